What follows belongs to an exercise in optimizing a design on an open flow for small area and a short achievable clock period; a production flow would make more cautious choices.
At most, simulation tests tie the RTL to the original design; equivalence was not proved.
Runs are listed by start time; runs that overlapped did not see each other's results, and the first one shown may already differ from the original design.
Some runs may be left out. An edit can pass the tests and still lose a function that they never use.
No functional check of the RTL was part of runs 2 and 3.
The flow treats the clock pin as an ideal source, which a real chip does not have.
Power figures rest on the tool's default switching activity, not on a simulated workload.

--- flow/run.sh ---
#!/bin/bash
# synth_recipe.tcl (not shown) runs the flow's synth.tcl, then flattens the netlist and writes it again
# the make line also repeats each setting of config.mk as NAME=value (left out here)
make -C /OpenROAD-flow-scripts/flow DESIGN_CONFIG=/design/flow/config.mk WORK_HOME=/design/flow/orfs CLKGATE_MAP_FILE= SYNTH_SCRIPT=/design/flow/synth_recipe.tcl finish
--- flow/config.mk ---
export PLATFORM = sky130hd
export DESIGN_NAME = aixh_mxc_upper_hchain
export DESIGN_NICKNAME = aixh_mxc_upper_hchain
export VERILOG_FILES = /design/flow/design.v
export SDC_FILE = /design/flow/constraint.sdc
export NUM_CORES = 4
export LEC_CHECK = 0
export CAP_MARGIN = 20
export CORE_MARGIN = 2
export CORE_UTILIZATION = 40
export SLEW_MARGIN = 20
--- flow/constraint.sdc ---
create_clock -name core_clock -period 5.5 [get_ports {aixh_core_clk2x}]
set_input_delay 1.1000 -clock core_clock [delete_from_list [all_inputs] [get_ports {aixh_core_clk2x}]]
set_output_delay 1.1000 -clock core_clock [all_outputs]
set_load 0.01 [all_outputs]
--- flow/design.v ---
package aixh_mxc_upper_hchain_pkg;
    localparam int HCHAIN_TID_MAX_W = 8;
    typedef logic [HCHAIN_TID_MAX_W-1:0] hchain_tid_t;
    localparam logic [255:0] HCHAIN_DEFAULT_REPEATER_MASK = '0;
    function automatic int hchain_fifo_aw(input int depth);
        hchain_fifo_aw = (depth > 1) ? $clog2(depth) : 1;
    endfunction
    function automatic hchain_tid_t hchain_next_tid(input hchain_tid_t tid, input int ntile);
        hchain_next_tid = (int'(tid) >= ntile - 1) ? '0 : tid + hchain_tid_t'(1);
    endfunction
endpackage
module aixh_mxc_upper_bwd_fifo
#(
    parameter int DEPTH  = 4,
    parameter int DWIDTH = 64
) (
    input  logic              clk,
    input  logic              rst_n,
    input  logic              push,
    input  logic [DWIDTH-1:0] wdat,
    input  logic              pop,
    output logic [DWIDTH-1:0] rdat,
    output logic              empty,
    output logic              ovf
);
    localparam int AW = aixh_mxc_upper_hchain_pkg::hchain_fifo_aw(DEPTH);
    logic [DWIDTH-1:0] mem [DEPTH];
    logic [AW-1:0]     wptr;
    logic [AW-1:0]     rptr;
    logic [AW:0]       count;
    logic              full;
    logic              do_push;
    logic              do_pop;
    assign full    = (count == (AW+1)'(DEPTH));
    assign empty   = (count == '0);
    assign do_pop  = pop & ~empty;
    assign do_push = push & (~full | do_pop);
    assign ovf     = push & full & ~do_pop;
    assign rdat    = mem[rptr];
    always_ff @(posedge clk or negedge rst_n) begin
        if (!rst_n) begin
            wptr  <= '0;
            rptr  <= '0;
            count <= '0;
        end else begin
            if (do_push) wptr <= wptr + AW'(1);
            if (do_pop)  rptr <= rptr + AW'(1);
            case ({do_push, do_pop})
                2'b10:   count <= count + (AW+1)'(1);
                2'b01:   count <= count - (AW+1)'(1);
                default: count <= count;
            endcase
        end
    end
    always_ff @(posedge clk) begin
        if (do_push) mem[wptr] <= wdat;
    end
endmodule
module aixh_mxc_upper_hchain
#(
    parameter int               NTILE         = 8,
    parameter int               CWIDTH        = 32,
    parameter int               DWIDTH        = 64,
    parameter int               FIFO_DEPTH    = 4,
    parameter logic [NTILE-1:0] REPEATER_MASK = 8'b10101010
) (
    input  logic                      aixh_core_clk2x,
    input  logic                      aixh_core_rstn,
    input  logic                      i_fwd_vld,
    input  logic [CWIDTH-1:0]         i_fwd_cmd,
    output logic [NTILE-1:0]          o_tile_cmd_vld,
    output logic [NTILE*CWIDTH-1:0]   o_tile_cmd,
    input  logic [NTILE-1:0]          i_tile_bwd_vld,
    input  logic [NTILE*DWIDTH-1:0]   i_tile_bwd_dat,
    output logic                      o_bwd_vld,
    output logic [DWIDTH-1:0]         o_bwd_dat,
    output logic [$clog2(NTILE)-1:0]  o_bwd_tid,
    input  logic                      i_bwd_rdy,
    output logic [NTILE-1:0]          o_ovf,
    input  logic                      i_ovf_clr
);
    localparam int TIDW = $clog2(NTILE);
    logic              tile_vld [NTILE];
    logic [CWIDTH-1:0] tile_cmd [NTILE];
    for (genvar x = 0; x < NTILE; x++) begin : g_fwd
        logic              prev_vld;
        logic [CWIDTH-1:0] prev_cmd;
        if (x == 0) begin : g_src
            assign prev_vld = i_fwd_vld;
            assign prev_cmd = i_fwd_cmd;
        end else begin : g_chain
            assign prev_vld = tile_vld[x-1];
            assign prev_cmd = tile_cmd[x-1];
        end
        if (REPEATER_MASK[x]) begin : g_hop
            logic              hop_vld;
            logic [CWIDTH-1:0] hop_cmd;
            always_ff @(posedge aixh_core_clk2x or negedge aixh_core_rstn) begin
                if (!aixh_core_rstn) begin
                    hop_vld <= 1'b0;
                    hop_cmd <= '0;
                end else begin
                    hop_vld <= prev_vld;
                    if (prev_vld) hop_cmd <= prev_cmd;
                end
            end
            assign tile_vld[x] = hop_vld;
            assign tile_cmd[x] = hop_cmd;
        end else begin : g_thru
            assign tile_vld[x] = prev_vld;
            assign tile_cmd[x] = prev_cmd;
        end
        assign o_tile_cmd_vld[x]                = tile_vld[x];
        assign o_tile_cmd[x*CWIDTH +: CWIDTH]   = tile_cmd[x];
    end
    logic [DWIDTH-1:0] fifo_rdat [NTILE];
    logic [NTILE-1:0]  fifo_empty;
    logic [NTILE-1:0]  fifo_ovf;
    logic [NTILE-1:0]  fifo_pop;
    logic              load_en;
    logic              grant_vld;
    logic [TIDW-1:0]   grant;
    for (genvar x = 0; x < NTILE; x++) begin : g_bwd
        assign fifo_pop[x] = load_en & grant_vld & (grant == TIDW'(x));
        aixh_mxc_upper_bwd_fifo #(
            .DEPTH  (FIFO_DEPTH),
            .DWIDTH (DWIDTH)
        ) u_fifo (
            .clk   (aixh_core_clk2x),
            .rst_n (aixh_core_rstn),
            .push  (i_tile_bwd_vld[x]),
            .wdat  (i_tile_bwd_dat[x*DWIDTH +: DWIDTH]),
            .pop   (fifo_pop[x]),
            .rdat  (fifo_rdat[x]),
            .empty (fifo_empty[x]),
            .ovf   (fifo_ovf[x])
        );
    end
    logic              out_vld;
    logic [DWIDTH-1:0] out_dat;
    logic [TIDW-1:0]   out_tid;
    logic [TIDW-1:0]   ptr;
    logic [NTILE-1:0]  ovf_q;
    assign load_en = ~out_vld | i_bwd_rdy;
    int              rr_idx;
    logic [TIDW-1:0] rr_cand;
    always_comb begin
        grant_vld = 1'b0;
        grant     = '0;
        rr_idx    = 0;
        rr_cand   = '0;
        for (int i = 0; i < NTILE; i++) begin
            rr_idx = int'(ptr) + i;
            if (rr_idx >= NTILE) rr_idx = rr_idx - NTILE;
            rr_cand = rr_idx[TIDW-1:0];
            if (!grant_vld && !fifo_empty[rr_cand]) begin
                grant_vld = 1'b1;
                grant     = rr_cand;
            end
        end
    end
    always_ff @(posedge aixh_core_clk2x or negedge aixh_core_rstn) begin
        if (!aixh_core_rstn) begin
            out_vld <= 1'b0;
            out_dat <= '0;
            out_tid <= '0;
            ptr     <= '0;
        end else if (load_en) begin
            out_vld <= grant_vld;
            if (grant_vld) begin
                out_dat <= fifo_rdat[grant];
                out_tid <= grant;
                ptr     <= TIDW'(aixh_mxc_upper_hchain_pkg::hchain_next_tid(aixh_mxc_upper_hchain_pkg::hchain_tid_t'(grant), NTILE));
            end
        end
    end
    always_ff @(posedge aixh_core_clk2x or negedge aixh_core_rstn) begin
        if (!aixh_core_rstn) ovf_q <= '0;
        else                 ovf_q <= (ovf_q & ~{NTILE{i_ovf_clr}}) | fifo_ovf;
    end
    assign o_bwd_vld = out_vld;
    assign o_bwd_dat = out_dat;
    assign o_bwd_tid = out_tid;
    assign o_ovf   = ovf_q;
endmodule
==> results_dict.tcl, run 1 <==
set metrics [dict create \
    drt-total-wl_um 285000 \
    relSlewSlack_pct 25.2 \
    netlist.top_cell.by_area "edfxtp_1" \
    grt_use_total_pct 24.3 \
    critPathLaunchType "flop" \
    synth_cell_type_count 76 \
    drt_iter0_drc 5082 \
    yosysSeqAreaShare_pct 75.2 \
    synth.avg_cell_area_um2 20.5 \
    pin_count 897 \
    clkSinkCount 2315 \
    leakage_nw 37.2 \
    cp-end-kind "flop" \
    dr_total_vias 48800 \
    grt_pass1_vias 49000 \
    rows 174 \
    path_clk_slew_ns 0.06 \
    synth_seq_cells 2315 \
    hp-class "in2async" \
    place_congestion 0.944 \
    setup_viol 0 \
    root_buffer "clkbuf_16" \
    timing.final.crit_share_pct 95.7 \
    async_flop_share_pct 11.5 \
    n_fill_cell 18200 \
    critPathMaxFanout 28 \
    hold_viol 0 \
    dr.pass1.iters 6 \
    required_ns 6.31 \
    grt_pass1_wl_um 390000 \
    power.density_mw_per_mm2 626 \
    cts_tree "done" \
    clk_latency_ns 0.92 \
    syn_area_mm2 0.0906 \
    dominantRegCellSynth "edfxtp_1" \
    crit_chain "or3_1 > mux4_2 > a311oi_2 > a21boi_4 > o21ai_1 > or4_1 > a2bb2oi_1 > buf_4 > inv_1 > ha_1 > ha_4 > or4_1 > a31oi_4 > buf_12 > buf_12 > a21oi_1 > a31oi_1" \
    io_buffers 896 \
    skew_ns 0.0832 \
    die_w_um 480 \
    ant_nets 0 \
    htree_levels 4 \
    synthCells 4425 \
    hpwl_um 203000 \
    worst_path_largest_cell_delay_ns 0.57 \
    initial_core_util_pct 40.3 \
    syn_to_final_growth_pct 24.3 \
    synth-edff-count 2048 \
    rsz0062_at_grt "no" \
    antenna_found_initial 148 \
    grt_max_degree 96 \
    post_drt_wl_per_cell_um 32.7 \
    crit_arrival_ns 6.07 \
    vias_per_cell 5.61 \
    grt_overflow_total 0 \
    total_power_w 0.0705 \
    nNetsFinal 6074 \
    drive_above_1_share_pct 24.5 \
    drv_cap 0 \
    synth_top_area_share_pct 67.9 \
    worst-setup-path-type "reg2reg" \
    worst_pin_slew_ns 1.12 \
    outcome "timing/DRC/antenna clean" \
    drv_slew 0 \
    drc 0 \
    setup_tns_ns 0 \
    yosysWarnings 7 \
    ir_drop_uv 1040 \
    synth_area_leaders "edfxtp_1 (68%), mux4_2 (13%), dfrtp_1 (7.4%)" \
    cts_buffers 232 \
    worst_path_max_delay_cell "or4_1" \
    period_needed_ns 5.26 \
    die_area_mm2 0.230 \
    clock.fmax_mhz 190 \
    cts_buffer_depth 3 \
    fp.dieH_um 480 \
    core_area_mm2 0.225 \
]
[final cells by class]
class | count | area (µm²) | share of cell area, %
flip-flops and latches | 2315 | 68200 | 60.6
multi-input cells | 1657 | 20400 | 18.1
repair buffers | 1204 | 12100 | 10.8
clock buffers | 299 | 6160 | 5.47
well taps | 2992 | 3740 | 3.32
clock inverters | 137 | 1660 | 1.48
inverters | 59 | 221 | 0.197
diodes | 49 | 123 | 0.109
[logic make-up after synthesis]
| group | count (synthesis) | share of synthesized area (%) |
|---|---|---|
| adders and majority gates | 48 | 0.729 |
| buffers and inverters | 456 | 2.50 |
| DFF | 2315 | 75.2 |
| AOI/OAI and AO/OA | 497 | 4.15 |
| muxes | 676 | 14.9 |
| and+or+nand+nor | 388 | 2.09 |
| xor gates and xnor gates | 45 | 0.435 |
[final timing paths]
| path | slack [ns] | end | cells after the start | from |
|---|---|---|---|---|
| min in group core_clock | 0.51 | g_fwd[7].g_hop.hop_cmd[19] | 1 | g_fwd[7].g_hop.hop_cmd[19] |
| hold reg to reg | 0.51 | g_fwd[7].g_hop.hop_cmd[19] | 1 | g_fwd[7].g_hop.hop_cmd[19] |
| setup reg to reg | 0.24 | out_dat[15] | 17 | g_bwd[1].u_fifo.count[2] |
| hold / removal | 0.23 | g_fwd[7].g_hop.hop_cmd[30] | 1 | aixh_core_rstn |
| setup / recovery | 0.24 | out_dat[15] | 17 | g_bwd[1].u_fifo.count[2] |
| max in group asynchronous | 4.13 | out_dat[53] | 2 | aixh_core_rstn |
[worst max-delay path, delay by kind of cell, from the launching register on]
kind,cells,cell delay [ns]
muxes,1,0.55
and+or+nand+nor,3,1.51
AOI/OAI and AO/OA,7,1.45
buffers and inverters,4,0.70
adders and majority gates,2,0.49
DFF,1,0.46
[per-stage QoR]
stage                     setup slack [ns]  hold WS [ns]  cells  util (%)  cell area, µm²
after floorplan                     0.0812         0.394   4425         -           90700
after global placement               0.220         0.489   8211      46.5          105000
after detailed placement             0.185         0.495   8211      46.5          105000
after CTS                            0.178         0.229   8647      49.9          112000
after global routing               0.00598         0.257   8697      50.0          113000
final                                0.237         0.225   8712      50.0          113000
[cells in the mapped netlist (all sizes together), types with 11 or more instances]
master,number
edfxtp,2048
mux4,522
dfrtp,267
buf,220
clkbuf,177
mux2,137
nor2,109
o21ai,89
a31oi,87
nand2,81
nand3,80
a22o,66
a22oi,60
inv,58
a222oi,51
a21oi,41
ha,40
and2,38
xnor2,27
a221oi,21
xor2,18
mux2i,17
a2111oi,12
nor3,12
o211ai,11
[registers in the layout (all words and copies together) (netlist names)]
name                 cells
g_bwd.u_fifo.rptr       16
out_vld                  1
ovf_q                    8
g_bwd.u_fifo.mem      2048
out_dat                 64
out_tid                  3
g_bwd.u_fifo.wptr       16
g_fwd.g_hop.hop_cmd    128
g_bwd.u_fifo.count      24
ptr                      3
g_fwd.g_hop.hop_vld      4
[metal layers]
layer  global-route usage, %  routed length, µm
met1                    29.8             107000
met2                    41.9             146000
met3                    5.37              20500
met4                    9.68              10900
met5                       0                524
[power by group]
part           leakage, nW  switching (W)  total, W  internal, W
clock                 3.75        0.00693    0.0161      0.00919
combinational         11.7         0.0172    0.0288       0.0116
sequential            21.8        0.00228    0.0255       0.0232
[timing repair]
action,4_1_cts,5_1_grt
setup buffers,0,13
setup endpoints to repair,0,141
resized for setup,0,5
hold buffers,0,0
[layout by cell type, fill, tap and decap left out, types with 18 or more instances in the layout]
master and instances:
bufinv_16 26, dfrtp_1 248, nor2_1 109, a21oi_1 41
clkinv_2 35, a31oi_1 81, buf_12 67, nand3_1 80
edfxtp_1 2048, a22o_1 66, xor2_1 18, o21ai_0 76
mux4_2 520, ha_1 35, clkbuf_1 58, a222oi_1 51
nand2_1 81, xnor2_1 27, clkbuf_16 233, a221oi_1 19
diode_2 49, mux2_2 135, clkdlybuf4s50_1 894, and2_4 34
buf_4 240, inv_1 58, a22oi_1 60, clkinv_1 40
==> run 2, diff against run 1 <==
--- a/flow/design.v
+++ b/flow/design.v
@@ -20,7 +20,7 @@
     input  logic [DWIDTH-1:0] wdat,
     input  logic              pop,
     output logic [DWIDTH-1:0] rdat,
-    output logic              empty,
+    output logic              nempty,
     output logic              ovf
 );
     localparam int AW = aixh_mxc_upper_hchain_pkg::hchain_fifo_aw(DEPTH);
@@ -30,12 +30,10 @@
     logic [AW:0]       count;
     logic              full;
     logic              do_push;
-    logic              do_pop;
     assign full    = (count == (AW+1)'(DEPTH));
-    assign empty   = (count == '0);
-    assign do_pop  = pop & ~empty;
-    assign do_push = push & (~full | do_pop);
-    assign ovf     = push & full & ~do_pop;
+    assign nempty  = (count != '0);
+    assign do_push = push & (~full | pop);
+    assign ovf     = push & full & ~pop;
     assign rdat    = mem[rptr];
     always_ff @(posedge clk or negedge rst_n) begin
         if (!rst_n) begin
@@ -44,16 +42,18 @@
             count <= '0;
         end else begin
             if (do_push) wptr <= wptr + AW'(1);
-            if (do_pop)  rptr <= rptr + AW'(1);
-            case ({do_push, do_pop})
+            if (pop)     rptr <= rptr + AW'(1);
+            case ({do_push, pop})
                 2'b10:   count <= count + (AW+1)'(1);
                 2'b01:   count <= count - (AW+1)'(1);
                 default: count <= count;
             endcase
         end
     end
-    always_ff @(posedge clk) begin
-        if (do_push) mem[wptr] <= wdat;
+    for (genvar k = 0; k < DEPTH; k++) begin : g_ent
+        always_ff @(posedge clk) begin
+            if (do_push && wptr == AW'(k)) mem[k] <= wdat;
+        end
     end
 endmodule
 module aixh_mxc_upper_hchain
@@ -96,13 +96,11 @@
             logic              hop_vld;
             logic [CWIDTH-1:0] hop_cmd;
             always_ff @(posedge aixh_core_clk2x or negedge aixh_core_rstn) begin
-                if (!aixh_core_rstn) begin
-                    hop_vld <= 1'b0;
-                    hop_cmd <= '0;
-                end else begin
-                    hop_vld <= prev_vld;
-                    if (prev_vld) hop_cmd <= prev_cmd;
-                end
+                if (!aixh_core_rstn) hop_vld <= 1'b0;
+                else                 hop_vld <= prev_vld;
+            end
+            always_ff @(posedge aixh_core_clk2x) begin
+                hop_cmd <= prev_cmd;
             end
             assign tile_vld[x] = hop_vld;
             assign tile_cmd[x] = hop_cmd;
@@ -114,26 +112,26 @@
         assign o_tile_cmd[x*CWIDTH +: CWIDTH]   = tile_cmd[x];
     end
     logic [DWIDTH-1:0] fifo_rdat [NTILE];
-    logic [NTILE-1:0]  fifo_empty;
+    logic [NTILE-1:0]  fifo_ne;
     logic [NTILE-1:0]  fifo_ovf;
     logic [NTILE-1:0]  fifo_pop;
+    logic [NTILE-1:0]  grant;        
+    logic              grant_vld;
     logic              load_en;
-    logic              grant_vld;
-    logic [TIDW-1:0]   grant;
     for (genvar x = 0; x < NTILE; x++) begin : g_bwd
-        assign fifo_pop[x] = load_en & grant_vld & (grant == TIDW'(x));
+        assign fifo_pop[x] = load_en & grant[x];
         aixh_mxc_upper_bwd_fifo #(
             .DEPTH  (FIFO_DEPTH),
             .DWIDTH (DWIDTH)
         ) u_fifo (
-            .clk   (aixh_core_clk2x),
-            .rst_n (aixh_core_rstn),
-            .push  (i_tile_bwd_vld[x]),
-            .wdat  (i_tile_bwd_dat[x*DWIDTH +: DWIDTH]),
-            .pop   (fifo_pop[x]),
-            .rdat  (fifo_rdat[x]),
-            .empty (fifo_empty[x]),
-            .ovf   (fifo_ovf[x])
+            .clk    (aixh_core_clk2x),
+            .rst_n  (aixh_core_rstn),
+            .push   (i_tile_bwd_vld[x]),
+            .wdat   (i_tile_bwd_dat[x*DWIDTH +: DWIDTH]),
+            .pop    (fifo_pop[x]),
+            .rdat   (fifo_rdat[x]),
+            .nempty (fifo_ne[x]),
+            .ovf    (fifo_ovf[x])
         );
     end
     logic              out_vld;
@@ -141,37 +139,50 @@
     logic [TIDW-1:0]   out_tid;
     logic [TIDW-1:0]   ptr;
     logic [NTILE-1:0]  ovf_q;
-    assign load_en = ~out_vld | i_bwd_rdy;
-    int              rr_idx;
-    logic [TIDW-1:0] rr_cand;
+    logic [DWIDTH-1:0] sel_dat;
+    logic [TIDW-1:0]   sel_tid;
+    logic [TIDW-1:0]   nxt_ptr;
+    assign load_en   = ~out_vld | i_bwd_rdy;
+    assign grant_vld = |fifo_ne;
     always_comb begin
-        grant_vld = 1'b0;
-        grant     = '0;
-        rr_idx    = 0;
-        rr_cand   = '0;
-        for (int i = 0; i < NTILE; i++) begin
-            rr_idx = int'(ptr) + i;
-            if (rr_idx >= NTILE) rr_idx = rr_idx - NTILE;
-            rr_cand = rr_idx[TIDW-1:0];
-            if (!grant_vld && !fifo_empty[rr_cand]) begin
-                grant_vld = 1'b1;
-                grant     = rr_cand;
+        for (int t = 0; t < NTILE; t++) begin
+            logic hit;
+            hit = 1'b0;
+            for (int p = 0; p < NTILE; p++) begin
+                logic clear;
+                clear = 1'b1;
+                for (int j = 0; j < NTILE; j++) begin
+                    if (((j - p + NTILE) % NTILE) < ((t - p + NTILE) % NTILE))
+                        clear = clear & ~fifo_ne[j];
+                end
+                hit = hit | ((ptr == TIDW'(p)) & clear);
             end
+            grant[t] = fifo_ne[t] & hit;
+        end
+    end
+    always_comb begin
+        sel_dat = '0;
+        sel_tid = '0;
+        nxt_ptr = '0;
+        for (int t = 0; t < NTILE; t++) begin
+            sel_dat = sel_dat | ({DWIDTH{grant[t]}} & fifo_rdat[t]);
+            sel_tid = sel_tid | ({TIDW{grant[t]}} & TIDW'(t));
+            nxt_ptr = nxt_ptr | ({TIDW{grant[t]}} & TIDW'((t + 1) % NTILE));
         end
     end
     always_ff @(posedge aixh_core_clk2x or negedge aixh_core_rstn) begin
         if (!aixh_core_rstn) begin
             out_vld <= 1'b0;
-            out_dat <= '0;
-            out_tid <= '0;
             ptr     <= '0;
         end else if (load_en) begin
             out_vld <= grant_vld;
-            if (grant_vld) begin
-                out_dat <= fifo_rdat[grant];
-                out_tid <= grant;
-                ptr     <= TIDW'(aixh_mxc_upper_hchain_pkg::hchain_next_tid(aixh_mxc_upper_hchain_pkg::hchain_tid_t'(grant), NTILE));
-            end
+            if (grant_vld) ptr <= nxt_ptr;
+        end
+    end
+    always_ff @(posedge aixh_core_clk2x) begin
+        if (load_en) begin
+            out_dat <= sel_dat;
+            out_tid <= sel_tid;
         end
     end
     always_ff @(posedge aixh_core_clk2x or negedge aixh_core_rstn) begin
@@ -181,5 +192,5 @@
     assign o_bwd_vld = out_vld;
     assign o_bwd_dat = out_dat;
     assign o_bwd_tid = out_tid;
-    assign o_ovf   = ovf_q;
+    assign o_ovf     = ovf_q;
 endmodule
==> run 2 against run 1 <==
- sequential share of layout area is 3.9 points higher
- global-route usage is 0.66 points lower
- cell count is 2.5% higher
- clock skew is 0.044 ns lower
- design area is 6.6% lower
- maximum frequency is 20% higher
- count of clock-buffer cells in the layout is 3 higher
- clock power hardly changed
- area after synthesis is 5.3% lower
- via count is 4.6% higher
- sequential power is 2% lower
- critical path type unchanged
==> results_dict.tcl, run 2 <==
set metrics [dict create \
    syn_to_final_growth_pct 22.6 \
    synth_top_cells_by_count "edfxtp_1 (2115), a222oi_1 (512), nand2_1 (285), o21ai_0 (280), clkbuf_1 (265)" \
    top_regs "g_bwd.u_fifo.mem (2048), g_fwd.g_hop.hop_cmd (128), out_dat (64)" \
    n_fill_cell 17800 \
    grt_use_total_pct 23.7 \
    hold_path_depth 0 \
    mostFrequentLayoutCells "edfxtp_1 (2115), clkdlybuf4s50_1 (895), a222oi_1 (512)" \
    vias_per_cell 5.72 \
    worst_pin_slew_ns 1.10 \
    largest_reg_flops 2048 \
    clk_latency_ns 0.89 \
    grt_overflow_total 0 \
    cp-end-kind "flop" \
    setup_viol 0 \
    synth-edff-count 2115 \
    crit_arrival_ns 5.19 \
    drc 0 \
    skew_ns 0.0389 \
    outcome "timing/DRC/antenna clean" \
    timing.final.crit_share_pct 79.9 \
    post_cts_buffers 0 \
    final_common_cell "edfxtp_1" \
    critPathLaunchType "flop" \
    hpwl_um 187000 \
    synth.most_common_cell "edfxtp_1" \
    dr_total_vias 51100 \
    final_util_pct 49.2 \
    relSlewSlack_pct 26.4 \
    initial_core_util_pct 40.1 \
    period_needed_ns 4.39 \
    async_flop_share_pct 3.11 \
    root_buffer "clkbuf_16" \
    synth_seq_cells 2315 \
    critPathMaxFanout 21 \
    hold_viol 0 \
    leakage_nw 34.5 \
    yosysSeqAreaShare_pct 79.1 \
    synth_cell_type_count 62 \
    worst-setup-path-type "reg2reg" \
    place_congestion 0.898 \
    path_clk_slew_ns 0.06 \
    drv_slew 0 \
    hp-class "reg2reg" \
    clock.fmax_mhz 228 \
    rsz0062_at_grt "no" \
    syn_area_mm2 0.0859 \
    core_area_mm2 0.214 \
    cts_tree "done" \
    clkSinkCount 2315 \
    synth_area_leaders "edfxtp_1 (74%), a222oi_1 (6.0%), dfxtp_1 (3.0%)" \
    ir_drop_uv 368 \
    die_w_um 467 \
    dominantRegCellSynth "edfxtp_1" \
    required_ns 6.30 \
    rows 170 \
    synth_top_area_share_pct 74.0 \
    drt-total-wl_um 267000 \
    netlist.top_cell.by_area "edfxtp_1" \
    post_drt_wl_per_cell_um 29.9 \
    fp.dieH_um 467 \
    die_area_mm2 0.218 \
    ant_nets 0 \
    pin_count 897 \
    cts_buffers 234 \
    grt_pass1_vias 48600 \
    power.density_mw_per_mm2 558 \
    grt_max_degree 129 \
    yosysWarnings 8 \
    drive_above_1_share_pct 8.93 \
    synth.avg_cell_area_um2 16.9 \
    drv_cap 0 \
    r2r_cells 13 \
    synthCells 5090 \
    largest-register "g_bwd.u_fifo.mem" \
    antenna_found_initial 154 \
    grt_pass1_wl_um 367000 \
    setup_tns_ns 0 \
    io_buffers 896 \
    htree_levels 4 \
    drt_iter0_drc 7760 \
    nNetsFinal 6479 \
    dr.pass1.iters 10 \
    cts_buffer_depth 3 \
]
==> run 2: cell types whose count changed after synthesis, sizes merged, moves of 108 or more <==
cell and change:
mux4 -522, a222oi +461, nand2 +205, dfrtp -195, o21ai +192, dfxtp +128
mux2 -127, nor2 +112, a221oi +108
==> run 2: report_power, final <==
part	switching, W	leakage [nW]	internal, W
clock network	0.00679	3.72	0.00898
logic	0.0123	9.40	0.00564
registers	0.00150	21.4	0.0235
total	0.0206	34.5	0.0381
==> run 2: worst max-delay path, stage by stage, from the launching register on <==
cell       delay (ns)
dfrtp_1          0.64
nor4b_1          0.33
a211oi_2         0.35
nor2_1           0.10
a221oi_1         0.80
o2111ai_1        0.52
and2_1           0.39
inv_1            0.12
ha_1             0.20
inv_1            0.07
fa_1             0.37
xor2_1           0.16
nor2_1           0.11
xor2_1           0.15
==> run 2: path summary, 6_finish.rpt <==
check / slack (ns) / endpoint / from
hold / removal: 0.35 / g_fwd[3].g_hop.hop_cmd[20] / g_fwd[1].g_hop.hop_cmd[20]
setup / recovery: 1.11 / g_bwd[4].u_fifo.count[2] / ptr[0]
hold reg to reg: 0.35 / g_fwd[3].g_hop.hop_cmd[20] / g_fwd[1].g_hop.hop_cmd[20]
setup reg to reg: 1.11 / g_bwd[4].u_fifo.count[2] / ptr[0]
max in group asynchronous: 3.72 / g_bwd[0].u_fifo.rptr[1] / aixh_core_rstn
min in group asynchronous: 0.57 / ovf_q[5] / aixh_core_rstn
==> run 2: layout make-up <==
| class | instances | area, µm² | share of cell area, % |
|---|---|---|---|
| diodes | 51 | 128 | 0.121 |
| clock buffers | 302 | 6210 | 5.91 |
| clock inverters | 137 | 1410 | 1.34 |
| inverters | 143 | 541 | 0.514 |
| multi-input cells | 2149 | 15400 | 14.6 |
| flip-flops and latches | 2315 | 67900 | 64.5 |
| well taps | 2838 | 3550 | 3.37 |
| repair buffers | 999 | 10100 | 9.61 |
==> run 2: stage by stage <==
step | hold WS (ns) | std cells | cell area, µm² | setup slack (ns) | power, W
CTS | 0.367 | 8883 | 105000 | 1.24 | 0.0589
finish | 0.355 | 8934 | 105000 | 1.11 | 0.0587
global placement | 0.353 | 8443 | 97500 | 1.21 | 0.0431
global route | 0.362 | 8910 | 105000 | 0.875 | 0.0612
floorplan | 0.376 | 5090 | 85900 | 0.729 | 0.0349
detailed placement | 0.357 | 8443 | 97500 | 1.24 | 0.0432
==> run 2: routing by layer <==
layer / vias to the layer above / global-route usage, % / wire (µm) / part of all wire, %
li1: 22300 / - / - / -
met1: 25600 / 31.9 / 108000 / 40
met2: 2508 / 34.5 / 118000 / 44
met3: 551 / 7.54 / 27200 / 10
met4: 150 / 11.7 / 12900 / 4.8
met5: - / 0 / 892 / 0.33
==> run 2: logic make-up (layout without fill, tap and decap cells) <==
| family | after synthesis | count (layout) | share of synthesized area (%) |
|---|---|---|---|
| flip-flops | 2315 | 2315 | 79.1 |
| AO/OA/AOI/OAI | 1287 | 1287 | 11.7 |
| AND/OR/NAND/NOR | 668 | 668 | 3.34 |
| buffers and inverters | 626 | 1581 | 3.39 |
| adder cells (fa/ha/maj) | 80 | 80 | 1.24 |
| multiplexers | 74 | 74 | 0.877 |
| XOR/XNOR | 40 | 40 | 0.408 |
| other | 0 | 51 | 0 |
==> run 2: what timing repair did <==
action                                 in CTS  in global routing
gates resized for setup                     0                  0
hold buffers                                1                  0
endpoints found under the hold margin       6                  0
==> run 3, diff against run 2 <==
--- a/flow/design.v
+++ b/flow/design.v
@@ -19,35 +19,44 @@
     input  logic              push,
     input  logic [DWIDTH-1:0] wdat,
     input  logic              pop,
+    input  logic              sel,
     output logic [DWIDTH-1:0] rdat,
-    output logic              nempty,
+    output logic              ne_nxt,
     output logic              ovf
 );
     localparam int AW = aixh_mxc_upper_hchain_pkg::hchain_fifo_aw(DEPTH);
     logic [DWIDTH-1:0] mem [DEPTH];
     logic [AW-1:0]     wptr;
     logic [AW-1:0]     rptr;
-    logic [AW:0]       count;
+    logic [DEPTH-1:0]  occ;
+    logic [DEPTH-1:0]  occ_nxt;
     logic              full;
     logic              do_push;
-    assign full    = (count == (AW+1)'(DEPTH));
-    assign nempty  = (count != '0);
+    assign full    = occ[DEPTH-1];
     assign do_push = push & (~full | pop);
     assign ovf     = push & full & ~pop;
-    assign rdat    = mem[rptr];
+    always_comb begin
+        rdat = '0;
+        for (int k = 0; k < DEPTH; k++)
+            rdat = rdat | ({DWIDTH{sel && rptr == AW'(k)}} & mem[k]);
+    end
+    always_comb begin
+        case ({do_push, pop})
+            2'b10:   occ_nxt = {occ[DEPTH-2:0], 1'b1};
+            2'b01:   occ_nxt = {1'b0, occ[DEPTH-1:1]};
+            default: occ_nxt = occ;
+        endcase
+    end
+    assign ne_nxt = occ_nxt[0];
     always_ff @(posedge clk or negedge rst_n) begin
         if (!rst_n) begin
-            wptr  <= '0;
-            rptr  <= '0;
-            count <= '0;
+            wptr <= '0;
+            rptr <= '0;
+            occ  <= '0;
         end else begin
             if (do_push) wptr <= wptr + AW'(1);
             if (pop)     rptr <= rptr + AW'(1);
-            case ({do_push, pop})
-                2'b10:   count <= count + (AW+1)'(1);
-                2'b01:   count <= count - (AW+1)'(1);
-                default: count <= count;
-            endcase
+            occ <= occ_nxt;
         end
     end
     for (genvar k = 0; k < DEPTH; k++) begin : g_ent
@@ -112,7 +121,7 @@
         assign o_tile_cmd[x*CWIDTH +: CWIDTH]   = tile_cmd[x];
     end
     logic [DWIDTH-1:0] fifo_rdat [NTILE];
-    logic [NTILE-1:0]  fifo_ne;
+    logic [NTILE-1:0]  fifo_ne_nxt;
     logic [NTILE-1:0]  fifo_ovf;
     logic [NTILE-1:0]  fifo_pop;
     logic [NTILE-1:0]  grant;        
@@ -129,21 +138,24 @@
             .push   (i_tile_bwd_vld[x]),
             .wdat   (i_tile_bwd_dat[x*DWIDTH +: DWIDTH]),
             .pop    (fifo_pop[x]),
+            .sel    (grant[x]),
             .rdat   (fifo_rdat[x]),
-            .nempty (fifo_ne[x]),
+            .ne_nxt (fifo_ne_nxt[x]),
             .ovf    (fifo_ovf[x])
         );
     end
     logic              out_vld;
     logic [DWIDTH-1:0] out_dat;
     logic [TIDW-1:0]   out_tid;
-    logic [TIDW-1:0]   ptr;
+    logic [NTILE-1:0]  ptr;          
+    logic [NTILE-1:0]  ptr_nxt;
+    logic [NTILE-1:0]  grant_nxt;
     logic [NTILE-1:0]  ovf_q;
     logic [DWIDTH-1:0] sel_dat;
     logic [TIDW-1:0]   sel_tid;
-    logic [TIDW-1:0]   nxt_ptr;
     assign load_en   = ~out_vld | i_bwd_rdy;
-    assign grant_vld = |fifo_ne;
+    assign grant_vld = |grant;
+    assign ptr_nxt   = (load_en & grant_vld) ? {grant[NTILE-2:0], grant[NTILE-1]} : ptr;
     always_comb begin
         for (int t = 0; t < NTILE; t++) begin
             logic hit;
@@ -153,30 +165,30 @@
                 clear = 1'b1;
                 for (int j = 0; j < NTILE; j++) begin
                     if (((j - p + NTILE) % NTILE) < ((t - p + NTILE) % NTILE))
-                        clear = clear & ~fifo_ne[j];
+                        clear = clear & ~fifo_ne_nxt[j];
                 end
-                hit = hit | ((ptr == TIDW'(p)) & clear);
+                hit = hit | (ptr_nxt[p] & clear);
             end
-            grant[t] = fifo_ne[t] & hit;
+            grant_nxt[t] = fifo_ne_nxt[t] & hit;
         end
     end
     always_comb begin
         sel_dat = '0;
         sel_tid = '0;
-        nxt_ptr = '0;
         for (int t = 0; t < NTILE; t++) begin
-            sel_dat = sel_dat | ({DWIDTH{grant[t]}} & fifo_rdat[t]);
+            sel_dat = sel_dat | fifo_rdat[t];
             sel_tid = sel_tid | ({TIDW{grant[t]}} & TIDW'(t));
-            nxt_ptr = nxt_ptr | ({TIDW{grant[t]}} & TIDW'((t + 1) % NTILE));
         end
     end
     always_ff @(posedge aixh_core_clk2x or negedge aixh_core_rstn) begin
         if (!aixh_core_rstn) begin
             out_vld <= 1'b0;
-            ptr     <= '0;
-        end else if (load_en) begin
-            out_vld <= grant_vld;
-            if (grant_vld) ptr <= nxt_ptr;
+            ptr     <= NTILE'(1);
+            grant   <= '0;
+        end else begin
+            if (load_en) out_vld <= grant_vld;
+            ptr   <= ptr_nxt;
+            grant <= grant_nxt;
         end
     end
     always_ff @(posedge aixh_core_clk2x) begin
--- a/flow/config.mk
+++ b/flow/config.mk
@@ -7,5 +7,7 @@
 export LEC_CHECK = 0
 export CAP_MARGIN = 20
 export CORE_MARGIN = 2
-export CORE_UTILIZATION = 40
+export CORE_UTILIZATION = 60
+export CTS_BUF_LIST = sky130_fd_sc_hd__clkbuf_4 sky130_fd_sc_hd__clkbuf_8
+export SETUP_SLACK_MARGIN = 2.9
 export SLEW_MARGIN = 20
==> run 3 against run 2 <==
- power about the same
- flip-flop and latch count increased by 21
- critical path depth decreased by 7
- via count increased by 25%
- first-iteration DRC count increased by 110%
- cell count decreased by 7.3%
- setup slack improved by 1.4 ns
- critical path type unchanged
- highest routed layer unchanged
==> results_dict.tcl, run 3 <==
set metrics [dict create \
    grt_pass1_wl_um 502000 \
    mostFrequentLayoutCells "edfxtp_1 (2115), clkdlybuf4s50_1 (521), a22oi_1 (441)" \
    clk_latency_ns 1.09 \
    worst_path_max_delay_cell "or4_1" \
    timing.final.crit_share_pct 54.6 \
    ant_nets 0 \
    die_area_mm2 0.143 \
    required_ns 6.26 \
    root_buffer "clkbuf_8" \
    synth_fa_ha_area_share_pct 1.19 \
    clkSinkCount 2336 \
    initial_core_util_pct 60.4 \
    clock.fmax_mhz 333 \
    critPathLaunchType "flop" \
    synth_comb_area_leader "compound AO/OA/AOI/OAI gates" \
    dr_total_vias 63900 \
    synth_compound_area_share_pct 11.9 \
    setup_tns_ns 0 \
    outcome "timing/DRC/antenna clean" \
    synth_cell_type_count 65 \
    largest_reg_flops 2048 \
    post_drt_wl_per_cell_um 48.6 \
    syn_to_final_growth_pct 30.7 \
    crit_arrival_ns 3.76 \
    async_flop_share_pct 3.98 \
    hold_viol 0 \
    hpwl_um 214000 \
    synth_area_leaders "edfxtp_1 (75%), a22oi_1 (4.1%), dfxtp_1 (3.0%)" \
    p_clk_share_pct 24.4 \
    setup_viol 0 \
    grt_overflow_total 0 \
    timing.final.ws_setup_ns 2.50 \
    drc 0 \
    post-place-ws_ns 1.36 \
    p_sw_w 0.0217 \
    pin_count 897 \
    path_clk_slew_ns 0.06 \
    yosys.area_share.simple_pct 2.59 \
    power.density_mw_per_mm2 534 \
    drt_iter0_drc 16300 \
    grt_pass1_vias 57500 \
    final_common_cell "edfxtp_1" \
    vias_per_cell 7.71 \
    postCtsHoldBufs 0 \
    drt-total-wl_um 403000 \
    r2r_start "g_bwd[4].u_fifo.rptr[0]" \
    fin_hold_ws_ns 0.160 \
    rows 137 \
    antenna_found_initial 71 \
    cts_buffer_depth 4 \
    synth_top_area_share_pct 75.4 \
    largest-register "g_bwd.u_fifo.mem" \
    synthXorXnorAreaFrac_pct 0.166 \
    synth.avg_cell_area_um2 18.4 \
    critPathMaxFanout 19 \
    worst-setup-path-type "reg2reg" \
    synthCells 4579 \
    grt_max_degree 59 \
    skew_ns 0.0718 \
    period_needed_ns 3.00 \
    worst_pin_slew_ns 1.21 \
    final_util_pct 79.0 \
    fp.dieH_um 379 \
    drive_above_1_share_pct 32.0 \
    cp-end-kind "flop" \
    seq_power_share_pct 42.1 \
    crit_chain "ha_4 > and2_4 > buf_8 > a221oi_1 > nand4_1 > or4_1" \
    hp-class "in2async" \
    cp-startpoint "g_bwd[4].u_fifo.rptr[0]" \
    critPathTopFamily "simple AND/OR/NAND/NOR gates" \
    drv_cap 0 \
    netlist.top_cell.by_area "edfxtp_1" \
    io_buffers 896 \
    drv_slew 0 \
    htree_levels 5 \
    relSlewSlack_pct 19.3 \
    synth-edff-count 2115 \
    switching_share_pct 36.9 \
    ir_drop_uv 428 \
    comb_power_share_pct 33.5 \
    cts_tree "done" \
    dominantRegCellSynth "edfxtp_1" \
    intPower_w 0.0371 \
    yosysSeqAreaShare_pct 81.3 \
    worst_path_largest_cell_delay_ns 0.63 \
    core_area_mm2 0.139 \
    synth_seq_cells 2336 \
    synthMuxAreaShare_pct 0.0253 \
    top_regs "g_bwd.u_fifo.mem (2048), g_fwd.g_hop.hop_cmd (128), out_dat (64)" \
    dr.pass1.iters 13 \
    synth_top_cells_by_count "edfxtp_1 (2115), a22oi_1 (460), a22o_1 (246), a221oi_1 (185), clkbuf_1 (159)" \
    syn_area_mm2 0.0842 \
    cts_buffers 368 \
    nNetsFinal 6726 \
    grt_use_total_pct 54.1 \
    die_w_um 379 \
    worst-path-buf-inv 1 \
    rsz0062_at_grt "yes" \
    yosysWarnings 8 \
    synth.most_common_cell "edfxtp_1" \
    leakage_nw 38.4 \
    place_congestion 0.918 \
]
run 3: cell count changes in the layout (fill, tap and decap cells not counted), sizes merged, moves of 191 or more:
cell / before / now
a22o: 3 / 247
buf: 103 / 906
clkdlybuf4s50: 895 / 521
clkbuf: 302 / 513
a22oi: 65 / 460
a222oi: 512 / 108
nand2: 286 / 95
run 3: repair_timing:
item / in CTS / in global routing
setup buffers: 230 / 182
pin swaps: 110 / 185
resized for setup: 2103 / 357
cloned: 62 / 15
setup endpoints to repair: 1791 / 1085
run 3: layer usage:
layer	vias to the layer above	routed length [µm]	global-route usage [%]
met2	8632	160000	73.5
met4	73	43600	41.9
met1	30600	115000	63.5
met3	2477	82300	29.7
met5	-	1290	3.53
li1	22100	-	-
run 3: layout make-up:
type                            instances  area [µm²]
Tap cell                             1876        2350
Timing Repair inverter                  1        8.76
Sequential cell                      2336       68700
Clock buffer                          503        6180
Inverter                               74         320
Fill cell                            7629       29300
Clock inverter                        128         676
Timing Repair Buffer                 1477       15600
Multi-Input combinational cell       1831       16000
Antenna cell                           57         143
run 3: through the flow:
stage	instances	power [W]	instance area (µm²)
2_1_floorplan	4579	0.0305	84500
5_1_grt	8250	0.0586	110000
3_3_place_gp	7105	0.0384	95400
3_5_place_dp	7105	0.0386	95400
6_report	8283	0.0587	110000
4_1_cts	8028	0.0549	106000
run 3: worst paths after layout:
kind / end / slack, ns / cells past startpoint
setup / recovery: out_dat[40] / 2.50 / 6
hold / removal: g_fwd[7].g_hop.hop_vld / 0.16 / 1
setup reg to reg: out_dat[40] / 2.50 / 6
hold reg to reg: g_fwd[5].g_hop.hop_cmd[8] / 0.37 / 0
max in group asynchronous: g_bwd[1].u_fifo.rptr[0] / 4.25 / 2
min in group core_clock: g_fwd[1].g_hop.hop_cmd[1] / 0.22 / 1
run 3: power by group through the flow:
stage | logic [W] | clock network, W | registers [W]
floorplan | 0.00584 | 0 | 0.0246
global placement | 0.0135 | 0 | 0.0248
global route | 0.0188 | 0.0148 | 0.0249
CTS | 0.0163 | 0.0141 | 0.0246
finish | 0.0197 | 0.0143 | 0.0247
detailed placement | 0.0137 | 0 | 0.0249
run 3: cells by family (layout without fill, tap and decap cells):
kind of cell	after synthesis	count (layout)
adders and majority gates	80	80
and+or+nand+nor	402	457
muxes	2	2
xor gates and xnor gates	16	16
DFF	2336	2336
buffers and inverters	467	2183
other	0	57
AOI/OAI and AO/OA	1276	1276
==> run 4, diff against run 3 <==
--- a/flow/design.v
+++ b/flow/design.v
@@ -18,27 +18,53 @@
     input  logic              rst_n,
     input  logic              push,
     input  logic [DWIDTH-1:0] wdat,
-    input  logic              pop,
-    input  logic              sel,
+    input  logic              load,
+    input  logic              gnt,
+    input  logic              gnt_load,
+    input  logic              gnt_hold,
     output logic [DWIDTH-1:0] rdat,
-    output logic              ne_nxt,
+    output logic              ne_pop,
+    output logic              ne_hold,
     output logic              ovf
 );
-    localparam int AW = aixh_mxc_upper_hchain_pkg::hchain_fifo_aw(DEPTH);
     logic [DWIDTH-1:0] mem [DEPTH];
-    logic [AW-1:0]     wptr;
-    logic [AW-1:0]     rptr;
+    function automatic logic [1:0] jc(input int k);
+        case (k)
+            0:       jc = 2'b00;
+            1:       jc = 2'b01;
+            2:       jc = 2'b11;
+            default: jc = 2'b10;
+        endcase
+    endfunction
+    logic [1:0]        wptr;
+    logic [1:0]        rptr;
     logic [DEPTH-1:0]  occ;
     logic [DEPTH-1:0]  occ_nxt;
     logic              full;
+    logic              pop;
     logic              do_push;
+    logic              room;
+    logic [1:0]        rptr_load;
+    logic [DEPTH-1:0]  rsel;         
+    logic [DEPTH-1:0]  rsel_nxt;
     assign full    = occ[DEPTH-1];
-    assign do_push = push & (~full | pop);
-    assign ovf     = push & full & ~pop;
+    assign pop     = load & gnt;
+    assign room    = load ? (~full | gnt) : ~full;
+    assign do_push = push & room;
+    assign ovf     = push & ~room;
     always_comb begin
         rdat = '0;
         for (int k = 0; k < DEPTH; k++)
-            rdat = rdat | ({DWIDTH{sel && rptr == AW'(k)}} & mem[k]);
+            rdat = rdat | ({DWIDTH{rsel[k]}} & mem[k]);
+    end
+    assign rptr_load = gnt ? {rptr[0], ~rptr[1]} : rptr;
+    always_comb begin
+        for (int k = 0; k < DEPTH; k++)
+            rsel_nxt[k] = load ? (gnt_load & (rptr_load == jc(k)))
+                               : (gnt_hold & (rptr == jc(k)));
+    end
+    always_ff @(posedge clk) begin
+        rsel <= rsel_nxt;
     end
     always_comb begin
         case ({do_push, pop})
@@ -47,21 +73,22 @@
             default: occ_nxt = occ;
         endcase
     end
-    assign ne_nxt = occ_nxt[0];
+    assign ne_pop  = push | occ[1];
+    assign ne_hold = push | occ[0];
     always_ff @(posedge clk or negedge rst_n) begin
         if (!rst_n) begin
             wptr <= '0;
             rptr <= '0;
             occ  <= '0;
         end else begin
-            if (do_push) wptr <= wptr + AW'(1);
-            if (pop)     rptr <= rptr + AW'(1);
+            if (do_push) wptr <= {wptr[0], ~wptr[1]};
+            if (pop)     rptr <= {rptr[0], ~rptr[1]};
             occ <= occ_nxt;
         end
     end
     for (genvar k = 0; k < DEPTH; k++) begin : g_ent
         always_ff @(posedge clk) begin
-            if (do_push && wptr == AW'(k)) mem[k] <= wdat;
+            if (room && wptr == jc(k)) mem[k] <= wdat;
         end
     end
 endmodule
@@ -121,14 +148,18 @@
         assign o_tile_cmd[x*CWIDTH +: CWIDTH]   = tile_cmd[x];
     end
     logic [DWIDTH-1:0] fifo_rdat [NTILE];
-    logic [NTILE-1:0]  fifo_ne_nxt;
+    logic [NTILE-1:0]  fifo_ne_pop;
+    logic [NTILE-1:0]  fifo_ne_hold;
     logic [NTILE-1:0]  fifo_ovf;
-    logic [NTILE-1:0]  fifo_pop;
     logic [NTILE-1:0]  grant;        
     logic              grant_vld;
     logic              load_en;
+    logic [NTILE-1:0] ne_if_load;
+    logic [NTILE-1:0] ne_if_hold;
+    logic [NTILE-1:0] ptr_if_load;
+    logic [NTILE-1:0] grant_if_load;
+    logic [NTILE-1:0] grant_if_hold;
     for (genvar x = 0; x < NTILE; x++) begin : g_bwd
-        assign fifo_pop[x] = load_en & grant[x];
         aixh_mxc_upper_bwd_fifo #(
             .DEPTH  (FIFO_DEPTH),
             .DWIDTH (DWIDTH)
@@ -137,10 +168,13 @@
             .rst_n  (aixh_core_rstn),
             .push   (i_tile_bwd_vld[x]),
             .wdat   (i_tile_bwd_dat[x*DWIDTH +: DWIDTH]),
-            .pop    (fifo_pop[x]),
-            .sel    (grant[x]),
+            .load    (load_en),
+            .gnt     (grant[x]),
+            .gnt_load(grant_if_load[x]),
+            .gnt_hold(grant_if_hold[x]),
             .rdat   (fifo_rdat[x]),
-            .ne_nxt (fifo_ne_nxt[x]),
+            .ne_pop (fifo_ne_pop[x]),
+            .ne_hold(fifo_ne_hold[x]),
             .ovf    (fifo_ovf[x])
         );
     end
@@ -156,22 +190,29 @@
     assign load_en   = ~out_vld | i_bwd_rdy;
     assign grant_vld = |grant;
     assign ptr_nxt   = (load_en & grant_vld) ? {grant[NTILE-2:0], grant[NTILE-1]} : ptr;
-    always_comb begin
+    function automatic logic [NTILE-1:0] rr_pick(input logic [NTILE-1:0] ne,
+                                                 input logic [NTILE-1:0] p);
         for (int t = 0; t < NTILE; t++) begin
             logic hit;
             hit = 1'b0;
-            for (int p = 0; p < NTILE; p++) begin
+            for (int q = 0; q < NTILE; q++) begin
                 logic clear;
                 clear = 1'b1;
                 for (int j = 0; j < NTILE; j++) begin
-                    if (((j - p + NTILE) % NTILE) < ((t - p + NTILE) % NTILE))
-                        clear = clear & ~fifo_ne_nxt[j];
+                    if (((j - q + NTILE) % NTILE) < ((t - q + NTILE) % NTILE))
+                        clear = clear & ~ne[j];
                 end
-                hit = hit | (ptr_nxt[p] & clear);
+                hit = hit | (p[q] & clear);
             end
-            grant_nxt[t] = fifo_ne_nxt[t] & hit;
-        end
-    end
+            rr_pick[t] = ne[t] & hit;
+        end
+    endfunction
+    assign ne_if_load    = (fifo_ne_pop & grant) | (fifo_ne_hold & ~grant);
+    assign ne_if_hold    = fifo_ne_hold;
+    assign ptr_if_load   = grant_vld ? {grant[NTILE-2:0], grant[NTILE-1]} : ptr;
+    assign grant_if_load = rr_pick(ne_if_load, ptr_if_load);
+    assign grant_if_hold = rr_pick(ne_if_hold, ptr);
+    assign grant_nxt     = load_en ? grant_if_load : grant_if_hold;
     always_comb begin
         sel_dat = '0;
         sel_tid = '0;
==> flow/flow/run.sh (new file) <==
#!/bin/bash
# Standard ORFS layout, except that the port buffers buffer_ports inserts are
# plain sky130_fd_sc_hd__buf_1 cells instead of the resizer's default pick
# (a slow clkdlybuf4s50 delay cell). Every port still gets its own buffer;
# timing repair may upsize it later as usual.
set -euo pipefail
export BUFFER_PORTS_ARGS="-buffer_cell sky130_fd_sc_hd__buf_1"
bash standard.sh finish > flow.log 2>&1
==> flow/standard.sh (new file) <==
#!/bin/bash
# synth_recipe.tcl (not shown) runs the flow's synth.tcl, then flattens the netlist and writes it again
# the make line also repeats each setting of config.mk as NAME=value (left out here)
make -C /OpenROAD-flow-scripts/flow DESIGN_CONFIG=/design/flow/config.mk WORK_HOME=/design/flow/orfs CLKGATE_MAP_FILE= SYNTH_SCRIPT=/design/flow/synth_recipe.tcl "${@:-finish}"
--- a/flow/config.mk
+++ b/flow/config.mk
@@ -7,7 +7,8 @@
 export LEC_CHECK = 0
 export CAP_MARGIN = 20
 export CORE_MARGIN = 2
-export CORE_UTILIZATION = 60
-export CTS_BUF_LIST = sky130_fd_sc_hd__clkbuf_4 sky130_fd_sc_hd__clkbuf_8
+export CORE_UTILIZATION = 40
+export CTS_CLUSTER_DIAMETER = 100
+export CTS_CLUSTER_SIZE = 20
 export SETUP_SLACK_MARGIN = 2.9
 export SLEW_MARGIN = 20
removed: flow/run.sh
==> run 4 against run 3 <==
- still clean
- power shrank 3.6%
- cell count rose by 1.9%
- critical path depth down 5
- design area shrank 12%
- area after synthesis is essentially flat
- largest power group unchanged
==> results_dict.tcl, run 4 <==
set metrics [dict create \
    outcome "timing/DRC/antenna clean" \
    mostFrequentLayoutCells "edfxtp_1 (2115), buf_1 (866), a22oi_1 (771)" \
    vias_per_cell 6.60 \
    initial_core_util_pct 40.2 \
    drive_above_1_share_pct 10.7 \
    dominantRegCellSynth "edfxtp_1" \
    multi_input_area_mm2 0.0138 \
    placed_area_mm2 0.0904 \
    postCtsHoldBufs 0 \
    rows 168 \
    cts_buffers 143 \
    die_area_mm2 0.214 \
    fin_area_mm2 0.0970 \
    skew_ns 0.0378 \
    hp-class "in2async" \
    htree_levels 4 \
    grt_max_degree 65 \
    seq_power_share_pct 51.8 \
    synth-edff-count 2115 \
    rsz0062_at_grt "yes" \
    crit_arrival_ns 1.72 \
    critPathLaunchType "flop" \
    relSlewSlack_pct 25.6 \
    syn_to_final_growth_pct 15.2 \
    comb_power_share_pct 28.6 \
    period_needed_ns 2.82 \
    r2r-end "out_dat[17]" \
    die_w_um 463 \
    fp.dieH_um 463 \
    cp-end-kind "output pin" \
    core_area_mm2 0.209 \
    synth.avg_cell_area_um2 18.1 \
    antenna_found_initial 119 \
    timing.final.crit_share_pct 51.2 \
    top_regs "g_bwd.u_fifo.mem (2048), g_fwd.g_hop.hop_cmd (128), out_dat (64)" \
    drv_slew 0 \
    netlist.top_cell.by_area "edfxtp_1" \
    synth_top_area_share_pct 75.4 \
    setup_tns_ns 0 \
    worst_path_largest_cell_delay_ns 0.64 \
    root_buffer "clkbuf_16" \
    drt_iter0_drc 10500 \
    place_congestion 0.858 \
    grt_use_total_pct 33.0 \
    critPathTopFamily "flip-flops" \
    path_clk_slew_ns 0.09 \
    p_sw_w 0.0212 \
    largest_reg_flops 2048 \
    ant_nets 0 \
    drv_cap 0 \
    grt_pass1_wl_um 475000 \
    n_fill_cell 18000 \
    yosysSeqAreaShare_pct 82.0 \
    r2r_start "g_bwd[3].u_fifo.rsel[2]" \
    hold_viol 0 \
    crit_chain "buf_1" \
    setup_viol 0 \
    synth.most_common_cell "edfxtp_1" \
    io_buffers 896 \
    required_ns 4.40 \
    dr_total_vias 55700 \
    ir_drop_uv 477 \
    synth_top_cells_by_count "edfxtp_1 (2115), a22oi_1 (771), clkbuf_1 (165), dfxtp_1 (160), nand3_1 (148)" \
    grt_overflow_total 0 \
    r2r_cells 5 \
    drc 0 \
    dr.pass1.iters 8 \
    yosysWarnings 8 \
    p_clk_share_pct 19.6 \
    power.density_mw_per_mm2 584 \
    intPower_w 0.0354 \
    async_flop_share_pct 3.93 \
    worst-path-buf-inv 1 \
    critPathMaxFanout 1 \
    worst_path_max_delay_cell "edfxtp_1" \
    synthCells 4649 \
    syn_area_mm2 0.0842 \
    clk_latency_ns 0.87 \
    pin_count 897 \
    synth_seq_cells 2368 \
    final_common_cell "edfxtp_1" \
    leakage_nw 31.0 \
    worst_pin_slew_ns 1.12 \
    switching_share_pct 37.4 \
    worst-setup-path-type "reg2out" \
    clock.fmax_mhz 355 \
    clkSinkCount 2368 \
    largest-register "g_bwd.u_fifo.mem" \
    cts_buffer_depth 3 \
    nNetsFinal 6082 \
    hpwl_um 209000 \
    synth_cell_type_count 76 \
    cts_tree "done" \
    drt-total-wl_um 367000 \
    post_drt_wl_per_cell_um 43.4 \
    synth_area_leaders "edfxtp_1 (75%), a22oi_1 (6.9%), dfxtp_1 (3.8%)" \
    seq_area_mm2 0.0692 \
    rrSetupSlack_ns 2.84 \
    grt_pass1_vias 52200 \
]
run 4: cell count changes after synthesis, moves of 56 or more:
| cell | previous run | this run |
|---|---|---|
| a22o_1 | 246 | 129 |
| ha_1 | 80 | 8 |
| nand3_1 | 52 | 148 |
| and2_1 | 64 | 3 |
| a22oi_1 | 460 | 771 |
| a222oi_1 | 108 | 0 |
| a221oi_1 | 185 | 129 |
run 4: worst register-to-register path: cells and delay by family (launching register included):
family | cells | cell delay (ns)
AO/OA/AOI/OAI | 2 | 0.64
buffers and inverters | 1 | 0.47
flip-flops | 1 | 0.51
AND/OR/NAND/NOR | 2 | 0.76
run 4: worst max-delay path by stage:
| stage | cells past startpoint | slack, ns | startpoint | to |
|---|---|---|---|---|
| global placement | 8 | 1.15 | i_bwd_rdy | g_bwd[7].u_fifo.mem[1][47] |
| CTS | 1 | 2.68 | out_dat[13] | o_bwd_dat[13] |
| floorplan | 6 | 1.69 | i_bwd_rdy | g_bwd[2].u_fifo.mem[0][0] |
| finish | 1 | 2.68 | out_dat[13] | o_bwd_dat[13] |
| global route | 1 | 2.66 | out_dat[13] | o_bwd_dat[13] |
| detailed placement | 8 | 1.10 | i_bwd_rdy | g_bwd[7].u_fifo.mem[1][9] |
run 4: repair_timing:
| item | CTS | global route |
|---|---|---|
| resized for setup | 188 | 70 |
| cloned | 23 | 4 |
| setup buffers | 63 | 27 |
| pin swaps | 14 | 16 |
| setup endpoints to repair | 1703 | 676 |
run 4: cell type report:
| class | count | area share (%) |
|---|---|---|
| inverter | 43 | 0.179 |
| timing repair buffer | 1089 | 6.09 |
| clock inverter | 30 | 0.486 |
| antenna | 70 | 0.181 |
| multi-input combinational | 1872 | 14.3 |
| tap | 2805 | 3.62 |
| clock buffer | 165 | 3.80 |
| sequential | 2368 | 71.4 |
run 4: stage by stage:
stage | setup slack (ns) | util (%) | std cells | hold WS (ns) | total power (W)
floorplan | 1.69 | - | 4649 | 0.376 | 0.0347
global placement | 1.15 | 43.2 | 8060 | 0.348 | 0.0428
detailed placement | 1.10 | 43.2 | 8060 | 0.353 | 0.0430
CTS | 2.68 | 45.9 | 8341 | 0.298 | 0.0555
global route | 2.66 | 46.3 | 8420 | 0.335 | 0.0576
finish | 2.68 | 46.3 | 8442 | 0.341 | 0.0566
run 4: logic make-up after synthesis:
family | synth area share [%]
flops | 82.0
buf+inv | 2.53
compound gates | 10.9
xor+xnor | 0.0624
fa+ha+maj | 0.119
mux | 0.423
simple gates | 3.98
run 4: power by group through the flow:
stage	clock network, W	logic [W]	registers, W
after global placement	0	0.0134	0.0294
after floorplan	0	0.00659	0.0281
after detailed placement	0	0.0135	0.0295
final	0.0111	0.0162	0.0293
after global routing	0.0117	0.0162	0.0296
after CTS	0.0111	0.0151	0.0293
run 4: routing by layer:
layer / vias up / GRT usage (%) / share of wire (%)
met4: 82 / 19.2 / 6.4
met5: - / 0 / 0.13
met2: 5404 / 50.7 / 45
li1: 20800 / - / -
met3: 1045 / 9.58 / 14
met1: 28400 / 41.5 / 34
==> run 5, diff against run 4 <==
==> flow/flow/run.sh (replaced) <==
#!/bin/bash
# Standard ORFS layout with two changes:
# - the port buffers buffer_ports inserts are plain sky130_fd_sc_hd__buf_1
#   cells instead of the resizer's default pick (a slow clkdlybuf4s50 delay
#   cell); every port still gets its own buffer;
# - after CTS, flow/post_cts.tcl runs one more setup repair that may resize
#   cells across footprints, then legalizes the placement.
# Each tool's output goes to a log file of its own in this folder.
set -euo pipefail
export BUFFER_PORTS_ARGS="-buffer_cell sky130_fd_sc_hd__buf_1"
bash standard.sh cts > flow_to_cts.log 2>&1
RESULTS="$PWD/orfs/results/$FLOW_PLATFORM/aixh_mxc_upper_hchain/base" POST_CTS_MARGIN=3.0 \
  openroad -exit -no_init flow/post_cts.tcl > post_cts.log 2>&1
bash standard.sh finish > flow_finish.log 2>&1
==> flow/flow/post_cts.tcl (new file) <==
# Extra setup repair between ORFS's CTS and global-route steps.
# Reads the CTS result, repairs setup against a slack margin with resizing
# that may change a cell's footprint (ORFS's own repair keeps footprints),
# legalizes the placement and writes the CTS result back.
set results $::env(RESULTS)
read_db $results/4_cts.odb
read_liberty $::env(FLOW_HOME)/platforms/sky130hd/lib/sky130_fd_sc_hd__tt_025C_1v80.lib
read_sdc $results/4_cts.sdc
source $::env(FLOW_HOME)/platforms/sky130hd/setRC.tcl
# The platform's DONT_USE_CELLS: the probe cells and every lpflow cell.
set_dont_use {sky130_fd_sc_hd__probe_p_8 sky130_fd_sc_hd__probec_p_8 sky130_fd_sc_hd__lpflow_*}
estimate_parasitics -placement
set_propagated_clock [all_clocks]
puts "post_cts: before repair worst setup slack [worst_slack -max]"
repair_timing -setup -setup_margin $::env(POST_CTS_MARGIN) \
  -sequence "sizeup,swap,buffer,clone" -max_passes 100 -verbose
detailed_placement
check_placement -verbose
estimate_parasitics -placement
puts "post_cts: after repair worst setup slack [worst_slack -max]"
write_db $results/4_1_cts.odb
write_db $results/4_cts.odb
--- a/flow/config.mk
+++ b/flow/config.mk
@@ -7,8 +7,8 @@
 export LEC_CHECK = 0
 export CAP_MARGIN = 20
 export CORE_MARGIN = 2
-export CORE_UTILIZATION = 40
+export CORE_UTILIZATION = 55
 export CTS_CLUSTER_DIAMETER = 100
 export CTS_CLUSTER_SIZE = 20
-export SETUP_SLACK_MARGIN = 2.9
+export SETUP_SLACK_MARGIN = 2.8
 export SLEW_MARGIN = 20
==> run 5 against run 4 <==
- clock skew decreased by 0.0071 ns
- flip-flop and latch count is the same
- power is 2.8% lower
- via count fell by 1.3%
- critical path depth up 4
- synthesized cell count did not move
- combinational power is 7% lower
==> results_dict.tcl, run 5 <==
set metrics [dict create \
    outcome "timing/DRC/antenna clean" \
    worst-setup-path-type "reg2reg" \
    fin_hold_ws_ns 0.336 \
    yosysWarnings 8 \
    critPathMaxFanout 23 \
    total_power_w 0.0550 \
    top_regs "g_bwd.u_fifo.mem (2048), g_fwd.g_hop.hop_cmd (128), out_dat (64)" \
    synthCells 4649 \
    pin_count 897 \
    dr_total_vias 55000 \
    ir_drop_uv 614 \
    drv_slew 0 \
    grt_max_degree 65 \
    post_drt_wl_per_cell_um 43.9 \
    drive_above_1_share_pct 8.89 \
    timing.final.ws_setup_ns 2.77 \
    final_common_cell "edfxtp_1" \
    syn_to_final_growth_pct 12.6 \
    crit_chain "nor2b_4 > inv_8 > nand2_8 > nand2_2 > and3b_1" \
    fp.dieH_um 395 \
    drt-total-wl_um 335000 \
    core_area_mm2 0.152 \
    largest-register "g_bwd.u_fifo.mem" \
    relSlewSlack_pct 11.2 \
    grt_overflow_total 0 \
    cp_num_cells 5 \
    grt_pass1_vias 51400 \
    initial_core_util_pct 55.4 \
    critPathTopFamily "simple AND/OR/NAND/NOR gates" \
    async_flop_share_pct 3.93 \
    setup_viol 0 \
    rsz0062_at_grt "no" \
    dr.pass1.iters 5 \
    synth_cell_type_count 76 \
    path_clk_slew_ns 0.09 \
    drc 0 \
    worst_pin_slew_ns 1.33 \
    final_util_pct 62.3 \
    antenna_found_initial 80 \
    drt_iter0_drc 10100 \
    dominantRegCellSynth "edfxtp_1" \
    cts_tree "done" \
    worst_path_largest_cell_delay_ns 1.12 \
    io_buffers 896 \
    synth.avg_cell_area_um2 18.1 \
    drv_cap 0 \
    synth_top_cells_by_count "edfxtp_1 (2115), a22oi_1 (771), clkbuf_1 (165), dfxtp_1 (160), nand3_1 (148)" \
    hold_viol 0 \
    worst-path-buf-inv 1 \
    die_area_mm2 0.156 \
    timing.final.crit_share_pct 49.6 \
    period_needed_ns 2.73 \
    synth-edff-count 2115 \
    crit_arrival_ns 3.12 \
    grt_busiest_layer "met2" \
    mostFrequentLayoutCells "edfxtp_1 (2115), buf_1 (874), a22oi_1 (771)" \
    clk_latency_ns 0.80 \
    synth_area_leaders "edfxtp_1 (75%), a22oi_1 (6.9%), dfxtp_1 (3.8%)" \
    ant_nets 0 \
    die_w_um 395 \
    synth.most_common_cell "edfxtp_1" \
    worst_path_max_delay_cell "and3b_1" \
    largest_reg_flops 2048 \
    post-place-ws_ns 1.00 \
    hpwl_um 189000 \
    yosysSeqAreaShare_pct 82.0 \
    netlist.top_cell.by_area "edfxtp_1" \
    place_congestion 0.888 \
    cp-end-kind "flop" \
    clock.fmax_mhz 367 \
    grt_use_total_pct 42.2 \
    rows 143 \
    critPathLaunchType "flop" \
    grt_pass1_wl_um 444000 \
    grt_util_met3_pct 12.7 \
    synth_seq_cells 2368 \
    skew_ns 0.0307 \
    power.density_mw_per_mm2 581 \
    use_met2_pct 63.4 \
    synth_top_area_share_pct 75.4 \
    hp-class "in2async" \
    syn_area_mm2 0.0842 \
    r2r_cells 5 \
    setup_tns_ns 0 \
    required_ns 5.90 \
    leakage_nw 30.4 \
    use_met1_pct 57.4 \
    clkSinkCount 2368 \
    vias_per_cell 7.22 \
    nNetsFinal 6031 \
]
## run 5: cell counts after synthesis
Identical to the previous run, type by type.
## run 5: cells by family after synthesis
logic type	share of synthesized area [%]
flops	82.0
mux	0.423
simple gates	3.98
buf+inv	2.53
xor+xnor	0.0624
compound gates	10.9
fa+ha+maj	0.119
## run 5: power by group
group / total [W] / switching [W] / internal, W
clock: 0.0106 / 0.00578 / 0.00481
sequential: 0.0294 / 0.00315 / 0.0263
combinational: 0.0150 / 0.0113 / 0.00375
total: 0.0550 / 0.0202 / 0.0348
## run 5: final cells by class
type	instances	area, µm²
multi-input cells	1871	13700
inverters	43	169
fillers	11100	57300
clock buffers	208	3800
clock inverters	10	108
repair buffers	1046	5200
flip-flops and latches	2368	69200
well taps	2030	2540
diodes	42	105
## run 5: per-layer routing
| metal | up-vias | routed length [µm] |
|---|---|---|
| met2 | 5308 | 149000 |
| met1 | 28000 | 115000 |
| met4 | 64 | 18100 |
| li1 | 20700 | - |
| met3 | 946 | 51400 |
| met5 | - | 414 |
## run 5: per-stage QoR
step                std cells  area, µm²
finish                   7618      94800
detailed placement       7285      89400
floorplan                4649      84500
global route             7609      94800
global placement         7284      89400
## run 5: path summary, 6_finish.rpt
check	slack (ns)	from	to
setup / recovery	2.77	out_vld	g_bwd[3].u_fifo.mem[1][12]
hold / removal	0.34	aixh_core_rstn	g_fwd[3].g_hop.hop_vld
setup reg to reg	2.77	out_vld	g_bwd[3].u_fifo.mem[1][12]
hold reg to reg	0.36	g_fwd[5].g_hop.hop_cmd[11]	g_fwd[7].g_hop.hop_cmd[11]
max in group asynchronous	3.95	aixh_core_rstn	ovf_q[0]
min in group core_clock	0.36	g_fwd[5].g_hop.hop_cmd[11]	g_fwd[7].g_hop.hop_cmd[11]
==> run 6, diff against run 5 <==
--- a/flow/design.v
+++ b/flow/design.v
@@ -22,7 +22,8 @@
     input  logic              gnt,
     input  logic              gnt_load,
     input  logic              gnt_hold,
-    output logic [DWIDTH-1:0] rdat,
+    output logic [DEPTH*DWIDTH-1:0] ent,
+    output logic [DEPTH-1:0]  rsel,
     output logic              ne_pop,
     output logic              ne_hold,
     output logic              ovf
@@ -45,17 +46,14 @@
     logic              do_push;
     logic              room;
     logic [1:0]        rptr_load;
-    logic [DEPTH-1:0]  rsel;         
     logic [DEPTH-1:0]  rsel_nxt;
     assign full    = occ[DEPTH-1];
     assign pop     = load & gnt;
     assign room    = load ? (~full | gnt) : ~full;
     assign do_push = push & room;
     assign ovf     = push & ~room;
-    always_comb begin
-        rdat = '0;
-        for (int k = 0; k < DEPTH; k++)
-            rdat = rdat | ({DWIDTH{rsel[k]}} & mem[k]);
+    for (genvar k = 0; k < DEPTH; k++) begin : g_out
+        assign ent[k*DWIDTH +: DWIDTH] = mem[k];
     end
     assign rptr_load = gnt ? {rptr[0], ~rptr[1]} : rptr;
     always_comb begin
@@ -86,11 +84,30 @@
             occ <= occ_nxt;
         end
     end
+    localparam int NSLICE = 4;
+    localparam int SW     = DWIDTH / NSLICE;
     for (genvar k = 0; k < DEPTH; k++) begin : g_ent
-        always_ff @(posedge clk) begin
-            if (room && wptr == jc(k)) mem[k] <= wdat;
-        end
-    end
+        logic wsel;
+        assign wsel = (wptr == jc(k));
+        for (genvar s = 0; s < NSLICE; s++) begin : g_slice
+            logic we;
+            aixh_mxc_upper_and2 u_we (
+                .a (wsel),
+                .b (room),
+                .y (we)
+            );
+            always_ff @(posedge clk) begin
+                if (we) mem[k][s*SW +: SW] <= wdat[s*SW +: SW];
+            end
+        end
+    end
+endmodule
+module aixh_mxc_upper_and2 (
+    input  logic a,
+    input  logic b,
+    output logic y
+);
+    assign y = a & b;
 endmodule
 module aixh_mxc_upper_hchain
 #(
@@ -147,7 +164,8 @@
         assign o_tile_cmd_vld[x]                = tile_vld[x];
         assign o_tile_cmd[x*CWIDTH +: CWIDTH]   = tile_cmd[x];
     end
-    logic [DWIDTH-1:0] fifo_rdat [NTILE];
+    logic [FIFO_DEPTH*DWIDTH-1:0] fifo_ent [NTILE];
+    logic [FIFO_DEPTH-1:0]        fifo_rsel [NTILE];
     logic [NTILE-1:0]  fifo_ne_pop;
     logic [NTILE-1:0]  fifo_ne_hold;
     logic [NTILE-1:0]  fifo_ovf;
@@ -168,11 +186,12 @@
             .rst_n  (aixh_core_rstn),
             .push   (i_tile_bwd_vld[x]),
             .wdat   (i_tile_bwd_dat[x*DWIDTH +: DWIDTH]),
-            .load    (load_en),
+            .load    (load_fifo),
             .gnt     (grant[x]),
             .gnt_load(grant_if_load[x]),
             .gnt_hold(grant_if_hold[x]),
-            .rdat   (fifo_rdat[x]),
+            .ent    (fifo_ent[x]),
+            .rsel   (fifo_rsel[x]),
             .ne_pop (fifo_ne_pop[x]),
             .ne_hold(fifo_ne_hold[x]),
             .ovf    (fifo_ovf[x])
@@ -187,7 +206,13 @@
     logic [NTILE-1:0]  ovf_q;
     logic [DWIDTH-1:0] sel_dat;
     logic [TIDW-1:0]   sel_tid;
-    assign load_en   = ~out_vld | i_bwd_rdy;
+    logic load_fifo;
+    logic load_sel;
+    logic load_hold;
+    aixh_mxc_upper_ornb u_load_en   (.a (out_vld), .b (i_bwd_rdy), .y (load_en));
+    aixh_mxc_upper_ornb u_load_fifo (.a (out_vld), .b (i_bwd_rdy), .y (load_fifo));
+    aixh_mxc_upper_ornb u_load_sel  (.a (out_vld), .b (i_bwd_rdy), .y (load_sel));
+    aixh_mxc_upper_ornb u_load_hold (.a (out_vld), .b (i_bwd_rdy), .y (load_hold));
     assign grant_vld = |grant;
     assign ptr_nxt   = (load_en & grant_vld) ? {grant[NTILE-2:0], grant[NTILE-1]} : ptr;
     function automatic logic [NTILE-1:0] rr_pick(input logic [NTILE-1:0] ne,
@@ -213,13 +238,74 @@
     assign grant_if_load = rr_pick(ne_if_load, ptr_if_load);
     assign grant_if_hold = rr_pick(ne_if_hold, ptr);
     assign grant_nxt     = load_en ? grant_if_load : grant_if_hold;
-    always_comb begin
-        sel_dat = '0;
-        sel_tid = '0;
-        for (int t = 0; t < NTILE; t++) begin
-            sel_dat = sel_dat | fifo_rdat[t];
-            sel_tid = sel_tid | ({TIDW{grant[t]}} & TIDW'(t));
-        end
+    localparam int NPAIR = NTILE * FIFO_DEPTH + 1;
+    localparam int NGRP  = (NPAIR + 2) / 3;
+    logic [NPAIR-2:0] pair_sel;
+    for (genvar x = 0; x < NTILE; x++) begin : g_psel
+        assign pair_sel[x*FIFO_DEPTH +: FIFO_DEPTH] = fifo_rsel[x] & {FIFO_DEPTH{load_sel}};
+    end
+    for (genvar b = 0; b < DWIDTH; b++) begin : g_bit
+        logic [NPAIR-1:0] ps;
+        logic [NPAIR-1:0] pd;
+        logic [NGRP-1:0]  grp_n;
+        for (genvar x = 0; x < NTILE; x++) begin : g_pd
+            for (genvar k = 0; k < FIFO_DEPTH; k++) begin : g_pk
+                assign pd[x*FIFO_DEPTH + k] = fifo_ent[x][k*DWIDTH + b];
+            end
+        end
+        assign ps[NPAIR-2:0] = pair_sel;
+        assign ps[NPAIR-1]   = ~load_hold;
+        assign pd[NPAIR-1]   = out_dat[b];
+        for (genvar g = 0; g < NGRP; g++) begin : g_grp
+            logic [2:0] s3, d3;
+            for (genvar i = 0; i < 3; i++) begin : g_in
+                if (3*g + i < NPAIR) begin : g_real
+                    assign s3[i] = ps[3*g + i];
+                    assign d3[i] = pd[3*g + i];
+                end else begin : g_pad
+                    assign s3[i] = 1'b0;
+                    assign d3[i] = 1'b0;
+                end
+            end
+            aixh_mxc_upper_aoi222 u_aoi (
+                .s (s3),
+                .d (d3),
+                .y (grp_n[g])
+            );
+        end
+        assign sel_dat[b] = ~&grp_n;
+    end
+    localparam int NT1  = NTILE / 2;
+    localparam int NTG  = (NT1 + 3) / 3;
+    for (genvar j = 0; j < TIDW; j++) begin : g_tid
+        logic [NT1:0]   ts;
+        logic [NT1:0]   td;
+        logic [NTG-1:0] tgrp_n;
+        for (genvar i = 0; i < NT1; i++) begin : g_t
+            localparam int T = ((i >> j) << (j + 1)) | (1 << j) | (i & ((1 << j) - 1));
+            assign ts[i] = grant[T] & load_sel;
+            assign td[i] = 1'b1;
+        end
+        assign ts[NT1] = ~load_hold;
+        assign td[NT1] = out_tid[j];
+        for (genvar g = 0; g < NTG; g++) begin : g_grp
+            logic [2:0] s3, d3;
+            for (genvar i = 0; i < 3; i++) begin : g_in
+                if (3*g + i <= NT1) begin : g_real
+                    assign s3[i] = ts[3*g + i];
+                    assign d3[i] = td[3*g + i];
+                end else begin : g_pad
+                    assign s3[i] = 1'b0;
+                    assign d3[i] = 1'b0;
+                end
+            end
+            aixh_mxc_upper_aoi222 u_aoi (
+                .s (s3),
+                .d (d3),
+                .y (tgrp_n[g])
+            );
+        end
+        assign sel_tid[j] = ~&tgrp_n;
     end
     always_ff @(posedge aixh_core_clk2x or negedge aixh_core_rstn) begin
         if (!aixh_core_rstn) begin
@@ -233,10 +319,8 @@
         end
     end
     always_ff @(posedge aixh_core_clk2x) begin
-        if (load_en) begin
-            out_dat <= sel_dat;
-            out_tid <= sel_tid;
-        end
+        out_dat <= sel_dat;
+        out_tid <= sel_tid;
     end
     always_ff @(posedge aixh_core_clk2x or negedge aixh_core_rstn) begin
         if (!aixh_core_rstn) ovf_q <= '0;
@@ -247,3 +331,17 @@
     assign o_bwd_tid = out_tid;
     assign o_ovf     = ovf_q;
 endmodule
+module aixh_mxc_upper_ornb (
+    input  logic a,
+    input  logic b,
+    output logic y
+);
+    assign y = ~a | b;
+endmodule
+module aixh_mxc_upper_aoi222 (
+    input  logic [2:0] s,
+    input  logic [2:0] d,
+    output logic       y
+);
+    assign y = ~|(s & d);
+endmodule
==> flow/flow/run.sh (replaced) <==
#!/bin/bash
# Standard ORFS layout, except that the port buffers buffer_ports inserts are
# plain sky130_fd_sc_hd__buf_1 cells instead of the resizer's default pick
# (a slow clkdlybuf4s50 delay cell). Every port still gets its own buffer;
# timing repair may upsize it later as usual.
set -euo pipefail
export BUFFER_PORTS_ARGS="-buffer_cell sky130_fd_sc_hd__buf_1"
bash standard.sh finish > flow.log 2>&1
--- a/flow/config.mk
+++ b/flow/config.mk
@@ -12,3 +12,5 @@
 export CTS_CLUSTER_SIZE = 20
 export SETUP_SLACK_MARGIN = 2.8
 export SLEW_MARGIN = 20
+export SYNTH_HIERARCHICAL = 1
+export SYNTH_MINIMUM_KEEP_SIZE = 0
removed: flow/flow/post_cts.tcl
==> run 6 against run 5 <==
- still clean
- count of clock-buffer cells in the layout increased by 33
- first-iteration DRC count decreased by 5.8%
- die area decreased by 1.4%
- register-to-register slack improved by 0.097 ns
- maximum frequency decreased by 0.19%
- sequential power decreased by 4%
==> results_dict.tcl, run 6 <==
set metrics [dict create \
    placed_area_mm2 0.0890 \
    clk_latency_ns 0.81 \
    cts_buffers 136 \
    required_ns 4.40 \
    grt_pass1_wl_um 350000 \
    fp.dieH_um 393 \
    place_congestion 0.898 \
    initial_core_util_pct 55.4 \
    hp-class "reg2reg" \
    rows 142 \
    dominantRegCellSynth "edfxtp_1" \
    worst-path-buf-inv 1 \
    fin_area_mm2 0.0936 \
    grt_max_degree 54 \
    clock.fmax_mhz 366 \
    grt_pass1_vias 46200 \
    ir_drop_uv 391 \
    critPathLaunchType "flop" \
    setup_viol 0 \
    r2r-end "out_dat[2]" \
    drt_iter0_drc 9545 \
    grt_use_total_pct 32.8 \
    hpwl_um 182000 \
    rrSetupSlack_ns 2.87 \
    outcome "timing/DRC/antenna clean" \
    synth_top_area_share_pct 74.1 \
    post-place-ws_ns 1.39 \
    critPathTopFamily "flip-flops" \
    period_needed_ns 2.73 \
    die_area_mm2 0.154 \
    synth.most_common_cell "edfxtp_1" \
    largest_reg_flops 2048 \
    yosysWarnings 15 \
    final_util_pct 62.5 \
    top_regs "g_bwd.u_fifo.mem (2048), g_fwd.g_hop.hop_cmd (128), out_dat (64)" \
    critPathMaxFanout 2 \
    cts_buffer_depth 3 \
    drv_slew 0 \
    cts_tree "done" \
    core_area_mm2 0.150 \
    vias_per_cell 6.73 \
    pin_count 897 \
    cp_num_cells 1 \
    cp-startpoint "out_dat[24]" \
    io_buffers 896 \
    timing.final.ws_setup_ns 2.77 \
    power.density_mw_per_mm2 560 \
    drive_above_1_share_pct 9.78 \
    skew_ns 0.0294 \
    syn_area_mm2 0.0830 \
    synth-edff-count 2048 \
    leakage_nw 29.9 \
    synthCells 4252 \
    setup.worst_path.end "o_bwd_dat[24]" \
    yosysSeqAreaShare_pct 82.4 \
    r2r_start "out_vld" \
    worst_path_max_delay_cell "dfxtp_1" \
    async_flop_share_pct 3.93 \
    final_common_cell "edfxtp_1" \
    synth_cell_type_count 65 \
    synth.avg_cell_area_um2 19.5 \
    netlist.top_cell.by_area "edfxtp_1" \
    met1_length_um 97700 \
    root_buffer "clkbuf_16" \
    routed.top_layer "met5" \
    ant_nets 0 \
    setup_tns_ns 0 \
    worst-setup-path-type "reg2out" \
    largest-register "g_bwd.u_fifo.mem" \
    routed-wl-met2_um 121000 \
    fin_cells 7424 \
    grt_overflow_total 0 \
    antenna_found_initial 100 \
    drv_cap 0 \
    mostFrequentLayoutCells "edfxtp_1 (2048), buf_1 (890), a222oi_1 (710)" \
    worst_pin_slew_ns 1.10 \
    worst_path_largest_cell_delay_ns 0.43 \
    syn_to_final_growth_pct 12.7 \
    cp-end-kind "output pin" \
    nNetsFinal 5826 \
    relSlewSlack_pct 26.3 \
    timing.final.crit_share_pct 49.7 \
    dr.pass1.iters 10 \
    wl_met3_um 32600 \
    htree_levels 4 \
    clkSinkCount 2368 \
    dr_total_vias 50000 \
    hold_viol 0 \
    synth_top_cells_by_count "edfxtp_1 (2048), a222oi_1 (710), dfxtp_1 (227), nand4_1 (194), and2_1 (178)" \
    drt-total-wl_um 261000 \
    post_drt_wl_per_cell_um 35.2 \
    die_w_um 393 \
    place_inst 7108 \
    r2r_cells 8 \
    synth_seq_cells 2368 \
    drc 0 \
    crit_arrival_ns 1.63 \
    path_clk_slew_ns 0.09 \
    rsz0062_at_grt "yes" \
    crit_chain "buf_1" \
    synth_area_leaders "edfxtp_1 (74%), a222oi_1 (8.6%), dfxtp_1 (5.5%)" \
]
[run 6: changes by cell type in the layout (fill, tap and decap cells not counted), sizes merged, moves of 33 or more]
cell,previous run,this run
a22oi,771,0
a222oi,0,710
and2,3,188
a221oi,129,0
a22o,129,0
nand3,148,28
dfxtp,160,227
edfxtp,2115,2048
or4,68,1
nand4,130,194
nor2,43,106
nand2,122,89
[run 6: how the worst min path moves through the flow]
stage,cells past startpoint,slack (ns),endpoint,from
2_1_floorplan,0,0.38,g_fwd[3].g_hop.hop_vld,g_fwd[1].g_hop.hop_vld
3_3_place_gp,0,0.35,g_fwd[3].g_hop.hop_cmd[15],g_fwd[1].g_hop.hop_cmd[15]
3_5_place_dp,0,0.35,g_fwd[3].g_hop.hop_cmd[0],g_fwd[1].g_hop.hop_cmd[0]
4_1_cts,0,0.34,g_fwd[5].g_hop.hop_cmd[3],g_fwd[3].g_hop.hop_cmd[3]
5_1_grt,0,0.35,g_fwd[5].g_hop.hop_cmd[3],g_fwd[3].g_hop.hop_cmd[3]
6_report,0,0.34,g_fwd[5].g_hop.hop_cmd[3],g_fwd[3].g_hop.hop_cmd[3]
[run 6: what timing repair did]
action,in CTS,in global routing
resized for setup,40,87
pin swaps,9,37
hold buffers,0,0
setup endpoints to repair,1805,884
hold endpoints to repair,0,0
setup buffers,7,5
gates cloned,3,8
[run 6: cell type report]
class                      instances  area [µm²]
antenna                           42         105
clock buffer                     241        3930
clock inverter                    10         109
fill                           11000       56200
inverter                          55         210
multi-input combinational       1687       13800
sequential                      2368       68400
tap                             2016        2520
timing repair buffer            1005        4550
[run 6: power by group]
group          leakage [nW]  internal, W  total [W]  switching, W
sequential             22.0       0.0261     0.0282       0.00206
combinational          6.03      0.00371     0.0137       0.00996
clock                  1.92      0.00490     0.0106       0.00565
total                  29.9       0.0348     0.0524        0.0177
[run 6: layer usage]
metal	GRT usage, %	up-vias
li1	-	20500
met1	46.1	25500
met2	50.9	3438
met4	11.9	68
met3	7.20	479
met5	0	-
[run 6: through the flow]
stage / total power (W) / hold slack, ns
after global routing: 0.0543 / 0.352
after detailed placement: 0.0418 / 0.354
final: 0.0524 / 0.338
after global placement: 0.0415 / 0.349
after floorplan: 0.0350 / 0.376
after CTS: 0.0522 / 0.339
[run 6: modules after synthesis (local to each module, per instance), excerpt]
module / area [µm²] / times used
aixh_mxc_upper_ornb: 6.26 / 4
aixh_mxc_upper_and2: 6.26 / 128
aixh_mxc_upper_aoi222: 10.0 / 710
aixh_mxc_upper_hchain: 8740 / 1
[run 6: kinds of logic after synthesis]
group	after synthesis	synth area share (%)
multiplexers	55	0.734
XOR/XNOR	16	0.169
adder cells (fa/ha/maj)	16	0.241
flip-flops	2368	82.4
AO/OA/AOI/OAI	885	10.0
AND/OR/NAND/NOR	687	4.69
buffers and inverters	223	1.76
other	2	0.00905
==> run 7, diff against run 6 <==
--- a/flow/design.v
+++ b/flow/design.v
@@ -238,11 +238,11 @@
     assign grant_if_load = rr_pick(ne_if_load, ptr_if_load);
     assign grant_if_hold = rr_pick(ne_if_hold, ptr);
     assign grant_nxt     = load_en ? grant_if_load : grant_if_hold;
-    localparam int NPAIR = NTILE * FIFO_DEPTH + 1;
+    localparam int NPAIR = NTILE * FIFO_DEPTH;
     localparam int NGRP  = (NPAIR + 2) / 3;
-    logic [NPAIR-2:0] pair_sel;
+    logic [NPAIR-1:0] pair_sel;
     for (genvar x = 0; x < NTILE; x++) begin : g_psel
-        assign pair_sel[x*FIFO_DEPTH +: FIFO_DEPTH] = fifo_rsel[x] & {FIFO_DEPTH{load_sel}};
+        assign pair_sel[x*FIFO_DEPTH +: FIFO_DEPTH] = fifo_rsel[x];
     end
     for (genvar b = 0; b < DWIDTH; b++) begin : g_bit
         logic [NPAIR-1:0] ps;
@@ -253,9 +253,7 @@
                 assign pd[x*FIFO_DEPTH + k] = fifo_ent[x][k*DWIDTH + b];
             end
         end
-        assign ps[NPAIR-2:0] = pair_sel;
-        assign ps[NPAIR-1]   = ~load_hold;
-        assign pd[NPAIR-1]   = out_dat[b];
+        assign ps = pair_sel;
         for (genvar g = 0; g < NGRP; g++) begin : g_grp
             logic [2:0] s3, d3;
             for (genvar i = 0; i < 3; i++) begin : g_in
@@ -273,7 +271,12 @@
                 .y (grp_n[g])
             );
         end
-        assign sel_dat[b] = ~&grp_n;
+        aixh_mxc_upper_mux2 u_hold (
+            .s  (load_sel),
+            .d0 (out_dat[b]),
+            .d1 (~&grp_n),
+            .y  (sel_dat[b])
+        );
     end
     localparam int NT1  = NTILE / 2;
     localparam int NTG  = (NT1 + 3) / 3;
@@ -331,6 +334,14 @@
     assign o_bwd_tid = out_tid;
     assign o_ovf     = ovf_q;
 endmodule
+module aixh_mxc_upper_mux2 (
+    input  logic s,
+    input  logic d0,
+    input  logic d1,
+    output logic y
+);
+    assign y = s ? d1 : d0;
+endmodule
 module aixh_mxc_upper_ornb (
     input  logic a,
     input  logic b,
--- a/flow/config.mk
+++ b/flow/config.mk
@@ -10,7 +10,7 @@
 export CORE_UTILIZATION = 55
 export CTS_CLUSTER_DIAMETER = 100
 export CTS_CLUSTER_SIZE = 20
-export SETUP_SLACK_MARGIN = 2.8
+export SETUP_SLACK_MARGIN = 3.0
 export SLEW_MARGIN = 20
 export SYNTH_HIERARCHICAL = 1
 export SYNTH_MINIMUM_KEEP_SIZE = 0
==> run 7 against run 6 <==
- still clean
- synthesized cell count about the same
- flip-flop and latch count unchanged
- maximum frequency down 1.3%
- area after synthesis up 0.72%
- clock skew down 0.0019 ns
- worst hold slack better by 0.023 ns
- wire length up 17%
- via count up 5.5%
- power up 10%
- largest power group unchanged
==> results_dict.tcl, run 7 <==
set metrics [dict create \
    outcome "timing/DRC/antenna clean" \
    worst_pin_slew_ns 1.25 \
    grt_overflow_total 0 \
    drc 0 \
    initial_core_util_pct 55.2 \
    netlist.top_cell.by_area "edfxtp_1" \
    drt-total-wl_um 305000 \
    synthCells 4253 \
    die_area_mm2 0.155 \
    place_congestion 0.952 \
    placed_area_mm2 0.0895 \
    mostFrequentLayoutCells "edfxtp_1 (2048), buf_1 (873), a222oi_1 (710)" \
    hold_viol 0 \
    io_buffers 896 \
    grt_pass1_wl_um 390000 \
    relSlewSlack_pct 16.6 \
    cts_tree "done" \
    dominantRegCellSynth "edfxtp_1" \
    largest-register "g_bwd.u_fifo.mem" \
    synth.most_common_cell "edfxtp_1" \
    cts_buffer_depth 3 \
    setup_viol 0 \
    clk_latency_ns 0.80 \
    final_util_pct 63.3 \
    required_ns 6.19 \
    htree_levels 4 \
    power.density_mw_per_mm2 604 \
    fin_area_mm2 0.0959 \
    rrSetupSlack_ns 2.73 \
    drive_above_1_share_pct 13.2 \
    synth_top_cells_by_count "edfxtp_1 (2048), a222oi_1 (710), dfxtp_1 (227), nand4_1 (192), buf_4 (145)" \
    critPathLaunchType "flop" \
    period_needed_ns 2.77 \
    skew_ns 0.0275 \
    root_buffer "clkbuf_16" \
    syn_area_mm2 0.0836 \
    final_common_cell "edfxtp_1" \
    fin_hold_ws_ns 0.361 \
    dr.pass1.iters 10 \
    rows 143 \
    cts_buffers 136 \
    worst-setup-path-type "reg2reg" \
    core_area_mm2 0.151 \
    timing.final.crit_share_pct 50.3 \
    r2r_cells 6 \
    path_clk_slew_ns 0.09 \
    r2r_start "g_bwd[3].u_fifo.rsel[3]" \
    min_delay_worst_endpoint "g_fwd[3].g_hop.hop_cmd[25]" \
    grt_max_degree 65 \
    post_drt_wl_per_cell_um 40.0 \
    ant_nets 0 \
    dr_total_vias 52700 \
    clkSinkCount 2368 \
    clock.fmax_mhz 361 \
    antenna_found_initial 91 \
    leakage_nw 31.0 \
    synth_area_leaders "edfxtp_1 (74%), a222oi_1 (8.5%), dfxtp_1 (5.4%)" \
    die_w_um 394 \
    synth_cell_type_count 61 \
    drv_slew 0 \
    drt_iter0_drc 11700 \
    hp-class "reg2reg" \
    synth.avg_cell_area_um2 19.7 \
    rsz0062_at_grt "yes" \
    ir_drop_uv 406 \
    cp-end-kind "flop" \
    syn_to_final_growth_pct 14.7 \
    critPathMaxFanout 9 \
    hold_path_depth 0 \
    yosysSeqAreaShare_pct 81.8 \
    r2r-end "out_dat[1]" \
    cp-startpoint "g_bwd[3].u_fifo.rsel[3]" \
    vias_per_cell 6.92 \
    pin_count 897 \
    hold_start "g_fwd[1].g_hop.hop_cmd[25]" \
    fp.dieH_um 394 \
    largest_reg_flops 2048 \
    yosysWarnings 15 \
    setup_tns_ns 0 \
    top_regs "g_bwd.u_fifo.mem (2048), g_fwd.g_hop.hop_cmd (128), out_dat (64)" \
    synth-edff-count 2048 \
    grt_use_total_pct 37.2 \
    async_flop_share_pct 3.93 \
    hpwl_um 202000 \
    drv_cap 0 \
    synth_seq_cells 2368 \
    synth_top_area_share_pct 73.6 \
    nNetsFinal 5976 \
    grt_pass1_vias 47500 \
    crit_arrival_ns 3.46 \
]
==> run 7: power breakdown <==
| part | switching, W | internal [W] |
|---|---|---|
| logic | 0.0126 | 0.00554 |
| registers | 0.00296 | 0.0262 |
| clock network | 0.00581 | 0.00476 |
==> run 7: logic make-up (layout without fill, tap and decap cells) <==
logic type      after synthesis  count (layout)  synth area share [%]
compound gates              868             868                  9.85
xor+xnor                     16              16                 0.168
fa+ha+maj                    16              16                 0.239
buf+inv                     208            1321                  1.66
flops                      2368            2368                  81.8
mux                         119             119                  1.88
other cells                   2             218               0.00898
simple gates                656             658                  4.42
==> run 7: metrics by stage <==
step / worst slack, ns / cells / total power, W
2_1_floorplan: 2.78 / 4397 / 0.0369
3_3_place_gp: 2.10 / 7174 / 0.0446
3_5_place_dp: 2.06 / 7174 / 0.0450
4_1_cts: 2.93 / 7477 / 0.0564
5_1_grt: 2.81 / 7564 / 0.0594
6_report: 2.73 / 7614 / 0.0579
==> run 7: per-module statistics from Yosys, one instance, submodules excluded, excerpt <==
module	area, µm²	times used	flops+latches
aixh_mxc_upper_hchain	8380	1	224
aixh_mxc_upper_mux2	15.0	64	0
aixh_mxc_upper_aoi222	10.0	710	0
aixh_mxc_upper_and2	6.26	128	0
aixh_mxc_upper_ornb	6.26	4	0
==> run 7: repair_timing <==
item                                    4_1_cts  5_1_grt
hold buffers                                  0        0
pin swaps                                    60       70
setup buffers                                55       58
hold endpoints to repair                      0        0
endpoints found under the setup margin     1296     1075
cloned                                        1        7
resized for setup                            71       57
==> run 7: worst max-delay path by stage <==
stage                                       to  slack (ns)  depth (start not counted)
floorplan              g_bwd[0].u_fifo.rsel[1]        2.78                         10
global route                        out_dat[1]        2.81                          6
detailed placement      g_bwd[4].u_fifo.occ[0]        2.06                          7
CTS                                  o_bwd_vld        2.93                          1
finish                              out_dat[1]        2.73                          6
global placement    g_bwd[4].u_fifo.mem[0][35]        2.10                          4
==> run 7: layout make-up <==
type	instances	area (µm²)
repair buffers	1026	5290
inverters	48	180
flip-flops and latches	2368	68500
well taps	2030	2540
fillers	10900	55500
clock buffers	231	3760
diodes	72	180
clock inverters	16	225
multi-input cells	1823	15200
==> run 7: critical path: stages, from the launching register on <==
cell      delay, ns
dfxtp_4        0.38
buf_12         0.15
a222oi_1       0.79
nand4_1        0.53
nor2_4         0.31
nand4_1        0.16
mux2_4         0.31
==> run 7: layer usage <==
metal | global-route usage, % | vias up | wire length [µm]
met2 | 58.2 | 4362 | 143000
li1 | - | 20800 | -
met4 | 16.6 | 40 | 14600
met1 | 50.2 | 26900 | 106000
met3 | 8.57 | 626 | 40700
met5 | 0 | - | 387
==> run 8, diff against run 7 <==
--- a/flow/design.v
+++ b/flow/design.v
@@ -255,21 +255,21 @@
         end
         assign ps = pair_sel;
         for (genvar g = 0; g < NGRP; g++) begin : g_grp
-            logic [2:0] s3, d3;
-            for (genvar i = 0; i < 3; i++) begin : g_in
-                if (3*g + i < NPAIR) begin : g_real
-                    assign s3[i] = ps[3*g + i];
-                    assign d3[i] = pd[3*g + i];
-                end else begin : g_pad
-                    assign s3[i] = 1'b0;
-                    assign d3[i] = 1'b0;
-                end
+            if (3*g + 2 < NPAIR) begin : g_three
+                aixh_mxc_upper_aoi222 u_aoi (
+                    .s (ps[3*g +: 3]),
+                    .d (pd[3*g +: 3]),
+                    .y (grp_n[g])
+                );
+            end else if (3*g + 1 < NPAIR) begin : g_two
+                aixh_mxc_upper_aoi22 u_aoi (
+                    .s (ps[3*g +: 2]),
+                    .d (pd[3*g +: 2]),
+                    .y (grp_n[g])
+                );
+            end else begin : g_one
+                assign grp_n[g] = ~(ps[3*g] & pd[3*g]);
             end
-            aixh_mxc_upper_aoi222 u_aoi (
-                .s (s3),
-                .d (d3),
-                .y (grp_n[g])
-            );
         end
         aixh_mxc_upper_mux2 u_hold (
             .s  (load_sel),
@@ -292,21 +292,21 @@
         assign ts[NT1] = ~load_hold;
         assign td[NT1] = out_tid[j];
         for (genvar g = 0; g < NTG; g++) begin : g_grp
-            logic [2:0] s3, d3;
-            for (genvar i = 0; i < 3; i++) begin : g_in
-                if (3*g + i <= NT1) begin : g_real
-                    assign s3[i] = ts[3*g + i];
-                    assign d3[i] = td[3*g + i];
-                end else begin : g_pad
-                    assign s3[i] = 1'b0;
-                    assign d3[i] = 1'b0;
-                end
+            if (3*g + 2 <= NT1) begin : g_three
+                aixh_mxc_upper_aoi222 u_aoi (
+                    .s (ts[3*g +: 3]),
+                    .d (td[3*g +: 3]),
+                    .y (tgrp_n[g])
+                );
+            end else if (3*g + 1 <= NT1) begin : g_two
+                aixh_mxc_upper_aoi22 u_aoi (
+                    .s (ts[3*g +: 2]),
+                    .d (td[3*g +: 2]),
+                    .y (tgrp_n[g])
+                );
+            end else begin : g_one
+                assign tgrp_n[g] = ~(ts[3*g] & td[3*g]);
             end
-            aixh_mxc_upper_aoi222 u_aoi (
-                .s (s3),
-                .d (d3),
-                .y (tgrp_n[g])
-            );
         end
         assign sel_tid[j] = ~&tgrp_n;
     end
@@ -349,6 +349,13 @@
 );
     assign y = ~a | b;
 endmodule
+module aixh_mxc_upper_aoi22 (
+    input  logic [1:0] s,
+    input  logic [1:0] d,
+    output logic       y
+);
+    assign y = ~|(s & d);
+endmodule
 module aixh_mxc_upper_aoi222 (
     input  logic [2:0] s,
     input  logic [2:0] d,
--- a/flow/config.mk
+++ b/flow/config.mk
@@ -9,8 +9,8 @@
 export CORE_MARGIN = 2
 export CORE_UTILIZATION = 55
 export CTS_CLUSTER_DIAMETER = 100
-export CTS_CLUSTER_SIZE = 20
-export SETUP_SLACK_MARGIN = 3.0
+export CTS_CLUSTER_SIZE = 25
+export SETUP_SLACK_MARGIN = 2.8
 export SLEW_MARGIN = 20
 export SYNTH_HIERARCHICAL = 1
 export SYNTH_MINIMUM_KEEP_SIZE = 0
==> run 8 against run 7 <==
- sequential share of layout area is 2.4 points higher
- synthesized cell count hardly changed
- design area is 3.3% lower
- global-route usage is 2.8 points lower
- flip-flop and latch count stayed put
- sequential power is 2% higher
- register-to-register slack worse by 0.05 ns
- worst hold slack better by 0.0056 ns
- first-iteration DRC count is 18% lower
- wire length is 8.8% lower
- largest power group unchanged
- highest routed layer unchanged
==> results_dict.tcl, run 8 <==
set metrics [dict create \
    place_congestion 0.925 \
    outcome "timing/DRC/antenna clean" \
    cp_num_cells 5 \
    dr.pass1.iters 13 \
    drt-total-wl_um 278000 \
    worst_path_largest_cell_delay_ns 0.94 \
    grt_max_degree 65 \
    final_util_pct 61.2 \
    synth.avg_cell_area_um2 19.7 \
    synth_seq_cells 2368 \
    clock.fmax_mhz 355 \
    async_flop_share_pct 3.93 \
    cpMostUsedCell "nand4_1" \
    multi_input_area_mm2 0.0144 \
    ant_nets 0 \
    setup_viol 0 \
    hp-class "reg2reg" \
    hold_path_depth 0 \
    cts_tree "done" \
    path_clk_slew_ns 0.10 \
    crit_arrival_ns 3.46 \
    setup_tns_ns 0 \
    drv_slew 0 \
    grt_overflow_total 0 \
    synth.most_common_cell "edfxtp_1" \
    synth_top_cells_by_count "edfxtp_1 (2048), a222oi_1 (643), dfxtp_1 (227), nand4_1 (192), buf_4 (145)" \
    clk_latency_ns 0.77 \
    pin_count 897 \
    nNetsFinal 5718 \
    grt_use_total_pct 34.3 \
    intPower_w 0.0351 \
    switching_share_pct 36.5 \
    fin_area_mm2 0.0927 \
    die_w_um 394 \
    hpwl_um 194000 \
    root_buffer "clkbuf_16" \
    initial_core_util_pct 55.3 \
    synth-edff-count 2048 \
    dominantRegCellSynth "edfxtp_1" \
    relSlewSlack_pct 17.3 \
    largest_reg_flops 2048 \
    io_buffers 896 \
    drc 0 \
    drt_iter0_drc 9554 \
    required_ns 6.15 \
    worst-setup-path-type "reg2reg" \
    yosysWarnings 15 \
    comb_power_share_pct 29.9 \
    netlist.top_cell.by_area "edfxtp_1" \
    cts_buffers 104 \
    htree_levels 3 \
    r2r_cells 5 \
    synthCells 4252 \
    worst_pin_slew_ns 1.24 \
    rsz0062_at_grt "yes" \
    placed_area_mm2 0.0890 \
    drive_above_1_share_pct 10.1 \
    leakage_nw 29.4 \
    dr_total_vias 49700 \
    seq_power_share_pct 53.8 \
    period_needed_ns 2.81 \
    critPathLaunchType "flop" \
    power.density_mw_per_mm2 596 \
    grt_pass1_vias 45400 \
    yosysSeqAreaShare_pct 81.6 \
    worst_path_max_delay_cell "a222oi_1" \
    largest-register "g_bwd.u_fifo.mem" \
    seq_area_mm2 0.0685 \
    core_area_mm2 0.152 \
    syn_to_final_growth_pct 10.7 \
    worst-path-buf-inv 0 \
    skew_ns 0.0361 \
    p_clk_share_pct 16.4 \
    n_fill_cell 11200 \
    synth_area_leaders "edfxtp_1 (73%), a222oi_1 (7.7%), dfxtp_1 (5.4%)" \
    drv_cap 0 \
    die_area_mm2 0.155 \
    cp-end-kind "flop" \
    cts_buffer_depth 3 \
    postCtsHoldBufs 0 \
    p_sw_w 0.0202 \
    vias_per_cell 6.80 \
    clkSinkCount 2368 \
    rows 143 \
    critPathTopFamily "simple AND/OR/NAND/NOR gates" \
    antenna_found_initial 69 \
    top_regs "g_bwd.u_fifo.mem (2048), g_fwd.g_hop.hop_cmd (128), out_dat (64)" \
    ir_drop_uv 425 \
    final_common_cell "edfxtp_1" \
    critPathMaxFanout 18 \
    hold_viol 0 \
    grt_pass1_wl_um 364000 \
    crit_chain "a222oi_1 > nand4_1 > nor2_2 > nand4_1 > mux2_4" \
    fp.dieH_um 394 \
    timing.final.crit_share_pct 51.2 \
    mostFrequentLayoutCells "edfxtp_1 (2048), buf_1 (895), a222oi_1 (643)" \
    syn_area_mm2 0.0838 \
    post_drt_wl_per_cell_um 38.0 \
    synth_cell_type_count 62 \
    synth_top_area_share_pct 73.4 \
]
==> run 8: cell count changes in the layout (fill, tap and decap cells not counted), moves of 30 or more <==
cell	before	now
a222oi_1	710	643
a22oi_2	0	67
and2_1	14	55
and2_2	128	89
buf_12	46	8
buf_4	62	21
clkbuf_16	142	108
conb_1	146	12
diode_2	72	42
nor2_1	42	91
nor2_2	51	8
==> run 8: layout make-up <==
type                            instances  area share [%]
Timing Repair Buffer                  936            4.23
Multi-Input combinational cell       1687            15.5
Tap cell                             2030            2.74
Inverter                               48           0.194
Clock inverter                          4          0.0324
Sequential cell                      2368            73.9
Clock buffer                          192            3.26
Antenna cell                           42           0.113
==> run 8: per-module statistics from Yosys (local to each module, per instance), excerpt <==
module | times used | area [µm²] | flip-flops and latches | cells inside
aixh_mxc_upper_hchain | 1 | 8370 | 224 | 818
aixh_mxc_upper_mux2 | 64 | 15.0 | 0 | 1
aixh_mxc_upper_aoi22 | 67 | 12.5 | 0 | 1
aixh_mxc_upper_aoi222 | 643 | 10.0 | 0 | 1
aixh_mxc_upper_and2 | 128 | 6.26 | 0 | 1
aixh_mxc_upper_ornb | 4 | 6.26 | 0 | 1
==> run 8: what timing repair did <==
action                                   CTS  global route
endpoints found under the setup margin  2080          1457
resized for setup                         11            98
setup buffers                              9            13
pin swaps                                  4            13
==> run 8: metrics by stage <==
stage	setup slack [ns]	total power, W	std cells	hold slack, ns
3_3_place_gp	1.80	0.0455	7046	0.350
4_1_cts	2.80	0.0548	7251	0.368
6_report	2.69	0.0553	7307	0.367
2_1_floorplan	2.68	0.0375	4263	0.376
5_1_grt	2.77	0.0570	7274	0.377
3_5_place_dp	1.71	0.0458	7046	0.355
==> run 8: cells by family after synthesis <==
| kind of cell | count (synthesis) | share of synthesized area [%] |
|---|---|---|
| DFF | 2368 | 81.6 |
| AOI/OAI and AO/OA | 868 | 10.0 |
| and+or+nand+nor | 656 | 4.41 |
| buffers and inverters | 208 | 1.66 |
| muxes | 119 | 1.87 |
| adders and majority gates | 16 | 0.239 |
| xor gates and xnor gates | 16 | 0.167 |
| other | 1 | 0.00448 |
==> run 8: worst paths after layout <==
kind / endpoint / start / slack (ns)
worst min register to register: g_fwd[3].g_hop.hop_cmd[7] / g_fwd[1].g_hop.hop_cmd[7] / 0.37
max in group asynchronous: grant[5] / aixh_core_rstn / 3.92
worst min-delay path: g_fwd[3].g_hop.hop_cmd[7] / g_fwd[1].g_hop.hop_cmd[7] / 0.37
min in group asynchronous: g_bwd[7].u_fifo.occ[2] / aixh_core_rstn / 0.50
worst max-delay path: out_dat[18] / g_bwd[2].u_fifo.rsel[1] / 2.69
worst max register to register: out_dat[18] / g_bwd[2].u_fifo.rsel[1] / 2.69
==> run 8: layer usage <==
layer	share of wire, %	vias to the layer above	GRT usage [%]
met1	36	25500	45.6
met3	11	436	6.75
met2	49	3541	56.9
met4	3.8	38	12.1
li1	-	20200	-
met5	0.086	-	0
==> run 8: power by group through the flow <==
| stage | combinational [W] | clock [W] | sequential [W] |
|---|---|---|---|
| detailed placement | 0.0155 | 0 | 0.0303 |
| global placement | 0.0153 | 0 | 0.0302 |
| floorplan | 0.00876 | 0 | 0.0288 |
| CTS | 0.0158 | 0.00912 | 0.0298 |
| finish | 0.0165 | 0.00904 | 0.0297 |
| global route | 0.0171 | 0.00973 | 0.0302 |
==> run 9, diff against run 8 <==
--- a/flow/design.v
+++ b/flow/design.v
@@ -238,11 +238,11 @@
     assign grant_if_load = rr_pick(ne_if_load, ptr_if_load);
     assign grant_if_hold = rr_pick(ne_if_hold, ptr);
     assign grant_nxt     = load_en ? grant_if_load : grant_if_hold;
-    localparam int NPAIR = NTILE * FIFO_DEPTH;
+    localparam int NPAIR = NTILE * FIFO_DEPTH + 1;
     localparam int NGRP  = (NPAIR + 2) / 3;
-    logic [NPAIR-1:0] pair_sel;
+    logic [NPAIR-2:0] pair_sel;
     for (genvar x = 0; x < NTILE; x++) begin : g_psel
-        assign pair_sel[x*FIFO_DEPTH +: FIFO_DEPTH] = fifo_rsel[x];
+        assign pair_sel[x*FIFO_DEPTH +: FIFO_DEPTH] = fifo_rsel[x] & {FIFO_DEPTH{load_sel}};
     end
     for (genvar b = 0; b < DWIDTH; b++) begin : g_bit
         logic [NPAIR-1:0] ps;
@@ -253,7 +253,9 @@
                 assign pd[x*FIFO_DEPTH + k] = fifo_ent[x][k*DWIDTH + b];
             end
         end
-        assign ps = pair_sel;
+        assign ps[NPAIR-2:0] = pair_sel;
+        assign ps[NPAIR-1]   = ~load_hold;
+        assign pd[NPAIR-1]   = out_dat[b];
         for (genvar g = 0; g < NGRP; g++) begin : g_grp
             if (3*g + 2 < NPAIR) begin : g_three
                 aixh_mxc_upper_aoi222 u_aoi (
@@ -271,12 +273,7 @@
                 assign grp_n[g] = ~(ps[3*g] & pd[3*g]);
             end
         end
-        aixh_mxc_upper_mux2 u_hold (
-            .s  (load_sel),
-            .d0 (out_dat[b]),
-            .d1 (~&grp_n),
-            .y  (sel_dat[b])
-        );
+        assign sel_dat[b] = ~&grp_n;
     end
     localparam int NT1  = NTILE / 2;
     localparam int NTG  = (NT1 + 3) / 3;
@@ -334,14 +331,6 @@
     assign o_bwd_tid = out_tid;
     assign o_ovf     = ovf_q;
 endmodule
-module aixh_mxc_upper_mux2 (
-    input  logic s,
-    input  logic d0,
-    input  logic d1,
-    output logic y
-);
-    assign y = s ? d1 : d0;
-endmodule
 module aixh_mxc_upper_ornb (
     input  logic a,
     input  logic b,
--- a/flow/config.mk
+++ b/flow/config.mk
@@ -7,7 +7,7 @@
 export LEC_CHECK = 0
 export CAP_MARGIN = 20
 export CORE_MARGIN = 2
-export CORE_UTILIZATION = 55
+export CORE_UTILIZATION = 45
 export CTS_CLUSTER_DIAMETER = 100
 export CTS_CLUSTER_SIZE = 25
 export SETUP_SLACK_MARGIN = 2.8
==> run 9 against run 8 <==
- still clean on timing, DRC and antenna
- worst hold slack got worse by 0.0085 ns
- die area up 21%
- first-iteration DRC count rose by 6.5%
- maximum frequency shrank 0.76%
- clock power rose by 5.4%
- register-to-register slack improved by 0.04 ns
- core utilization is 10 points lower
- non-clock buffer count grew 40
- critical path type is now in2reg
- highest routed layer unchanged
==> results_dict.tcl, run 9 <==
set metrics [dict create \
    synth_compound_area_share_pct 10.1 \
    io_buffers 896 \
    p_sw_w 0.0182 \
    r2r_cells 6 \
    setup.worst_path.end "out_dat[3]" \
    ant_nets 0 \
    leakage_nw 29.5 \
    dr.pass1.iters 12 \
    r2r-end "out_dat[3]" \
    fin_hold_ws_ns 0.358 \
    critPathMaxFanout 12 \
    critPathLaunchType "input port" \
    hp-class "in2async" \
    drt-total-wl_um 292000 \
    nNetsFinal 5789 \
    use_met2_pct 47.0 \
    comb_power_share_pct 27.2 \
    yosysWarnings 15 \
    cts_buffer_depth 3 \
    place_congestion 0.901 \
    power.density_mw_per_mm2 556 \
    grt_util_met3_pct 5.92 \
    yosys.area_share.simple_pct 4.69 \
    core_area_mm2 0.183 \
    dr_total_vias 50900 \
    die_w_um 434 \
    synth.avg_cell_area_um2 19.5 \
    synth_cell_type_count 66 \
    ir_drop_uv 311 \
    syn_area_mm2 0.0830 \
    drc 0 \
    post-place-ws_ns 1.20 \
    synth_seq_cells 2368 \
    intPower_w 0.0337 \
    grt_use_total_pct 29.6 \
    cp-end-kind "flop" \
    synthXorXnorAreaFrac_pct 0.169 \
    skew_ns 0.0282 \
    synth.most_common_cell "edfxtp_1" \
    initial_core_util_pct 45.3 \
    cp-startpoint "i_bwd_rdy" \
    synth-edff-count 2048 \
    die_area_mm2 0.188 \
    rrSetupSlack_ns 2.73 \
    pin_count 897 \
    htree_levels 3 \
    synth_comb_area_leader "compound AO/OA/AOI/OAI gates" \
    grt_max_degree 65 \
    r2r_start "out_vld" \
    crit_arrival_ns 3.51 \
    p_clk_share_pct 18.4 \
    root_buffer "clkbuf_16" \
    setup_viol 0 \
    yosysSeqAreaShare_pct 82.4 \
    drt_iter0_drc 10200 \
    top_regs "g_bwd.u_fifo.mem (2048), g_fwd.g_hop.hop_cmd (128), out_dat (64)" \
    clk_latency_ns 0.82 \
    outcome "timing/DRC/antenna clean" \
    worst-setup-path-type "in2reg" \
    drive_above_1_share_pct 9.90 \
    clock.fmax_mhz 353 \
    synthMuxAreaShare_pct 0.734 \
    grt_pass1_wl_um 383000 \
    worst_path_largest_cell_delay_ns 0.69 \
    synth_area_leaders "edfxtp_1 (74%), a222oi_1 (8.5%), dfxtp_1 (5.5%)" \
    synth_fa_ha_area_share_pct 0.241 \
    grt_pass1_vias 46900 \
    seq_power_share_pct 54.4 \
    grt_busiest_layer "met2" \
    crit_chain "clkbuf_2 > nand2b_4 > and2_4 > a222oi_1 > nand4_1 > nor2_1 > nand4_1" \
    final_common_cell "edfxtp_1" \
    required_ns 6.17 \
    synthCells 4251 \
    cts_buffers 108 \
    timing.final.crit_share_pct 51.6 \
    cpMostUsedCell "nand4_1" \
    grt_overflow_total 0 \
    antenna_found_initial 182 \
    async_flop_share_pct 3.93 \
    use_met1_pct 38.0 \
    dominantRegCellSynth "edfxtp_1" \
    clkSinkCount 2368 \
    netlist.top_cell.by_area "edfxtp_1" \
    rows 157 \
    synth_top_area_share_pct 74.1 \
    mostFrequentLayoutCells "edfxtp_1 (2048), buf_1 (888), a222oi_1 (707)" \
    largest_reg_flops 2048 \
    drv_cap 0 \
    worst_path_max_delay_cell "a222oi_1" \
    syn_to_final_growth_pct 12.5 \
    post_drt_wl_per_cell_um 37.1 \
    timing.final.ws_setup_ns 2.66 \
    total_power_w 0.0519 \
    n_fill_cell 15100 \
    setup_tns_ns 0 \
    hold_viol 0 \
    rsz0062_at_grt "yes" \
    hpwl_um 186000 \
    switching_share_pct 35.1 \
    path_clk_slew_ns 0.10 \
    period_needed_ns 2.84 \
    vias_per_cell 6.46 \
    fp.dieH_um 434 \
    relSlewSlack_pct 21.2 \
    cts_tree "done" \
    worst_pin_slew_ns 1.18 \
    synth_top_cells_by_count "edfxtp_1 (2048), a222oi_1 (707), dfxtp_1 (227), nand4_1 (194), and2_1 (178)" \
    largest-register "g_bwd.u_fifo.mem" \
    drv_slew 0 \
]
run 9: changes by cell type in the layout (fill, tap and decap cells not counted), sizes merged, moves of 4 or more:
cell    before  now
diode       42  103
o31ai        1    5
mux2        87   23
and2       144  210
buf        935  974
a222oi     643  707
inv         51   66
a22oi       67    3
o21ai       49   57
run 9: per-layer routing:
layer	share of wire [%]	vias up
met5	0.11	-
met4	5.9	54
met3	10	674
met2	48	3589
met1	36	26100
li1	-	20500
run 9: critical path: cells and delay by family:
kind / cells / cell delay, ns
compound gates: 1 / 0.69
simple gates: 5 / 1.47
buf+inv: 1 / 0.22
run 9: area by class of cell:
class	count	area [µm²]	share of cell area, %
clock buffer	188	3000	3.21
tap	2464	3080	3.30
inverter	55	210	0.225
timing repair buffer	976	4210	4.51
sequential	2368	68400	73.2
multi-input combinational	1707	14000	15.0
clock inverter	18	260	0.279
antenna	103	258	0.276
run 9: how the worst min path moves through the flow:
| stage | from | endpoint | slack, ns | cells past startpoint |
|---|---|---|---|---|
| floorplan | g_fwd[1].g_hop.hop_vld | g_fwd[3].g_hop.hop_vld | 0.38 | 0 |
| global route | g_fwd[3].g_hop.hop_cmd[13] | g_fwd[5].g_hop.hop_cmd[13] | 0.37 | 0 |
| CTS | i_fwd_cmd[17] | g_fwd[1].g_hop.hop_cmd[17] | 0.35 | 1 |
| detailed placement | g_fwd[3].g_hop.hop_cmd[2] | g_fwd[5].g_hop.hop_cmd[2] | 0.35 | 0 |
| finish | aixh_core_rstn | ovf_q[5] | 0.36 | 1 |
| global placement | g_fwd[5].g_hop.hop_cmd[27] | g_fwd[7].g_hop.hop_cmd[27] | 0.35 | 0 |
run 9: metrics by stage:
stage	cells	utilization (%)	instance area, µm²
after floorplan	4262	-	83300
after global placement	7506	48.6	89100
after detailed placement	7508	48.6	89100
after CTS	7751	50.7	92900
after global routing	7865	50.9	93400
final	7879	51.0	93400
run 9: repair_timing:
item                                     CTS  global route
endpoints found under the setup margin  2003           118
pin swaps                                 18            29
setup buffers                             12            14
cloned                                    25            11
hold buffers                               0             0
gates resized for setup                  139            20
run 9: kinds of logic (layout without fill, tap and decap cells):
kind of cell	Yosys count	in the layout
compound gates	885	885
xor+xnor	16	16
simple gates	687	723
buf+inv	223	1237
fa+ha+maj	16	16
mux	55	55
flops	2368	2368
other cells	1	115
run 9: power groups by stage:
stage	clock network, W	registers (W)	logic, W
floorplan	0	0.0278	0.00726
global placement	0	0.0284	0.0130
detailed placement	0	0.0286	0.0132
CTS	0.00967	0.0282	0.0137
global route	0.0102	0.0287	0.0147
finish	0.00953	0.0283	0.0141
run 9: modules after synthesis, one instance, submodules excluded, excerpt:
module	cells inside	times used	cell area, µm²	flops+latches
aixh_mxc_upper_aoi222	1	707	10.0	0
aixh_mxc_upper_and2	1	128	6.26	0
aixh_mxc_upper_hchain	881	1	8740	224
aixh_mxc_upper_ornb	1	4	6.26	0
aixh_mxc_upper_aoi22	1	3	12.5	0
==> run 10, diff against run 9 <==
--- a/flow/design.v
+++ b/flow/design.v
@@ -238,11 +238,11 @@
     assign grant_if_load = rr_pick(ne_if_load, ptr_if_load);
     assign grant_if_hold = rr_pick(ne_if_hold, ptr);
     assign grant_nxt     = load_en ? grant_if_load : grant_if_hold;
-    localparam int NPAIR = NTILE * FIFO_DEPTH + 1;
+    localparam int NPAIR = NTILE * FIFO_DEPTH;
     localparam int NGRP  = (NPAIR + 2) / 3;
-    logic [NPAIR-2:0] pair_sel;
+    logic [NPAIR-1:0] pair_sel;
     for (genvar x = 0; x < NTILE; x++) begin : g_psel
-        assign pair_sel[x*FIFO_DEPTH +: FIFO_DEPTH] = fifo_rsel[x] & {FIFO_DEPTH{load_sel}};
+        assign pair_sel[x*FIFO_DEPTH +: FIFO_DEPTH] = fifo_rsel[x];
     end
     for (genvar b = 0; b < DWIDTH; b++) begin : g_bit
         logic [NPAIR-1:0] ps;
@@ -253,9 +253,7 @@
                 assign pd[x*FIFO_DEPTH + k] = fifo_ent[x][k*DWIDTH + b];
             end
         end
-        assign ps[NPAIR-2:0] = pair_sel;
-        assign ps[NPAIR-1]   = ~load_hold;
-        assign pd[NPAIR-1]   = out_dat[b];
+        assign ps = pair_sel;
         for (genvar g = 0; g < NGRP; g++) begin : g_grp
             if (3*g + 2 < NPAIR) begin : g_three
                 aixh_mxc_upper_aoi222 u_aoi (
@@ -273,7 +271,12 @@
                 assign grp_n[g] = ~(ps[3*g] & pd[3*g]);
             end
         end
-        assign sel_dat[b] = ~&grp_n;
+        aixh_mxc_upper_mux2 u_hold (
+            .s  (load_sel),
+            .d0 (out_dat[b]),
+            .d1 (~&grp_n),
+            .y  (sel_dat[b])
+        );
     end
     localparam int NT1  = NTILE / 2;
     localparam int NTG  = (NT1 + 3) / 3;
@@ -331,6 +334,14 @@
     assign o_bwd_tid = out_tid;
     assign o_ovf     = ovf_q;
 endmodule
+module aixh_mxc_upper_mux2 (
+    input  logic s,
+    input  logic d0,
+    input  logic d1,
+    output logic y
+);
+    assign y = s ? d1 : d0;
+endmodule
 module aixh_mxc_upper_ornb (
     input  logic a,
     input  logic b,
==> flow/flow/run.sh (replaced) <==
#!/bin/bash
# Standard ORFS layout, except that the port buffers buffer_ports inserts are
# plain sky130_fd_sc_hd__buf_2 cells instead of the resizer's default pick
# (a slow clkdlybuf4s50 delay cell). Every port still gets its own buffer;
# timing repair may upsize it later as usual.
set -euo pipefail
export BUFFER_PORTS_ARGS="-buffer_cell sky130_fd_sc_hd__buf_2"
bash standard.sh finish > flow.log 2>&1
--- a/flow/config.mk
+++ b/flow/config.mk
@@ -7,10 +7,10 @@
 export LEC_CHECK = 0
 export CAP_MARGIN = 20
 export CORE_MARGIN = 2
-export CORE_UTILIZATION = 45
+export CORE_UTILIZATION = 55
 export CTS_CLUSTER_DIAMETER = 100
 export CTS_CLUSTER_SIZE = 25
-export SETUP_SLACK_MARGIN = 2.8
+export SETUP_SLACK_MARGIN = 2.9
 export SLEW_MARGIN = 20
 export SYNTH_HIERARCHICAL = 1
 export SYNTH_MINIMUM_KEEP_SIZE = 0
==> run 10 against run 9 <==
- sequential share of layout area is 0.49 points lower
- synthesized cell count hardly changed
- non-clock buffer count is 10 lower
- critical path type is now reg2reg
- critical endpoint is now out_dat[31]
- largest power group unchanged
==> results_dict.tcl, run 10 <==
set metrics [dict create \
    largest_reg_flops 2048 \
    drt_iter0_drc 8666 \
    io_buffers 896 \
    drc 0 \
    drv_slew 0 \
    rrSetupSlack_ns 2.83 \
    ir_drop_uv 385 \
    r2r-end "out_dat[31]" \
    grt_use_total_pct 31.8 \
    setup_tns_ns 0 \
    antenna_found_initial 73 \
    r2r_cells 7 \
    critPathLaunchType "flop" \
    skew_ns 0.0455 \
    cts_tree "done" \
    grt_pass1_wl_um 346000 \
    synth_top_cells_by_count "edfxtp_1 (2048), a222oi_1 (643), dfxtp_1 (227), nand4_1 (192), buf_4 (145)" \
    cts_buffer_depth 3 \
    yosysSeqAreaShare_pct 81.6 \
    core_area_mm2 0.152 \
    initial_core_util_pct 55.3 \
    power.density_mw_per_mm2 585 \
    r2r_start "g_bwd[3].u_fifo.rsel[3]" \
    worst_path_largest_cell_delay_ns 0.56 \
    timing.final.crit_share_pct 48.6 \
    grt_overflow_total 0 \
    worst-setup-path-type "reg2reg" \
    critPathMaxFanout 12 \
    cpMostUsedCell "nand4_1" \
    synth_seq_cells 2368 \
    place_inst 7063 \
    setup_viol 0 \
    synth.most_common_cell "edfxtp_1" \
    path_clk_slew_ns 0.11 \
    largest-register "g_bwd.u_fifo.mem" \
    die_w_um 394 \
    dr.pass1.iters 9 \
    fp.dieH_um 394 \
    synth.avg_cell_area_um2 19.7 \
    pin_count 897 \
    cp-end-kind "flop" \
    hpwl_um 179000 \
    hold_viol 0 \
    final_common_cell "edfxtp_1" \
    htree_levels 3 \
    synth_area_leaders "edfxtp_1 (73%), a222oi_1 (7.7%), dfxtp_1 (5.4%)" \
    crit_chain "buf_4 > clkbuf_16 > a222oi_1 > nand4_1 > nor2_2 > nand4_1 > mux2_4" \
    nNetsFinal 5748 \
    rows 143 \
    drv_cap 0 \
    vias_per_cell 6.62 \
    place_congestion 0.897 \
    clk_latency_ns 0.77 \
    clock.fmax_mhz 374 \
    mostFrequentLayoutCells "edfxtp_1 (2048), buf_2 (895), a222oi_1 (643)" \
    synth_cell_type_count 62 \
    grt_pass1_vias 45700 \
    fin_hold_ws_ns 0.333 \
    root_buffer "clkbuf_16" \
    synth_top_area_share_pct 73.4 \
    outcome "timing/DRC/antenna clean" \
    top_regs "g_bwd.u_fifo.mem (2048), g_fwd.g_hop.hop_cmd (128), out_dat (64)" \
    dr_total_vias 48500 \
    rsz0062_at_grt "yes" \
    die_area_mm2 0.155 \
    netlist.top_cell.by_area "edfxtp_1" \
    leakage_nw 32.1 \
    async_flop_share_pct 3.93 \
    relSlewSlack_pct 24.8 \
    drt-total-wl_um 257000 \
    critPathTopFamily "simple AND/OR/NAND/NOR gates" \
    synth-edff-count 2048 \
    crit_arrival_ns 3.32 \
    synthCells 4252 \
    postCtsHoldBufs 0 \
    grt_max_degree 65 \
    syn_area_mm2 0.0838 \
    period_needed_ns 2.67 \
    syn_to_final_growth_pct 12.5 \
    worst_path_max_delay_cell "a222oi_1" \
    dominantRegCellSynth "edfxtp_1" \
    required_ns 6.15 \
    worst_pin_slew_ns 1.12 \
    drive_above_1_share_pct 28.6 \
    yosysWarnings 15 \
    post_drt_wl_per_cell_um 35.0 \
    fin_cells 7328 \
    cts_buffers 104 \
    worst-path-buf-inv 2 \
    clkSinkCount 2368 \
    hp-class "in2async" \
    ant_nets 0 \
]
[run 10: per-layer routing]
layer	part of all wire, %	global-route usage [%]	vias to the layer above
met5	0.18	0	-
met4	3.3	9.89	56
met3	11	6.90	390
met2	49	52.1	2821
met1	37	42.9	25000
li1	-	-	20200
[run 10: report_power, final]
group	internal [W]	switching, W
combinational	0.00552	0.0115
clock	0.00378	0.00532
sequential	0.0262	0.00282
total	0.0355	0.0196
[run 10: worst max path at each step]
stage	startpoint	depth (start not counted)	to	slack [ns]
after floorplan	i_tile_bwd_vld[1]	10	g_bwd[0].u_fifo.rsel[1]	2.79
after global placement	i_bwd_rdy	4	g_bwd[4].u_fifo.mem[1][47]	2.05
after detailed placement	i_bwd_rdy	4	g_bwd[4].u_fifo.mem[1][43]	2.01
after CTS	ovf_q[7]	1	o_ovf[7]	2.90
after global routing	g_bwd[2].u_fifo.rsel[2]	5	out_dat[62]	2.79
final	g_bwd[3].u_fifo.rsel[3]	7	out_dat[31]	2.83
[run 10: worst reg2reg max path, stage by stage, from the launching register on]
cell and delay [ns]:
dfxtp_4 0.40, buf_4 0.19, clkbuf_16 0.22, a222oi_1 0.57, nand4_1 0.24, nor2_2 0.30
nand4_1 0.30, mux2_4 0.36
[run 10: final cells by class]
cell class / instances / area [µm²]
clock buffer: 194 / 3050
multi-input combinational: 1687 / 14500
inverter: 48 / 180
timing repair buffer: 966 / 5310
sequential: 2368 / 68500
tap: 2030 / 2540
antenna: 32 / 80.1
fill: 11000 / 57300
clock inverter: 3 / 26.3
[run 10: logic make-up (layout without fill, tap and decap cells)]
group                      Yosys count  in the layout  share of synthesized area, %
DFF                               2368           2368                          81.6
AOI/OAI and AO/OA                  868            868                          10.0
and+or+nand+nor                    656            656                          4.41
buffers and inverters              208           1211                          1.66
muxes                              119            119                          1.87
adders and majority gates           16             16                         0.239
xor gates and xnor gates            16             16                         0.167
other                                1             44                       0.00448
[run 10: Yosys stat by module, one instance, submodules excluded, excerpt]
module / copies in the design / cell area (µm²)
aixh_mxc_upper_aoi222: 643 / 10.0
aixh_mxc_upper_hchain: 1 / 8370
aixh_mxc_upper_aoi22: 67 / 12.5
aixh_mxc_upper_ornb: 4 / 6.26
aixh_mxc_upper_and2: 128 / 6.26
aixh_mxc_upper_mux2: 64 / 15.0
[run 10: through the flow]
step                      utilization (%)  setup slack (ns)  power, W  instance area [µm²]
after floorplan                         -              2.79    0.0376                84200
final                                62.2              2.83    0.0551                94200
after global placement               59.6              2.05    0.0453                90400
after CTS                            61.9              2.90    0.0549                93800
after global routing                 62.1              2.79    0.0571                94200
after detailed placement             59.6              2.01    0.0456                90400
[run 10: timing repair]
item | in CTS | in global routing
gates resized for setup | 42 | 35
pin swaps | 14 | 28
gates cloned | 3 | 2
setup buffers | 19 | 12
endpoints found under the setup margin | 346 | 42
==> run 11, diff against run 10 <==
--- a/flow/design.v
+++ b/flow/design.v
@@ -86,6 +86,15 @@
     end
     localparam int NSLICE = 4;
     localparam int SW     = DWIDTH / NSLICE;
+    logic [NSLICE-1:0] room_s;
+    for (genvar s = 0; s < NSLICE; s++) begin : g_room
+        aixh_mxc_upper_room u_room (
+            .full (full),
+            .load (load),
+            .gnt  (gnt),
+            .y    (room_s[s])
+        );
+    end
     for (genvar k = 0; k < DEPTH; k++) begin : g_ent
         logic wsel;
         assign wsel = (wptr == jc(k));
@@ -93,7 +102,7 @@
             logic we;
             aixh_mxc_upper_and2 u_we (
                 .a (wsel),
-                .b (room),
+                .b (room_s[s]),
                 .y (we)
             );
             always_ff @(posedge clk) begin
@@ -102,6 +111,14 @@
         end
     end
 endmodule
+module aixh_mxc_upper_room (
+    input  logic full,
+    input  logic load,
+    input  logic gnt,
+    output logic y
+);
+    assign y = ~full | (load & gnt);
+endmodule
 module aixh_mxc_upper_and2 (
     input  logic a,
     input  logic b,
@@ -186,7 +203,7 @@
             .rst_n  (aixh_core_rstn),
             .push   (i_tile_bwd_vld[x]),
             .wdat   (i_tile_bwd_dat[x*DWIDTH +: DWIDTH]),
-            .load    (load_fifo),
+            .load    (load_fifo[x]),
             .gnt     (grant[x]),
             .gnt_load(grant_if_load[x]),
             .gnt_hold(grant_if_hold[x]),
@@ -206,11 +223,13 @@
     logic [NTILE-1:0]  ovf_q;
     logic [DWIDTH-1:0] sel_dat;
     logic [TIDW-1:0]   sel_tid;
-    logic load_fifo;
+    logic [NTILE-1:0] load_fifo;    
     logic load_sel;
     logic load_hold;
     aixh_mxc_upper_ornb u_load_en   (.a (out_vld), .b (i_bwd_rdy), .y (load_en));
-    aixh_mxc_upper_ornb u_load_fifo (.a (out_vld), .b (i_bwd_rdy), .y (load_fifo));
+    for (genvar x = 0; x < NTILE; x++) begin : g_load_fifo
+        aixh_mxc_upper_ornb u_load_fifo (.a (out_vld), .b (i_bwd_rdy), .y (load_fifo[x]));
+    end
     aixh_mxc_upper_ornb u_load_sel  (.a (out_vld), .b (i_bwd_rdy), .y (load_sel));
     aixh_mxc_upper_ornb u_load_hold (.a (out_vld), .b (i_bwd_rdy), .y (load_hold));
     assign grant_vld = |grant;
==> flow/flow/run.sh (replaced) <==
#!/bin/bash
# Standard ORFS layout, except that the port buffers buffer_ports inserts are
# plain sky130_fd_sc_hd__buf_1 cells instead of the resizer's default pick
# (a slow clkdlybuf4s50 delay cell). Every port still gets its own buffer;
# timing repair may upsize it later as usual.
set -euo pipefail
export BUFFER_PORTS_ARGS="-buffer_cell sky130_fd_sc_hd__buf_1"
bash standard.sh finish > flow.log 2>&1
--- a/flow/config.mk
+++ b/flow/config.mk
@@ -10,7 +10,7 @@
 export CORE_UTILIZATION = 55
 export CTS_CLUSTER_DIAMETER = 100
 export CTS_CLUSTER_SIZE = 25
-export SETUP_SLACK_MARGIN = 2.9
+export SETUP_SLACK_MARGIN = 2.8
 export SLEW_MARGIN = 20
 export SYNTH_HIERARCHICAL = 1
 export SYNTH_MINIMUM_KEEP_SIZE = 0
==> run 11 against run 10 <==
- still clean
- setup slack worse by 0.10 ns
- core utilization shrank 0.91 points
- count of clock-buffer cells in the layout shrank 2
- sequential share of layout area increased by 0.99 points
- power increased by 0.71%
- maximum frequency shrank 3.7%
- critical path type unchanged
- critical endpoint is now out_dat[51]
- highest routed layer unchanged
==> results_dict.tcl, run 11 <==
set metrics [dict create \
    cts_buffers 104 \
    synth-edff-count 2048 \
    core_area_mm2 0.152 \
    top_regs "g_bwd.u_fifo.mem (2048), g_fwd.g_hop.hop_cmd (128), out_dat (64)" \
    dr.pass1.iters 9 \
    ant_nets 0 \
    ir_drop_uv 320 \
    final_common_cell "edfxtp_1" \
    yosysSeqAreaShare_pct 81.4 \
    initial_core_util_pct 55.3 \
    cts_tree "done" \
    synth_fa_ha_area_share_pct 0.238 \
    r2r-end "out_dat[51]" \
    setup_viol 0 \
    timing.final.crit_share_pct 50.4 \
    r2r_start "g_bwd[0].u_fifo.rsel[1]" \
    clkSinkCount 2368 \
    grt_max_degree 65 \
    post_drt_wl_per_cell_um 38.5 \
    synth_compound_area_share_pct 10.4 \
    worst-setup-path-type "reg2reg" \
    synthMuxAreaShare_pct 1.87 \
    drt_iter0_drc 9588 \
    synthXorXnorAreaFrac_pct 0.167 \
    rrSetupSlack_ns 2.73 \
    fin_area_mm2 0.0929 \
    power.density_mw_per_mm2 597 \
    outcome "timing/DRC/antenna clean" \
    synth.avg_cell_area_um2 19.6 \
    rsz0062_at_grt "yes" \
    cp-end-kind "flop" \
    setup_tns_ns 0 \
    rows 143 \
    r2r_cells 6 \
    mostFrequentLayoutCells "edfxtp_1 (2048), buf_1 (892), a222oi_1 (643)" \
    crit_arrival_ns 3.41 \
    largest_reg_flops 2048 \
    grt_pass1_vias 46000 \
    leakage_nw 29.5 \
    synth_top_area_share_pct 73.2 \
    drv_cap 0 \
    die_area_mm2 0.156 \
    grt_use_total_pct 35.2 \
    netlist.top_cell.by_area "edfxtp_1" \
    synth_seq_cells 2368 \
    io_buffers 896 \
    antenna_found_initial 60 \
    synth_cell_type_count 62 \
    synth.most_common_cell "edfxtp_1" \
    syn_area_mm2 0.0840 \
    cts_buffer_depth 3 \
    syn_to_final_growth_pct 10.7 \
    place_congestion 0.935 \
    required_ns 6.14 \
    relSlewSlack_pct 17.7 \
    clk_latency_ns 0.78 \
    synthCells 4275 \
    largest-register "g_bwd.u_fifo.mem" \
    dr_total_vias 50200 \
    die_w_um 395 \
    worst_pin_slew_ns 1.23 \
    drt-total-wl_um 283000 \
    period_needed_ns 2.77 \
    hold_viol 0 \
    drc 0 \
    placed_area_mm2 0.0893 \
    skew_ns 0.0373 \
    dominantRegCellSynth "edfxtp_1" \
    clock.fmax_mhz 361 \
    pin_count 897 \
    htree_levels 3 \
    root_buffer "clkbuf_16" \
    hp-class "reg2reg" \
    drv_slew 0 \
    postCtsHoldBufs 0 \
    hpwl_um 201000 \
    synth_top_cells_by_count "edfxtp_1 (2048), a222oi_1 (643), dfxtp_1 (227), nand4_1 (192), and2_1 (144)" \
    drive_above_1_share_pct 8.81 \
    critPathMaxFanout 48 \
    critPathLaunchType "flop" \
    grt_pass1_wl_um 376000 \
    synth_area_leaders "edfxtp_1 (73%), a222oi_1 (7.7%), dfxtp_1 (5.4%)" \
    synth_comb_area_leader "compound AO/OA/AOI/OAI gates" \
    cp-startpoint "g_bwd[0].u_fifo.rsel[1]" \
    yosysWarnings 15 \
    vias_per_cell 6.81 \
    path_clk_slew_ns 0.10 \
    yosys.area_share.simple_pct 4.39 \
    fp.dieH_um 395 \
    async_flop_share_pct 3.93 \
    nNetsFinal 5760 \
    grt_overflow_total 0 \
    setup.worst_path.end "out_dat[51]" \
]
-- run 11: cell count changes after synthesis, sizes merged --
cell / delta
clkbuf: +8
buf: -16
nand2b: +7
nand2: -8
a21bo: +32
-- run 11: Yosys stat by module, one instance, submodules excluded, excerpt --
module                 cell area (µm²)  flops+latches  copies in the design
aixh_mxc_upper_and2               6.26              0                   128
aixh_mxc_upper_aoi22              12.5              0                    67
aixh_mxc_upper_aoi222             10.0              0                   643
aixh_mxc_upper_hchain             8370            224                     1
aixh_mxc_upper_mux2               15.0              0                    64
aixh_mxc_upper_ornb               6.26              0                    11
aixh_mxc_upper_room               10.0              0                    32
-- run 11: final cells by class --
class / instances / area (µm²)
fill: 11300 / 58800
timing repair buffer: 947 / 3890
tap: 2030 / 2540
sequential: 2368 / 68500
multi-input combinational: 1718 / 14600
inverter: 48 / 180
antenna: 53 / 133
clock inverter: 6 / 86.3
clock buffer: 192 / 2980
-- run 11: routing by layer --
layer	vias up	part of all wire [%]	global-route usage, %
met5	-	0.067	0
met4	28	4.5	14.6
met3	503	10	5.87
met2	3356	49	57.9
met1	25900	36	46.9
li1	20300	-	-
-- run 11: where the power goes --
| group | switching, W | total [W] | internal [W] |
|---|---|---|---|
| clock network | 0.00539 | 0.00910 | 0.00371 |
| logic | 0.0113 | 0.0165 | 0.00513 |
| registers | 0.00366 | 0.0300 | 0.0263 |
| total | 0.0204 | 0.0555 | 0.0352 |
-- run 11: logic make-up after synthesis --
kind of cell / count (synthesis)
other cells: 1
mux: 119
xor+xnor: 16
compound gates: 900
simple gates: 655
buf+inv: 200
flops: 2368
fa+ha+maj: 16
-- run 11: worst min-delay path by stage --
stage | startpoint | end | slack (ns) | cells after the start
after floorplan | g_fwd[1].g_hop.hop_vld | g_fwd[3].g_hop.hop_vld | 0.38 | 0
after global placement | g_fwd[3].g_hop.hop_cmd[5] | g_fwd[5].g_hop.hop_cmd[5] | 0.35 | 0
after detailed placement | g_fwd[3].g_hop.hop_cmd[22] | g_fwd[5].g_hop.hop_cmd[22] | 0.35 | 0
after CTS | g_fwd[3].g_hop.hop_cmd[22] | g_fwd[5].g_hop.hop_cmd[22] | 0.36 | 0
after global routing | g_fwd[3].g_hop.hop_cmd[22] | g_fwd[5].g_hop.hop_cmd[22] | 0.36 | 0
final | g_fwd[3].g_hop.hop_cmd[22] | g_fwd[5].g_hop.hop_cmd[22] | 0.35 | 0
-- run 11: timing repair --
| action | CTS | global route |
|---|---|---|
| setup endpoints to repair | 873 | 245 |
| resized for setup | 22 | 25 |
| pin swaps | 7 | 11 |
| setup buffers | 9 | 16 |
-- run 11: critical path, cell delays in order (launching register included) --
cell	delay [ns]
dfxtp_4	0.45
buf_6	0.27
a222oi_1	0.72
nand4_1	0.39
nor2_2	0.23
nand4_1	0.18
mux2_4	0.31
-- run 11: stage by stage --
| stage | std cells | hold WS [ns] | utilization, % | setup WS (ns) | power, W |
|---|---|---|---|---|---|
| final | 7362 | 0.353 | 61.3 | 2.73 | 0.0555 |
| after detailed placement | 7086 | 0.354 | 58.9 | 1.74 | 0.0462 |
| after global placement | 7086 | 0.353 | 58.9 | 1.76 | 0.0459 |
| after floorplan | 4286 | 0.376 | - | 2.74 | 0.0375 |
| after CTS | 7293 | 0.362 | 61.0 | 2.76 | 0.0551 |
| after global routing | 7322 | 0.358 | 61.2 | 2.68 | 0.0573 |
==> run 12, diff against run 11 <==
==> flow/flow/run.sh (replaced) <==
#!/bin/bash
# Standard ORFS layout, except that the port buffers buffer_ports inserts are
# plain sky130_fd_sc_hd__buf_2 cells instead of the resizer's default pick
# (a slow clkdlybuf4s50 delay cell). Every port still gets its own buffer;
# timing repair may upsize it later as usual.
set -euo pipefail
export BUFFER_PORTS_ARGS="-buffer_cell sky130_fd_sc_hd__buf_2"
bash standard.sh finish > flow.log 2>&1
--- a/flow/config.mk
+++ b/flow/config.mk
@@ -10,7 +10,7 @@
 export CORE_UTILIZATION = 55
 export CTS_CLUSTER_DIAMETER = 100
 export CTS_CLUSTER_SIZE = 25
-export SETUP_SLACK_MARGIN = 2.8
+export SETUP_SLACK_MARGIN = 2.9
 export SLEW_MARGIN = 20
 export SYNTH_HIERARCHICAL = 1
 export SYNTH_MINIMUM_KEEP_SIZE = 0
==> run 12 against run 11 <==
- cell count hardly changed
- design area is 1.7% higher
- non-clock buffer count up 12
- flip-flop and latch count did not move
- sequential share of layout area is 1.2 points lower
- sequential power about the same
- largest power group unchanged
==> results_dict.tcl, run 12 <==
set metrics [dict create \
    outcome "timing/DRC/antenna clean" \
    cts_buffers 104 \
    cp-end-kind "flop" \
    r2r_cells 6 \
    final_common_cell "edfxtp_1" \
    total_power_w 0.0562 \
    hp-class "reg2reg" \
    drive_above_1_share_pct 27.1 \
    ant_nets 0 \
    largest-register "g_bwd.u_fifo.mem" \
    mostFrequentLayoutCells "edfxtp_1 (2048), buf_2 (895), a222oi_1 (643)" \
    yosysSeqAreaShare_pct 81.4 \
    hold_path_depth 0 \
    fin_area_mm2 0.0945 \
    drt_iter0_drc 9480 \
    rows 143 \
    netlist.top_cell.by_area "edfxtp_1" \
    root_buffer "clkbuf_16" \
    vias_per_cell 6.85 \
    initial_core_util_pct 55.3 \
    period_needed_ns 2.75 \
    synth_seq_cells 2368 \
    synth_area_leaders "edfxtp_1 (73%), a222oi_1 (7.7%), dfxtp_1 (5.4%)" \
    timing.final.crit_share_pct 50.0 \
    final_util_pct 62.3 \
    fp.dieH_um 395 \
    hold_viol 0 \
    drt-total-wl_um 290000 \
    dr.pass1.iters 10 \
    place_congestion 0.935 \
    synthCells 4275 \
    dr_total_vias 50400 \
    path_clk_slew_ns 0.11 \
    syn_to_final_growth_pct 12.6 \
    syn_area_mm2 0.0840 \
    die_w_um 395 \
    synth_top_area_share_pct 73.2 \
    rsz0062_at_grt "yes" \
    critPathLaunchType "flop" \
    worst_path_largest_cell_delay_ns 0.79 \
    placed_area_mm2 0.0905 \
    pin_count 897 \
    worst-setup-path-type "reg2reg" \
    cpMostUsedCell "nand4_1" \
    ir_drop_uv 319 \
    crit_chain "buf_16 > a222oi_1 > nand4_1 > nor2_2 > nand4_1 > mux2_4" \
    synth.most_common_cell "edfxtp_1" \
    hpwl_um 199000 \
    grt_pass1_wl_um 384000 \
    synth_cell_type_count 62 \
    htree_levels 3 \
    clock.fmax_mhz 364 \
    synth.avg_cell_area_um2 19.6 \
    fin_hold_ws_ns 0.363 \
    setup_viol 0 \
    grt_max_degree 65 \
    synth-edff-count 2048 \
    worst_path_max_delay_cell "a222oi_1" \
    postCtsHoldBufs 0 \
    async_flop_share_pct 3.93 \
    relSlewSlack_pct 19.6 \
    dominantRegCellSynth "edfxtp_1" \
    skew_ns 0.0336 \
    crit_arrival_ns 3.40 \
    power.density_mw_per_mm2 594 \
    cts_buffer_depth 3 \
    drc 0 \
    leakage_nw 32.2 \
    die_area_mm2 0.156 \
    critPathMaxFanout 11 \
    setup_tns_ns 0 \
    clkSinkCount 2368 \
    drv_cap 0 \
    drv_slew 0 \
    antenna_found_initial 83 \
    required_ns 6.15 \
    grt_overflow_total 0 \
    synth_top_cells_by_count "edfxtp_1 (2048), a222oi_1 (643), dfxtp_1 (227), nand4_1 (192), and2_1 (144)" \
    io_buffers 896 \
    worst_pin_slew_ns 1.20 \
    grt_pass1_vias 47200 \
    post_drt_wl_per_cell_um 39.4 \
    cts_tree "done" \
    nNetsFinal 5772 \
    yosysWarnings 15 \
    core_area_mm2 0.152 \
    top_regs "g_bwd.u_fifo.mem (2048), g_fwd.g_hop.hop_cmd (128), out_dat (64)" \
    largest_reg_flops 2048 \
    clk_latency_ns 0.78 \
    grt_use_total_pct 36.3 \
]
[run 12: cell counts after synthesis]
Identical to the previous run, type by type.
[run 12: routing by layer]
metal	global-route usage, %	vias up	routed length (µm)
li1	-	20400	-
met1	46.9	25900	101000
met2	59.7	3556	141000
met3	7.01	549	31300
met4	17.4	48	15700
met5	0	-	277
[run 12: logic make-up (layout without fill, tap and decap cells)]
group           Yosys count  in the layout  synth area share [%]
other cells               1             49               0.00447
mux                     119            119                  1.87
fa+ha+maj                16             16                 0.238
xor+xnor                 16             16                 0.167
buf+inv                 200           1205                  1.51
simple gates            655            655                  4.39
compound gates          900            900                  10.4
flops                  2368           2368                  81.4
[run 12: path summary, 6_finish.rpt]
kind / startpoint / endpoint / slack [ns]
max in group asynchronous: aixh_core_rstn / grant[1] / 3.86
max reg2reg: g_bwd[2].u_fifo.rsel[3] / out_dat[32] / 2.75
min: g_fwd[5].g_hop.hop_cmd[5] / g_fwd[7].g_hop.hop_cmd[5] / 0.36
min in group asynchronous: aixh_core_rstn / g_fwd[3].g_hop.hop_vld / 0.38
min reg2reg: g_fwd[5].g_hop.hop_cmd[5] / g_fwd[7].g_hop.hop_cmd[5] / 0.36
max: g_bwd[2].u_fifo.rsel[3] / out_dat[32] / 2.75
[run 12: what timing repair did]
action                                  in CTS  in global routing
gates cloned                                 2                  0
setup buffers                               34                  7
endpoints found under the setup margin     999                997
pin swaps                                   21                 21
gates resized for setup                     52                 63
[run 12: Yosys stat by module (local to each module, per instance), excerpt]
module / area, µm² / cells / flops+latches
aixh_mxc_upper_room: 10.0 / 1 / 0
aixh_mxc_upper_mux2: 15.0 / 1 / 0
aixh_mxc_upper_hchain: 8370 / 818 / 224
aixh_mxc_upper_and2: 6.26 / 1 / 0
aixh_mxc_upper_aoi22: 12.5 / 1 / 0
aixh_mxc_upper_ornb: 6.26 / 1 / 0
aixh_mxc_upper_aoi222: 10.0 / 1 / 0
[run 12: layout make-up]
| class | instances | area, µm² |
|---|---|---|
| diodes | 37 | 92.6 |
| clock buffers | 192 | 2980 |
| clock inverters | 6 | 82.6 |
| fillers | 11300 | 57200 |
| inverters | 48 | 180 |
| multi-input cells | 1718 | 14800 |
| flip-flops and latches | 2368 | 68500 |
| well taps | 2030 | 2540 |
| repair buffers | 959 | 5320 |
[run 12: power by group]
part           switching (W)  leakage [nW]  total [W]  internal, W
sequential           0.00351          22.0     0.0298       0.0263
combinational         0.0118          8.68     0.0172      0.00547
clock                0.00542          1.45    0.00913      0.00371
total                 0.0207          32.2     0.0562       0.0355
[run 12: per-stage QoR]
step / std cells / setup WS, ns
2_1_floorplan: 4286 / 2.78
3_3_place_gp: 7079 / 2.05
3_5_place_dp: 7079 / 2.03
4_1_cts: 7313 / 2.86
5_1_grt: 7324 / 2.83
6_report: 7358 / 2.75
[run 12: worst max-delay path: cells and delay by family (launching register included)]
kind | cells | cell delay [ns]
simple gates | 3 | 0.95
compound gates | 1 | 0.79
buf+inv | 1 | 0.16
mux | 1 | 0.30
flops | 1 | 0.41
==> run 13, diff against run 12 <==
--- a/flow/design.v
+++ b/flow/design.v
@@ -290,11 +290,11 @@
                 assign grp_n[g] = ~(ps[3*g] & pd[3*g]);
             end
         end
-        aixh_mxc_upper_mux2 u_hold (
-            .s  (load_sel),
-            .d0 (out_dat[b]),
-            .d1 (~&grp_n),
-            .y  (sel_dat[b])
+        aixh_mxc_upper_slot_bit #(.N(NGRP)) u_slot (
+            .load  (load_sel),
+            .q     (out_dat[b]),
+            .grp_n (grp_n),
+            .y     (sel_dat[b])
         );
     end
     localparam int NT1  = NTILE / 2;
@@ -353,6 +353,16 @@
     assign o_bwd_tid = out_tid;
     assign o_ovf     = ovf_q;
 endmodule
+module aixh_mxc_upper_slot_bit #(
+    parameter int N = 11
+) (
+    input  logic         load,
+    input  logic         q,
+    input  logic [N-1:0] grp_n,
+    output logic         y
+);
+    assign y = load ? ~&grp_n : q;
+endmodule
 module aixh_mxc_upper_mux2 (
     input  logic s,
     input  logic d0,
==> run 13 against run 12 <==
- wire length shrank 1.1%
- die area shrank 0.28%
- synthesized cell count unchanged
- highest routed layer unchanged
- non-clock buffer count rose by 1
- core utilization shrank 0.22 points
- still clean
==> results_dict.tcl, run 13 <==
set metrics [dict create \
    outcome "timing/DRC/antenna clean" \
    cp-end-kind "flop" \
    initial_core_util_pct 55.2 \
    critPathMaxFanout 33 \
    worst_path_largest_cell_delay_ns 0.91 \
    synth_area_leaders "edfxtp_1 (73%), a222oi_1 (7.7%), dfxtp_1 (5.4%)" \
    grt_util_met3_pct 6.95 \
    use_met2_pct 58.6 \
    dr.pass1.iters 10 \
    drt_iter0_drc 9469 \
    yosysWarnings 15 \
    synth_top_area_share_pct 73.5 \
    clkSinkCount 2368 \
    place_congestion 0.965 \
    worst-setup-path-type "reg2reg" \
    drive_above_1_share_pct 26.3 \
    rsz0062_at_grt "yes" \
    worst_path_max_delay_cell "a222oi_1" \
    fin_hold_ws_ns 0.353 \
    relSlewSlack_pct 20.1 \
    rows 143 \
    nNetsFinal 5773 \
    synth_seq_cells 2368 \
    crit_arrival_ns 3.39 \
    grt_pass1_vias 46400 \
    netlist.top_cell.by_area "edfxtp_1" \
    ant_nets 0 \
    htree_levels 3 \
    synth_cell_type_count 63 \
    syn_to_final_growth_pct 12.4 \
    hp-class "reg2reg" \
    crit_chain "buf_4 > a222oi_1 > nand4_1 > o31a_1" \
    clk_latency_ns 0.78 \
    worst-path-buf-inv 1 \
    post_drt_wl_per_cell_um 38.7 \
    hpwl_um 202000 \
    async_flop_share_pct 3.93 \
    yosysSeqAreaShare_pct 81.7 \
    worst_pin_slew_ns 1.19 \
    synth_top_cells_by_count "edfxtp_1 (2048), a222oi_1 (643), dfxtp_1 (227), nand4_1 (192), and2_1 (144)" \
    path_clk_slew_ns 0.10 \
    dr_total_vias 50600 \
    required_ns 6.16 \
    final_common_cell "edfxtp_1" \
    setup_tns_ns 0 \
    power.density_mw_per_mm2 575 \
    critPathTopFamily "compound AO/OA/AOI/OAI gates" \
    io_buffers 896 \
    timing.final.crit_share_pct 49.6 \
    synthCells 4275 \
    antenna_found_initial 107 \
    synth.most_common_cell "edfxtp_1" \
    leakage_nw 31.7 \
    die_area_mm2 0.155 \
    skew_ns 0.0286 \
    use_met1_pct 47.3 \
    root_buffer "clkbuf_16" \
    drc 0 \
    cts_buffer_depth 3 \
    vias_per_cell 6.84 \
    critPathLaunchType "flop" \
    rrSetupSlack_ns 2.77 \
    grt_busiest_layer "met2" \
    cts_tree "done" \
    cts_buffers 104 \
    grt_pass1_wl_um 381000 \
    period_needed_ns 2.73 \
    clock.fmax_mhz 366 \
    grt_overflow_total 0 \
    fp.dieH_um 394 \
    largest_reg_flops 2048 \
    mostFrequentLayoutCells "edfxtp_1 (2048), buf_2 (895), a222oi_1 (643)" \
    syn_area_mm2 0.0837 \
    drv_cap 0 \
    dominantRegCellSynth "edfxtp_1" \
    drt-total-wl_um 286000 \
    setup_viol 0 \
    synth-edff-count 2048 \
    ir_drop_uv 348 \
    grt_max_degree 67 \
    hold_viol 0 \
    die_w_um 394 \
    drv_slew 0 \
    top_regs "g_bwd.u_fifo.mem (2048), g_fwd.g_hop.hop_cmd (128), out_dat (64)" \
    synth.avg_cell_area_um2 19.6 \
    grt_use_total_pct 35.8 \
    pin_count 897 \
    largest-register "g_bwd.u_fifo.mem" \
    core_area_mm2 0.152 \
    n_fill_cell 11100 \
]
==> run 13: changes by cell type in the layout (fill, tap and decap cells not counted), sizes merged <==
cell | previous run | this run
diode | 37 | 79
bufbuf | 2 | 0
o31a | 0 | 64
mux2 | 87 | 23
inv | 53 | 50
buf | 957 | 960
or2 | 26 | 90
clkinv | 1 | 4
nor2 | 104 | 40
clkbuf | 192 | 191
==> run 13: timing repair <==
item	in CTS	in global routing
hold buffers	0	0
setup endpoints to repair	1009	123
gates resized for setup	45	20
hold endpoints to repair	0	0
setup buffers	12	19
pin swaps	9	8
==> run 13: cells by family after synthesis <==
kind of cell,count (synthesis),share of synthesized area [%]
multiplexers,55,0.728
XOR/XNOR,16,0.167
buffers and inverters,200,1.52
AND/OR/NAND/NOR,655,4.59
flip-flops,2368,81.7
AO/OA/AOI/OAI,964,11.1
other,1,0.00448
adder cells (fa/ha/maj),16,0.239
==> run 13: worst paths after layout <==
check / from / to / depth (start not counted)
setup / recovery: g_bwd[1].u_fifo.rsel[1] / out_dat[58] / 4
max in group asynchronous: aixh_core_rstn / out_vld / 2
setup reg to reg: g_bwd[1].u_fifo.rsel[1] / out_dat[58] / 4
min in group asynchronous: aixh_core_rstn / g_fwd[3].g_hop.hop_vld / 1
hold reg to reg: g_fwd[5].g_hop.hop_cmd[28] / g_fwd[7].g_hop.hop_cmd[28] / 0
hold / removal: g_fwd[5].g_hop.hop_cmd[28] / g_fwd[7].g_hop.hop_cmd[28] / 0
==> run 13: Yosys stat by module, one instance, submodules excluded, excerpt <==
module / cells inside / flip-flops and latches / cell area, µm² / times used
aixh_mxc_upper_ornb: 1 / 0 / 6.26 / 11
aixh_mxc_upper_room: 1 / 0 / 10.0 / 32
aixh_mxc_upper_aoi222: 1 / 0 / 10.0 / 643
aixh_mxc_upper_hchain: 562 / 224 / 6930 / 1
aixh_mxc_upper_and2: 1 / 0 / 6.26 / 128
aixh_mxc_upper_aoi22: 1 / 0 / 12.5 / 67
==> run 13: layout make-up <==
type                    count  area (µm²)  area share, %
flip-flops and latches   2368       68500           72.8
multi-input cells        1718       14500           15.4
repair buffers            960        5070           5.40
clock buffers             191        2970           3.16
well taps                2030        2540           2.70
diodes                     79         198          0.210
inverters                  48         180          0.192
clock inverters             6        86.3         0.0918
==> run 13: through the flow <==
step	instances	worst slack [ns]	power, W	instance area, µm²	utilization [%]
final	7400	2.77	0.0541	94100	62.1
after global routing	7351	2.86	0.0556	93900	62.0
after CTS	7302	2.89	0.0536	93600	61.8
after detailed placement	7093	1.92	0.0446	90300	59.6
after global placement	7092	1.97	0.0444	90300	59.6
after floorplan	4286	2.76	0.0363	84000	-
==> run 13: report_power, final <==
part	switching, W	leakage (nW)	internal, W
Sequential	0.00376	22.0	0.0263
Combinational	0.0105	8.20	0.00442
Clock	0.00541	1.45	0.00371
Total	0.0196	31.7	0.0344
==> run 13: per-layer routing <==
metal  vias to the layer above  wire length (µm)
met5                         -               255
li1                      20500                 -
met1                     26000            101000
met3                       571             31100
met2                      3574            140000
met4                        42             13400
==> run 14, diff against run 13 <==
--- a/flow/config.mk
+++ b/flow/config.mk
@@ -10,7 +10,7 @@
 export CORE_UTILIZATION = 55
 export CTS_CLUSTER_DIAMETER = 100
 export CTS_CLUSTER_SIZE = 25
-export SETUP_SLACK_MARGIN = 2.9
+export SETUP_SLACK_MARGIN = 3.0
 export SLEW_MARGIN = 20
 export SYNTH_HIERARCHICAL = 1
 export SYNTH_MINIMUM_KEEP_SIZE = 0
==> run 14 against run 13 <==
- worst hold slack better by 0.012 ns
- die area unchanged
- cell count down 0.19%
- global-route usage up 1.7 points
- setup slack better by 0.17 ns
==> results_dict.tcl, run 14 <==
set metrics [dict create \
    largest-register "g_bwd.u_fifo.mem" \
    root_buffer "clkbuf_16" \
    synth_top_cells_by_count "edfxtp_1 (2048), a222oi_1 (643), dfxtp_1 (227), nand4_1 (192), and2_1 (144)" \
    pin_count 897 \
    cts_tree "done" \
    cp-end-kind "output pin" \
    synth.most_common_cell "edfxtp_1" \
    synth-edff-count 2048 \
    top_regs "g_bwd.u_fifo.mem (2048), g_fwd.g_hop.hop_cmd (128), out_dat (64)" \
    rrSetupSlack_ns 2.94 \
    cts_buffer_depth 3 \
    power.density_mw_per_mm2 576 \
    postCtsHoldBufs 0 \
    timing.final.ws_setup_ns 2.94 \
    synthCells 4275 \
    hold_start "g_fwd[1].g_hop.hop_cmd[22]" \
    skew_ns 0.0309 \
    place_congestion 0.978 \
    drv_cap 0 \
    drv_slew 0 \
    post-place-ws_ns 1.90 \
    synth_seq_cells 2368 \
    required_ns 4.40 \
    worst-setup-path-type "reg2out" \
    dr_total_vias 51300 \
    outcome "timing/DRC/antenna clean" \
    relSlewSlack_pct 23.0 \
    synth_top_area_share_pct 73.5 \
    r2r-end "g_bwd[1].u_fifo.mem[1][17]" \
    min_delay_worst_endpoint "g_fwd[3].g_hop.hop_cmd[22]" \
    r2r_cells 3 \
    cts_buffers 104 \
    netlist.top_cell.by_area "edfxtp_1" \
    synth.avg_cell_area_um2 19.6 \
    setup_viol 0 \
    clkSinkCount 2368 \
    worst_pin_slew_ns 1.15 \
    largest_reg_flops 2048 \
    critPathLaunchType "flop" \
    critPathMaxFanout 4 \
    syn_area_mm2 0.0837 \
    dominantRegCellSynth "edfxtp_1" \
    yosysWarnings 15 \
    initial_core_util_pct 55.2 \
    antenna_found_initial 110 \
    timing.final.crit_share_pct 46.6 \
    vias_per_cell 6.95 \
    nNetsFinal 5772 \
    grt_overflow_total 0 \
    drt-total-wl_um 301000 \
    ir_drop_uv 304 \
    yosysSeqAreaShare_pct 81.7 \
    io_buffers 896 \
    drive_above_1_share_pct 27.8 \
    hold_path_depth 0 \
    dr.pass1.iters 9 \
    crit_arrival_ns 1.46 \
    synth_area_leaders "edfxtp_1 (73%), a222oi_1 (7.7%), dfxtp_1 (5.4%)" \
    fin_area_mm2 0.0943 \
    clock.fmax_mhz 390 \
    die_area_mm2 0.155 \
    drc 0 \
    hold_viol 0 \
    leakage_nw 31.7 \
    hp-class "reg2reg" \
    path_clk_slew_ns 0.10 \
    period_needed_ns 2.56 \
    fin_hold_ws_ns 0.365 \
    placed_area_mm2 0.0903 \
    grt_pass1_wl_um 395000 \
    async_flop_share_pct 3.93 \
    syn_to_final_growth_pct 12.6 \
    drt_iter0_drc 9858 \
    grt_max_degree 74 \
    post_drt_wl_per_cell_um 40.8 \
    final_common_cell "edfxtp_1" \
    core_area_mm2 0.152 \
    grt_pass1_vias 47200 \
    synth_cell_type_count 63 \
    r2r_start "g_bwd[1].u_fifo.wptr[0]" \
    rsz0062_at_grt "yes" \
    fp.dieH_um 394 \
    hpwl_um 213000 \
    setup_tns_ns 0 \
    clk_latency_ns 0.77 \
    ant_nets 0 \
    grt_use_total_pct 37.5 \
    mostFrequentLayoutCells "edfxtp_1 (2048), buf_2 (883), a222oi_1 (643)" \
    htree_levels 3 \
    rows 143 \
    die_w_um 394 \
]
==> run 14: cell counts after synthesis <==
No cell type changed its count.
==> run 14: logic make-up after synthesis <==
family	Yosys count	synth area share, %
adders and majority gates	16	0.239
xor gates and xnor gates	16	0.167
AOI/OAI and AO/OA	964	11.1
buffers and inverters	200	1.52
other	1	0.00448
and+or+nand+nor	655	4.59
muxes	55	0.728
DFF	2368	81.7
==> run 14: worst max path at each step <==
| stage | startpoint | endpoint | slack, ns | cells after the start |
|---|---|---|---|---|
| final | out_vld | o_bwd_vld | 2.94 | 2 |
| after global routing | i_bwd_rdy | g_bwd[0].u_fifo.mem[0][44] | 2.92 | 4 |
| after CTS | out_vld | o_bwd_vld | 2.91 | 2 |
| after detailed placement | i_bwd_rdy | g_bwd[4].u_fifo.mem[2][13] | 1.90 | 4 |
| after global placement | i_bwd_rdy | g_bwd[4].u_fifo.mem[2][10] | 1.93 | 4 |
| after floorplan | g_bwd[7].u_fifo.rsel[2] | out_dat[0] | 2.76 | 3 |
==> run 14: what timing repair did <==
item	4_1_cts	5_1_grt
setup buffers	14	16
pin swaps	5	15
setup endpoints to repair	2206	442
endpoints found under the hold margin	0	0
gates resized for setup	120	54
cloned	0	1
==> run 14: per-module statistics from Yosys, one instance, submodules excluded, a selection <==
module / flops+latches / copies in the design / cells inside
aixh_mxc_upper_hchain: 224 / 1 / 562
aixh_mxc_upper_aoi22: 0 / 67 / 1
aixh_mxc_upper_aoi222: 0 / 643 / 1
aixh_mxc_upper_room: 0 / 32 / 1
aixh_mxc_upper_and2: 0 / 128 / 1
aixh_mxc_upper_ornb: 0 / 11 / 1
==> run 14: cell type report <==
type                       count  area [µm²]
timing repair buffer         958        5140
sequential                  2368       68600
clock buffer                 191        2970
tap                         2030        2540
antenna                       67         168
multi-input combinational   1719       14700
inverter                      48         180
clock inverter                 5        40.0
fill                       11000       57300
==> run 14: critical path, stage by stage (launching register included) <==
cell and delay, ns:
dfrtp_2 0.43, buf_6 0.14, buf_6 0.13
==> run 14: metal layers <==
layer	global-route usage, %	share of wire (%)	up-vias
met4	15.8	4.7	16
met2	59.7	47	3895
met3	7.13	11	532
met5	0	0.033	-
li1	-	-	20500
met1	51.0	36	26400
==> run 14: power breakdown <==
part	internal, W	total [W]	switching, W
sequential	0.0263	0.0302	0.00390
combinational	0.00454	0.0150	0.0105
clock	0.00370	0.00910	0.00541
total	0.0345	0.0543	0.0198
==> run 14: per-stage QoR <==
stage	util, %	total power [W]	cells
global placement	59.6	0.0443	7092
global route	62.1	0.0558	7348
detailed placement	59.6	0.0447	7092
CTS	61.8	0.0537	7302
floorplan	-	0.0364	4286
finish	62.2	0.0543	7386
==> run 15, diff against run 14 <==
--- a/flow/design.v
+++ b/flow/design.v
@@ -233,7 +233,7 @@
     aixh_mxc_upper_ornb u_load_sel  (.a (out_vld), .b (i_bwd_rdy), .y (load_sel));
     aixh_mxc_upper_ornb u_load_hold (.a (out_vld), .b (i_bwd_rdy), .y (load_hold));
     assign grant_vld = |grant;
-    assign ptr_nxt   = (load_en & grant_vld) ? {grant[NTILE-2:0], grant[NTILE-1]} : ptr;
+    assign ptr_nxt   = load_en ? ptr_if_load : ptr;
     function automatic logic [NTILE-1:0] rr_pick(input logic [NTILE-1:0] ne,
                                                  input logic [NTILE-1:0] p);
         for (int t = 0; t < NTILE; t++) begin
@@ -253,7 +253,10 @@
     endfunction
     assign ne_if_load    = (fifo_ne_pop & grant) | (fifo_ne_hold & ~grant);
     assign ne_if_hold    = fifo_ne_hold;
-    assign ptr_if_load   = grant_vld ? {grant[NTILE-2:0], grant[NTILE-1]} : ptr;
+    logic any_nxt;
+    logic [NTILE-1:0] ptr_if_load_nxt;
+    assign any_nxt         = load_en ? |ne_if_load : |ne_if_hold;
+    assign ptr_if_load_nxt = any_nxt ? {grant_nxt[NTILE-2:0], grant_nxt[NTILE-1]} : ptr_nxt;
     assign grant_if_load = rr_pick(ne_if_load, ptr_if_load);
     assign grant_if_hold = rr_pick(ne_if_hold, ptr);
     assign grant_nxt     = load_en ? grant_if_load : grant_if_hold;
@@ -333,10 +336,12 @@
         if (!aixh_core_rstn) begin
             out_vld <= 1'b0;
             ptr     <= NTILE'(1);
+            ptr_if_load <= NTILE'(1);
             grant   <= '0;
         end else begin
             if (load_en) out_vld <= grant_vld;
             ptr   <= ptr_nxt;
+            ptr_if_load <= ptr_if_load_nxt;
             grant <= grant_nxt;
         end
     end
@@ -348,11 +353,31 @@
         if (!aixh_core_rstn) ovf_q <= '0;
         else                 ovf_q <= (ovf_q & ~{NTILE{i_ovf_clr}}) | fifo_ovf;
     end
-    assign o_bwd_vld = out_vld;
+    logic out_vld_port;
+    aixh_mxc_upper_vld_ff u_out_vld_port (
+        .clk   (aixh_core_clk2x),
+        .rst_n (aixh_core_rstn),
+        .en    (load_en),
+        .d     (grant_vld),
+        .q     (out_vld_port)
+    );
+    assign o_bwd_vld = out_vld_port;
     assign o_bwd_dat = out_dat;
     assign o_bwd_tid = out_tid;
     assign o_ovf     = ovf_q;
 endmodule
+module aixh_mxc_upper_vld_ff (
+    input  logic clk,
+    input  logic rst_n,
+    input  logic en,
+    input  logic d,
+    output logic q
+);
+    always_ff @(posedge clk or negedge rst_n) begin
+        if (!rst_n)  q <= 1'b0;
+        else if (en) q <= d;
+    end
+endmodule
 module aixh_mxc_upper_slot_bit #(
     parameter int N = 11
 ) (
--- a/flow/config.mk
+++ b/flow/config.mk
@@ -10,7 +10,7 @@
 export CORE_UTILIZATION = 55
 export CTS_CLUSTER_DIAMETER = 100
 export CTS_CLUSTER_SIZE = 25
-export SETUP_SLACK_MARGIN = 3.0
+export SETUP_SLACK_MARGIN = 2.9
 export SLEW_MARGIN = 20
 export SYNTH_HIERARCHICAL = 1
 export SYNTH_MINIMUM_KEEP_SIZE = 0
==> run 15 against run 14 <==
- still clean on timing, DRC and antenna
- critical path depth grew 2
- core utilization shrank 0.34 points
- sequential share of layout area up 0.51 points
- flip-flop and latch count is 9 higher
- via count shrank 1.4%
- die area up 0.19%
- design area is 0.44% lower
- first-iteration DRC count is 1.8% lower
- worst hold slack is essentially flat
- clock skew rose by 0.0040 ns
- area after synthesis is 0.19% higher
- non-clock buffer count decreased by 33
- critical path type is now in2reg
- critical endpoint is now g_bwd[5].u_fifo.mem[0][15]
- largest power group unchanged
- highest routed layer unchanged
==> results_dict.tcl, run 15 <==
set metrics [dict create \
    outcome "timing/DRC/antenna clean" \
    crit_arrival_ns 3.32 \
    pin_count 897 \
    netlist.top_cell.by_area "edfxtp_1" \
    ant_nets 0 \
    synth_cell_type_count 68 \
    final_common_cell "edfxtp_1" \
    rrSetupSlack_ns 2.58 \
    n_fill_cell 11200 \
    fp.dieH_um 395 \
    clock.fmax_mhz 342 \
    cts_buffers 105 \
    drc 0 \
    top_regs "g_bwd.u_fifo.mem (2048), g_fwd.g_hop.hop_cmd (128), out_dat (64)" \
    synth.avg_cell_area_um2 19.7 \
    nNetsFinal 5732 \
    syn_to_final_growth_pct 11.9 \
    dominantRegCellSynth "edfxtp_1" \
    grt_pass1_wl_um 380000 \
    hp-class "reg2reg" \
    antenna_found_initial 134 \
    post_drt_wl_per_cell_um 38.8 \
    rsz0062_at_grt "yes" \
    drv_cap 0 \
    cts_tree "done" \
    postCtsHoldBufs 0 \
    grt_use_total_pct 35.8 \
    leakage_nw 32.1 \
    initial_core_util_pct 55.3 \
    synth.most_common_cell "edfxtp_1" \
    ir_drop_uv 279 \
    synth-edff-count 2048 \
    htree_levels 3 \
    largest-register "g_bwd.u_fifo.mem" \
    synth_top_area_share_pct 73.3 \
    synth_top_cells_by_count "edfxtp_1 (2048), a222oi_1 (643), dfxtp_1 (227), nand4_1 (193), and2_1 (144)" \
    yosysWarnings 16 \
    final_util_pct 61.9 \
    cp-end-kind "flop" \
    hpwl_um 204000 \
    mostFrequentLayoutCells "edfxtp_1 (2048), buf_2 (895), a222oi_1 (643)" \
    clkSinkCount 2377 \
    yosysSeqAreaShare_pct 81.8 \
    drt_iter0_drc 9677 \
    clk_latency_ns 0.77 \
    synth_area_leaders "edfxtp_1 (73%), a222oi_1 (7.7%), dfxtp_1 (5.4%)" \
    vias_per_cell 6.85 \
    drt-total-wl_um 287000 \
    grt_overflow_total 0 \
    critPathLaunchType "input port" \
    synthCells 4264 \
    post-place-ws_ns 1.85 \
    synth_seq_cells 2377 \
    setup_viol 0 \
    largest_reg_flops 2048 \
    power.density_mw_per_mm2 442 \
    setup_tns_ns 0 \
    root_buffer "clkbuf_16" \
    hold_viol 0 \
    grt_max_degree 69 \
    async_flop_share_pct 4.29 \
    timing.final.ws_setup_ns 2.58 \
    drive_above_1_share_pct 25.1 \
    place_congestion 0.949 \
    relSlewSlack_pct 16.2 \
    syn_area_mm2 0.0839 \
    cts_buffer_depth 3 \
    skew_ns 0.0349 \
    grt_pass1_vias 45900 \
    core_area_mm2 0.152 \
    worst_pin_slew_ns 1.26 \
    required_ns 5.90 \
    dr.pass1.iters 9 \
    critPathMaxFanout 16 \
    path_clk_slew_ns 0.09 \
    io_buffers 896 \
    timing.final.crit_share_pct 53.1 \
    dr_total_vias 50600 \
    period_needed_ns 2.92 \
    drv_slew 0 \
    total_power_w 0.0415 \
    die_area_mm2 0.156 \
    rows 143 \
    worst-setup-path-type "in2reg" \
    die_w_um 395 \
]
[run 15: final timing paths]
check / depth (start not counted) / start / endpoint
setup / recovery: 4 / i_bwd_rdy / g_bwd[5].u_fifo.mem[0][15]
hold / removal: 0 / g_fwd[3].g_hop.hop_cmd[6] / g_fwd[5].g_hop.hop_cmd[6]
setup reg to reg: 3 / out_vld / g_bwd[5].u_fifo.mem[0][15]
hold reg to reg: 0 / g_fwd[3].g_hop.hop_cmd[6] / g_fwd[5].g_hop.hop_cmd[6]
max in group asynchronous: 2 / aixh_core_rstn / grant[6]
min in group asynchronous: 1 / aixh_core_rstn / g_fwd[5].g_hop.hop_vld
[run 15: cell families after synthesis]
logic type | synth area share [%]
fa+ha+maj | 0.239
other cells | 0.00447
simple gates | 4.51
flops | 81.8
compound gates | 11.1
mux | 0.771
buf+inv | 1.47
xor+xnor | 0.167
[run 15: power by group]
part / total, W / switching [W] / internal (W)
clock network: 0.00916 / 0.00544 / 0.00372
registers: 0.0268 / 0.00151 / 0.0253
logic: 0.00553 / 0.00461 / 0.000919
total: 0.0415 / 0.0116 / 0.0299
[run 15: routing by layer]
metal	vias to the layer above	global-route usage [%]	wire length (µm)	part of all wire, %
li1	20400	-	-	-
met1	26000	48.5	104000	36
met2	3653	58.0	140000	49
met3	520	6.58	30900	11
met4	32	14.2	11800	4.1
met5	-	0	217	0.076
[run 15: modules after synthesis, one instance, submodules excluded, a selection]
module                 times used  cells  flip-flops and latches
aixh_mxc_upper_aoi22           67      1                       0
aixh_mxc_upper_and2           128      1                       0
aixh_mxc_upper_ornb            11      1                       0
aixh_mxc_upper_vld_ff           1      2                       1
aixh_mxc_upper_hchain           1    549                     232
aixh_mxc_upper_room            32      1                       0
aixh_mxc_upper_aoi222         643      1                       0
[run 15: stage by stage]
step / std cells / hold slack, ns / cell area [µm²]
3_3_place_gp: 7080 / 0.347 / 90400
3_5_place_dp: 7080 / 0.348 / 90400
6_report: 7392 / 0.365 / 93900
5_1_grt: 7318 / 0.372 / 93700
4_1_cts: 7279 / 0.367 / 93500
2_1_floorplan: 4275 / 0.376 / 84100
[run 15: worst max-delay path, stage by stage]
cell      delay, ns
buf_2          0.22
nand2b_1       0.96
a21bo_1        0.27
and2_1         0.73
[run 15: area by class of cell]
cell class	count	area [µm²]	share of cell area (%)
diodes	113	283	0.301
flip-flops and latches	2377	68700	73.2
repair buffers	925	4740	5.05
inverters	45	169	0.180
clock inverters	7	101	0.108
multi-input cells	1705	14300	15.2
clock buffers	190	2970	3.16
well taps	2030	2540	2.71
[run 15: repair_timing]
item | in CTS | in global routing
endpoints found under the hold margin | 0 | 0
setup endpoints to repair | 1258 | 1373
pin swaps | 3 | 0
resized for setup | 18 | 9
setup buffers | 2 | 0
==> run 16, diff against run 15 <==
--- a/flow/config.mk
+++ b/flow/config.mk
@@ -10,7 +10,7 @@
 export CORE_UTILIZATION = 55
 export CTS_CLUSTER_DIAMETER = 100
 export CTS_CLUSTER_SIZE = 25
-export SETUP_SLACK_MARGIN = 2.9
+export SETUP_SLACK_MARGIN = 3.0
 export SLEW_MARGIN = 20
 export SYNTH_HIERARCHICAL = 1
 export SYNTH_MINIMUM_KEEP_SIZE = 0
==> run 16 against run 15 <==
- wire length grew 2.7%
- still clean
- sequential share of layout area shrank 0.20 points
- critical path type is now reg2reg
- power grew 0.61%
- critical path depth is the same
- worst hold slack lost 0.12 ns
- via count grew 0.84%
==> results_dict.tcl, run 16 <==
set metrics [dict create \
    ir_drop_uv 302 \
    drv_slew 0 \
    cts_tree "done" \
    syn_area_mm2 0.0839 \
    drt_iter0_drc 9982 \
    r2r-end "out_dat[38]" \
    period_needed_ns 2.55 \
    dr.pass1.iters 10 \
    drive_above_1_share_pct 26.6 \
    setup_viol 0 \
    synth_cell_type_count 68 \
    die_area_mm2 0.156 \
    setup_tns_ns 0 \
    grt_use_total_pct 36.8 \
    dominantRegCellSynth "edfxtp_1" \
    cp-end-kind "flop" \
    final_common_cell "edfxtp_1" \
    leakage_nw 32.2 \
    skew_ns 0.0320 \
    grt_pass1_wl_um 390000 \
    synth_seq_cells 2377 \
    r2r_start "g_bwd[0].u_fifo.rsel[1]" \
    clkSinkCount 2377 \
    synth_top_area_share_pct 73.3 \
    critPathLaunchType "flop" \
    clk_latency_ns 0.77 \
    crit_arrival_ns 3.19 \
    largest_reg_flops 2048 \
    hold_viol 0 \
    nNetsFinal 5740 \
    path_clk_slew_ns 0.10 \
    synth-edff-count 2048 \
    required_ns 6.14 \
    cts_buffer_depth 3 \
    cts_buffers 105 \
    critPathMaxFanout 33 \
    clock.fmax_mhz 391 \
    ant_nets 0 \
    yosysSeqAreaShare_pct 81.8 \
    rows 143 \
    synth.avg_cell_area_um2 19.7 \
    worst_pin_slew_ns 1.14 \
    synthCells 4264 \
    final_util_pct 62.1 \
    worst-setup-path-type "reg2reg" \
    top_regs "g_bwd.u_fifo.mem (2048), g_fwd.g_hop.hop_cmd (128), out_dat (64)" \
    outcome "timing/DRC/antenna clean" \
    grt_overflow_total 0 \
    yosysWarnings 16 \
    mostFrequentLayoutCells "edfxtp_1 (2048), buf_2 (873), a222oi_1 (643)" \
    core_area_mm2 0.152 \
    htree_levels 3 \
    io_buffers 896 \
    synth_area_leaders "edfxtp_1 (73%), a222oi_1 (7.7%), dfxtp_1 (5.4%)" \
    async_flop_share_pct 4.29 \
    grt_max_degree 66 \
    vias_per_cell 6.94 \
    dr_total_vias 51000 \
    grt_pass1_vias 46400 \
    place_congestion 1.05 \
    r2r_cells 4 \
    drt-total-wl_um 295000 \
    rsz0062_at_grt "yes" \
    fin_hold_ws_ns 0.247 \
    relSlewSlack_pct 23.7 \
    largest-register "g_bwd.u_fifo.mem" \
    rrSetupSlack_ns 2.95 \
    post_drt_wl_per_cell_um 40.1 \
    drv_cap 0 \
    timing.final.crit_share_pct 46.5 \
    root_buffer "clkbuf_16" \
    antenna_found_initial 153 \
    postCtsHoldBufs 0 \
    pin_count 897 \
    initial_core_util_pct 55.3 \
    die_w_um 395 \
    synth_top_cells_by_count "edfxtp_1 (2048), a222oi_1 (643), dfxtp_1 (227), nand4_1 (193), and2_1 (144)" \
    fp.dieH_um 395 \
    syn_to_final_growth_pct 12.3 \
    hpwl_um 208000 \
    synth.most_common_cell "edfxtp_1" \
    power.density_mw_per_mm2 443 \
    drc 0 \
    netlist.top_cell.by_area "edfxtp_1" \
    hp-class "in2async" \
]
run 16: worst max-delay path by stage:
| stage | from | end | cells after the start |
|---|---|---|---|
| after global placement | i_bwd_rdy | g_bwd[1].u_fifo.mem[0][11] | 4 |
| after CTS | out_vld | g_bwd[2].u_fifo.mem[0][8] | 3 |
| final | g_bwd[0].u_fifo.rsel[1] | out_dat[38] | 4 |
| after global routing | ovf_q[2] | o_ovf[2] | 1 |
| after floorplan | i_tile_bwd_vld[0] | g_bwd[7].u_fifo.rsel[2] | 10 |
| after detailed placement | i_bwd_rdy | g_bwd[2].u_fifo.mem[1][4] | 4 |
run 16: Yosys stat by module, one instance, submodules excluded, a selection:
module / cells / flops+latches / times used
aixh_mxc_upper_and2: 1 / 0 / 128
aixh_mxc_upper_aoi222: 1 / 0 / 643
aixh_mxc_upper_vld_ff: 2 / 1 / 1
aixh_mxc_upper_aoi22: 1 / 0 / 67
aixh_mxc_upper_ornb: 1 / 0 / 11
aixh_mxc_upper_room: 1 / 0 / 32
aixh_mxc_upper_hchain: 549 / 232 / 1
run 16: stage by stage:
stage                     worst slack [ns]  instance area, µm²  std cells  total power [W]
after floorplan                       2.73               84100       4275           0.0293
after global placement                1.94               90400       7082           0.0325
after global routing                  2.99               94100       7329           0.0429
final                                 2.95               94200       7354           0.0417
after detailed placement              1.90               90400       7082           0.0326
after CTS                             2.91               93900       7284           0.0416
run 16: power breakdown:
group	total, W	internal, W	switching, W	leakage [nW]
clock network	0.00928	0.00382	0.00546	1.49
logic	0.00570	0.000974	0.00473	8.65
registers	0.0267	0.0252	0.00149	22.1
total	0.0417	0.0300	0.0117	32.2
run 16: logic make-up (layout without fill, tap and decap cells):
kind of cell / count (synthesis) / after routing / share of synthesized area [%]
mux: 57 / 57 / 0.771
flops: 2377 / 2377 / 81.8
compound gates: 963 / 963 / 11.1
buf+inv: 193 / 1176 / 1.47
xor+xnor: 16 / 16 / 0.167
simple gates: 641 / 642 / 4.51
fa+ha+maj: 16 / 16 / 0.239
other cells: 1 / 77 / 0.00447
run 16: repair_timing:
action | 4_1_cts | 5_1_grt
setup endpoints to repair | 1261 | 1681
setup buffers | 2 | 5
endpoints found under the hold margin | 0 | 0
gates resized for setup | 105 | 38
gates cloned | 1 | 0
pin swaps | 8 | 3
run 16: cell type report:
cell class	instances	area [µm²]
flip-flops and latches	2377	68800
repair buffers	932	4960
fillers	11200	57500
inverters	45	169
clock inverters	7	123
well taps	2030	2540
diodes	65	163
multi-input cells	1706	14400
clock buffers	192	3020
run 16: critical path: stages (launching register included):
cell and delay [ns]:
dfxtp_4 0.50, buf_4 0.34, a222oi_1 0.66, nand4_1 0.48
o31a_1 0.41
run 16: layer usage:
layer  vias to the layer above  routed length [µm]  global-route usage, %
met3                       539               33400                   6.69
met5                         -                 331                  0.400
met2                      3785              142000                   59.2
met1                     26300              107000                   50.4
li1                      20400                   -                      -
met4                        55               12100                   14.5
==> run 17, diff against run 16 <==
--- a/flow/design.v
+++ b/flow/design.v
@@ -224,13 +224,16 @@
     logic [DWIDTH-1:0] sel_dat;
     logic [TIDW-1:0]   sel_tid;
     logic [NTILE-1:0] load_fifo;    
-    logic load_sel;
+    localparam int NLSEL = 4;         
+    logic [NLSEL-1:0] load_sel;
     logic load_hold;
     aixh_mxc_upper_ornb u_load_en   (.a (out_vld), .b (i_bwd_rdy), .y (load_en));
     for (genvar x = 0; x < NTILE; x++) begin : g_load_fifo
         aixh_mxc_upper_ornb u_load_fifo (.a (out_vld), .b (i_bwd_rdy), .y (load_fifo[x]));
     end
-    aixh_mxc_upper_ornb u_load_sel  (.a (out_vld), .b (i_bwd_rdy), .y (load_sel));
+    for (genvar c = 0; c < NLSEL; c++) begin : g_load_sel
+        aixh_mxc_upper_ornb u_load_sel (.a (out_vld), .b (i_bwd_rdy), .y (load_sel[c]));
+    end
     aixh_mxc_upper_ornb u_load_hold (.a (out_vld), .b (i_bwd_rdy), .y (load_hold));
     assign grant_vld = |grant;
     assign ptr_nxt   = load_en ? ptr_if_load : ptr;
@@ -294,7 +297,7 @@
             end
         end
         aixh_mxc_upper_slot_bit #(.N(NGRP)) u_slot (
-            .load  (load_sel),
+            .load  (load_sel[b / (DWIDTH / NLSEL)]),
             .q     (out_dat[b]),
             .grp_n (grp_n),
             .y     (sel_dat[b])
@@ -308,7 +311,7 @@
         logic [NTG-1:0] tgrp_n;
         for (genvar i = 0; i < NT1; i++) begin : g_t
             localparam int T = ((i >> j) << (j + 1)) | (1 << j) | (i & ((1 << j) - 1));
-            assign ts[i] = grant[T] & load_sel;
+            assign ts[i] = grant[T] & load_sel[0];
             assign td[i] = 1'b1;
         end
         assign ts[NT1] = ~load_hold;
==> flow/flow/run.sh (replaced) <==
#!/bin/bash
# Standard ORFS layout with two changes:
# - the port buffers buffer_ports inserts are plain sky130_fd_sc_hd__buf_2
#   cells instead of the resizer's default pick (a slow clkdlybuf4s50 delay
#   cell); every port still gets its own buffer;
# - flow/pre_resize.tcl, run at the start of the post-placement resize step,
#   upsizes the drivers of the FIFO write enables and the reload-enable copies.
# Each tool's output goes to the logs ORFS writes, and make's to flow.log.
set -euo pipefail
export BUFFER_PORTS_ARGS="-buffer_cell sky130_fd_sc_hd__buf_2"
export PRE_RESIZE_TCL="$PWD/flow/pre_resize.tcl"
bash standard.sh finish > flow.log 2>&1
==> flow/flow/pre_resize.tcl (new file) <==
# Sourced by ORFS at the start of its post-placement resize step
# (PRE_RESIZE_TCL). The gates that drive the FIFO write enables (16 enable
# pins each) and the copies of the slot reload enable (a dozen loads each)
# come out of synthesis at their smallest size; they are made the 4x
# version of the same cell here, as is the flip-flop out_vld that feeds the
# reload-enable copies. Detailed placement legalizes them later, as
# it does every cell the resizer changes.
set upsized 0
foreach pattern {*u_we.y load_fifo* load_sel* load_hold load_en out_vld} {
  foreach net [get_nets -quiet $pattern] {
    foreach pin [get_pins -quiet -of_objects $net -filter "direction==output"] {
      set inst [get_cells -of_objects $pin]
      set ref [get_property $inst ref_name]
      if {[regexp {^(sky130_fd_sc_hd__[a-z0-9]+)_[0-9]+$} $ref -> base]} {
        set big ${base}_4
        if {$big ne $ref && [get_lib_cells -quiet */$big] ne ""} {
          replace_cell $inst $big
          incr upsized
        }
      }
    }
  }
}
puts "pre_resize: upsized $upsized enable drivers"
==> run 17 against run 16 <==
- register-to-register slack worse by 0.02 ns
- sequential share of layout area shrank 0.29 points
- sequential power about the same
- clock power down 0.5%
- flip-flop and latch count did not move
- via count rose by 0.28%
- largest cell class unchanged
- critical path type unchanged
- first-iteration DRC count up 7.7%
- combinational power increased by 7.4%
- critical endpoint is now out_dat[31]
- clock skew is 0.0058 ns higher
- die area about the same
==> results_dict.tcl, run 17 <==
set metrics [dict create \
    use_met1_pct 52.8 \
    syn_to_final_growth_pct 12.7 \
    leakage_nw 32.5 \
    fp.dieH_um 395 \
    hpwl_um 211000 \
    power.density_mw_per_mm2 444 \
    die_area_mm2 0.156 \
    ir_drop_uv 346 \
    setup_viol 0 \
    top_regs "g_bwd.u_fifo.mem (2048), g_fwd.g_hop.hop_cmd (128), out_dat (64)" \
    final_common_cell "edfxtp_1" \
    outcome "timing/DRC/antenna clean" \
    crit_chain "buf_8 > a222oi_1 > nand4_1 > o31a_1" \
    critPathMaxFanout 32 \
    r2r_cells 4 \
    ant_nets 0 \
    synth_area_leaders "edfxtp_1 (73%), a222oi_1 (7.7%), dfxtp_1 (5.4%)" \
    synth_top_area_share_pct 73.3 \
    hp-class "reg2reg" \
    rows 143 \
    timing.final.crit_share_pct 46.9 \
    cp_num_cells 4 \
    initial_core_util_pct 55.3 \
    drt-total-wl_um 294000 \
    worst-path-buf-inv 1 \
    relSlewSlack_pct 16.2 \
    cts_tree "done" \
    grt_busiest_layer "met2" \
    hold_path_depth 0 \
    yosysSeqAreaShare_pct 81.8 \
    grt_util_met3_pct 10.2 \
    required_ns 6.13 \
    largest-register "g_bwd.u_fifo.mem" \
    n_fill_cell 11200 \
    post-place-ws_ns 1.77 \
    drc 0 \
    hold_start "g_fwd[1].g_hop.hop_cmd[15]" \
    crit_arrival_ns 3.21 \
    path_clk_slew_ns 0.11 \
    antenna_found_initial 102 \
    synth-edff-count 2048 \
    netlist.top_cell.by_area "edfxtp_1" \
    dr.pass1.iters 10 \
    htree_levels 3 \
    place_congestion 0.921 \
    clkSinkCount 2377 \
    setup_tns_ns 0 \
    synth_seq_cells 2377 \
    dominantRegCellSynth "edfxtp_1" \
    drt_iter0_drc 10800 \
    critPathTopFamily "compound AO/OA/AOI/OAI gates" \
    worst-setup-path-type "reg2reg" \
    synth.avg_cell_area_um2 19.7 \
    fin_hold_ws_ns 0.350 \
    async_flop_share_pct 4.29 \
    timing.final.ws_setup_ns 2.92 \
    clock.fmax_mhz 388 \
    io_buffers 896 \
    die_w_um 395 \
    cts_buffers 105 \
    synth_top_cells_by_count "edfxtp_1 (2048), a222oi_1 (643), dfxtp_1 (227), nand4_1 (193), and2_1 (144)" \
    drv_slew 0 \
    postCtsHoldBufs 0 \
    synth_cell_type_count 68 \
    drive_above_1_share_pct 28.3 \
    rsz0062_at_grt "yes" \
    period_needed_ns 2.58 \
    yosysWarnings 16 \
    r2r_start "g_bwd[1].u_fifo.rsel[0]" \
    nNetsFinal 5752 \
    grt_overflow_total 0 \
    critPathLaunchType "flop" \
    clk_latency_ns 0.76 \
    mostFrequentLayoutCells "edfxtp_1 (2048), buf_2 (888), a222oi_1 (643)" \
    drv_cap 0 \
    worst_path_largest_cell_delay_ns 0.75 \
    cp-end-kind "flop" \
    grt_use_total_pct 36.8 \
    grt_pass1_wl_um 389000 \
    vias_per_cell 6.96 \
    root_buffer "clkbuf_16" \
    skew_ns 0.0378 \
    grt_pass1_vias 46600 \
    use_met2_pct 56.3 \
    post_drt_wl_per_cell_um 40.0 \
    cts_buffer_depth 3 \
    largest_reg_flops 2048 \
    hold_viol 0 \
    cp-startpoint "g_bwd[1].u_fifo.rsel[0]" \
    grt_max_degree 65 \
    dr_total_vias 51200 \
    worst_path_max_delay_cell "a222oi_1" \
    synth.most_common_cell "edfxtp_1" \
    core_area_mm2 0.152 \
    pin_count 897 \
    worst_pin_slew_ns 1.25 \
    syn_area_mm2 0.0839 \
    synthCells 4267 \
]
-- run 17: changes by cell type after synthesis --
cell,delta
nand2b_1,+3
-- run 17: path summary, 6_finish.rpt --
| check | endpoint | slack, ns |
|---|---|---|
| max in group asynchronous | grant[3] | 3.82 |
| worst min-delay path | g_fwd[3].g_hop.hop_cmd[15] | 0.35 |
| worst max register to register | out_dat[31] | 2.92 |
| worst min register to register | g_fwd[3].g_hop.hop_cmd[15] | 0.35 |
| worst max-delay path | out_dat[31] | 2.92 |
| min in group asynchronous | ovf_q[4] | 0.42 |
-- run 17: kinds of logic after synthesis --
| group | count (synthesis) | share of synthesized area, % |
|---|---|---|
| xor gates and xnor gates | 16 | 0.167 |
| muxes | 57 | 0.771 |
| other | 1 | 0.00447 |
| AOI/OAI and AO/OA | 963 | 11.1 |
| DFF | 2377 | 81.8 |
| and+or+nand+nor | 644 | 4.53 |
| buffers and inverters | 193 | 1.47 |
| adders and majority gates | 16 | 0.239 |
-- run 17: what timing repair did --
action,CTS,global route
gates resized for setup,49,12
pin swaps,8,0
setup buffers,16,0
endpoints found under the setup margin,619,33
-- run 17: Yosys stat by module, one instance, submodules excluded, excerpt --
module / flip-flops and latches / copies in the design / area [µm²] / cells
aixh_mxc_upper_hchain: 232 / 1 / 7050 / 549
aixh_mxc_upper_room: 0 / 32 / 10.0 / 1
aixh_mxc_upper_ornb: 0 / 14 / 6.26 / 1
aixh_mxc_upper_vld_ff: 1 / 1 / 40.0 / 2
aixh_mxc_upper_aoi222: 0 / 643 / 10.0 / 1
aixh_mxc_upper_and2: 0 / 128 / 6.26 / 1
aixh_mxc_upper_aoi22: 0 / 67 / 12.5 / 1
-- run 17: report_power, final --
group / switching (W) / internal [W]
registers: 0.00142 / 0.0251
clock network: 0.00539 / 0.00385
logic: 0.00483 / 0.00129
-- run 17: through the flow --
| step | std cells | total power [W] | utilization (%) | area [µm²] |
|---|---|---|---|---|
| detailed placement | 7085 | 0.0330 | 59.9 | 90800 |
| global placement | 7085 | 0.0324 | 59.7 | 90500 |
| floorplan | 4278 | 0.0293 | - | 84200 |
| finish | 7357 | 0.0419 | 62.3 | 94500 |
| CTS | 7300 | 0.0419 | 62.2 | 94300 |
| global route | 7315 | 0.0432 | 62.2 | 94400 |
-- run 17: cell type report --
type | count | area (µm²) | area share (%)
diodes | 56 | 140 | 0.148
clock buffers | 197 | 3100 | 3.28
clock inverters | 2 | 38.8 | 0.0410
inverters | 45 | 169 | 0.179
multi-input cells | 1708 | 14700 | 15.6
flip-flops and latches | 2377 | 68800 | 72.8
well taps | 2030 | 2540 | 2.69
repair buffers | 942 | 5020 | 5.31
-- run 17: metal layers --
metal	part of all wire (%)	wire (µm)
met5	0.18	521
met4	2.8	8260
met3	13	38800
met2	46	136000
met1	38	111000
==> run 18, diff against run 17 <==
--- a/flow/config.mk
+++ b/flow/config.mk
@@ -10,7 +10,7 @@
 export CORE_UTILIZATION = 55
 export CTS_CLUSTER_DIAMETER = 100
 export CTS_CLUSTER_SIZE = 25
-export SETUP_SLACK_MARGIN = 3.0
+export SETUP_SLACK_MARGIN = 3.1
 export SLEW_MARGIN = 20
 export SYNTH_HIERARCHICAL = 1
 export SYNTH_MINIMUM_KEEP_SIZE = 0
==> run 18 against run 17 <==
- register-to-register slack improved by 0.06 ns
- clock power decreased by 1%
- design area increased by 1.4%
- clock skew decreased by 0.0050 ns
- critical path depth decreased by 1
- maximum frequency increased by 2.5%
- cell count increased by 0.26%
- via count increased by 0.72%
- wire length increased by 1.3%
- global-route usage increased by 0.20 points
- count of clock-buffer cells in the layout decreased by 2
- non-clock buffer count increased by 26
- largest power group unchanged
==> results_dict.tcl, run 18 <==
set metrics [dict create \
    outcome "timing/DRC/antenna clean" \
    p_sw_w 0.0116 \
    synth.most_common_cell "edfxtp_1" \
    multi_input_area_mm2 0.0148 \
    power.density_mw_per_mm2 437 \
    hpwl_um 211000 \
    synth_cell_type_count 68 \
    relSlewSlack_pct 16.6 \
    placed_area_mm2 0.0908 \
    critPathMaxFanout 33 \
    synth_top_area_share_pct 73.3 \
    drc 0 \
    die_w_um 395 \
    intPower_w 0.0303 \
    worst_path_largest_cell_delay_ns 0.83 \
    worst_path_max_delay_cell "a222oi_1" \
    top_regs "g_bwd.u_fifo.mem (2048), g_fwd.g_hop.hop_cmd (128), out_dat (64)" \
    path_clk_slew_ns 0.10 \
    core_area_mm2 0.152 \
    largest-register "g_bwd.u_fifo.mem" \
    hold_viol 0 \
    grt_use_total_pct 37.0 \
    dr_total_vias 51500 \
    yosysWarnings 16 \
    final_common_cell "edfxtp_1" \
    vias_per_cell 6.99 \
    place_congestion 0.980 \
    seq_power_share_pct 63.5 \
    total_power_w 0.0419 \
    cp-end-kind "flop" \
    io_buffers 896 \
    drt-total-wl_um 298000 \
    p_clk_share_pct 21.8 \
    grt_pass1_wl_um 390000 \
    setup_viol 0 \
    mostFrequentLayoutCells "edfxtp_1 (2048), buf_2 (751), a222oi_1 (643)" \
    synth_area_leaders "edfxtp_1 (73%), a222oi_1 (7.7%), dfxtp_1 (5.4%)" \
    ir_drop_uv 295 \
    drv_slew 0 \
    drt_iter0_drc 10800 \
    netlist.top_cell.by_area "edfxtp_1" \
    post_drt_wl_per_cell_um 40.4 \
    seq_area_mm2 0.0690 \
    clkSinkCount 2377 \
    crit_arrival_ns 3.18 \
    largest_reg_flops 2048 \
    cp_num_cells 3 \
    r2r_cells 3 \
    cts_tree "done" \
    setup_tns_ns 0 \
    grt_pass1_vias 46700 \
    synth_top_cells_by_count "edfxtp_1 (2048), a222oi_1 (643), dfxtp_1 (227), nand4_1 (193), and2_1 (144)" \
    syn_area_mm2 0.0839 \
    postCtsHoldBufs 0 \
    pin_count 897 \
    rows 143 \
    synth.avg_cell_area_um2 19.7 \
    cts_buffers 105 \
    fin_area_mm2 0.0959 \
    nNetsFinal 5778 \
    synth_seq_cells 2377 \
    fp.dieH_um 395 \
    critPathTopFamily "compound AO/OA/AOI/OAI gates" \
    htree_levels 3 \
    required_ns 6.17 \
    synth-edff-count 2048 \
    hp-class "reg2reg" \
    async_flop_share_pct 4.29 \
    switching_share_pct 27.7 \
    rsz0062_at_grt "yes" \
    leakage_nw 32.9 \
    crit_chain "a222oi_1 > nand4_1 > o31a_1" \
    die_area_mm2 0.156 \
    yosysSeqAreaShare_pct 81.8 \
    worst-path-buf-inv 0 \
    hold_path_depth 0 \
    cts_buffer_depth 3 \
    comb_power_share_pct 14.6 \
    dominantRegCellSynth "edfxtp_1" \
    skew_ns 0.0328 \
    synthCells 4267 \
    antenna_found_initial 104 \
    critPathLaunchType "flop" \
    worst-setup-path-type "reg2reg" \
    timing.final.crit_share_pct 45.8 \
    ant_nets 0 \
    drv_cap 0 \
    grt_max_degree 65 \
    worst_pin_slew_ns 1.25 \
    n_fill_cell 10900 \
    period_needed_ns 2.52 \
    grt_overflow_total 0 \
    root_buffer "clkbuf_16" \
    drive_above_1_share_pct 30.8 \
    syn_to_final_growth_pct 14.3 \
    initial_core_util_pct 55.3 \
    clk_latency_ns 0.77 \
    clock.fmax_mhz 397 \
    dr.pass1.iters 10 \
]
run 18: cell counts after synthesis:
Identical to the previous run, type by type.
run 18: worst register-to-register path, delay by kind of cell (launching register included):
family             cells  cell delay, ns
DFF                    1            0.58
AOI/OAI and AO/OA      2            1.29
and+or+nand+nor        1            0.55
run 18: logic make-up (layout without fill, tap and decap cells):
| kind of cell | after synthesis | after routing | share of synthesized area [%] |
|---|---|---|---|
| DFF | 2377 | 2377 | 81.8 |
| buffers and inverters | 193 | 1211 | 1.47 |
| AOI/OAI and AO/OA | 963 | 963 | 11.1 |
| muxes | 57 | 57 | 0.771 |
| other | 1 | 62 | 0.00447 |
| and+or+nand+nor | 644 | 644 | 4.53 |
| xor gates and xnor gates | 16 | 16 | 0.167 |
| adders and majority gates | 16 | 16 | 0.239 |
run 18: area by class of cell:
type / count / share of cell area, %
multi-input combinational: 1708 / 15.4
inverter: 45 / 0.176
timing repair buffer: 968 / 6.42
antenna: 50 / 0.130
tap: 2030 / 2.65
clock inverter: 3 / 0.0574
sequential: 2377 / 72.0
clock buffer: 195 / 3.16
run 18: power groups by stage:
stage	sequential (W)	clock, W	combinational [W]
2_1_floorplan	0.0265	0	0.00280
3_3_place_gp	0.0270	0	0.00540
3_5_place_dp	0.0270	0	0.00598
4_1_cts	0.0266	0.00919	0.00604
5_1_grt	0.0270	0.00978	0.00636
6_report	0.0266	0.00914	0.00614
run 18: what timing repair did:
action,4_1_cts,5_1_grt
pin swaps,10,15
setup buffers,13,36
resized for setup,298,70
setup endpoints to repair,1568,179
run 18: stage by stage:
stage | setup WS [ns] | std cells | hold slack (ns) | util (%)
3_5_place_dp | 1.99 | 7079 | 0.348 | 59.9
3_3_place_gp | 1.90 | 7077 | 0.343 | 59.6
4_1_cts | 2.95 | 7290 | 0.353 | 62.8
2_1_floorplan | 2.76 | 4278 | 0.376 | -
6_report | 2.98 | 7376 | 0.353 | 63.2
5_1_grt | 2.96 | 7347 | 0.364 | 63.1
run 18: path summary, 6_finish.rpt:
kind / startpoint / to / slack (ns)
min in group asynchronous: aixh_core_rstn / g_fwd[1].g_hop.hop_vld / 0.42
setup / recovery: g_bwd[0].u_fifo.rsel[0] / out_dat[28] / 2.98
max in group asynchronous: aixh_core_rstn / grant[6] / 3.85
setup reg to reg: g_bwd[0].u_fifo.rsel[0] / out_dat[28] / 2.98
hold reg to reg: g_fwd[1].g_hop.hop_cmd[23] / g_fwd[3].g_hop.hop_cmd[23] / 0.35
hold / removal: g_fwd[1].g_hop.hop_cmd[23] / g_fwd[3].g_hop.hop_cmd[23] / 0.35
run 18: routing by layer:
layer / global-route usage [%] / vias up / wire, µm
met5: 0 / - / 222
met2: 56.5 / 4024 / 136000
met3: 8.46 / 457 / 39600
li1: - / 20400 / -
met1: 54.0 / 26600 / 112000
met4: 10.8 / 34 / 10100
run 18: per-module statistics from Yosys, one instance, submodules excluded, excerpt:
module                 cells  copies in the design
aixh_mxc_upper_ornb        1                    14
aixh_mxc_upper_room        1                    32
aixh_mxc_upper_aoi22       1                    67
aixh_mxc_upper_aoi222      1                   643
aixh_mxc_upper_hchain    549                     1
aixh_mxc_upper_vld_ff      2                     1
aixh_mxc_upper_and2        1                   128

==> static timing again, ports no longer ideal <==
The flow's constraints put no driver on any port. The routed layouts listed below were extracted and timed again, unchanged, in two steps.
Step 1: set_driving_cell puts a clkbuf_16 on aixh_core_clk2x and a buf_2 on each other input, an assumption about the parent block.
Step 2 times the ports against the registers' clock, not the clock port: input delays grow and output delays shrink by t, the midpoint of the rising clock arrivals with the driver on.
Three values: no drivers, after step 1, after step 2; two values: the first two.
run	shift t [ns]	setup WS [ns]	slew at the worst register clock pin (ns)	worst data-port slew with drivers (ns)
run 1	0.960	0.237 / 0.237 / 0.237	0.07 / 0.07	0.31
run 2	0.952	1.105 / 1.105 / 1.105	0.07 / 0.07	0.24
run 3	1.127	2.497 / 2.425 / 1.779	0.07 / 0.07	0.23
run 4	0.947	2.684 / 2.583 / 2.090	0.09 / 0.09	0.25
run 5	0.871	2.773 / 2.773 / 1.992	0.09 / 0.09	0.25
run 6	0.882	2.768 / 2.681 / 1.969	0.09 / 0.09	0.23
run 7	0.875	2.731 / 2.731 / 2.229	0.09 / 0.09	0.23
run 8	0.841	2.685 / 2.685 / 2.073	0.11 / 0.11	0.26
run 9	0.892	2.664 / 2.705 / 1.813	0.11 / 0.11	0.25
run 10	0.843	2.829 / 2.829 / 2.135	0.11 / 0.11	0.20
run 11	0.849	2.726 / 2.607 / 1.758	0.11 / 0.11	0.25
run 12	0.854	2.751 / 2.751 / 2.162	0.11 / 0.11	0.19
run 13	0.858	2.770 / 2.770 / 1.963	0.11 / 0.11	0.23
run 14	0.847	2.939 / 2.847 / 2.107	0.11 / 0.11	0.26
run 15	0.847	2.578 / 2.579 / 1.741	0.11 / 0.11	0.27
run 16	0.835	2.945 / 2.926 / 2.145	0.11 / 0.11	0.23
run 17	0.816	2.921 / 2.921 / 2.192	0.11 / 0.11	0.20
run 18	0.847	2.984 / 2.892 / 2.216	0.11 / 0.11	0.25
After both steps setup and hold are still met in every run listed. For run 11, which loses most, drivers alone change the setup slack by -0.119 ns; drivers and shift together by -0.968 ns.
